Background: an optimization exercise with open tools, aiming at a short achievable clock period and few clock cycles. Do not read the settings as production practice. At most, simulation tests tie the RTL to the original design; equivalence was not proved. Runs are listed by start time; runs that overlapped did not see each other's results, and the first one shown may already differ from the original design. The series may have gaps, and a smaller design here may also do less where the tests do not look. No functional check of the RTL was part of runs 1 to 5. The clock cells of runs 6 and 8 to 17 come from the design's own scripts or RTL, not from TritonCTS. No driver is modelled on the clock port, so clock power and skew are understated where the tree is cut down; a real chip needs a root buffer or a tree. No activity file was given, so power comes from the tool's default toggle rates.

[flow/constraint.sdc]
create_clock -name core_clock -period 6.0 [get_ports {i_clk}]
set_input_delay 1.2000 -clock core_clock [delete_from_list [all_inputs] [get_ports {i_clk}]]
set_output_delay 1.2000 -clock core_clock [all_outputs]
set_load 0.01 [all_outputs]
[flow/config.mk]
export PLATFORM = sky130hd
export DESIGN_NAME = ahb_master
export DESIGN_NICKNAME = ahb_master
export VERILOG_FILES = /design/flow/design.v
export SDC_FILE = /design/flow/constraint.sdc
export NUM_CORES = 4
export LEC_CHECK = 0
export ABC_CLOCK_PERIOD_IN_PS = 2000
export CAP_MARGIN = 20
export CORE_MARGIN = 2
export CORE_UTILIZATION = 40
export SETUP_SLACK_MARGIN = 3.5
export SLEW_MARGIN = 20
[flow/design.v]
package ahb_master_pkg;
    localparam int ADDR_W     = 32;
    localparam int DATA_W     = 32;
    localparam int FIFO_DEPTH = 16;    
    localparam int CNT_W      = 5;
    localparam int BEAT_BYTES = 4;     
    typedef logic [ADDR_W-1:0] addr_t;
    typedef logic [DATA_W-1:0] data_t;
    typedef logic [3:0]        beat_cnt_t;
    typedef logic [CNT_W-1:0]  fifo_cnt_t;
    typedef enum logic [1:0] {
        BURST_SINGLE = 2'd0,
        BURST_INCR4  = 2'd1,
        BURST_INCR8  = 2'd2,
        BURST_INCR16 = 2'd3
    } burst_code_e;
    typedef enum logic [1:0] {
        HTRANS_IDLE   = 2'b00,
        HTRANS_BUSY   = 2'b01,
        HTRANS_NONSEQ = 2'b10,
        HTRANS_SEQ    = 2'b11
    } htrans_e;
    typedef logic [2:0] hburst_t;
    localparam hburst_t HBURST_SINGLE = 3'b000;
    localparam hburst_t HBURST_INCR4  = 3'b011;
    localparam hburst_t HBURST_INCR8  = 3'b101;
    localparam hburst_t HBURST_INCR16 = 3'b111;
    localparam logic [2:0] HSIZE_WORD = 3'b010;
    typedef struct packed {
        addr_t       addr;
        logic        write;     
        burst_code_e burst;
    } ahb_req_t;
    typedef struct packed {
        addr_t      haddr;
        htrans_e    htrans;
        hburst_t    hburst;
        logic [2:0] hsize;
        logic       hwrite;
        logic       hmastlock;
    } ahb_addr_phase_t;
endpackage
module ahb_master (
    input  logic                            i_clk,
    input  logic                            i_reset_n,
    input  logic                            i_req_valid,
    input  ahb_master_pkg::ahb_req_t        i_req,
    input  logic                            i_wdata_valid,
    input  ahb_master_pkg::data_t           i_wdata,
    output logic                            o_rdata_valid,
    output ahb_master_pkg::data_t           o_rdata,
    output logic                            o_busy,
    output logic                            o_err,
    output ahb_master_pkg::ahb_addr_phase_t o_ahb,
    output ahb_master_pkg::data_t           o_hwdata,
    input  ahb_master_pkg::data_t           i_hrdata,
    input  logic                            i_hready,
    input  logic                            i_hresp
);
    ahb_master_pkg::ahb_req_t q0, q1;
    logic [1:0] qcnt;
    logic       busy_q;
    logic       take;
    logic       pop;
    assign take = i_req_valid && !busy_q;
    ahb_master_pkg::addr_t   haddr_q;
    ahb_master_pkg::htrans_e htrans_q;
    ahb_master_pkg::hburst_t hburst_q;
    logic                    hwrite_q;
    logic                    hlock_q;
    ahb_master_pkg::beat_cnt_t rem_q;    
    ahb_master_pkg::fifo_cnt_t credit_q;
    logic                    credit_nz_q;
    logic                    cur_xfer;      
    logic                    in_burst;      
    logic                    head_ok;       
    logic                    nx_start;
    ahb_master_pkg::htrans_e nx_htrans;
    logic                    nx_wr_issue;   
    logic [1:0]              hb;
    assign cur_xfer = htrans_q[1];
    assign in_burst = (rem_q != '0);
    assign head_ok  = (qcnt != 2'd0) && (!q0.write || credit_nz_q);
    assign nx_start = !in_burst && head_ok;
    assign hb       = q0.burst;
    always_comb begin
        if (in_burst) begin
            nx_htrans = (!hwrite_q || credit_nz_q) ? ahb_master_pkg::HTRANS_SEQ
                                                   : ahb_master_pkg::HTRANS_BUSY;
        end else if (head_ok) begin
            nx_htrans = ahb_master_pkg::HTRANS_NONSEQ;
        end else begin
            nx_htrans = ahb_master_pkg::HTRANS_IDLE;
        end
    end
    assign nx_wr_issue = in_burst ? (hwrite_q && credit_nz_q) : (nx_start && q0.write);
    assign pop         = i_hready && nx_start;
    always_ff @(posedge i_clk or negedge i_reset_n) begin
        if (!i_reset_n) begin
            htrans_q <= ahb_master_pkg::HTRANS_IDLE;
            hlock_q  <= 1'b0;
            rem_q    <= '0;
            hwrite_q <= 1'b0;
        end else if (i_hready) begin
            htrans_q <= nx_htrans;
            hlock_q  <= (nx_htrans != ahb_master_pkg::HTRANS_IDLE);
            if (nx_start) begin
                rem_q    <= {hb == 2'd3, hb[1], hb != 2'd0, hb != 2'd0};
                hwrite_q <= q0.write;
            end else if (in_burst && nx_htrans == ahb_master_pkg::HTRANS_SEQ) begin
                rem_q <= rem_q - ahb_master_pkg::beat_cnt_t'(1);
            end
        end
    end
    always_ff @(posedge i_clk) begin
        if (i_hready) begin
            if (nx_start) begin
                haddr_q  <= q0.addr;
                hburst_q <= {hb[1], hb[0], hb != 2'd0};
            end else if (cur_xfer) begin
                haddr_q  <= {haddr_q[31:2] + 30'd1, haddr_q[1:0]};
            end
        end
    end
    logic [1:0] qcnt_nx;
    always_comb begin
        qcnt_nx = qcnt;
        case ({take, pop})
            2'b10:   qcnt_nx = qcnt + 2'd1;
            2'b01:   qcnt_nx = qcnt - 2'd1;
            default: qcnt_nx = qcnt;
        endcase
    end
    always_ff @(posedge i_clk or negedge i_reset_n) begin
        if (!i_reset_n) begin
            qcnt   <= 2'd0;
            busy_q <= 1'b0;
        end else begin
            qcnt   <= qcnt_nx;
            busy_q <= (qcnt_nx == 2'd2);
        end
    end
    always_ff @(posedge i_clk) begin
        if (pop) begin
            q0 <= (qcnt == 2'd2) ? q1 : i_req;
        end else if (qcnt == 2'd0) begin
            q0 <= i_req;
        end
        if (qcnt == 2'd1 && !pop) begin
            q1 <= i_req;
        end
    end
    ahb_master_pkg::data_t mem [ahb_master_pkg::FIFO_DEPTH];
    logic [3:0]            wptr;
    logic [3:0]            dptr;         
    ahb_master_pkg::data_t hwdata_q;
    logic                  wr_issue;
    ahb_master_pkg::fifo_cnt_t credit_nx;
    assign wr_issue = i_hready && nx_wr_issue;
    always_comb begin
        case ({i_wdata_valid, wr_issue})
            2'b10:   credit_nx = credit_q + ahb_master_pkg::fifo_cnt_t'(1);
            2'b01:   credit_nx = credit_q - ahb_master_pkg::fifo_cnt_t'(1);
            default: credit_nx = credit_q;
        endcase
    end
    always_ff @(posedge i_clk or negedge i_reset_n) begin
        if (!i_reset_n) begin
            wptr        <= '0;
            dptr        <= '0;
            credit_q    <= '0;
            credit_nz_q <= 1'b0;
        end else begin
            if (i_wdata_valid) begin
                wptr <= wptr + 4'd1;
            end
            if (i_hready && cur_xfer && hwrite_q) begin
                dptr <= dptr + 4'd1;
            end
            credit_q    <= credit_nx;
            credit_nz_q <= (credit_nx != '0);
        end
    end
    always_ff @(posedge i_clk) begin
        if (i_wdata_valid) begin
            mem[wptr] <= i_wdata;
        end
        if (i_hready && cur_xfer && hwrite_q) begin
            hwdata_q <= mem[dptr];
        end
    end
    logic                  dvalid_q;
    logic                  dwrite_q;
    logic                  rdv_q;
    logic                  err_q;
    ahb_master_pkg::data_t rdata_q;
    always_ff @(posedge i_clk or negedge i_reset_n) begin
        if (!i_reset_n) begin
            dvalid_q <= 1'b0;
            dwrite_q <= 1'b0;
            rdv_q    <= 1'b0;
            err_q    <= 1'b0;
        end else begin
            if (i_hready) begin
                dvalid_q <= cur_xfer;
                dwrite_q <= hwrite_q;
            end
            rdv_q <= dvalid_q && !dwrite_q && i_hready;
            err_q <= dvalid_q && i_hready && i_hresp;
        end
    end
    always_ff @(posedge i_clk) begin
        rdata_q <= i_hrdata;
    end
    assign o_busy        = busy_q;
    assign o_rdata_valid = rdv_q;
    assign o_rdata       = rdata_q;
    assign o_err         = err_q;
    assign o_hwdata      = hwdata_q;
    assign o_ahb.haddr     = haddr_q;
    assign o_ahb.htrans    = htrans_q;
    assign o_ahb.hburst    = hburst_q;
    assign o_ahb.hsize     = ahb_master_pkg::HSIZE_WORD;
    assign o_ahb.hwrite    = hwrite_q;
    assign o_ahb.hmastlock = hlock_q;
endmodule
[flow/run.sh]
#!/bin/bash
# synth_recipe.tcl (not shown) runs the flow's synth.tcl, then flattens the netlist and writes it again
# the make line also repeats each setting of config.mk as NAME=value (left out here)
make -C /OpenROAD-flow-scripts/flow DESIGN_CONFIG=/design/flow/config.mk WORK_HOME=/design/flow/orfs CLKGATE_MAP_FILE= SYNTH_SCRIPT=/design/flow/synth_recipe.tcl finish
==> impl_metrics.toml, run 1 <==
[status]
outcome = "timing/DRC/antenna clean"

[floorplanning]
num_rows = 95
fp.dieH_um = 265
die_area_um2 = 70300
die_w_um = 265
core_um2 = 67400
initial_core_util_pct = 40.5
io-pin-count = 214

[drt]
route.met2.wl_um = 31100
top_layer = "met5"
wl_per_cell_um = 23.5
first_pass_iters = 5
initialDrtViolationCount = 1251
routed_wirelength_um = 62200
m1WireLength_um = 25900
drc_errors = 0
ant_nets = 0
num_vias = 13930
wl_met3_um = 3910
viasPerCell = 5.27

[timing]
final_max_slew_viol_count = 0
finalHoldViolations = 0
clock_skew_ps = 19.5
hold_ws_ps = 420
rsz0062_at_grt = "yes"
setup-violations-final = 0
period_minus_slack_ps = 3080
finalCritPeriodShare_pct = 51.3
fin_tns_setup_ps = 0
max_slew_margin_pct = 47.2
fmax_mhz = 325
worst_pin_slew_ps = 792

[clocking]
cts_buffers = 78
root_buffer = "clkbuf_16"
cts_hold_buffers = 0
cts_tree = "done"
clkSinkCount = 710
insertion_delay_ps = 630
htreeDepth = 3
clockBufferDepth = 3
clkSlewWorstSetupHoldPaths_ps = 60

[worst_setup_path]
worst_ep_required_time_ps = 6490
crit_fanout = 3
cp.arrival_ps = 3560
ff2ff_setup_slack_ps = 2920
end_kind = "flop"
cp-start-kind = "flop"
critPathKind = "reg2reg"

[synthesis]
syn_avg_cell_area_um2 = 20.1
ys.flop_type = "edfxtp_1"
syn_inst = 1359
synthTopCellsByArea = "edfxtp_1, mux4_2, dfrtp_1"
yosysSeqAreaShare_pct = 76.4
ys_warn_count = 1
synth.distinct_cells = 45
synth_edf_count = 649
syn_area_um2 = 27300
synth_most_common_cell = "edfxtp_1"
synth_top_area_share_pct = 71.4
synth_top_area_cell = "edfxtp_1"
synthArstFlopShare_pct = 4.08
synthTopCellsByCount = "edfxtp_1, mux4_2, nand2_1, o21ai_0, nor2b_1"
synth_seq_cells = 710

[place]
port_buffers = 210
dpl.hpwl_um = 32400
routabilityCongestion = 0.751

[worst_hold_path]
worstHoldPathType = "reg2reg"

[power]
power.density_nw_per_um2 = 456
p_leak_nw = 11.6
ir_drop_v = 0.000232
power.total_w = 0.0156

[finish]
areaGrowthSynthToFinish_pct = 25.2
fill_cells = 5349
multiInputGateArea_um2 = 6350
nNetsFinal = 1825
drive_gt1_share_pct = 28.8
seq_area_um2 = 20900

[global_routing]
grt_max_degree = 87
grt_use_total_pct = 17.5
grt_pass1_wl_um = 91200
antenna_found_initial = 4
grt_pass1_vias = 14374
gr-total-overflow = 0

[job]
max_cap_viol_count = 0
## worst max-delay path, stage by stage (launching register included)
cell and delay (ps):
dfrtp_1 400, inv_2 90, ha_4 140, or3b_4 390, nand2_2 70, o21ai_2 50, and3_4 190, ha_4 160
xor2_1 150, ha_2 210, nor2b_4 160, a31oi_2 90, o32ai_2 300, xor2_1 110, or4b_1 460
## path summary, 6_finish.rpt
path / depth (start not counted) / start / end
max: 14 / rem_q[0] / credit_nz_q
min: 1 / dwrite_q / rdv_q
max in group asynchronous: 2 / i_reset_n / dptr[2]
min reg2reg: 1 / dwrite_q / rdv_q
max reg2reg: 14 / rem_q[0] / credit_nz_q
min in group asynchronous: 2 / i_reset_n / rdv_q
## repair_timing
action / 4_1_cts / 5_1_grt
endpoints found under the setup margin: 818 / 269
pin swaps: 18 / 8
setup buffers: 58 / 25
gates cloned: 10 / 7
resized for setup: 275 / 43
## per-layer routing
metal / global-route usage [%] / up-vias
li1: - / 6182
met1: 23.0 / 7230
met2: 29.0 / 410
met3: 4.23 / 102
met4: 4.87 / 6
met5: 0 / -
## metrics by stage
stage,cells,cell area (µm²),setup slack (ps),util (%)
3_5_place_dp,2398,30600,1780,45.4
4_1_cts,2612,33800,2910,50.1
5_1_grt,2645,34200,2780,50.7
2_1_floorplan,1360,27500,2510,-
3_3_place_gp,2397,30500,1810,45.3
6_report,2645,34200,2920,50.7
## state kept, by name (all words and copies together), names as in the netlist, 2 cells and up
signal	count
mem	512
q0	35
q1	35
haddr_q	32
hwdata_q	32
rdata_q	32
credit_q	5
dptr	4
rem_q	4
wptr	4
hburst_q	3
htrans_q	2
qcnt	2
## area by class of cell
class	instances	area share, %
Sequential cell	710	61.1
Clock inverter	50	1.60
Antenna cell	1	0.00732
Inverter	11	0.121
Clock buffer	96	6.06
Timing Repair Buffer	332	9.34
Tap cell	873	3.20
Multi-Input combinational cell	572	18.6
## cell usage in the layout, fill, tap and decap left out, drive strengths merged, types with 29 or more instances in the layout
master | synthesis | final
edfxtp | 649 | 649
buf | 38 | 152
mux4 | 128 | 128
clkbuf | 35 | 107
clkdlybuf4s50 | 0 | 102
nand2 | 58 | 58
o21ai | 41 | 41
mux2 | 41 | 41
nor2b | 38 | 38
a21oi | 37 | 37
dlygate4sd2 | 0 | 35
mux2i | 34 | 34
clkinv | 0 | 34
a211oi | 32 | 32
dfxtp | 32 | 32
clkdlybuf4s15 | 0 | 29
dfrtp | 29 | 29
## cells by family (layout without fill, tap and decap cells)
| kind of cell | Yosys count | count (layout) | share of synthesized area (%) |
|---|---|---|---|
| compound gates | 120 | 120 | 2.59 |
| xor+xnor | 40 | 40 | 1.28 |
| fa+ha+maj | 15 | 15 | 0.688 |
| buf+inv | 84 | 489 | 1.50 |
| flops | 710 | 710 | 76.4 |
| mux | 203 | 203 | 13.9 |
| other cells | 2 | 4 | 0.0275 |
| simple gates | 185 | 191 | 3.60 |
## power by group
group          total [W]  switching, W  internal (W)
sequential       0.00667      0.000373       0.00630
combinational    0.00406       0.00211       0.00195
clock            0.00484       0.00197       0.00287
total             0.0156       0.00446        0.0111
==> run 2, diff against run 1 <==
--- a/flow/design.v
+++ b/flow/design.v
@@ -58,8 +58,8 @@
     input  logic                            i_hresp
 );
     ahb_master_pkg::ahb_req_t q0, q1;
-    logic [1:0] qcnt;
-    logic       busy_q;
+    logic       qv0;        
+    logic       busy_q;     
     logic       take;
     logic       pop;
     assign take = i_req_valid && !busy_q;
@@ -69,8 +69,11 @@
     logic                    hwrite_q;
     logic                    hlock_q;
     ahb_master_pkg::beat_cnt_t rem_q;    
-    ahb_master_pkg::fifo_cnt_t credit_q;
+    logic                    more_q;     
+    logic                    rem1_q;     
+    logic [ahb_master_pkg::FIFO_DEPTH-1:0] credit_q;
     logic                    credit_nz_q;
+    assign credit_nz_q = credit_q[0];
     logic                    cur_xfer;      
     logic                    in_burst;      
     logic                    head_ok;       
@@ -79,8 +82,8 @@
     logic                    nx_wr_issue;   
     logic [1:0]              hb;
     assign cur_xfer = htrans_q[1];
-    assign in_burst = (rem_q != '0);
-    assign head_ok  = (qcnt != 2'd0) && (!q0.write || credit_nz_q);
+    assign in_burst = more_q;
+    assign head_ok  = qv0 && (!q0.write || credit_nz_q);
     assign nx_start = !in_burst && head_ok;
     assign hb       = q0.burst;
     always_comb begin
@@ -100,15 +103,21 @@
             htrans_q <= ahb_master_pkg::HTRANS_IDLE;
             hlock_q  <= 1'b0;
             rem_q    <= '0;
+            more_q   <= 1'b0;
+            rem1_q   <= 1'b0;
             hwrite_q <= 1'b0;
         end else if (i_hready) begin
             htrans_q <= nx_htrans;
             hlock_q  <= (nx_htrans != ahb_master_pkg::HTRANS_IDLE);
             if (nx_start) begin
                 rem_q    <= {hb == 2'd3, hb[1], hb != 2'd0, hb != 2'd0};
+                more_q   <= (hb != 2'd0);
+                rem1_q   <= 1'b0;
                 hwrite_q <= q0.write;
             end else if (in_burst && nx_htrans == ahb_master_pkg::HTRANS_SEQ) begin
-                rem_q <= rem_q - ahb_master_pkg::beat_cnt_t'(1);
+                rem_q  <= rem_q - ahb_master_pkg::beat_cnt_t'(1);
+                more_q <= !rem1_q;
+                rem1_q <= (rem_q == 4'd2);
             end
         end
     end
@@ -122,31 +131,31 @@
             end
         end
     end
-    logic [1:0] qcnt_nx;
-    always_comb begin
-        qcnt_nx = qcnt;
-        case ({take, pop})
-            2'b10:   qcnt_nx = qcnt + 2'd1;
-            2'b01:   qcnt_nx = qcnt - 2'd1;
-            default: qcnt_nx = qcnt;
-        endcase
-    end
-    always_ff @(posedge i_clk or negedge i_reset_n) begin
-        if (!i_reset_n) begin
-            qcnt   <= 2'd0;
+    always_ff @(posedge i_clk or negedge i_reset_n) begin
+        if (!i_reset_n) begin
+            qv0    <= 1'b0;
             busy_q <= 1'b0;
         end else begin
-            qcnt   <= qcnt_nx;
-            busy_q <= (qcnt_nx == 2'd2);
+            case ({take, pop})
+                2'b10: begin
+                    qv0    <= 1'b1;
+                    busy_q <= qv0;
+                end
+                2'b01: begin
+                    qv0    <= busy_q;
+                    busy_q <= 1'b0;
+                end
+                default: ;
+            endcase
         end
     end
     always_ff @(posedge i_clk) begin
         if (pop) begin
-            q0 <= (qcnt == 2'd2) ? q1 : i_req;
-        end else if (qcnt == 2'd0) begin
+            q0 <= busy_q ? q1 : i_req;
+        end else if (!qv0) begin
             q0 <= i_req;
         end
-        if (qcnt == 2'd1 && !pop) begin
+        if (qv0 && !busy_q && !pop) begin
             q1 <= i_req;
         end
     end
@@ -155,21 +164,15 @@
     logic [3:0]            dptr;         
     ahb_master_pkg::data_t hwdata_q;
     logic                  wr_issue;
-    ahb_master_pkg::fifo_cnt_t credit_nx;
+    logic                  cr_up, cr_dn;
     assign wr_issue = i_hready && nx_wr_issue;
-    always_comb begin
-        case ({i_wdata_valid, wr_issue})
-            2'b10:   credit_nx = credit_q + ahb_master_pkg::fifo_cnt_t'(1);
-            2'b01:   credit_nx = credit_q - ahb_master_pkg::fifo_cnt_t'(1);
-            default: credit_nx = credit_q;
-        endcase
-    end
+    assign cr_up    = i_wdata_valid && !wr_issue;
+    assign cr_dn    = !i_wdata_valid && wr_issue;
     always_ff @(posedge i_clk or negedge i_reset_n) begin
         if (!i_reset_n) begin
             wptr        <= '0;
             dptr        <= '0;
             credit_q    <= '0;
-            credit_nz_q <= 1'b0;
         end else begin
             if (i_wdata_valid) begin
                 wptr <= wptr + 4'd1;
@@ -177,8 +180,11 @@
             if (i_hready && cur_xfer && hwrite_q) begin
                 dptr <= dptr + 4'd1;
             end
-            credit_q    <= credit_nx;
-            credit_nz_q <= (credit_nx != '0);
+            if (cr_up) begin
+                credit_q <= {credit_q[ahb_master_pkg::FIFO_DEPTH-2:0], 1'b1};
+            end else if (cr_dn) begin
+                credit_q <= {1'b0, credit_q[ahb_master_pkg::FIFO_DEPTH-1:1]};
+            end
         end
     end
     always_ff @(posedge i_clk) begin
--- a/flow/config.mk
+++ b/flow/config.mk
@@ -5,9 +5,9 @@
 export SDC_FILE = /design/flow/constraint.sdc
 export NUM_CORES = 4
 export LEC_CHECK = 0
-export ABC_CLOCK_PERIOD_IN_PS = 2000
+export ABC_CLOCK_PERIOD_IN_PS = 1500
 export CAP_MARGIN = 20
 export CORE_MARGIN = 2
 export CORE_UTILIZATION = 40
-export SETUP_SLACK_MARGIN = 3.5
+export SETUP_SLACK_MARGIN = 4.5
 export SLEW_MARGIN = 20
==> run 2 against run 1 <==
Effect of this change:
- still clean
- clock power grew 3%
- synthesized cell count shrank 4.3%
- register-to-register slack gained 760 ps
- global-route usage grew 5.8 points
- power grew 19%
- combinational power grew 64%
- first-iteration DRC count grew 43%
- via count grew 17%
==> impl_metrics.toml, run 2 <==
[status]
outcome = "timing/DRC/antenna clean"

[worst_setup_path]
path_delay_family = "flip-flops"
path_buf_inv = 1
end_kind = "output port"
crit_fanout = 2
cp.arrival_ps = 1240
critPathMaxStageDelay_ps = 440
critPathKind = "reg2out"
worst_ep_required_time_ps = 4800
crit_chain = "buf_2"
cp-start-kind = "flop"
critical-path-slowest-cell = "edfxtp_1"

[timing]
finalHoldViolations = 0
rsz0062_at_grt = "yes"
period_minus_slack_ps = 2440
fmax_mhz = 410
fin_tns_setup_ps = 0
setup-violations-final = 0
max_slew_margin_pct = 44.6
final_max_slew_viol_count = 0
worst_pin_slew_ps = 831
finalCritPeriodShare_pct = 40.7
hold_ws_ps = 437
clock_skew_ps = 31.1

[power]
switchingPower_w = 0.00549
p_clk_share_pct = 27.1
pwr-share-seq_pct = 36.9
pwr-share-comb_pct = 36.0
intPower_w = 0.0130
ir_drop_v = 0.000287
p_leak_nw = 14.0
power.density_nw_per_um2 = 466
swShare_pct = 29.7

[finish]
fill_cells = 4761
mostFrequentLayoutCell = "edfxtp_1"
nNetsFinal = 2000
drive_gt1_share_pct = 49.6
multiInputGateArea_um2 = 7100
final_cell_mix = "edfxtp_1, mux4_2, buf_6"
postLayoutCoreUtil_pct = 58.2
max_flop_register = "mem"
finalNonFillerCells = 2829
areaGrowthSynthToFinish_pct = 44.7
largest_reg_flops = 512
reg_top3 = "mem (512), q0 (35), q1 (35)"
seq_area_um2 = 21200

[floorplanning]
die_area_um2 = 70700
die_w_um = 266
io-pin-count = 214
fp.dieH_um = 266
initial_core_util_pct = 40.2
core_um2 = 68200
num_rows = 96

[drt]
drc_errors = 0
viasPerCell = 5.74
initialDrtViolationCount = 1786
ant_nets = 0
routed_wirelength_um = 85900
wl_per_cell_um = 30.4
first_pass_iters = 7
num_vias = 16251

[synthesis]
syn_inst = 1300
synth_seq_cells = 721
synthTopCellsByArea = "edfxtp_1, mux4_2, dfrtp_1"
syn_avg_cell_area_um2 = 21.1
syn_area_um2 = 27400
synth_most_common_cell = "edfxtp_1"
synthTopCellsByCount = "edfxtp_1, mux4_2, nand2_1, dfrtp_1, o21ai_0"
synthArstFlopShare_pct = 5.55
synth_top_area_cell = "edfxtp_1"
synth_edf_count = 649
ys_warn_count = 1
yosysSeqAreaShare_pct = 77.0
synth_top_area_share_pct = 71.0
ys.flop_type = "edfxtp_1"
synth.distinct_cells = 52

[clocking]
root_buffer = "clkbuf_16"
insertion_delay_ps = 630
clockBufferDepth = 3
htreeDepth = 3
cts_tree = "done"
clkSinkCount = 721
clkSlewWorstSetupHoldPaths_ps = 60
cts_buffers = 78

[job]
max_cap_viol_count = 0

[place]
routabilityCongestion = 0.733
dpl.hpwl_um = 33000
port_buffers = 210
dp_cells = 2348

[global_routing]
grt_pass1_vias = 16256
grt_pass1_wl_um = 117000
grt_use_total_pct = 23.3
gr-total-overflow = 0
antenna_found_initial = 6
grt_max_degree = 57

[worst_hold_path]
worstHoldPathType = "reg2reg"
## run 2: cell count changes after synthesis, moves of 30 or more
cell	previous run	this run
nor2b_1	38	1
mux4_2	128	160
a211oi_1	32	2
a21oi_1	37	7
mux2_1	0	30
mux2_4	30	0
## run 2: worst paths after layout
path	from	endpoint	slack, ps	depth (start not counted)
worst min-delay path	dwrite_q	rdv_q	440	1
worst max register to register	dptr[0]	hwdata_q[30]	3680	5
worst min register to register	dwrite_q	rdv_q	440	1
worst max-delay path	haddr_q[12]	o_ahb[22]	3560	1
min in group asynchronous	i_reset_n	hlock_q	590	1
max in group asynchronous	i_reset_n	dptr[0]	4970	1
## run 2: logic make-up (layout without fill, tap and decap cells)
| group | after synthesis | count (layout) | synth area share (%) |
|---|---|---|---|
| compound gates | 80 | 80 | 1.77 |
| flops | 721 | 721 | 77.0 |
| other cells | 2 | 4 | 0.0274 |
| fa+ha+maj | 10 | 10 | 0.456 |
| mux | 219 | 219 | 15.5 |
| xor+xnor | 17 | 17 | 0.543 |
| simple gates | 171 | 183 | 3.15 |
| buf+inv | 80 | 713 | 1.54 |
## run 2: power by group through the flow
stage,sequential (W),combinational (W),clock (W)
2_1_floorplan,0.00677,0.00285,0
3_3_place_gp,0.00703,0.00364,0
3_5_place_dp,0.00706,0.00367,0
4_1_cts,0.00678,0.00614,0.00505
5_1_grt,0.00688,0.00691,0.00526
6_report,0.00682,0.00666,0.00500
## run 2: final cells by class
type / instances / share of cell area (%)
flip-flops and latches: 721 / 53.4
clock inverters: 42 / 1.29
well taps: 882 / 2.78
diodes: 1 / 0.00630
repair buffers: 563 / 19.2
multi-input cells: 512 / 17.9
clock buffers: 99 / 5.38
inverters: 9 / 0.123
## run 2: timing repair
action	CTS	global route
hold buffers	0	0
gates resized for setup	833	134
pin swaps	50	48
setup endpoints to repair	1408	1027
gates cloned	78	18
setup buffers	192	51
## run 2: per-layer routing
| layer | share of wire [%] | track usage, % |
|---|---|---|
| met1 | 37 | 30.3 |
| met3 | 8.3 | 4.33 |
| met2 | 51 | 39.2 |
| met5 | 0.066 | 0 |
| met4 | 4.3 | 8.50 |
## run 2: stage by stage
stage / area [µm²] / setup WS (ps) / power, W
6_report: 39700 / 3560 / 0.0185
5_1_grt: 39700 / 3520 / 0.0191
4_1_cts: 38400 / 3460 / 0.0180
3_5_place_dp: 31100 / 2440 / 0.0107
3_3_place_gp: 31100 / 2470 / 0.0107
2_1_floorplan: 28400 / 3240 / 0.00962
==> run 3, diff against run 2 <==
--- a/flow/design.v
+++ b/flow/design.v
@@ -160,9 +160,10 @@
         end
     end
     ahb_master_pkg::data_t mem [ahb_master_pkg::FIFO_DEPTH];
-    logic [3:0]            wptr;
-    logic [3:0]            dptr;         
+    logic [ahb_master_pkg::FIFO_DEPTH-1:0] wsel;    
+    logic [ahb_master_pkg::FIFO_DEPTH-1:0] dsel;    
     ahb_master_pkg::data_t hwdata_q;
+    ahb_master_pkg::data_t head_word;
     logic                  wr_issue;
     logic                  cr_up, cr_dn;
     assign wr_issue = i_hready && nx_wr_issue;
@@ -170,15 +171,15 @@
     assign cr_dn    = !i_wdata_valid && wr_issue;
     always_ff @(posedge i_clk or negedge i_reset_n) begin
         if (!i_reset_n) begin
-            wptr        <= '0;
-            dptr        <= '0;
+            wsel        <= ahb_master_pkg::FIFO_DEPTH'(1);
+            dsel        <= ahb_master_pkg::FIFO_DEPTH'(1);
             credit_q    <= '0;
         end else begin
             if (i_wdata_valid) begin
-                wptr <= wptr + 4'd1;
+                wsel <= {wsel[ahb_master_pkg::FIFO_DEPTH-2:0], wsel[ahb_master_pkg::FIFO_DEPTH-1]};
             end
             if (i_hready && cur_xfer && hwrite_q) begin
-                dptr <= dptr + 4'd1;
+                dsel <= {dsel[ahb_master_pkg::FIFO_DEPTH-2:0], dsel[ahb_master_pkg::FIFO_DEPTH-1]};
             end
             if (cr_up) begin
                 credit_q <= {credit_q[ahb_master_pkg::FIFO_DEPTH-2:0], 1'b1};
@@ -187,12 +188,20 @@
             end
         end
     end
-    always_ff @(posedge i_clk) begin
-        if (i_wdata_valid) begin
-            mem[wptr] <= i_wdata;
+    always_comb begin
+        head_word = '0;
+        for (int k = 0; k < ahb_master_pkg::FIFO_DEPTH; k++) begin
+            head_word = head_word | (mem[k] & {ahb_master_pkg::DATA_W{dsel[k]}});
+        end
+    end
+    always_ff @(posedge i_clk) begin
+        for (int k = 0; k < ahb_master_pkg::FIFO_DEPTH; k++) begin
+            if (i_wdata_valid && wsel[k]) begin
+                mem[k] <= i_wdata;
+            end
         end
         if (i_hready && cur_xfer && hwrite_q) begin
-            hwdata_q <= mem[dptr];
+            hwdata_q <= head_word;
         end
     end
     logic                  dvalid_q;
--- a/flow/config.mk
+++ b/flow/config.mk
@@ -9,5 +9,8 @@
 export CAP_MARGIN = 20
 export CORE_MARGIN = 2
 export CORE_UTILIZATION = 40
+export CTS_BUF_LIST = sky130_fd_sc_hd__clkbuf_8
+export CTS_CLUSTER_DIAMETER = 50
+export CTS_CLUSTER_SIZE = 20
 export SETUP_SLACK_MARGIN = 4.5
 export SLEW_MARGIN = 20
==> run 3 against run 2 <==
Effect of this change:
- clock-buffer cell count shrank 15
- final area down 5.7%
- non-clock buffer count decreased by 60
- combinational power decreased by 63%
- power decreased by 33%
- clock skew is 13 ps higher
- register-to-register slack lost 70 ps
- worst setup slack got worse by 140 ps
- maximum frequency fell by 5.5%
- largest cell class unchanged
==> impl_metrics.toml, run 3 <==
[status]
outcome = "timing/DRC/antenna clean"

[floorplanning]
fp.dieH_um = 264
die_w_um = 264
io-pin-count = 214
initial_core_util_pct = 40.4
die_area_um2 = 69800
core_um2 = 67000
num_rows = 95

[power]
power.total_w = 0.0125
power.density_nw_per_um2 = 333
p_leak_nw = 13.4
ir_drop_v = 0.000366

[global_routing]
grt_max_degree = 65
use_met2_pct = 37.6
grt_use_total_pct = 23.5
use_met3_pct = 5.78
grt_pass1_wl_um = 119000
grt_use_met1_pct = 30.9
top_usage_layer = "met2"
gr-total-overflow = 0
antenna_found_initial = 10
grt_pass1_vias = 17163

[worst_hold_path]
min_path_cells = 1
min-delay-start = "dwrite_q"
holdPathEnd = "rdv_q"
worstHoldPathType = "reg2reg"

[synthesis]
ys.flop_type = "edfxtp_1"
syn_area_um2 = 27100
syn_inst = 1482
synth_edf_count = 649
syn_avg_cell_area_um2 = 18.3
synth_most_common_cell = "edfxtp_1"
yosysSeqAreaShare_pct = 80.3
synthTopCellsByArea = "edfxtp_1, dfrtp_1, a221oi_1"
synth_top_area_share_pct = 72.0
synth_seq_cells = 745
synth_top_area_cell = "edfxtp_1"
synthArstFlopShare_pct = 8.59
ys_warn_count = 2
synth.distinct_cells = 53
synthTopCellsByCount = "edfxtp_1, a221oi_1, a22o_1, clkbuf_1, mux2_2"

[worst_setup_path]
critPathMaxStageDelay_ps = 500
crit_chain = "buf_2"
cp.arrival_ps = 1380
cp-start-kind = "flop"
worstReg2RegStart = "haddr_q[2]"
worstRegToRegCells = 9
end_kind = "output port"
r2r_end = "haddr_q[26]"
ff2ff_setup_slack_ps = 3610
crit_cells = 1
critPathKind = "reg2out"
crit_fanout = 1
worst_ep_required_time_ps = 4800
critPathLaunch = "hwdata_q[11]"
path_buf_inv = 1
critical-path-slowest-cell = "edfxtp_1"
path_delay_family = "flip-flops"

[place]
dpl.hpwl_um = 33200
routabilityCongestion = 0.764
port_buffers = 210
dp_cells = 2493

[clocking]
cts_tree = "done"
insertion_delay_ps = 710
clkSlewWorstSetupHoldPaths_ps = 90
root_buffer = "clkbuf_8"
htreeDepth = 3
clockBufferDepth = 3
clkSinkCount = 745
cts_buffers = 78
cts_hold_buffers = 0

[timing]
hold_ws_ps = 445
fmax_mhz = 387
max_slew_margin_pct = 56.9
setup-violations-final = 0
clock_skew_ps = 44.0
finalCritPeriodShare_pct = 43.0
worst_pin_slew_ps = 646
rsz0062_at_grt = "yes"
finalHoldViolations = 0
final_max_slew_viol_count = 0
fin_tns_setup_ps = 0
period_minus_slack_ps = 2580

[drt]
drc_errors = 0
routed_wirelength_um = 83900
initialDrtViolationCount = 2162
first_pass_iters = 5
ant_nets = 0
wl_per_cell_um = 28.6
viasPerCell = 5.87
num_vias = 17237

[finish]
mostFrequentLayoutCell = "edfxtp_1"
finalNonFillerCells = 2937
max_flop_register = "mem"
final_cell_mix = "edfxtp_1, a22o_1, buf_6"
largest_reg_flops = 512
reg_top3 = "mem (512), q0 (35), q1 (35)"
postLayoutCoreUtil_pct = 55.8
drive_gt1_share_pct = 42.2
areaGrowthSynthToFinish_pct = 38.3
nNetsFinal = 2106

[job]
max_cap_viol_count = 0
run 3: cell count changes after synthesis, moves of 8 or more:
cell	previous run	this run
a22o_1	0	128
a221oi_1	0	128
mux2_2	13	72
nor2_1	30	22
nand4_1	10	40
and2_1	2	19
buf_2	14	3
clkbuf_1	31	81
buf_6	11	2
dfrtp_1	40	62
nand2_1	60	49
or4_1	12	4
mux2_1	30	0
mux4_2	160	0
run 3: layout make-up:
cell class	count	area, µm²
inverters	11	52.6
well taps	873	1090
clock buffers	84	1160
repair inverters	1	7.51
fillers	5020	29600
clock inverters	61	696
flip-flops and latches	745	21800
repair buffers	503	6280
multi-input cells	656	6350
diodes	3	7.51
run 3: per-layer routing:
metal  vias to the layer above  share of wire (%)
li1                       7196                  -
met1                      8849                 38
met2                       964                 47
met3                       218                 11
met4                        10                4.0
met5                         -              0.077
run 3: worst max-delay path by stage:
stage                              end  slack [ps]
after floorplan                  q1[0]        3090
after global placement     hwdata_q[0]        2330
after detailed placement  hwdata_q[23]        2310
after CTS                 o_hwdata[11]        3390
after global routing      o_hwdata[11]        3390
final                     o_hwdata[11]        3420
run 3: cell families after synthesis:
kind of cell	count (synthesis)	synth area share, %
flip-flops	745	80.3
adder cells (fa/ha/maj)	5	0.231
other	2	0.0277
buffers and inverters	106	1.62
XOR/XNOR	13	0.421
multiplexers	87	3.55
AO/OA/AOI/OAI	337	10.1
AND/OR/NAND/NOR	187	3.78
run 3: timing repair:
action | 4_1_cts | 5_1_grt
cloned | 54 | 3
pin swaps | 100 | 55
setup buffers | 202 | 37
endpoints found under the setup margin | 1238 | 532
gates resized for setup | 854 | 120
run 3: stage by stage:
stage          setup slack, ps  instance area, µm²
6_report                  3420               37400
5_1_grt                   3390               37400
4_1_cts                   3390               36600
3_5_place_dp              2310               30300
3_3_place_gp              2330               30300
2_1_floorplan             3090               27500
run 3: report_power, final:
group	internal (W)	total [W]	switching (W)	leakage, nW
sequential	0.00604	0.00624	0.000199	7.01
combinational	0.00131	0.00249	0.00118	5.48
clock	0.00163	0.00374	0.00211	0.936
total	0.00899	0.0125	0.00349	13.4
==> run 4, diff against run 3 <==
--- a/flow/config.mk
+++ b/flow/config.mk
@@ -9,8 +9,5 @@
 export CAP_MARGIN = 20
 export CORE_MARGIN = 2
 export CORE_UTILIZATION = 40
-export CTS_BUF_LIST = sky130_fd_sc_hd__clkbuf_8
-export CTS_CLUSTER_DIAMETER = 50
-export CTS_CLUSTER_SIZE = 20
 export SETUP_SLACK_MARGIN = 4.5
 export SLEW_MARGIN = 20
==> run 4 against run 3 <==
Effect of this change:
- clock power increased by 27%
- critical path depth unchanged
- highest routed layer unchanged
- sequential power about the same
- final area increased by 2.9%
- maximum frequency increased by 2.5%
- utilization increased by 1.6 points
- global-route usage increased by 0.27 points
- critical endpoint unchanged
- combinational power increased by 6%
- clock-buffer cell count increased by 17
- register-to-register slack got worse by 40 ps
==> impl_metrics.toml, run 4 <==
[floorplanning]
io-pin-count = 214
die_w_um = 264
core_um2 = 67000
initial_core_util_pct = 40.4
fp.dieH_um = 264
die_area_um2 = 69800
num_rows = 95

[worst_setup_path]
critPathMaxStageDelay_ps = 500
critical-path-slowest-cell = "edfxtp_1"
ff2ff_setup_slack_ps = 3570
worst_ep_required_time_ps = 4800
path_buf_inv = 1
critPathKind = "reg2out"
cp-start-kind = "flop"
crit_cells = 1
worstRegToRegCells = 7
end_kind = "output port"
crit_chain = "buf_2"
path_delay_family = "flip-flops"
crit_fanout = 1
cp.arrival_ps = 1320

[synthesis]
synthMuxAreaShare_pct = 3.55
syn_area_um2 = 27100
ys.flop_type = "edfxtp_1"
synth_xor_xnor_area_share_pct = 0.421
synthTopCellsByCount = "edfxtp_1, a221oi_1, a22o_1, clkbuf_1, mux2_2"
syn_inst = 1482
synth_seq_cells = 745
synth_most_common_cell = "edfxtp_1"
ys_warn_count = 2
synth_top_area_cell = "edfxtp_1"
synth.distinct_cells = 53
synth_comb_area_leader = "compound AO/OA/AOI/OAI gates"
syn_avg_cell_area_um2 = 18.3
synthTopCellsByArea = "edfxtp_1, dfrtp_1, a221oi_1"
synthArstFlopShare_pct = 8.59
synth-adder-area-share_pct = 0.231
synth_top_area_share_pct = 72.0
synth-compound-area-share_pct = 10.1
yosysSeqAreaShare_pct = 80.3
synth-simple-area-share_pct = 3.78
synth_edf_count = 649

[clocking]
cts_hold_buffers = 0
clockBufferDepth = 3
clkSinkCount = 745
htreeDepth = 3
root_buffer = "clkbuf_16"
cts_tree = "done"
clkSlewWorstSetupHoldPaths_ps = 60
insertion_delay_ps = 630
cts_buffers = 79

[drt]
viasPerCell = 5.98
routed_wirelength_um = 87200
num_vias = 17664
drc_errors = 0
wl_per_cell_um = 29.5
ant_nets = 0
first_pass_iters = 6
initialDrtViolationCount = 2388

[power]
power.total_w = 0.0136
p_leak_nw = 13.9
power.density_nw_per_um2 = 354
ir_drop_v = 0.000302

[global_routing]
gr-total-overflow = 0
grt_max_degree = 65
grt_pass1_wl_um = 120000
grt_pass1_vias = 17244
antenna_found_initial = 7
grt_use_total_pct = 23.8

[finish]
mostFrequentLayoutCell = "edfxtp_1"
max_flop_register = "mem"
reg_top3 = "mem (512), q0 (35), q1 (35)"
fill_cells = 4900
drive_gt1_share_pct = 42.4
nNetsFinal = 2125
largest_reg_flops = 512
final_cell_mix = "edfxtp_1, a22o_1, buf_6"
postLayoutCoreUtil_pct = 57.4
finalNonFillerCells = 2954
areaGrowthSynthToFinish_pct = 42.3

[status]
outcome = "timing/DRC/antenna clean"

[job]
max_cap_viol_count = 0

[place]
dp_cells = 2493
routabilityCongestion = 0.764
port_buffers = 210
dp_slack_ps = 2310
dpl.hpwl_um = 33200

[timing]
worst_pin_slew_ps = 641
max_slew_margin_pct = 57.3
final_max_slew_viol_count = 0
period_minus_slack_ps = 2520
finalHoldViolations = 0
fin_tns_setup_ps = 0
setup_ws_ps = 3480
finalCritPeriodShare_pct = 42.0
rsz0062_at_grt = "yes"
fmax_mhz = 397
clock_skew_ps = 26.7
setup-violations-final = 0

[worst_hold_path]
min_path_cells = 1
worstHoldPathType = "reg2reg"
-- run 4: where the power goes --
| part | switching [W] | internal (W) |
|---|---|---|
| combinational | 0.00124 | 0.00140 |
| sequential | 0.000202 | 0.00605 |
| clock | 0.00202 | 0.00273 |
-- run 4: final cells by class --
cell class / count / area, µm² / share of cell area, %
inverter: 11 / 60.1 / 0.156
sequential: 745 / 21800 / 56.6
clock buffer: 101 / 2120 / 5.51
clock inverter: 44 / 369 / 0.958
tap: 873 / 1090 / 2.84
timing repair buffer: 520 / 6490 / 16.9
antenna: 2 / 5.00 / 0.0130
multi-input combinational: 657 / 6560 / 17.0
timing repair inverter: 1 / 7.51 / 0.0195
-- run 4: per-stage QoR --
stage | hold WS (ps) | cell area [µm²]
6_report | 439 | 38500
5_1_grt | 479 | 38500
4_1_cts | 441 | 37300
3_5_place_dp | 433 | 30300
3_3_place_gp | 409 | 30300
2_1_floorplan | 396 | 27500
-- run 4: path summary, 6_finish.rpt --
kind / start / endpoint
setup / recovery: hwdata_q[11] / o_hwdata[11]
hold / removal: dwrite_q / rdv_q
setup reg to reg: haddr_q[8] / haddr_q[21]
hold reg to reg: dwrite_q / rdv_q
max in group asynchronous: i_reset_n / dsel[7]
min in group asynchronous: i_reset_n / err_q
-- run 4: routing by layer --
metal / vias up / wire [µm] / track usage (%)
met1: 8955 / 32300 / 31.3
met3: 247 / 9730 / 5.76
met2: 1218 / 41400 / 38.8
met4: 6 / 3720 / 8.03
li1: 7238 / - / -
met5: - / 44 / 0
-- run 4: cell families (layout without fill, tap and decap cells) --
| logic type | after synthesis | after routing |
|---|---|---|
| AND/OR/NAND/NOR | 187 | 211 |
| flip-flops | 745 | 745 |
| XOR/XNOR | 13 | 13 |
| buffers and inverters | 106 | 677 |
| AO/OA/AOI/OAI | 337 | 338 |
| adder cells (fa/ha/maj) | 5 | 5 |
| multiplexers | 87 | 87 |
| other | 2 | 5 |
-- run 4: what timing repair did --
item                        CTS  global route
resized for setup           898           119
setup buffers               178            65
gates cloned                 66             5
pin swaps                   108            65
setup endpoints to repair  1427           484
==> run 5, diff against run 4 <==
==> flow/design.v (replaced) <==
package ahb_master_pkg;
    localparam int ADDR_W     = 32;
    localparam int DATA_W     = 32;
    localparam int FIFO_DEPTH = 16;    
    localparam int CNT_W      = 5;
    localparam int BEAT_BYTES = 4;     
    typedef logic [ADDR_W-1:0] addr_t;
    typedef logic [DATA_W-1:0] data_t;
    typedef logic [3:0]        beat_cnt_t;
    typedef logic [CNT_W-1:0]  fifo_cnt_t;
    typedef enum logic [1:0] {
        BURST_SINGLE = 2'd0,
        BURST_INCR4  = 2'd1,
        BURST_INCR8  = 2'd2,
        BURST_INCR16 = 2'd3
    } burst_code_e;
    typedef enum logic [1:0] {
        HTRANS_IDLE   = 2'b00,
        HTRANS_BUSY   = 2'b01,
        HTRANS_NONSEQ = 2'b10,
        HTRANS_SEQ    = 2'b11
    } htrans_e;
    typedef logic [2:0] hburst_t;
    localparam hburst_t HBURST_SINGLE = 3'b000;
    localparam hburst_t HBURST_INCR4  = 3'b011;
    localparam hburst_t HBURST_INCR8  = 3'b101;
    localparam hburst_t HBURST_INCR16 = 3'b111;
    localparam logic [2:0] HSIZE_WORD = 3'b010;
    typedef struct packed {
        addr_t       addr;
        logic        write;     
        burst_code_e burst;
    } ahb_req_t;
    typedef struct packed {
        addr_t      haddr;
        htrans_e    htrans;
        hburst_t    hburst;
        logic [2:0] hsize;
        logic       hwrite;
        logic       hmastlock;
    } ahb_addr_phase_t;
endpackage
module ahb_master (
    input  logic                            i_clk,
    input  logic                            i_reset_n,
    input  logic                            i_req_valid,
    input  ahb_master_pkg::ahb_req_t        i_req,
    input  logic                            i_wdata_valid,
    input  ahb_master_pkg::data_t           i_wdata,
    output logic                            o_rdata_valid,
    output ahb_master_pkg::data_t           o_rdata,
    output logic                            o_busy,
    output logic                            o_err,
    output ahb_master_pkg::ahb_addr_phase_t o_ahb,
    output ahb_master_pkg::data_t           o_hwdata,
    input  ahb_master_pkg::data_t           i_hrdata,
    input  logic                            i_hready,
    input  logic                            i_hresp
);
    localparam int DEPTH = ahb_master_pkg::FIFO_DEPTH;
    ahb_master_pkg::ahb_req_t q0, q1;
    logic       qv0;        
    logic       busy_q;     
    logic       take;
    logic       pop;
    assign take = i_req_valid && !busy_q;
    ahb_master_pkg::htrans_e   htrans_q;
    logic                      hlock_q;
    ahb_master_pkg::hburst_t   hburst_q;
    logic                      hwrite_q;
    ahb_master_pkg::beat_cnt_t rem_q;      
    logic                      more_q;     
    logic                      rem1_q;     
    logic [31:10]              hi_q;
    logic [9:2]                lo_q;
    logic [1:0]                a10_q;
    logic                      lo_full_q;  
    logic [31:10]              hi_inc_q;   
    logic [DEPTH-1:0]          credit_q;
    logic                      credit_nz;
    assign credit_nz = credit_q[0];
    logic                    cur_xfer;      
    logic                    head_ok;       
    logic                    nx_start;      
    logic                    nx_seq;        
    ahb_master_pkg::htrans_e nx_htrans;
    logic                    nx_wr_issue;   
    logic [1:0]              hb;
    ahb_master_pkg::addr_t   addr_cur;
    ahb_master_pkg::addr_t   addr_nx;
    assign cur_xfer = htrans_q[1];
    assign head_ok  = qv0 && (!q0.write || credit_nz);
    assign nx_start = !more_q && head_ok;
    assign nx_seq   = more_q && (!hwrite_q || credit_nz);
    assign hb       = q0.burst;
    assign addr_cur = {hi_q, lo_q, a10_q};
    always_comb begin
        if (nx_seq) begin
            nx_htrans = ahb_master_pkg::HTRANS_SEQ;
        end else if (more_q) begin
            nx_htrans = ahb_master_pkg::HTRANS_BUSY;    
        end else if (nx_start) begin
            nx_htrans = ahb_master_pkg::HTRANS_NONSEQ;
        end else begin
            nx_htrans = ahb_master_pkg::HTRANS_IDLE;
        end
    end
    always_comb begin
        if (nx_start) begin
            addr_nx = q0.addr;
        end else if (nx_seq) begin
            addr_nx = {lo_full_q ? hi_inc_q : hi_q, lo_q + 8'd1, a10_q};
        end else begin
            addr_nx = addr_cur;
        end
    end
    assign nx_wr_issue = more_q ? (hwrite_q && credit_nz) : (nx_start && q0.write);
    assign pop         = i_hready && nx_start;
    always_ff @(posedge i_clk or negedge i_reset_n) begin
        if (!i_reset_n) begin
            htrans_q <= ahb_master_pkg::HTRANS_IDLE;
            hlock_q  <= 1'b0;
            rem_q    <= '0;
            more_q   <= 1'b0;
            rem1_q   <= 1'b0;
        end else if (i_hready) begin
            htrans_q <= nx_htrans;
            hlock_q  <= (nx_htrans != ahb_master_pkg::HTRANS_IDLE);
            if (nx_start) begin
                rem_q  <= {hb == 2'd3, hb[1], hb != 2'd0, hb != 2'd0};
                more_q <= (hb != 2'd0);
                rem1_q <= 1'b0;
            end else if (nx_seq) begin
                rem_q  <= rem_q - ahb_master_pkg::beat_cnt_t'(1);
                more_q <= !rem1_q;
                rem1_q <= (rem_q == 4'd2);
            end
        end
    end
    always_ff @(posedge i_clk) begin
        if (i_hready) begin
            {hi_q, lo_q, a10_q} <= addr_nx;
            if (nx_start) begin
                hburst_q  <= {hb[1], hb[0], hb != 2'd0};
                hwrite_q  <= q0.write;
                lo_full_q <= (q0.addr[9:2] == 8'hff);
            end else if (nx_seq) begin
                lo_full_q <= (lo_q == 8'hfe);
            end
        end
        hi_inc_q <= pop ? q0.addr[31:10] + 22'd1 : hi_q + 22'd1;
    end
    ahb_master_pkg::addr_t haddr_o;
    always_ff @(posedge i_clk) begin
        haddr_o <= i_hready ? addr_nx : addr_cur;
    end
    always_ff @(posedge i_clk or negedge i_reset_n) begin
        if (!i_reset_n) begin
            qv0    <= 1'b0;
            busy_q <= 1'b0;
        end else begin
            case ({take, pop})
                2'b10: begin
                    qv0    <= 1'b1;
                    busy_q <= qv0;
                end
                2'b01: begin
                    qv0    <= busy_q;
                    busy_q <= 1'b0;
                end
                default: ;
            endcase
        end
    end
    always_ff @(posedge i_clk) begin
        if (pop || !qv0) begin
            q0 <= busy_q ? q1 : i_req;
        end
        if (!busy_q) begin
            q1 <= i_req;
        end
    end
    ahb_master_pkg::data_t mem [DEPTH];
    logic [DEPTH-1:0]      wsel;         
    logic [DEPTH-1:0]      dsel;         
    ahb_master_pkg::data_t head_word;
    ahb_master_pkg::data_t hw_q;         
    ahb_master_pkg::data_t hwdata_o;     
    logic                  wr_acc;       
    logic                  wr_issue;
    logic                  cr_up, cr_dn;
    assign wr_acc   = i_hready && cur_xfer && hwrite_q;
    assign wr_issue = i_hready && nx_wr_issue;
    assign cr_up    = i_wdata_valid && !wr_issue;
    assign cr_dn    = !i_wdata_valid && wr_issue;
    always_comb begin
        head_word = '0;
        for (int k = 0; k < DEPTH; k++) begin
            head_word = head_word | (mem[k] & {ahb_master_pkg::DATA_W{dsel[k]}});
        end
    end
    always_ff @(posedge i_clk or negedge i_reset_n) begin
        if (!i_reset_n) begin
            wsel     <= DEPTH'(1);
            dsel     <= DEPTH'(1);
            credit_q <= '0;
        end else begin
            if (i_wdata_valid) begin
                wsel <= {wsel[DEPTH-2:0], wsel[DEPTH-1]};
            end
            if (wr_acc) begin
                dsel <= {dsel[DEPTH-2:0], dsel[DEPTH-1]};
            end
            if (cr_up) begin
                credit_q <= {credit_q[DEPTH-2:0], 1'b1};
            end else if (cr_dn) begin
                credit_q <= {1'b0, credit_q[DEPTH-1:1]};
            end
        end
    end
    always_ff @(posedge i_clk) begin
        for (int k = 0; k < DEPTH; k++) begin
            if (i_wdata_valid && wsel[k]) begin
                mem[k] <= i_wdata;
            end
        end
        if (wr_acc) begin
            hw_q <= head_word;
        end
        hwdata_o <= wr_acc ? head_word : hw_q;
    end
    logic                  dvalid_q;
    logic                  dwrite_q;
    logic                  rdv_q;
    logic                  err_q;
    ahb_master_pkg::data_t rdata_q;
    always_ff @(posedge i_clk or negedge i_reset_n) begin
        if (!i_reset_n) begin
            dvalid_q <= 1'b0;
            dwrite_q <= 1'b0;
            rdv_q    <= 1'b0;
            err_q    <= 1'b0;
        end else begin
            if (i_hready) begin
                dvalid_q <= cur_xfer;
                dwrite_q <= hwrite_q;
            end
            rdv_q <= dvalid_q && !dwrite_q && i_hready;
            err_q <= dvalid_q && i_hready && i_hresp;
        end
    end
    always_ff @(posedge i_clk) begin
        rdata_q <= i_hrdata;
    end
    assign o_busy        = busy_q;
    assign o_rdata_valid = rdv_q;
    assign o_rdata       = rdata_q;
    assign o_err         = err_q;
    assign o_hwdata      = hwdata_o;
    assign o_ahb.haddr     = haddr_o;
    assign o_ahb.htrans    = htrans_q;
    assign o_ahb.hburst    = hburst_q;
    assign o_ahb.hsize     = ahb_master_pkg::HSIZE_WORD;
    assign o_ahb.hwrite    = hwrite_q;
    assign o_ahb.hmastlock = hlock_q;
endmodule
==> run 5 against run 4 <==
Effect of this change:
- still clean
- die area up 7.6%
- hold slack got worse by 1.4 ps
- maximum frequency hardly changed
- synthesized cell count increased by 18%
- sequential share of layout area down 2.6 points
- worst setup slack gained 0.79 ps
==> impl_metrics.toml, run 5 <==
[status]
outcome = "timing/DRC/antenna clean"

[timing]
clock_skew_ps = 24.0
fmax_mhz = 397
finalCritPeriodShare_pct = 42.0
worst_pin_slew_ps = 663
max_slew_margin_pct = 55.8
final_max_slew_viol_count = 0
period_minus_slack_ps = 2520
setup-violations-final = 0
rsz0062_at_grt = "yes"
fin_tns_setup_ps = 0
finalHoldViolations = 0

[clocking]
cts_buffers = 85
cts_hold_buffers = 0
htreeDepth = 3
cts_tree = "done"
clkSlewWorstSetupHoldPaths_ps = 60
root_buffer = "clkbuf_16"
clkSinkCount = 800
insertion_delay_ps = 640
clockBufferDepth = 3

[drt]
ant_nets = 0
m1WireLength_um = 35300
first_pass_iters = 6
routed_wirelength_um = 97800
initialDrtViolationCount = 2429
viasPerCell = 5.92
drc_errors = 0
num_vias = 19799
route.met2.wl_um = 48300
top_layer = "met5"
wl_met3_um = 9060
wl_per_cell_um = 29.2

[place]
port_buffers = 210
dpl.hpwl_um = 38800
routabilityCongestion = 0.800

[finish]
largest_reg_flops = 512
final_cell_mix = "edfxtp_1, buf_6, buf_4"
areaGrowthSynthToFinish_pct = 43.9
reg_top3 = "mem (512), q0 (35), q1 (35)"
nNetsFinal = 2437
postLayoutCoreUtil_pct = 58.4
mostFrequentLayoutCell = "edfxtp_1"
drive_gt1_share_pct = 42.8
max_flop_register = "mem"

[synthesis]
synthTopCellsByArea = "edfxtp_1, dfxtp_1, dfrtp_1"
syn_area_um2 = 29100
synth_edf_count = 616
synth_most_common_cell = "edfxtp_1"
yosysSeqAreaShare_pct = 77.2
synthArstFlopShare_pct = 7.88
synth_top_area_share_pct = 63.5
synth.distinct_cells = 61
synth_top_area_cell = "edfxtp_1"
syn_inst = 1751
synth_seq_cells = 800
ys.flop_type = "edfxtp_1"
synthTopCellsByCount = "edfxtp_1, a22o_1, a221oi_1, dfxtp_1, nand2_1"
ys_warn_count = 2
syn_avg_cell_area_um2 = 16.6

[floorplanning]
core_um2 = 71900
fp.dieH_um = 274
num_rows = 98
io-pin-count = 214
die_w_um = 274
die_area_um2 = 75000
initial_core_util_pct = 40.6

[global_routing]
antenna_found_initial = 7
grt_max_degree = 64
grt_use_total_pct = 24.6
grt_pass1_wl_um = 133000
grt_pass1_vias = 19055
gr-total-overflow = 0

[power]
p_leak_nw = 15.4
ir_drop_v = 0.000337
power.density_nw_per_um2 = 382

[worst_setup_path]
crit_fanout = 1
critPathLaunch = "hwdata_o[9]"
worstRegToRegCells = 10
worstReg2RegStart = "more_q"
crit_chain = "buf_2"
end_kind = "output port"
path_delay_family = "flip-flops"
path_buf_inv = 1
ff2ff_setup_slack_ps = 3500
cp-start-kind = "flop"
critical-path-slowest-cell = "edfxtp_1"
critPathKind = "reg2out"
worst_ep_required_time_ps = 4800
crit_end = "o_hwdata[9]"
crit_cells = 1
critPathMaxStageDelay_ps = 490
r2r_end = "hi_inc_q[24]"
cp.arrival_ps = 1320

[worst_hold_path]
worstHoldPathType = "reg2reg"

[job]
max_cap_viol_count = 0
-- run 5: cell types whose count changed in the layout (fill, tap and decap cells not counted), sizes merged, moves of 28 or more --
cell / previous run / this run
buf: 412 / 459
edfxtp: 649 / 616
nor2: 22 / 50
dfxtp: 32 / 121
nand2: 55 / 117
-- run 5: layer usage --
metal / up-vias / track usage (%)
li1: 8219 / -
met1: 9951 / 30.5
met2: 1279 / 42.4
met3: 346 / 4.43
met4: 4 / 9.91
met5: - / 0
-- run 5: worst min-delay path by stage --
stage	depth (start not counted)	endpoint	startpoint	slack, ps
2_1_floorplan	1	rdv_q	dwrite_q	400
3_3_place_gp	1	rdv_q	dwrite_q	420
3_5_place_dp	1	rdv_q	dwrite_q	430
4_1_cts	1	rdv_q	dwrite_q	440
5_1_grt	1	rdv_q	dwrite_q	480
6_report	1	rdv_q	dwrite_q	440
-- run 5: what timing repair did --
action	in CTS	in global routing
setup buffers	255	58
gates cloned	52	11
resized for setup	873	144
pin swaps	97	64
endpoints found under the setup margin	1389	872
-- run 5: power breakdown --
part	leakage, nW	switching [W]	total (W)	internal [W]
Clock	1.38	0.00223	0.00536	0.00313
Combinational	6.65	0.00167	0.00347	0.00180
Sequential	7.40	0.000477	0.00717	0.00669
-- run 5: kinds of logic (layout without fill, tap and decap cells) --
| logic type | Yosys count | after routing | synth area share, % |
|---|---|---|---|
| compound gates | 385 | 386 | 10.6 |
| xor+xnor | 43 | 43 | 1.29 |
| fa+ha+maj | 7 | 7 | 0.300 |
| buf+inv | 130 | 740 | 1.88 |
| flops | 800 | 800 | 77.2 |
| mux | 101 | 101 | 3.79 |
| other cells | 2 | 5 | 0.0258 |
| simple gates | 283 | 314 | 4.87 |
-- run 5: cell type report --
cell class              count  area (µm²)
fillers                  5238       29900
diodes                      2        5.00
clock buffers             101        2220
repair buffers            572        7150
multi-input cells         854        8040
clock inverters            55         621
well taps                 950        1190
repair inverters            1        7.51
inverters                  11        65.1
flip-flops and latches    800       22600
-- run 5: per-stage QoR --
stage	power [W]	setup WS, ps	instances	hold WS, ps	instance area [µm²]
finish	0.0160	3480	3346	437	41900
global placement	0.00914	2330	2812	425	32500
global route	0.0165	3410	3344	482	41900
CTS	0.0154	3470	3275	440	40600
floorplan	0.00845	3250	1752	400	29900
detailed placement	0.00920	2210	2812	432	32500
==> run 6, diff against run 5 <==
--- a/flow/design.v
+++ b/flow/design.v
@@ -65,8 +65,7 @@
     logic       pop;
     assign take = i_req_valid && !busy_q;
     ahb_master_pkg::htrans_e   htrans_q;
-    logic                      hlock_q;
-    ahb_master_pkg::hburst_t   hburst_q;
+    logic [1:0]                bcode_q;    
     logic                      hwrite_q;
     ahb_master_pkg::beat_cnt_t rem_q;      
     logic                      more_q;     
@@ -76,6 +75,7 @@
     logic [1:0]                a10_q;
     logic                      lo_full_q;  
     logic [31:10]              hi_inc_q;   
+    logic                      inc_ok_q;   
     logic [DEPTH-1:0]          credit_q;
     logic                      credit_nz;
     assign credit_nz = credit_q[0];
@@ -91,14 +91,14 @@
     assign cur_xfer = htrans_q[1];
     assign head_ok  = qv0 && (!q0.write || credit_nz);
     assign nx_start = !more_q && head_ok;
-    assign nx_seq   = more_q && (!hwrite_q || credit_nz);
+    assign nx_seq   = more_q && (!hwrite_q || credit_nz) && (inc_ok_q || !lo_full_q);
     assign hb       = q0.burst;
     assign addr_cur = {hi_q, lo_q, a10_q};
     always_comb begin
         if (nx_seq) begin
             nx_htrans = ahb_master_pkg::HTRANS_SEQ;
         end else if (more_q) begin
-            nx_htrans = ahb_master_pkg::HTRANS_BUSY;    
+            nx_htrans = ahb_master_pkg::HTRANS_BUSY;
         end else if (nx_start) begin
             nx_htrans = ahb_master_pkg::HTRANS_NONSEQ;
         end else begin
@@ -114,18 +114,16 @@
             addr_nx = addr_cur;
         end
     end
-    assign nx_wr_issue = more_q ? (hwrite_q && credit_nz) : (nx_start && q0.write);
+    assign nx_wr_issue = more_q ? (hwrite_q && nx_seq) : (nx_start && q0.write);
     assign pop         = i_hready && nx_start;
     always_ff @(posedge i_clk or negedge i_reset_n) begin
         if (!i_reset_n) begin
             htrans_q <= ahb_master_pkg::HTRANS_IDLE;
-            hlock_q  <= 1'b0;
             rem_q    <= '0;
             more_q   <= 1'b0;
             rem1_q   <= 1'b0;
         end else if (i_hready) begin
             htrans_q <= nx_htrans;
-            hlock_q  <= (nx_htrans != ahb_master_pkg::HTRANS_IDLE);
             if (nx_start) begin
                 rem_q  <= {hb == 2'd3, hb[1], hb != 2'd0, hb != 2'd0};
                 more_q <= (hb != 2'd0);
@@ -141,18 +139,43 @@
         if (i_hready) begin
             {hi_q, lo_q, a10_q} <= addr_nx;
             if (nx_start) begin
-                hburst_q  <= {hb[1], hb[0], hb != 2'd0};
+                bcode_q   <= hb;
                 hwrite_q  <= q0.write;
                 lo_full_q <= (q0.addr[9:2] == 8'hff);
             end else if (nx_seq) begin
                 lo_full_q <= (lo_q == 8'hfe);
             end
         end
-        hi_inc_q <= pop ? q0.addr[31:10] + 22'd1 : hi_q + 22'd1;
-    end
-    ahb_master_pkg::addr_t haddr_o;
-    always_ff @(posedge i_clk) begin
-        haddr_o <= i_hready ? addr_nx : addr_cur;
+        hi_inc_q <= hi_q + 22'd1;
+    end
+    always_ff @(posedge i_clk or negedge i_reset_n) begin
+        if (!i_reset_n) begin
+            inc_ok_q <= 1'b0;
+        end else begin
+            inc_ok_q <= !pop;
+        end
+    end
+    ahb_master_pkg::addr_t   haddr_o;
+    ahb_master_pkg::hburst_t hburst_nx;
+    ahb_master_pkg::hburst_t hburst_o;
+    logic                    hwrite_o;
+    ahb_master_pkg::htrans_e htrans_o;
+    logic                    hlock_o;
+    assign hburst_nx = (i_hready && nx_start) ? {hb[1], hb[0], hb != 2'd0}
+                                              : {bcode_q[1], bcode_q[0], bcode_q != 2'd0};
+    always_ff @(posedge i_clk) begin
+        haddr_o  <= i_hready ? addr_nx : addr_cur;
+        hburst_o <= hburst_nx;
+        hwrite_o <= (i_hready && nx_start) ? q0.write : hwrite_q;
+    end
+    always_ff @(posedge i_clk or negedge i_reset_n) begin
+        if (!i_reset_n) begin
+            htrans_o <= ahb_master_pkg::HTRANS_IDLE;
+            hlock_o  <= 1'b0;
+        end else begin
+            htrans_o <= i_hready ? nx_htrans : htrans_q;
+            hlock_o  <= i_hready ? (nx_htrans != ahb_master_pkg::HTRANS_IDLE) : (htrans_q != ahb_master_pkg::HTRANS_IDLE);
+        end
     end
     always_ff @(posedge i_clk or negedge i_reset_n) begin
         if (!i_reset_n) begin
@@ -180,12 +203,21 @@
             q1 <= i_req;
         end
     end
+    logic busy_o;
+    always_ff @(posedge i_clk or negedge i_reset_n) begin
+        if (!i_reset_n) begin
+            busy_o <= 1'b0;
+        end else begin
+            busy_o <= (busy_q && !pop) || (qv0 && take && !pop);
+        end
+    end
     ahb_master_pkg::data_t mem [DEPTH];
     logic [DEPTH-1:0]      wsel;         
     logic [DEPTH-1:0]      dsel;         
+    logic [DEPTH-1:0]      csel;         
     ahb_master_pkg::data_t head_word;
-    ahb_master_pkg::data_t hw_q;         
-    ahb_master_pkg::data_t hwdata_o;     
+    ahb_master_pkg::data_t cur_word;
+    ahb_master_pkg::data_t hwdata_o;
     logic                  wr_acc;       
     logic                  wr_issue;
     logic                  cr_up, cr_dn;
@@ -193,10 +225,13 @@
     assign wr_issue = i_hready && nx_wr_issue;
     assign cr_up    = i_wdata_valid && !wr_issue;
     assign cr_dn    = !i_wdata_valid && wr_issue;
+    assign csel = {dsel[0], dsel[DEPTH-1:1]};
     always_comb begin
         head_word = '0;
+        cur_word  = '0;
         for (int k = 0; k < DEPTH; k++) begin
             head_word = head_word | (mem[k] & {ahb_master_pkg::DATA_W{dsel[k]}});
+            cur_word  = cur_word  | (mem[k] & {ahb_master_pkg::DATA_W{csel[k]}});
         end
     end
     always_ff @(posedge i_clk or negedge i_reset_n) begin
@@ -224,10 +259,7 @@
                 mem[k] <= i_wdata;
             end
         end
-        if (wr_acc) begin
-            hw_q <= head_word;
-        end
-        hwdata_o <= wr_acc ? head_word : hw_q;
+        hwdata_o <= wr_acc ? head_word : cur_word;
     end
     logic                  dvalid_q;
     logic                  dwrite_q;
@@ -252,15 +284,15 @@
     always_ff @(posedge i_clk) begin
         rdata_q <= i_hrdata;
     end
-    assign o_busy        = busy_q;
+    assign o_busy        = busy_o;
     assign o_rdata_valid = rdv_q;
     assign o_rdata       = rdata_q;
     assign o_err         = err_q;
     assign o_hwdata      = hwdata_o;
     assign o_ahb.haddr     = haddr_o;
-    assign o_ahb.htrans    = htrans_q;
-    assign o_ahb.hburst    = hburst_q;
+    assign o_ahb.htrans    = htrans_o;
+    assign o_ahb.hburst    = hburst_o;
     assign o_ahb.hsize     = ahb_master_pkg::HSIZE_WORD;
-    assign o_ahb.hwrite    = hwrite_q;
-    assign o_ahb.hmastlock = hlock_q;
+    assign o_ahb.hwrite    = hwrite_o;
+    assign o_ahb.hmastlock = hlock_o;
 endmodule
==> flow/flow/run.sh (new file) <==
#!/bin/bash
# The standard layout, except for the clock tree: flow/mycts.tcl builds a
# two-level tree of clkbuf_16 (the clock port feeds 4 root buffers, each of
# which feeds the leaf buffers of its part of the die) in place of TritonCTS's
# three-level H-tree. Everything else, synthesis included, is standard.sh.
set -euo pipefail
cd "$(dirname "$0")/.."
export PRE_CTS_TCL="$PWD/flow/mycts.tcl"
bash standard.sh finish > standard.log 2>&1
==> flow/flow/mycts.tcl (new file) <==
# Two-level clock tree, built before (and in place of) TritonCTS.
# The clock port feeds NROOT root buffers; each root feeds the leaf buffers of
# its part of the die; each leaf buffer feeds a compact group of about
# LEAF_SINKS clock pins, found by recursive median bisection of the pins'
# positions. Then clock_tree_synthesis is turned into a no-op so that the rest
# of ORFS's cts.tcl (legalization, repair_timing) runs as usual.

set clk_port  [expr {[info exists ::env(MYCTS_PORT)] ? $::env(MYCTS_PORT) : "i_clk"}]
set leaf_max  [expr {[info exists ::env(MYCTS_LEAF)] ? $::env(MYCTS_LEAF) : 28}]
set nroot     [expr {[info exists ::env(MYCTS_NROOT)] ? $::env(MYCTS_NROOT) : 4}]
set leaf_cell [expr {[info exists ::env(MYCTS_LEAF_CELL)] ? $::env(MYCTS_LEAF_CELL) : "sky130_fd_sc_hd__clkbuf_16"}]
set root_cell [expr {[info exists ::env(MYCTS_ROOT_CELL)] ? $::env(MYCTS_ROOT_CELL) : "sky130_fd_sc_hd__clkbuf_16"}]

set db    [ord::get_db]
set block [ord::get_db_block]
set clk   [$block findNet $clk_port]

# Sinks: {x y iterm}
set sinks {}
foreach it [$clk getITerms] {
  set xy [$it getAvgXY]
  lappend sinks [list [lindex $xy 1] [lindex $xy 2] $it]
}
puts "MYCTS: [llength $sinks] sinks on $clk_port"

# Split a list of points into groups of at most max, by median cuts along the
# longer side of their bounding box
proc bisect {pts max} {
  if {[llength $pts] <= $max} { return [list $pts] }
  set xs [lmap p $pts {lindex $p 0}]
  set ys [lmap p $pts {lindex $p 1}]
  set dx [expr {[tcl::mathfunc::max {*}$xs] - [tcl::mathfunc::min {*}$xs]}]
  set dy [expr {[tcl::mathfunc::max {*}$ys] - [tcl::mathfunc::min {*}$ys]}]
  set k [expr {$dx >= $dy ? 0 : 1}]
  set s [lsort -integer -index $k $pts]
  set h [expr {[llength $s] / 2}]
  return [concat [bisect [lrange $s 0 [expr {$h - 1}]] $max] [bisect [lrange $s $h end] $max]]
}

proc centroid {pts} {
  set sx 0; set sy 0
  foreach p $pts { set sx [expr {$sx + [lindex $p 0]}]; set sy [expr {$sy + [lindex $p 1]}] }
  set n [llength $pts]
  return [list [expr {$sx / $n}] [expr {$sy / $n}]]
}

proc place_at {inst xy} {
  set m [$inst getMaster]
  set x [expr {int([lindex $xy 0] - [$m getWidth] / 2)}]
  set y [expr {int([lindex $xy 1] - [$m getHeight] / 2)}]
  $inst setLocation $x $y
  $inst setPlacementStatus PLACED
}

# Leaf groups: a power-of-two count so the sizes stay even
set n [llength $sinks]
set nleaf 1
while {$n > $nleaf * $leaf_max} { set nleaf [expr {$nleaf * 2}] }
set per [expr {int(ceil(double($n) / $nleaf))}]
set groups [bisect $sinks $per]
puts "MYCTS: [llength $groups] leaf groups of up to $per sinks"

set leaf_master [$db findMaster $leaf_cell]
set root_master [$db findMaster $root_cell]

# Leaves
set leaves {}
set i 0
foreach g $groups {
  set name "mycts_leaf_$i"
  set inst [odb::dbInst_create $block $leaf_master $name]
  set net  [odb::dbNet_create $block "mycts_leaf_net_$i"]
  $net setSigType CLOCK
  foreach p $g {
    set it [lindex $p 2]
    $it disconnect
    $it connect $net
  }
  [$inst findITerm X] connect $net
  set c [centroid $g]
  place_at $inst $c
  lappend leaves [list {*}$c $inst]
  incr i
}

# Roots: one per part of the leaves
set rgroups [bisect $leaves [expr {int(ceil(double([llength $leaves]) / $nroot))}]]
set i 0
foreach g $rgroups {
  set inst [odb::dbInst_create $block $root_master "mycts_root_$i"]
  set net  [odb::dbNet_create $block "mycts_root_net_$i"]
  $net setSigType CLOCK
  foreach p $g {
    [[lindex $p 2] findITerm A] connect $net
  }
  [$inst findITerm X] connect $net
  [$inst findITerm A] connect $clk
  place_at $inst [centroid $g]
  incr i
}
$clk setSigType CLOCK
puts "MYCTS: [llength $rgroups] roots on $clk_port"

# Leave the rest of cts.tcl to run as usual
rename clock_tree_synthesis tcts_clock_tree_synthesis
proc clock_tree_synthesis {args} {
  puts "MYCTS: clock_tree_synthesis $args skipped, tree built by mycts.tcl"
  set_propagated_clock [all_clocks]
}
proc repair_clock_inverters {args} {}
==> flow/standard.sh (new file) <==
#!/bin/bash
# synth_recipe.tcl (not shown) runs the flow's synth.tcl, then flattens the netlist and writes it again
# the make line also repeats each setting of config.mk as NAME=value (left out here)
make -C /OpenROAD-flow-scripts/flow DESIGN_CONFIG=/design/flow/config.mk WORK_HOME=/design/flow/orfs CLKGATE_MAP_FILE= SYNTH_SCRIPT=/design/flow/synth_recipe.tcl "${@:-finish}"
removed: flow/run.sh
==> run 6 against run 5 <==
Effect of this change:
- via count grew 25%
- synthesized cell count grew 17%
- clock power shrank 48%
- synthesized area grew 9.4%
- routed wire length grew 34%
==> impl_metrics.toml, run 6 <==
[finish]
final_cell_mix = "edfxtp_1, a22o_1, buf_6"
drive_gt1_share_pct = 45.1
nNetsFinal = 2651
max_flop_register = "mem"
mostFrequentLayoutCell = "edfxtp_1"
postLayoutCoreUtil_pct = 56.8
seq_area_um2 = 22500
largest_reg_flops = 512
areaGrowthSynthToFinish_pct = 40.8
fill_cells = 5677
multiInputGateArea_um2 = 11400
reg_top3 = "mem (512), q0 (35), q1 (35)"
finalNonFillerCells = 3589

[worst_setup_path]
critPathKind = "reg2out"
ff2ff_setup_slack_ps = 3980
cp-start-kind = "flop"
end_kind = "output port"
worstReg2RegStart = "dsel[2]"
critPathMaxStageDelay_ps = 450
path_delay_family = "flip-flops"
crit_chain = "buf_6"
r2r_end = "hwdata_o[10]"
worst_ep_required_time_ps = 4800
worstRegToRegCells = 6
cp.arrival_ps = 990
path_buf_inv = 1
crit_cells = 1
crit_fanout = 2
critical-path-slowest-cell = "dfrtp_2"

[synthesis]
synth_top_area_share_pct = 54.9
synthTopCellsByCount = "edfxtp_1, a22o_1, a221oi_1, dfxtp_1, mux2_2"
synthArstFlopShare_pct = 8.07
yosysSeqAreaShare_pct = 69.9
ys_warn_count = 2
synth.distinct_cells = 65
synthTopCellsByArea = "edfxtp_1, dfxtp_1, a22o_1"
syn_area_um2 = 31900
syn_avg_cell_area_um2 = 15.5
ys.flop_type = "edfxtp_1"
synth_most_common_cell = "edfxtp_1"
synth_seq_cells = 805
synth_top_area_cell = "edfxtp_1"
syn_inst = 2052
synth_edf_count = 583

[timing]
worst_pin_slew_ps = 595
finalHoldViolations = 0
period_minus_slack_ps = 2190
rsz0062_at_grt = "yes"
fin_tns_setup_ps = 0
max_slew_margin_pct = 60.3
finalCritPeriodShare_pct = 36.5
setup-violations-final = 0
clock_skew_ps = 37.3
final_max_slew_viol_count = 0
fmax_mhz = 456

[global_routing]
top_usage_layer = "met2"
grt_pass1_vias = 24083
grt_max_degree = 67
use_met2_pct = 45.9
grt_use_total_pct = 29.6
grt_use_met1_pct = 37.4
gr-total-overflow = 0
use_met3_pct = 8.35
antenna_found_initial = 6
grt_pass1_wl_um = 176000

[power]
power.density_nw_per_um2 = 322
ir_drop_v = 0.000356
switchingPower_w = 0.00433
pwr-share-comb_pct = 30.4
p_leak_nw = 16.1
intPower_w = 0.0101
pwr-share-seq_pct = 50.4
swShare_pct = 29.9
p_clk_share_pct = 19.2

[worst_hold_path]
min-delay-start = "dwrite_q"
worstHoldPathType = "reg2reg"
min_path_cells = 1
holdPathEnd = "rdv_q"

[drt]
wl_per_cell_um = 36.6
routed_wirelength_um = 131000
num_vias = 24653
viasPerCell = 6.87
ant_nets = 0
initialDrtViolationCount = 3797
drc_errors = 0
first_pass_iters = 8

[status]
outcome = "timing/DRC/antenna clean"

[clocking]
clkSlewWorstSetupHoldPaths_ps = 110
insertion_delay_ps = 420
cts_hold_buffers = 0

[place]
port_buffers = 210
dp_cells = 3160
dpl.hpwl_um = 43600
routabilityCongestion = 0.819

[floorplanning]
initial_core_util_pct = 40.4
num_rows = 103
fp.dieH_um = 286
core_um2 = 79000
die_area_um2 = 82000
io-pin-count = 214
die_w_um = 286

[job]
max_cap_viol_count = 0
-- run 6: worst max-delay path by stage --
stage | startpoint | endpoint
after floorplan | i_hready | credit_q[11]
after global placement | i_hready | hwdata_o[15]
after detailed placement | i_hready | hwdata_o[23]
after CTS | htrans_o[0] | o_ahb[8]
after global routing | htrans_o[0] | o_ahb[8]
final | htrans_o[1] | o_ahb[9]
-- run 6: metal layers --
| metal | up-vias | wire [µm] | part of all wire [%] |
|---|---|---|---|
| li1 | 9539 | - | - |
| met2 | 2202 | 58300 | 44 |
| met3 | 618 | 18100 | 14 |
| met5 | - | 98 | 0.075 |
| met1 | 12284 | 45200 | 34 |
| met4 | 10 | 9740 | 7.4 |
-- run 6: worst register-to-register path: cells and delay by family, from the launching register on --
| kind | cells | cell delay, ps |
|---|---|---|
| flops | 1 | 610 |
| buf+inv | 2 | 350 |
| simple gates | 1 | 180 |
| compound gates | 2 | 470 |
| mux | 1 | 310 |
-- run 6: area by class of cell --
type / count / area share (%)
inverter: 13 / 0.128
tap: 1050 / 2.93
sequential: 805 / 50.1
timing repair buffer: 585 / 19.5
multi-input combinational: 1098 / 25.4
buffer: 36 / 2.01
antenna: 2 / 0.0111
-- run 6: what timing repair did --
action                                   CTS  global route
resized for setup                       1143           272
hold endpoints to repair                   0             0
pin swaps                                117            81
gates cloned                              94             8
setup buffers                            253            36
endpoints found under the setup margin  1514           860
-- run 6: through the flow --
step / worst slack [ps] / power, W / hold slack (ps) / instance area [µm²]
2_1_floorplan: 3740 / 0.00857 / 397 / 32400
3_3_place_gp: 2740 / 0.00927 / 415 / 34800
3_5_place_dp: 2700 / 0.00936 / 422 / 34800
4_1_cts: 3800 / 0.0134 / 456 / 43000
5_1_grt: 3780 / 0.0149 / 478 / 44900
6_report: 3810 / 0.0145 / 464 / 44900
-- run 6: cells by family after synthesis --
logic type               synth area share [%]
flip-flops                               69.9
AND/OR/NAND/NOR                          4.66
XOR/XNOR                                0.687
multiplexers                             4.40
AO/OA/AOI/OAI                            16.9
buffers and inverters                    3.14
other                                  0.0236
adder cells (fa/ha/maj)                 0.275
-- run 6: power groups by stage --
stage | clock network (W) | registers [W] | logic [W]
after CTS | 0.00277 | 0.00718 | 0.00348
after global routing | 0.00296 | 0.00733 | 0.00456
after global placement | 0 | 0.00729 | 0.00198
after detailed placement | 0 | 0.00730 | 0.00206
final | 0.00278 | 0.00729 | 0.00440
after floorplan | 0 | 0.00719 | 0.00138
Testbench counts for the RTL of run 6, summed over its fixed seeds: cycles 14,174.
==> run 7, diff against run 6 <==
==> flow/run.sh (new file) <==
#!/bin/bash
# synth_recipe.tcl (not shown) runs the flow's synth.tcl, then flattens the netlist and writes it again
# the make line also repeats each setting of config.mk as NAME=value (left out here)
make -C /OpenROAD-flow-scripts/flow DESIGN_CONFIG=/design/flow/config.mk WORK_HOME=/design/flow/orfs CLKGATE_MAP_FILE= SYNTH_SCRIPT=/design/flow/synth_recipe.tcl finish
removed: flow/flow/run.sh
removed: flow/flow/mycts.tcl
removed: flow/standard.sh
==> run 7 against run 6 <==
Effect of this change:
- utilization grew 0.26 points
- routed wire length fell by 4.0%
- synthesized area unchanged
- maximum frequency decreased by 8.8%
- worst setup slack lost 210 ps
- register-to-register slack gained 70 ps
- clock skew increased by 21 ps
- critical path type unchanged
- via count fell by 0.38%
- sequential cell count stayed put
- critical path depth is the same
- first-iteration DRC count down 5.8%
- power increased by 16%
==> impl_metrics.toml, run 7 <==
[status]
outcome = "timing/DRC/antenna clean"

[clocking]
clkSinkCount = 805
cts_buffers = 86
clockBufferDepth = 3
htreeDepth = 3
cts_tree = "done"
clkSlewWorstSetupHoldPaths_ps = 60
root_buffer = "clkbuf_16"
insertion_delay_ps = 680

[worst_setup_path]
crit_fanout = 2
path_delay_family = "flip-flops"
path_buf_inv = 1
critPathMaxStageDelay_ps = 440
cp-start-kind = "flop"
critical-path-slowest-cell = "dfrtp_2"
critPathLaunch = "htrans_o[1]"
crit_cells = 1
cp.arrival_ps = 1200
worstRegToRegCells = 11
critPathKind = "reg2out"
end_kind = "output port"
worstReg2RegStart = "credit_q[0]"
worst_ep_required_time_ps = 4800
crit_chain = "buf_6"

[synthesis]
syn_avg_cell_area_um2 = 15.5
synthArstFlopShare_pct = 8.07
synthTopCellsByCount = "edfxtp_1, a22o_1, a221oi_1, dfxtp_1, mux2_2"
synthTopCellsByArea = "edfxtp_1, dfxtp_1, a22o_1"
ys_warn_count = 2
synth.distinct_cells = 65
synth_most_common_cell = "edfxtp_1"
synth_seq_cells = 805
syn_inst = 2052
synth_top_area_share_pct = 54.9
syn_area_um2 = 31900
yosysSeqAreaShare_pct = 69.9
synth_edf_count = 583
synth_top_area_cell = "edfxtp_1"
ys.flop_type = "edfxtp_1"

[global_routing]
grt_pass1_wl_um = 172000
grt_use_total_pct = 29.3
grt_pass1_vias = 23987
gr-total-overflow = 0
antenna_found_initial = 9
grt_max_degree = 66

[place]
dpl-instance-area_um2 = 34800
dp_cells = 3160
port_buffers = 210
dpl.hpwl_um = 43600
routabilityCongestion = 0.819

[finish]
finalNonFillerCells = 3657
fill_cells = 5762
largest_reg_flops = 512
areaGrowthSynthToFinish_pct = 41.5
drive_gt1_share_pct = 43.0
stdcell_area_um2 = 45100
final_cell_mix = "edfxtp_1, a22o_1, a221oi_2"
nNetsFinal = 2641
mostFrequentLayoutCell = "edfxtp_1"
reg_top3 = "mem (512), q0 (35), q1 (35)"
max_flop_register = "mem"
postLayoutCoreUtil_pct = 57.1

[drt]
wl_per_cell_um = 34.5
routed_wirelength_um = 126000
first_pass_iters = 7
drc_errors = 0
viasPerCell = 6.72
initialDrtViolationCount = 3575
ant_nets = 0
num_vias = 24560

[timing]
finalHoldViolations = 0
fin_tns_setup_ps = 0
fmax_mhz = 416
rsz0062_at_grt = "yes"
clock_skew_ps = 58.2
final_max_slew_viol_count = 0
setup-violations-final = 0
finalCritPeriodShare_pct = 40.1
max_slew_margin_pct = 54.9
period_minus_slack_ps = 2400
worst_pin_slew_ps = 675

[worst_hold_path]
min-delay-start = "dwrite_q"
min_path_cells = 1
worstHoldPathType = "reg2reg"

[floorplanning]
io-pin-count = 214
die_w_um = 286
num_rows = 103
core_um2 = 79000
initial_core_util_pct = 40.4
die_area_um2 = 82000
fp.dieH_um = 286

[job]
max_cap_viol_count = 0

[power]
power.density_nw_per_um2 = 372
ir_drop_v = 0.000298
p_leak_nw = 16.2
[run 7: per-layer routing]
| layer | vias to the layer above | part of all wire (%) | GRT usage (%) | routed length, µm |
|---|---|---|---|---|
| met5 | - | 0.036 | 0 | 45 |
| met4 | 8 | 7.2 | 17.9 | 9110 |
| met3 | 564 | 13 | 8.08 | 16800 |
| met2 | 2183 | 44 | 44.2 | 56100 |
| met1 | 12203 | 35 | 37.7 | 44200 |
| li1 | 9602 | - | - | - |
[run 7: power breakdown]
part	internal (W)	total [W]	switching (W)
logic	0.00215	0.00410	0.00195
registers	0.00675	0.00730	0.000550
clock network	0.00303	0.00539	0.00235
total	0.0119	0.0168	0.00486
[run 7: kinds of logic (layout without fill, tap and decap cells)]
family / after synthesis / in the layout / share of synthesized area, %
other: 2 / 8 / 0.0236
and+or+nand+nor: 268 / 298 / 4.66
adders and majority gates: 7 / 7 / 0.275
AOI/OAI and AO/OA: 640 / 641 / 16.9
buffers and inverters: 180 / 698 / 3.14
DFF: 805 / 805 / 69.9
muxes: 125 / 125 / 4.40
xor gates and xnor gates: 25 / 25 / 0.687
[run 7: final cells by class]
| class | count | area, µm² | area share [%] |
|---|---|---|---|
| clock inverters | 44 | 507 | 1.12 |
| inverters | 13 | 60.1 | 0.133 |
| diodes | 5 | 12.5 | 0.0277 |
| repair buffers | 524 | 7340 | 16.3 |
| clock buffers | 117 | 2340 | 5.19 |
| multi-input cells | 1099 | 11100 | 24.5 |
| flip-flops and latches | 805 | 22500 | 49.8 |
| well taps | 1050 | 1310 | 2.91 |
[run 7: per-stage QoR]
step,total power (W),setup WS (ps),hold WS (ps)
2_1_floorplan,0.00857,3740,397
3_3_place_gp,0.00927,2740,415
3_5_place_dp,0.00936,2700,422
4_1_cts,0.0160,3570,439
5_1_grt,0.0172,3550,461
6_report,0.0168,3600,441
[run 7: repair_timing]
action,in CTS,in global routing
hold buffers,0,0
endpoints found under the setup margin,1388,358
gates resized for setup,928,217
setup buffers,194,55
pin swaps,91,86
cloned,78,4
[run 7: worst paths after layout]
kind                       slack (ps)        to
setup reg to reg                 4050  hi_q[22]
min in group asynchronous         630   wsel[5]
hold / removal                    440     rdv_q
setup / recovery                 3600  o_ahb[9]
hold reg to reg                   440     rdv_q
max in group asynchronous        4800   dsel[8]
==> run 8, diff against run 7 <==
==> flow/flow/run.sh (new file) <==
#!/bin/bash
# The standard layout, except for the clock tree: flow/mycts.tcl builds a
# two-level tree (the clock port feeds 4 root buf_16, each of
# which feeds the clkbuf_16 leaf buffers of its part of the die, each
# leaf feeding at most 20 flip-flops) in place of TritonCTS's
# three-level H-tree. Everything else, synthesis included, is standard.sh.
set -euo pipefail
cd "$(dirname "$0")/.."
export PRE_CTS_TCL="$PWD/flow/mycts.tcl"
bash standard.sh finish > standard.log 2>&1
==> flow/flow/mycts.tcl (new file) <==
# Two-level clock tree, built before (and in place of) TritonCTS.
# The clock port feeds NROOT root buffers; each root feeds the leaf buffers of
# its part of the die; each leaf buffer feeds a compact group of about
# MYCTS_LEAF clock pins, found by recursive median bisection of the pins'
# positions. Then clock_tree_synthesis is turned into a no-op so that the rest
# of ORFS's cts.tcl (legalization, repair_timing) runs as usual.

set clk_port  [expr {[info exists ::env(MYCTS_PORT)] ? $::env(MYCTS_PORT) : "i_clk"}]
set leaf_max  [expr {[info exists ::env(MYCTS_LEAF)] ? $::env(MYCTS_LEAF) : 20}]
set nroot     [expr {[info exists ::env(MYCTS_NROOT)] ? $::env(MYCTS_NROOT) : 4}]
set leaf_cell [expr {[info exists ::env(MYCTS_LEAF_CELL)] ? $::env(MYCTS_LEAF_CELL) : "sky130_fd_sc_hd__clkbuf_16"}]
set root_cell [expr {[info exists ::env(MYCTS_ROOT_CELL)] ? $::env(MYCTS_ROOT_CELL) : "sky130_fd_sc_hd__buf_16"}]

set db    [ord::get_db]
set block [ord::get_db_block]
set clk   [$block findNet $clk_port]

# Sinks: {x y iterm}
set sinks {}
foreach it [$clk getITerms] {
  set xy [$it getAvgXY]
  lappend sinks [list [lindex $xy 1] [lindex $xy 2] $it]
}
puts "MYCTS: [llength $sinks] sinks on $clk_port"

# Split a list of points into ng groups of near-equal size, by cuts along the
# longer side of their bounding box
proc bisect {pts ng} {
  if {$ng <= 1} { return [list $pts] }
  set xs [lmap p $pts {lindex $p 0}]
  set ys [lmap p $pts {lindex $p 1}]
  set dx [expr {[tcl::mathfunc::max {*}$xs] - [tcl::mathfunc::min {*}$xs]}]
  set dy [expr {[tcl::mathfunc::max {*}$ys] - [tcl::mathfunc::min {*}$ys]}]
  set k [expr {$dx >= $dy ? 0 : 1}]
  set s [lsort -integer -index $k $pts]
  set n1 [expr {$ng / 2}]
  set h [expr {int(round(double([llength $s]) * $n1 / $ng))}]
  return [concat [bisect [lrange $s 0 [expr {$h - 1}]] $n1] [bisect [lrange $s $h end] [expr {$ng - $n1}]]]
}

proc centroid {pts} {
  set sx 0; set sy 0
  foreach p $pts { set sx [expr {$sx + [lindex $p 0]}]; set sy [expr {$sy + [lindex $p 1]}] }
  set n [llength $pts]
  return [list [expr {$sx / $n}] [expr {$sy / $n}]]
}

proc place_at {inst xy} {
  set m [$inst getMaster]
  set x [expr {int([lindex $xy 0] - [$m getWidth] / 2)}]
  set y [expr {int([lindex $xy 1] - [$m getHeight] / 2)}]
  $inst setLocation $x $y
  $inst setPlacementStatus PLACED
}

# Leaf groups of at most leaf_max sinks
set n [llength $sinks]
set nleaf [expr {int(ceil(double($n) / $leaf_max))}]
set groups [bisect $sinks $nleaf]
puts "MYCTS: [llength $groups] leaf groups of up to [tcl::mathfunc::max {*}[lmap g $groups {llength $g}]] sinks"

set leaf_master [$db findMaster $leaf_cell]
set root_master [$db findMaster $root_cell]

# Leaves
set leaves {}
set i 0
foreach g $groups {
  set name "mycts_leaf_$i"
  set inst [odb::dbInst_create $block $leaf_master $name]
  set net  [odb::dbNet_create $block "mycts_leaf_net_$i"]
  $net setSigType CLOCK
  foreach p $g {
    set it [lindex $p 2]
    $it disconnect
    $it connect $net
  }
  [$inst findITerm X] connect $net
  set c [centroid $g]
  place_at $inst $c
  lappend leaves [list {*}$c $inst]
  incr i
}

# Roots: one per part of the leaves
set rgroups [bisect $leaves $nroot]
set i 0
foreach g $rgroups {
  set inst [odb::dbInst_create $block $root_master "mycts_root_$i"]
  set net  [odb::dbNet_create $block "mycts_root_net_$i"]
  $net setSigType CLOCK
  foreach p $g {
    [[lindex $p 2] findITerm A] connect $net
  }
  [$inst findITerm X] connect $net
  [$inst findITerm A] connect $clk
  place_at $inst [centroid $g]
  incr i
}
$clk setSigType CLOCK
puts "MYCTS: [llength $rgroups] roots on $clk_port"

# Leave the rest of cts.tcl to run as usual
rename clock_tree_synthesis tcts_clock_tree_synthesis
proc clock_tree_synthesis {args} {
  puts "MYCTS: clock_tree_synthesis $args skipped, tree built by mycts.tcl"
  set_propagated_clock [all_clocks]
}
proc repair_clock_inverters {args} {}
==> flow/standard.sh (new file) <==
#!/bin/bash
# synth_recipe.tcl (not shown) runs the flow's synth.tcl, then flattens the netlist and writes it again
# the make line also repeats each setting of config.mk as NAME=value (left out here)
make -C /OpenROAD-flow-scripts/flow DESIGN_CONFIG=/design/flow/config.mk WORK_HOME=/design/flow/orfs CLKGATE_MAP_FILE= SYNTH_SCRIPT=/design/flow/synth_recipe.tcl "${@:-finish}"
removed: flow/run.sh
==> run 8 against run 7 <==
Effect of this change:
- worst setup slack better by 86 ps
- clock power down 42%
- global-route usage rose by 0.072 points
- sequential cell count is the same
- register-to-register slack lost 370 ps
- synthesized area unchanged
- final area shrank 0.43%
- largest power group unchanged
- highest routed layer unchanged
==> impl_metrics.toml, run 8 <==
[status]
outcome = "timing/DRC/antenna clean"

[timing]
rsz0062_at_grt = "yes"
hold_ws_ps = 455
finalCritPeriodShare_pct = 38.6
worst_pin_slew_ps = 600
fmax_mhz = 431
setup-violations-final = 0
final_max_slew_viol_count = 0
finalHoldViolations = 0
period_minus_slack_ps = 2320
max_slew_margin_pct = 60.0
fin_tns_setup_ps = 0
clock_skew_ps = 30.7

[floorplanning]
core_um2 = 79000
die_area_um2 = 82000
die_w_um = 286
io-pin-count = 214
num_rows = 103
fp.dieH_um = 286
initial_core_util_pct = 40.4

[synthesis]
synth_top_area_cell = "edfxtp_1"
synth_top_area_share_pct = 54.9
synthTopCellsByArea = "edfxtp_1, dfxtp_1, a22o_1"
synth_seq_cells = 805
syn_avg_cell_area_um2 = 15.5
synth.distinct_cells = 65
ys.flop_type = "edfxtp_1"
synthTopCellsByCount = "edfxtp_1, a22o_1, a221oi_1, dfxtp_1, mux2_2"
synthArstFlopShare_pct = 8.07
synth_most_common_cell = "edfxtp_1"
synth_edf_count = 583
syn_inst = 2052
yosysSeqAreaShare_pct = 69.9
syn_area_um2 = 31900
ys_warn_count = 2

[clocking]
clkSlewWorstSetupHoldPaths_ps = 90
insertion_delay_ps = 410

[place]
dpl-instance-area_um2 = 34800
routabilityCongestion = 0.819
port_buffers = 210
dpl.hpwl_um = 43600

[power]
ir_drop_v = 0.000331
power.density_nw_per_um2 = 322
p_leak_nw = 16.2

[worst_setup_path]
end_kind = "flop"
cp.arrival_ps = 2600
critPathLaunch = "dsel[5]"
worst_ep_required_time_ps = 6280
critPathKind = "reg2reg"
worstReg2RegStart = "dsel[5]"
crit_fanout = 15
cp-start-kind = "flop"

[finish]
nNetsFinal = 2663
stdcell_area_um2 = 44900
areaGrowthSynthToFinish_pct = 40.9
reg_top3 = "mem (512), q0 (35), q1 (35)"
largest_reg_flops = 512
drive_gt1_share_pct = 44.9
mostFrequentLayoutCell = "edfxtp_1"
max_flop_register = "mem"
final_cell_mix = "edfxtp_1, a22o_1, buf_6"

[drt]
drc_errors = 0
viasPerCell = 6.80
wl_per_cell_um = 36.2
initialDrtViolationCount = 3768
ant_nets = 0
num_vias = 24507
first_pass_iters = 6
routed_wirelength_um = 130000

[global_routing]
gr-total-overflow = 0
antenna_found_initial = 11
grt_max_degree = 67
grt_pass1_wl_um = 174000
grt_pass1_vias = 23920
grt_use_total_pct = 29.4

[worst_hold_path]
worstHoldPathType = "reg2reg"
min-delay-start = "dwrite_q"

[job]
max_cap_viol_count = 0
## run 8: cell types whose count changed in the layout (fill, tap and decap cells not counted), sizes merged
| cell | previous run | this run |
|---|---|---|
| buf | 414 | 485 |
| clkbuf | 120 | 59 |
| clkdlybuf4s15 | 0 | 52 |
| dlygate4sd2 | 35 | 0 |
| clkdlybuf4s50 | 65 | 33 |
| clkinv | 33 | 1 |
| bufinv | 6 | 0 |
| inv | 15 | 11 |
| and2 | 39 | 37 |
| bufbuf | 6 | 4 |
| clkinvlp | 3 | 1 |
| dlymetal6s2s | 1 | 0 |
| nand3 | 15 | 16 |
## run 8: metrics by stage
stage / instances / setup slack (ps) / util (%) / power (W)
finish: 3604 / 3680 / 56.8 / 0.0145
floorplan: 2053 / 3740 / - / 0.00857
detailed placement: 3160 / 2700 / 44.0 / 0.00936
global placement: 3159 / 2740 / 44.0 / 0.00927
CTS: 3529 / 3820 / 54.3 / 0.0136
global route: 3601 / 3750 / 56.8 / 0.0149
## run 8: where the power goes
group | internal, W | switching [W]
Combinational | 0.00215 | 0.00193
Clock | 0.00136 | 0.00173
Sequential | 0.00674 | 0.000553
Total | 0.0103 | 0.00421
## run 8: per-layer routing
layer | share of wire (%) | up-vias | global-route usage [%]
li1 | - | 9567 | -
met1 | 34 | 12120 | 36.7
met2 | 44 | 2195 | 45.4
met3 | 14 | 611 | 9.17
met4 | 7.8 | 14 | 16.2
met5 | 0.13 | - | 0
## run 8: path summary, 6_finish.rpt
path	endpoint	slack, ps	cells after the start
min in group asynchronous	wsel[5]	870	2
worst min register to register	rdv_q	460	1
worst max-delay path	hwdata_o[14]	3680	5
max in group asynchronous	dsel[15]	4610	2
worst min-delay path	rdv_q	460	1
worst max register to register	hwdata_o[14]	3680	5
## run 8: cell type report
| cell class | instances | area (µm²) |
|---|---|---|
| multi-input combinational | 1098 | 11100 |
| inverter | 13 | 57.6 |
| fill | 5702 | 34100 |
| sequential | 805 | 22500 |
| tap | 1050 | 1310 |
| timing repair buffer | 588 | 8780 |
| antenna | 5 | 12.5 |
| buffer | 45 | 1140 |
## run 8: worst max-delay path, stage by stage (launching register included)
cell      delay (ps)
dfrtp_4          590
buf_12           220
a22o_1           280
a221oi_2         420
nand4_1          300
mux2_4           360
## run 8: repair_timing
action	CTS	global route
endpoints found under the setup margin	1514	877
cloned	97	7
setup buffers	227	63
gates resized for setup	1109	272
pin swaps	89	93
hold endpoints to repair	0	0
hold buffers	0	0
## run 8: cell families after synthesis
| kind of cell | after synthesis | synth area share [%] |
|---|---|---|
| multiplexers | 125 | 4.40 |
| adder cells (fa/ha/maj) | 7 | 0.275 |
| buffers and inverters | 180 | 3.14 |
| XOR/XNOR | 25 | 0.687 |
| other | 2 | 0.0236 |
| AND/OR/NAND/NOR | 268 | 4.66 |
| flip-flops | 805 | 69.9 |
| AO/OA/AOI/OAI | 640 | 16.9 |
==> run 9, diff against run 8 <==
--- a/flow/config.mk
+++ b/flow/config.mk
@@ -8,6 +8,7 @@
 export ABC_CLOCK_PERIOD_IN_PS = 1500
 export CAP_MARGIN = 20
 export CORE_MARGIN = 2
-export CORE_UTILIZATION = 40
+export CORE_UTILIZATION = 55
+export PLACE_DENSITY = 0.7
 export SETUP_SLACK_MARGIN = 4.5
 export SLEW_MARGIN = 20
==> run 9 against run 8 <==
Effect of this change:
- clock skew is 17 ps higher
- synthesized area stayed put
- sequential cell count stayed put
- utilization is 19 points higher
- power is 0.12% higher
- sequential share of layout area is 1.8 points higher
- routed wire length is 0.68% lower
- global-route usage is 8.0 points higher
- first-iteration DRC count is 11% higher
- final area is 3.5% lower
- synthesized cell count stayed put
- critical path type unchanged
- highest routed layer unchanged
==> impl_metrics.toml, run 9 <==
[worst_setup_path]
ff2ff_setup_slack_ps = 3760
crit_cells = 5
critPathLaunch = "dsel[4]"
crit_chain = "buf_6 > buf_16 > a221oi_4 > nand4_1 > mux2_4"
path_buf_inv = 2
end_kind = "flop"
path_delay_family = "flip-flops"
critPathKind = "reg2reg"
r2r_end = "hwdata_o[4]"
crit_fanout = 11
worst_ep_required_time_ps = 6300
crit_end = "hwdata_o[4]"
worstRegToRegCells = 5
critPathMaxStageDelay_ps = 620
cp.arrival_ps = 2540
cp-start-kind = "flop"
worstReg2RegStart = "dsel[4]"
critical-path-slowest-cell = "dfrtp_4"

[global_routing]
grt_use_total_pct = 37.4
gr-total-overflow = 0
grt_pass1_wl_um = 163000
grt_pass1_vias = 23964
grt_max_degree = 67
antenna_found_initial = 9

[power]
pwr-share-comb_pct = 28.0
switchingPower_w = 0.00431
pwr-share-seq_pct = 50.4
swShare_pct = 29.8
power.density_nw_per_um2 = 334
intPower_w = 0.0102
p_leak_nw = 15.8
p_clk_share_pct = 21.6
ir_drop_v = 0.000375

[synthesis]
synth_xor_xnor_area_share_pct = 0.687
syn_inst = 2052
synth_top_area_cell = "edfxtp_1"
syn_avg_cell_area_um2 = 15.5
synth_top_area_share_pct = 54.9
synthArstFlopShare_pct = 8.07
synthTopCellsByCount = "edfxtp_1, a22o_1, a221oi_1, dfxtp_1, mux2_2"
ys_warn_count = 2
synth_edf_count = 583
synth_comb_area_leader = "compound AO/OA/AOI/OAI gates"
synthTopCellsByArea = "edfxtp_1, dfxtp_1, a22o_1"
synth-compound-area-share_pct = 16.9
synth_seq_cells = 805
yosysSeqAreaShare_pct = 69.9
synth.distinct_cells = 65
synth_most_common_cell = "edfxtp_1"
ys.flop_type = "edfxtp_1"
synthMuxAreaShare_pct = 4.40
syn_area_um2 = 31900
synth-adder-area-share_pct = 0.275
synth-simple-area-share_pct = 4.66

[finish]
multiInputGateArea_um2 = 10800
largest_reg_flops = 512
seq_area_um2 = 22500
reg_top3 = "mem (512), q0 (35), q1 (35)"
areaGrowthSynthToFinish_pct = 36.0
nNetsFinal = 2642
max_flop_register = "mem"
drive_gt1_share_pct = 41.9
stdcell_area_um2 = 43400
fill_cells = 3079
final_cell_mix = "edfxtp_1, a22o_1, buf_6"
mostFrequentLayoutCell = "edfxtp_1"

[floorplanning]
fp.dieH_um = 245
die_area_um2 = 59900
num_rows = 88
io-pin-count = 214
initial_core_util_pct = 55.5
die_w_um = 245
core_um2 = 57500

[place]
routabilityCongestion = 0.850
dpl.hpwl_um = 42900
port_buffers = 210
dpl-instance-area_um2 = 34400

[timing]
rsz0062_at_grt = "yes"
fmax_mhz = 446
worst_pin_slew_ps = 859
max_slew_margin_pct = 42.7
period_minus_slack_ps = 2240
finalHoldViolations = 0
final_max_slew_viol_count = 0
setup-violations-final = 0
clock_skew_ps = 47.3
finalCritPeriodShare_pct = 37.3
fin_tns_setup_ps = 0

[drt]
drc_errors = 0
initialDrtViolationCount = 4182
ant_nets = 0
first_pass_iters = 6
num_vias = 25254
viasPerCell = 7.66
wl_per_cell_um = 39.3
routed_wirelength_um = 130000

[clocking]
insertion_delay_ps = 410
cts_hold_buffers = 0
clkSlewWorstSetupHoldPaths_ps = 100

[worst_hold_path]
worstHoldPathType = "reg2reg"

[job]
max_cap_viol_count = 0

[status]
outcome = "timing/DRC/antenna clean"
## run 9: cell counts after synthesis
No cell type changed its count.
## run 9: timing repair
item,in CTS,in global routing
gates cloned,59,20
resized for setup,1038,296
pin swaps,37,83
endpoints found under the setup margin,1514,920
setup buffers,234,58
## run 9: logic make-up after synthesis
| kind of cell | Yosys count |
|---|---|
| AO/OA/AOI/OAI | 640 |
| XOR/XNOR | 25 |
| adder cells (fa/ha/maj) | 7 |
| buffers and inverters | 180 |
| flip-flops | 805 |
| multiplexers | 125 |
| other | 2 |
| AND/OR/NAND/NOR | 268 |
## run 9: worst min-delay path by stage
stage	startpoint	end	cells past startpoint
after floorplan	dwrite_q	rdv_q	1
after global placement	q1[13]	q1[13]	1
after detailed placement	q1[31]	q1[31]	1
after CTS	q1[15]	q1[15]	1
after global routing	q1[34]	q1[34]	1
final	q1[29]	q1[29]	1
## run 9: layout make-up
type                    count  area share, %
flip-flops and latches    805           51.8
multi-input cells        1095           24.9
repair buffers            569           18.3
plain buffers              45           2.62
well taps                 765           2.21
inverters                  13          0.139
repair inverters            1         0.0173
diodes                      2         0.0115
## run 9: layer usage
metal / wire length, µm / GRT usage, %
met5: 76 / 0
met2: 56300 / 57.6
met4: 12700 / 24.4
met3: 20400 / 11.1
met1: 40000 / 46.0
## run 9: through the flow
stage | worst slack (ps) | std cells | util, % | hold WS, ps | total power, W
after floorplan | 3740 | 2053 | - | 397 | 0.00857
after global placement | 2410 | 2877 | 59.9 | 455 | 0.00923
after detailed placement | 2390 | 2877 | 59.9 | 460 | 0.00932
after CTS | 3830 | 3215 | 71.4 | 477 | 0.0133
after global routing | 3810 | 3294 | 75.4 | 488 | 0.0148
final | 3760 | 3295 | 75.4 | 480 | 0.0145
## run 9: power groups by stage
stage	clock network, W	logic [W]	registers (W)
after floorplan	0	0.00138	0.00719
after global placement	0	0.00195	0.00728
after detailed placement	0	0.00203	0.00729
after CTS	0.00303	0.00312	0.00717
after global routing	0.00329	0.00418	0.00734
final	0.00313	0.00405	0.00731
==> run 10, diff against run 9 <==
--- a/flow/design.v
+++ b/flow/design.v
@@ -64,7 +64,7 @@
     logic       take;
     logic       pop;
     assign take = i_req_valid && !busy_q;
-    ahb_master_pkg::htrans_e   htrans_q;
+    logic                      xfer_q;     
     logic [1:0]                bcode_q;    
     logic                      hwrite_q;
     ahb_master_pkg::beat_cnt_t rem_q;      
@@ -88,7 +88,7 @@
     logic [1:0]              hb;
     ahb_master_pkg::addr_t   addr_cur;
     ahb_master_pkg::addr_t   addr_nx;
-    assign cur_xfer = htrans_q[1];
+    assign cur_xfer = xfer_q;
     assign head_ok  = qv0 && (!q0.write || credit_nz);
     assign nx_start = !more_q && head_ok;
     assign nx_seq   = more_q && (!hwrite_q || credit_nz) && (inc_ok_q || !lo_full_q);
@@ -118,12 +118,12 @@
     assign pop         = i_hready && nx_start;
     always_ff @(posedge i_clk or negedge i_reset_n) begin
         if (!i_reset_n) begin
-            htrans_q <= ahb_master_pkg::HTRANS_IDLE;
+            xfer_q   <= 1'b0;
             rem_q    <= '0;
             more_q   <= 1'b0;
             rem1_q   <= 1'b0;
         end else if (i_hready) begin
-            htrans_q <= nx_htrans;
+            xfer_q   <= nx_seq || nx_start;
             if (nx_start) begin
                 rem_q  <= {hb == 2'd3, hb[1], hb != 2'd0, hb != 2'd0};
                 more_q <= (hb != 2'd0);
@@ -173,8 +173,10 @@
             htrans_o <= ahb_master_pkg::HTRANS_IDLE;
             hlock_o  <= 1'b0;
         end else begin
-            htrans_o <= i_hready ? nx_htrans : htrans_q;
-            hlock_o  <= i_hready ? (nx_htrans != ahb_master_pkg::HTRANS_IDLE) : (htrans_q != ahb_master_pkg::HTRANS_IDLE);
+            if (i_hready) begin
+                htrans_o <= nx_htrans;
+                hlock_o  <= (nx_htrans != ahb_master_pkg::HTRANS_IDLE);
+            end
         end
     end
     always_ff @(posedge i_clk or negedge i_reset_n) begin
@@ -225,7 +227,6 @@
     assign wr_issue = i_hready && nx_wr_issue;
     assign cr_up    = i_wdata_valid && !wr_issue;
     assign cr_dn    = !i_wdata_valid && wr_issue;
-    assign csel = {dsel[0], dsel[DEPTH-1:1]};
     always_comb begin
         head_word = '0;
         cur_word  = '0;
@@ -238,6 +239,7 @@
         if (!i_reset_n) begin
             wsel     <= DEPTH'(1);
             dsel     <= DEPTH'(1);
+            csel     <= DEPTH'(1) << (DEPTH - 1);
             credit_q <= '0;
         end else begin
             if (i_wdata_valid) begin
@@ -245,6 +247,7 @@
             end
             if (wr_acc) begin
                 dsel <= {dsel[DEPTH-2:0], dsel[DEPTH-1]};
+                csel <= {csel[DEPTH-2:0], csel[DEPTH-1]};
             end
             if (cr_up) begin
                 credit_q <= {credit_q[DEPTH-2:0], 1'b1};
--- a/flow/config.mk
+++ b/flow/config.mk
@@ -8,7 +8,6 @@
 export ABC_CLOCK_PERIOD_IN_PS = 1500
 export CAP_MARGIN = 20
 export CORE_MARGIN = 2
-export CORE_UTILIZATION = 55
-export PLACE_DENSITY = 0.7
-export SETUP_SLACK_MARGIN = 4.5
+export CORE_UTILIZATION = 40
+export SETUP_SLACK_MARGIN = 4.0
 export SLEW_MARGIN = 20
==> run 10 against run 9 <==
Effect of this change:
- final area fell by 11%
- synthesized area rose by 1.6%
- hold slack got worse by 30 ps
- global-route usage fell by 13 points
- via count fell by 11%
- combinational power fell by 45%
- highest routed layer unchanged
- clock skew fell by 16 ps
- sequential power barely moved
- synthesized cell count rose by 2.7%
- still clean on timing, DRC and antenna
- first-iteration DRC count fell by 23%
- die area rose by 39%
- routed wire length fell by 18%
==> impl_metrics.toml, run 10 <==
[drt]
first_pass_iters = 6
route.met2.wl_um = 47800
routed_wirelength_um = 107000
wl_per_cell_um = 31.4
initialDrtViolationCount = 3233
m1WireLength_um = 40300
drc_errors = 0
num_vias = 22443
viasPerCell = 6.60
top_layer = "met5"
ant_nets = 0
wl_met3_um = 13400

[worst_setup_path]
path_delay_family = "flip-flops"
path_buf_inv = 1
critPathKind = "reg2out"
crit_fanout = 2
crit_chain = "buf_2"
cp.arrival_ps = 970
critical-path-slowest-cell = "dfrtp_1"
cp-start-kind = "flop"
critPathMaxStageDelay_ps = 430
end_kind = "output port"
worst_ep_required_time_ps = 4800

[timing]
rsz0062_at_grt = "yes"
fmax_mhz = 460
finalHoldViolations = 0
hold_ws_ps = 450
finalCritPeriodShare_pct = 36.2
final_max_slew_viol_count = 0
period_minus_slack_ps = 2170
setup-violations-final = 0
clock_skew_ps = 31.0
max_slew_margin_pct = 39.8
fin_tns_setup_ps = 0
worst_pin_slew_ps = 880

[finish]
stdcell_area_um2 = 38500
largest_reg_flops = 512
nNetsFinal = 2454
max_flop_register = "mem"
reg_top3 = "mem (512), q0 (35), q1 (35)"
n_antenna_cell = 0
areaGrowthSynthToFinish_pct = 18.8
drive_gt1_share_pct = 24.3
final_cell_mix = "edfxtp_1, a22o_1, a221oi_1"
mostFrequentLayoutCell = "edfxtp_1"

[synthesis]
syn_inst = 2107
synthTopCellsByArea = "edfxtp_1, dfxtp_1, a22o_1"
synth.distinct_cells = 61
ys.flop_type = "edfxtp_1"
synth_most_common_cell = "edfxtp_1"
synthArstFlopShare_pct = 9.98
syn_area_um2 = 32400
synth_top_area_cell = "edfxtp_1"
ys_warn_count = 2
yosysSeqAreaShare_pct = 70.1
synth_top_area_share_pct = 54.1
synth_edf_count = 583
synth_seq_cells = 822
synthTopCellsByCount = "edfxtp_1, a22o_1, a221oi_1, dfxtp_1, mux2_2"
syn_avg_cell_area_um2 = 15.4

[floorplanning]
core_um2 = 80300
initial_core_util_pct = 40.3
num_rows = 104
die_area_um2 = 83300
fp.dieH_um = 289
io-pin-count = 214
die_w_um = 289

[place]
routabilityCongestion = 0.845
port_buffers = 210
dpl.hpwl_um = 52500
dpl-instance-area_um2 = 35300

[global_routing]
grt_max_degree = 77
gr-total-overflow = 0
grt_pass1_vias = 22242
grt_pass1_wl_um = 151000
antenna_found_initial = 4
grt_use_total_pct = 24.7

[power]
ir_drop_v = 0.000245
p_leak_nw = 13.4
power.density_nw_per_um2 = 328

[clocking]
cts_hold_buffers = 0
clkSlewWorstSetupHoldPaths_ps = 80
insertion_delay_ps = 400

[status]
outcome = "timing/DRC/antenna clean"

[worst_hold_path]
worstHoldPathType = "reg2reg"

[job]
max_cap_viol_count = 0
## run 10: changes by cell type after synthesis, sizes merged, moves of 4 or more
cell,delta
buf,+20
clkbuf,-4
dfrtp,+16
mux2,+16
nand2,-4
nor2,+4
## run 10: metal layers
layer | GRT usage, % | vias up
met4 | 9.37 | 8
met1 | 33.8 | 11222
met5 | 0 | -
met3 | 5.55 | 373
met2 | 38.5 | 1728
li1 | - | 9112
## run 10: cells by family (layout without fill, tap and decap cells)
kind of cell / after synthesis / count (layout) / share of synthesized area, %
flops: 822 / 822 / 70.1
xor+xnor: 25 / 25 / 0.676
mux: 142 / 142 / 4.87
buf+inv: 200 / 413 / 2.94
simple gates: 265 / 283 / 4.43
compound gates: 644 / 645 / 16.7
other cells: 2 / 3 / 0.0232
fa+ha+maj: 7 / 7 / 0.270
## run 10: cell type report
type,count,area (µm²)
inverter,17,66.3
multi-input combinational,1105,9060
timing repair buffer,350,4010
fill,6747,41800
tap,1060,1330
sequential,822,22900
buffer,46,1160
## run 10: per-stage QoR
| step | setup WS (ps) | util, % | power, W | std cells |
|---|---|---|---|---|
| 2_1_floorplan | 3730 | - | 0.00862 | 2108 |
| 3_3_place_gp | 2820 | 44.0 | 0.00938 | 3233 |
| 3_5_place_dp | 2810 | 44.0 | 0.00944 | 3234 |
| 4_1_cts | 3800 | 47.5 | 0.0126 | 3377 |
| 5_1_grt | 3790 | 47.9 | 0.0132 | 3400 |
| 6_report | 3830 | 47.9 | 0.0126 | 3400 |
## run 10: timing repair
item | in CTS | in global routing
gates resized for setup | 622 | 57
setup buffers | 74 | 22
cloned | 23 | 1
pin swaps | 29 | 0
endpoints found under the setup margin | 849 | 394
## run 10: power by group
| group | internal (W) | total (W) | switching [W] | leakage, nW |
|---|---|---|---|---|
| clock network | 0.00139 | 0.00309 | 0.00170 | 0.568 |
| logic | 0.00107 | 0.00221 | 0.00114 | 5.17 |
| registers | 0.00685 | 0.00733 | 0.000474 | 7.65 |
| total | 0.00932 | 0.0126 | 0.00332 | 13.4 |
## run 10: final timing paths
path | endpoint | cells after the start | start | slack, ps
max | o_ahb[9] | 1 | htrans_o[1] | 3830
min | rdv_q | 1 | dwrite_q | 450
max reg2reg | hwdata_o[4] | 5 | csel[3] | 4020
min reg2reg | rdv_q | 1 | dwrite_q | 450
max in group asynchronous | csel[1] | 2 | i_reset_n | 4340
min in group asynchronous | wsel[6] | 1 | i_reset_n | 610
Testbench counts for the RTL of run 10, summed over its fixed seeds: cycles 14,174.
==> run 11, diff against run 10 <==
--- a/flow/config.mk
+++ b/flow/config.mk
@@ -8,6 +8,6 @@
 export ABC_CLOCK_PERIOD_IN_PS = 1500
 export CAP_MARGIN = 20
 export CORE_MARGIN = 2
-export CORE_UTILIZATION = 40
+export CORE_UTILIZATION = 55
 export SETUP_SLACK_MARGIN = 4.0
 export SLEW_MARGIN = 20
==> run 11 against run 10 <==
Effect of this change:
- synthesized cell count did not move
- global-route usage grew 8.3 points
- power is 0.63% lower
- synthesized area is the same
- first-iteration DRC count down 5.6%
- still clean on timing, DRC and antenna
- sequential power about the same
- clock skew rose by 3.8 ps
- critical path type unchanged
- largest cell class unchanged
- die area fell by 27%
- largest power group unchanged
- clock power barely moved
- combinational power down 2%
- routed wire length fell by 4.7%
- final cell count shrank 10%
==> impl_metrics.toml, run 11 <==
[drt]
viasPerCell = 7.18
first_pass_iters = 6
initialDrtViolationCount = 3051
ant_nets = 0
routed_wirelength_um = 102000
drc_errors = 0
num_vias = 21869
wl_per_cell_um = 33.4

[finish]
final_cell_mix = "edfxtp_1, a22o_1, a221oi_1"
postLayoutCoreUtil_pct = 63.9
areaGrowthSynthToFinish_pct = 14.3
reg_top3 = "mem (512), q0 (35), q1 (35)"
largest_reg_flops = 512
max_flop_register = "mem"
nNetsFinal = 2394
mostFrequentLayoutCell = "edfxtp_1"
drive_gt1_share_pct = 22.3
finalNonFillerCells = 3046

[status]
outcome = "timing/DRC/antenna clean"

[timing]
rsz0062_at_grt = "yes"
setup-violations-final = 0
period_minus_slack_ps = 2140
finalCritPeriodShare_pct = 35.6
final_max_slew_viol_count = 0
finalHoldViolations = 0
fin_tns_setup_ps = 0
max_slew_margin_pct = 49.4
fmax_mhz = 468
clock_skew_ps = 34.9
worst_pin_slew_ps = 760

[clocking]
clkSlewWorstSetupHoldPaths_ps = 80
cts_hold_buffers = 0
insertion_delay_ps = 400

[global_routing]
grt_max_degree = 55
grt_pass1_wl_um = 147000
grt_use_total_pct = 33.0
antenna_found_initial = 4
gr-total-overflow = 0
grt_pass1_vias = 21851

[worst_hold_path]
worstHoldPathType = "reg2reg"
holdPathEnd = "rdv_q"
min-delay-start = "dwrite_q"
min_path_cells = 1

[floorplanning]
fp.dieH_um = 247
num_rows = 88
io-pin-count = 214
initial_core_util_pct = 55.9
die_w_um = 247
core_um2 = 57900
die_area_um2 = 60800

[worst_setup_path]
cp.arrival_ps = 940
critPathMaxStageDelay_ps = 420
crit_chain = "buf_6"
cp-start-kind = "flop"
path_delay_family = "flip-flops"
critical-path-slowest-cell = "dfrtp_1"
path_buf_inv = 1
r2r_end = "hwdata_o[10]"
end_kind = "output port"
critPathKind = "reg2out"
crit_fanout = 2
worstReg2RegStart = "dsel[14]"
ff2ff_setup_slack_ps = 4020
worst_ep_required_time_ps = 4800
worstRegToRegCells = 5

[synthesis]
synthTopCellsByCount = "edfxtp_1, a22o_1, a221oi_1, dfxtp_1, mux2_2"
synth_most_common_cell = "edfxtp_1"
synth_top_area_share_pct = 54.1
yosysSeqAreaShare_pct = 70.1
ys_warn_count = 2
ys.flop_type = "edfxtp_1"
synth.distinct_cells = 61
synthArstFlopShare_pct = 9.98
syn_avg_cell_area_um2 = 15.4
synth_seq_cells = 822
syn_inst = 2107
synthTopCellsByArea = "edfxtp_1, dfxtp_1, a22o_1"
syn_area_um2 = 32400
synth_top_area_cell = "edfxtp_1"
synth_edf_count = 583

[place]
port_buffers = 210
dp_cells = 2938
dpl.hpwl_um = 51700
routabilityCongestion = 0.880

[power]
ir_drop_v = 0.000358
p_leak_nw = 12.9
power.density_nw_per_um2 = 339

[job]
max_cap_viol_count = 0
## run 11: changes by cell type in the layout (fill, tap and decap cells not counted), moves of 3 or more
cell	change
buf_12	-44
a221oi_2	+7
a221oi_1	-7
dfxtp_1	+13
dfxtp_2	-10
dfxtp_4	-3
dfrtp_1	-6
clkdlybuf4s50_1	+3
dfrtp_2	+4
buf_4	-14
buf_2	+12
buf_6	-11
## run 11: worst max path at each step
| stage | start | to | slack (ps) | cells after the start |
|---|---|---|---|---|
| after global placement | i_wdata_valid | mem[15][25] | 2430 | 3 |
| after floorplan | i_hready | credit_q[10] | 3730 | 8 |
| final | htrans_o[1] | o_ahb[9] | 3860 | 1 |
| after CTS | htrans_o[1] | o_ahb[9] | 3840 | 1 |
| after detailed placement | i_wdata_valid | mem[15][25] | 2390 | 3 |
| after global routing | htrans_o[1] | o_ahb[9] | 3830 | 1 |
## run 11: cell type report
type                            count  area, µm²
Multi-Input combinational cell   1106       9110
Inverter                           17       68.8
Fill cell                        4327      20900
Antenna cell                        1       2.50
Tap cell                          765        957
Timing Repair Buffer              289       2870
Buffer                             46       1160
Sequential cell                   822      22900
## run 11: cell families after synthesis
family,Yosys count,share of synthesized area [%]
simple gates,265,4.43
flops,822,70.1
buf+inv,200,2.94
mux,142,4.87
other cells,2,0.0232
compound gates,644,16.7
xor+xnor,25,0.676
fa+ha+maj,7,0.270
## run 11: through the flow
step	worst slack (ps)	hold slack (ps)	instance area (µm²)	total power (W)
final	3860	446	37000	0.0126
after global routing	3830	474	37000	0.0131
after CTS	3840	449	36600	0.0126
after detailed placement	2390	439	35000	0.00942
after global placement	2430	440	35000	0.00935
after floorplan	3730	397	32600	0.00862
## run 11: routing by layer
metal / vias up / part of all wire, % / routed length [µm] / GRT usage, %
li1: 8995 / - / - / -
met1: 10929 / 37 / 37700 / 44.4
met2: 1569 / 46 / 47200 / 52.4
met3: 370 / 11 / 11400 / 6.24
met4: 6 / 5.2 / 5320 / 14.9
met5: - / 0.044 / 45 / 0
## run 11: power by group
group          switching, W  internal, W  total, W
clock network       0.00167      0.00139   0.00306
registers          0.000467      0.00685   0.00732
logic               0.00113      0.00105   0.00217
total               0.00327      0.00929    0.0126
## run 11: timing repair
| action | 4_1_cts | 5_1_grt |
|---|---|---|
| gates resized for setup | 601 | 67 |
| gates cloned | 22 | 0 |
| setup buffers | 25 | 14 |
| endpoints found under the setup margin | 853 | 265 |
| endpoints found under the hold margin | 0 | 0 |
| pin swaps | 19 | 0 |
==> run 12, diff against run 11 <==
--- a/flow/config.mk
+++ b/flow/config.mk
@@ -8,6 +8,6 @@
 export ABC_CLOCK_PERIOD_IN_PS = 1500
 export CAP_MARGIN = 20
 export CORE_MARGIN = 2
-export CORE_UTILIZATION = 55
+export CORE_UTILIZATION = 65
 export SETUP_SLACK_MARGIN = 4.0
 export SLEW_MARGIN = 20
==> run 12 against run 11 <==
Effect of this change:
- still clean on timing, DRC and antenna
- critical path depth unchanged
- hold slack improved by 3.5 ps
- final area rose by 0.34%
- combinational power barely moved
- clock skew grew 4.2 ps
- worst setup slack lost 26 ps
- clock power is essentially flat
- first-iteration DRC count up 22%
- sequential share of layout area down 0.22 points
- largest power group unchanged
==> impl_metrics.toml, run 12 <==
[status]
outcome = "timing/DRC/antenna clean"

[timing]
finalHoldViolations = 0
fin_tns_setup_ps = 0
final_max_slew_viol_count = 0
finalCritPeriodShare_pct = 36.0
clock_skew_ps = 39.1
setup-violations-final = 0
fmax_mhz = 462
max_slew_margin_pct = 44.7
period_minus_slack_ps = 2160
rsz0062_at_grt = "yes"
worst_pin_slew_ps = 829

[finish]
largest_reg_flops = 512
fill_cells = 3010
nNetsFinal = 2409
max_flop_register = "mem"
drive_gt1_share_pct = 22.5
final_cell_mix = "edfxtp_1, a22o_1, a221oi_1"
mostFrequentLayoutCell = "edfxtp_1"
n_antenna_cell = 0
reg_top3 = "mem (512), q0 (35), q1 (35)"
finalNonFillerCells = 2959
areaGrowthSynthToFinish_pct = 14.7

[clocking]
cts_hold_buffers = 0
insertion_delay_ps = 400
clkSlewWorstSetupHoldPaths_ps = 90

[drt]
initialDrtViolationCount = 3731
ant_nets = 0
first_pass_iters = 6
viasPerCell = 7.56
num_vias = 22366
routed_wirelength_um = 98100
drc_errors = 0
wl_per_cell_um = 33.2

[floorplanning]
die_area_um2 = 51600
core_um2 = 49100
fp.dieH_um = 227
num_rows = 81
io-pin-count = 214
die_w_um = 227
initial_core_util_pct = 66.0

[global_routing]
gr-total-overflow = 0
grt_use_total_pct = 37.3
antenna_found_initial = 4
grt_max_degree = 83
grt_pass1_vias = 22192
grt_pass1_wl_um = 141000

[power]
p_leak_nw = 13.0
ir_drop_v = 0.000452
power.density_nw_per_um2 = 338

[place]
port_buffers = 210
dpl.hpwl_um = 49300
routabilityCongestion = 0.912
dp_cells = 2836

[synthesis]
synth.distinct_cells = 61
syn_area_um2 = 32400
synth-compound-area-share_pct = 16.7
synthArstFlopShare_pct = 9.98
synth_top_area_share_pct = 54.1
syn_avg_cell_area_um2 = 15.4
synth_comb_area_leader = "compound AO/OA/AOI/OAI gates"
ys_warn_count = 2
synth_seq_cells = 822
synthTopCellsByArea = "edfxtp_1, dfxtp_1, a22o_1"
synth_xor_xnor_area_share_pct = 0.676
synth_top_area_cell = "edfxtp_1"
synth_edf_count = 583
yosysSeqAreaShare_pct = 70.1
synthTopCellsByCount = "edfxtp_1, a22o_1, a221oi_1, dfxtp_1, mux2_2"
ys.flop_type = "edfxtp_1"
synth-adder-area-share_pct = 0.270
synth-simple-area-share_pct = 4.43
synthMuxAreaShare_pct = 4.87
syn_inst = 2107
synth_most_common_cell = "edfxtp_1"

[worst_setup_path]
critPathKind = "reg2out"
end_kind = "output port"
critical-path-slowest-cell = "dfrtp_1"
path_buf_inv = 1
crit_chain = "buf_2"
critPathMaxStageDelay_ps = 410
cp.arrival_ps = 960
path_delay_family = "flip-flops"
crit_fanout = 2
worst_ep_required_time_ps = 4800
cp-start-kind = "flop"

[worst_hold_path]
worstHoldPathType = "reg2reg"

[job]
max_cap_viol_count = 0
## run 12: cell types whose count changed in the layout (fill, tap and decap cells not counted), sizes merged
cell	before	now
clkdlybuf4s50	101	100
clkinv	0	1
inv	17	16
dlymetal6s2s	0	1
clkbuf	42	44
buf	190	203
diode	1	0
## run 12: worst paths after layout
path	to	depth (start not counted)	slack (ps)	from
worst max-delay path	o_ahb[0]	1	3840	hlock_o
worst min-delay path	rdv_q	1	450	dwrite_q
worst max register to register	hwdata_o[22]	5	4000	csel[11]
worst min register to register	rdv_q	1	450	dwrite_q
max in group asynchronous	csel[10]	1	4450	i_reset_n
min in group asynchronous	credit_q[6]	1	860	i_reset_n
## run 12: metal layers
layer	track usage, %	up-vias	wire [µm]
met5	0	-	52
met4	17.8	8	5490
met3	9.63	450	14300
met2	58.4	2061	44300
met1	49.4	10832	33900
li1	-	9015	-
## run 12: final cells by class
class	instances	area, µm²	share of cell area (%)
tap	664	831	2.24
sequential	822	22800	61.5
timing repair buffer	304	3150	8.47
multi-input combinational	1106	9090	24.5
inverter	17	71.3	0.192
buffer	46	1160	3.13
## run 12: timing repair
action,4_1_cts,5_1_grt
setup endpoints to repair,826,422
hold endpoints to repair,0,0
setup buffers,26,27
gates resized for setup,587,66
pin swaps,21,3
gates cloned,22,2
## run 12: power by group
part | switching [W] | internal, W
clock network | 0.00167 | 0.00139
registers | 0.000470 | 0.00685
logic | 0.00115 | 0.00104
## run 12: per-stage QoR
step                      total power [W]  hold slack, ps  util, %  cell area (µm²)  setup WS, ps
after floorplan                   0.00862             397        -            32600          3730
after global placement            0.00932             435     71.0            34800          2500
after detailed placement          0.00941             447     71.0            34800          2490
after CTS                          0.0125             459     74.6            36600          3820
after global routing               0.0130             480     75.7            37100          3810
final                              0.0126             449     75.7            37100          3840
## run 12: cells by family after synthesis
group / count (synthesis)
muxes: 142
buffers and inverters: 200
DFF: 822
AOI/OAI and AO/OA: 644
other: 2
and+or+nand+nor: 265
adders and majority gates: 7
xor gates and xnor gates: 25
==> run 13, diff against run 12 <==
--- a/flow/design.v
+++ b/flow/design.v
@@ -76,6 +76,8 @@
     logic                      lo_full_q;  
     logic [31:10]              hi_inc_q;   
     logic                      inc_ok_q;   
+    logic [31:10]              q0_inc_q;   
+    logic                      q0_new_q;   
     logic [DEPTH-1:0]          credit_q;
     logic                      credit_nz;
     assign credit_nz = credit_q[0];
@@ -146,13 +148,16 @@
                 lo_full_q <= (lo_q == 8'hfe);
             end
         end
-        hi_inc_q <= hi_q + 22'd1;
+        hi_inc_q <= pop ? q0_inc_q : hi_q + 22'd1;
+        q0_inc_q <= q0.addr[31:10] + 22'd1;
     end
     always_ff @(posedge i_clk or negedge i_reset_n) begin
         if (!i_reset_n) begin
             inc_ok_q <= 1'b0;
+            q0_new_q <= 1'b1;
         end else begin
-            inc_ok_q <= !pop;
+            inc_ok_q <= !(pop && q0_new_q);
+            q0_new_q <= pop || !qv0;
         end
     end
     ahb_master_pkg::addr_t   haddr_o;
--- a/flow/config.mk
+++ b/flow/config.mk
@@ -8,6 +8,6 @@
 export ABC_CLOCK_PERIOD_IN_PS = 1500
 export CAP_MARGIN = 20
 export CORE_MARGIN = 2
-export CORE_UTILIZATION = 65
+export CORE_UTILIZATION = 55
 export SETUP_SLACK_MARGIN = 4.0
 export SLEW_MARGIN = 20
==> run 13 against run 12 <==
Effect of this change:
- largest power group unchanged
- final area increased by 6.5%
- first-iteration DRC count shrank 17%
- hold slack worse by 23 ps
- synthesized cell count grew 5.0%
- highest routed layer unchanged
- combinational power up 25%
- final cell count increased by 9.7%
- clock skew is 1.6 ps lower
- sequential share of layout area fell by 2.6 points
- clock power up 4%
- synthesized area increased by 2.8%
==> impl_metrics.toml, run 13 <==
[global_routing]
grt_pass1_vias = 23260
grt_max_degree = 51
antenna_found_initial = 4
grt_use_total_pct = 34.2
gr-total-overflow = 0
grt_pass1_wl_um = 157000

[timing]
rsz0062_at_grt = "yes"
fmax_mhz = 472
fin_tns_setup_ps = 0
setup-violations-final = 0
finalHoldViolations = 0
clock_skew_ps = 37.5
period_minus_slack_ps = 2120
hold_ws_ps = 427
max_slew_margin_pct = 48.9
final_max_slew_viol_count = 0
finalCritPeriodShare_pct = 35.3
worst_pin_slew_ps = 767

[finish]
fill_cells = 4254
nNetsFinal = 2578
areaGrowthSynthToFinish_pct = 18.8
final_cell_mix = "edfxtp_1, a22o_1, a221oi_1"
reg_top3 = "mem (512), q0 (35), q1 (35)"
max_flop_register = "mem"
drive_gt1_share_pct = 24.2
mostFrequentLayoutCell = "edfxtp_1"
postLayoutCoreUtil_pct = 65.8
largest_reg_flops = 512
stdcell_area_um2 = 39600
finalNonFillerCells = 3245
n_antenna_cell = 0

[job]
max_cap_viol_count = 0

[place]
routabilityCongestion = 0.852
port_buffers = 210
dp_cells = 3057
dpl.hpwl_um = 52700
dpl-instance-area_um2 = 36000

[power]
pwr-share-seq_pct = 56.4
p_clk_share_pct = 23.4
p_leak_nw = 14.0
intPower_w = 0.00985
power.density_nw_per_um2 = 342
swShare_pct = 27.2
ir_drop_v = 0.000379
switchingPower_w = 0.00368
pwr-share-comb_pct = 20.2

[clocking]
insertion_delay_ps = 400
clkSlewWorstSetupHoldPaths_ps = 80

[floorplanning]
io-pin-count = 214
die_w_um = 250
fp.dieH_um = 250
core_um2 = 60100
num_rows = 90
die_area_um2 = 62500
initial_core_util_pct = 55.4

[worst_setup_path]
end_kind = "output port"
critPathMaxStageDelay_ps = 400
path_buf_inv = 1
cp.arrival_ps = 920
critPathKind = "reg2out"
cp-start-kind = "flop"
crit_fanout = 2
path_delay_family = "flip-flops"
worst_ep_required_time_ps = 4800
crit_chain = "buf_6"
critical-path-slowest-cell = "dfrtp_1"

[synthesis]
synthTopCellsByCount = "edfxtp_1, a22o_1, a221oi_1, dfxtp_1, clkbuf_1"
yosysSeqAreaShare_pct = 69.6
synth.distinct_cells = 66
synth_top_area_share_pct = 52.6
ys_warn_count = 2
syn_area_um2 = 33300
synthTopCellsByArea = "edfxtp_1, dfxtp_1, a22o_1"
synth_seq_cells = 845
ys.flop_type = "edfxtp_1"
syn_avg_cell_area_um2 = 15.0
syn_inst = 2213
synth_most_common_cell = "edfxtp_1"
synth_edf_count = 583
synth_top_area_cell = "edfxtp_1"
synthArstFlopShare_pct = 9.82

[status]
outcome = "timing/DRC/antenna clean"

[drt]
routed_wirelength_um = 111000
initialDrtViolationCount = 3114
drc_errors = 0
num_vias = 23580
first_pass_iters = 6
viasPerCell = 7.27
ant_nets = 0
wl_per_cell_um = 34.2

[worst_hold_path]
worstHoldPathType = "reg2reg"
[run 13: cell types whose count changed after synthesis, sizes merged, moves of 12 or more]
cell     before  now
a21oi        15   45
o22ai         3   25
nand2        86   48
clkbuf       64  157
buf         119   31
dfxtp       157  179
o2bb2ai      24    1
nor2         38   54
a22oi        26    1
a2bb2oi       2   27
mux2i        17   36
nand3        10   28
a31oi        23   11
[run 13: worst paths after layout]
| check | startpoint | to | slack (ps) | depth (start not counted) |
|---|---|---|---|---|
| worst max register to register | csel[1] | hwdata_o[22] | 3990 | 5 |
| worst min register to register | dwrite_q | rdv_q | 430 | 1 |
| max in group asynchronous | i_reset_n | csel[2] | 4310 | 2 |
| min in group asynchronous | i_reset_n | dwrite_q | 780 | 1 |
| worst max-delay path | htrans_o[0] | o_ahb[8] | 3880 | 1 |
| worst min-delay path | dwrite_q | rdv_q | 430 | 1 |
[run 13: repair_timing]
item | in CTS | in global routing
endpoints found under the setup margin | 881 | 291
pin swaps | 30 | 6
setup buffers | 84 | 26
resized for setup | 613 | 72
hold buffers | 0 | 0
cloned | 24 | 7
[run 13: final cells by class]
| type | instances | area [µm²] | share of cell area [%] |
|---|---|---|---|
| plain buffers | 47 | 1190 | 3.00 |
| flip-flops and latches | 845 | 23300 | 58.9 |
| repair buffers | 369 | 4340 | 11.0 |
| multi-input cells | 1189 | 9690 | 24.5 |
| well taps | 782 | 978 | 2.47 |
| inverters | 13 | 58.8 | 0.149 |
[run 13: power groups by stage]
stage | clock network, W | logic, W | registers (W)
floorplan | 0 | 0.00156 | 0.00758
global placement | 0 | 0.00225 | 0.00770
detailed placement | 0 | 0.00231 | 0.00771
CTS | 0.00318 | 0.00252 | 0.00761
global route | 0.00338 | 0.00296 | 0.00771
finish | 0.00317 | 0.00273 | 0.00764
[run 13: stage by stage]
step                total power, W  setup slack (ps)
finish                      0.0135              3880
global route                0.0141              3850
CTS                         0.0133              3860
detailed placement          0.0100              2400
global placement           0.00995              2500
floorplan                  0.00913              3700
[run 13: kinds of logic after synthesis]
| group | count (synthesis) | share of synthesized area (%) |
|---|---|---|
| compound gates | 669 | 16.5 |
| flops | 845 | 69.6 |
| xor+xnor | 33 | 0.868 |
| buf+inv | 201 | 2.48 |
| mux | 163 | 5.38 |
| fa+ha+maj | 8 | 0.301 |
| other cells | 2 | 0.0226 |
| simple gates | 292 | 4.84 |
[run 13: routing by layer]
layer / routed length [µm] / vias to the layer above / GRT usage [%] / share of wire [%]
met1: 39100 / 11577 / 44.9 / 35
met2: 50100 / 1913 / 53.8 / 45
met3: 14100 / 503 / 7.48 / 13
met4: 7740 / 8 / 17.9 / 7.0
li1: - / 9579 / - / -
met5: 53 / - / 0 / 0.048
Testbench counts for the RTL of run 13, summed over its fixed seeds: cycles 14,166.
==> run 14, diff against run 13 <==
==> flow/flow/run.sh (replaced) <==
#!/bin/bash
# The standard layout, except for the clock tree: flow/mycts.tcl builds a
# two-level tree (the clock port feeds 4 root buf_16, each of
# which feeds the buf_12 leaf buffers of its part of the die, each
# leaf feeding at most 20 flip-flops) in place of TritonCTS's
# three-level H-tree. Everything else, synthesis included, is standard.sh.
set -euo pipefail
cd "$(dirname "$0")/.."
export PRE_CTS_TCL="$PWD/flow/mycts.tcl"
bash standard.sh finish > standard.log 2>&1
--- a/flow/flow/mycts.tcl
+++ b/flow/flow/mycts.tcl
@@ -8,7 +8,7 @@
 set clk_port  [expr {[info exists ::env(MYCTS_PORT)] ? $::env(MYCTS_PORT) : "i_clk"}]
 set leaf_max  [expr {[info exists ::env(MYCTS_LEAF)] ? $::env(MYCTS_LEAF) : 20}]
 set nroot     [expr {[info exists ::env(MYCTS_NROOT)] ? $::env(MYCTS_NROOT) : 4}]
-set leaf_cell [expr {[info exists ::env(MYCTS_LEAF_CELL)] ? $::env(MYCTS_LEAF_CELL) : "sky130_fd_sc_hd__clkbuf_16"}]
+set leaf_cell [expr {[info exists ::env(MYCTS_LEAF_CELL)] ? $::env(MYCTS_LEAF_CELL) : "sky130_fd_sc_hd__buf_12"}]
 set root_cell [expr {[info exists ::env(MYCTS_ROOT_CELL)] ? $::env(MYCTS_ROOT_CELL) : "sky130_fd_sc_hd__buf_16"}]
 
 set db    [ord::get_db]
==> run 14 against run 13 <==
Effect of this change:
- critical path depth unchanged
- register-to-register slack better by 20 ps
- routed wire length is 0.93% lower
- largest power group unchanged
- highest routed layer unchanged
- hold slack improved by 1.2 ps
==> impl_metrics.toml, run 14 <==
[worst_hold_path]
min-delay-start = "dwrite_q"
min_path_cells = 1
worstHoldPathType = "reg2reg"

[worst_setup_path]
critPathMaxStageDelay_ps = 400
ff2ff_setup_slack_ps = 4010
cp-start-kind = "flop"
crit_cells = 1
crit_fanout = 2
critPathKind = "reg2out"
path_buf_inv = 1
worstReg2RegStart = "csel[9]"
path_delay_family = "flip-flops"
critPathLaunch = "htrans_o[0]"
crit_chain = "buf_6"
worstRegToRegCells = 5
critical-path-slowest-cell = "dfrtp_1"
cp.arrival_ps = 900
end_kind = "output port"
worst_ep_required_time_ps = 4800

[global_routing]
antenna_found_initial = 4
grt_pass1_wl_um = 156000
grt_max_degree = 51
grt_pass1_vias = 23127
grt_use_met1_pct = 43.9
grt_use_total_pct = 33.8
top_usage_layer = "met2"
gr-total-overflow = 0
use_met3_pct = 7.67
use_met2_pct = 53.9

[finish]
final_cell_mix = "edfxtp_1, a22o_1, a221oi_1"
drive_gt1_share_pct = 23.9
areaGrowthSynthToFinish_pct = 18.1
stdcell_area_um2 = 39300
multiInputGateArea_um2 = 9670
n_antenna_cell = 0
seq_area_um2 = 23300
max_flop_register = "mem"
mostFrequentLayoutCell = "edfxtp_1"
fill_cells = 4289
largest_reg_flops = 512
reg_top3 = "mem (512), q0 (35), q1 (35)"
nNetsFinal = 2570

[timing]
final_max_slew_viol_count = 0
fmax_mhz = 476
fin_tns_setup_ps = 0
rsz0062_at_grt = "yes"
worst_pin_slew_ps = 756
finalHoldViolations = 0
setup-violations-final = 0
period_minus_slack_ps = 2100
clock_skew_ps = 41.8
max_slew_margin_pct = 49.6
finalCritPeriodShare_pct = 35.0

[floorplanning]
die_w_um = 250
core_um2 = 60100
num_rows = 90
initial_core_util_pct = 55.4
die_area_um2 = 62500
io-pin-count = 214
fp.dieH_um = 250

[drt]
num_vias = 23483
ant_nets = 0
wl_per_cell_um = 34.0
first_pass_iters = 8
drc_errors = 0
viasPerCell = 7.25
routed_wirelength_um = 110000
initialDrtViolationCount = 3101

[place]
routabilityCongestion = 0.852
port_buffers = 210
dpl-instance-area_um2 = 36000
dpl.hpwl_um = 52700

[synthesis]
ys_warn_count = 2
yosysSeqAreaShare_pct = 69.6
ys.flop_type = "edfxtp_1"
syn_area_um2 = 33300
synthTopCellsByCount = "edfxtp_1, a22o_1, a221oi_1, dfxtp_1, clkbuf_1"
synth_top_area_share_pct = 52.6
syn_avg_cell_area_um2 = 15.0
syn_inst = 2213
synthArstFlopShare_pct = 9.82
synth_top_area_cell = "edfxtp_1"
synth.distinct_cells = 66
synth_edf_count = 583
synthTopCellsByArea = "edfxtp_1, dfxtp_1, a22o_1"
synth_seq_cells = 845
synth_most_common_cell = "edfxtp_1"

[clocking]
cts_hold_buffers = 0
insertion_delay_ps = 390
clkSlewWorstSetupHoldPaths_ps = 80

[job]
max_cap_viol_count = 0

[power]
power.density_nw_per_um2 = 340
ir_drop_v = 0.000362
p_leak_nw = 13.9

[status]
outcome = "timing/DRC/antenna clean"
run 14: cell counts after synthesis:
No cell type changed its count.
run 14: timing repair:
item                       4_1_cts  5_1_grt
gates resized for setup        614       71
gates cloned                    24        7
setup endpoints to repair      897      309
pin swaps                       29        6
setup buffers                   82       20
run 14: layout make-up:
type	instances	area share, %
Buffer	47	2.47
Inverter	13	0.150
Multi-Input combinational cell	1187	24.6
Sequential cell	845	59.3
Tap cell	782	2.49
Timing Repair Buffer	363	11.0
run 14: cells by family (layout without fill, tap and decap cells):
kind of cell / after synthesis / in the layout / share of synthesized area, %
AOI/OAI and AO/OA: 669 / 669 / 16.5
DFF: 845 / 845 / 69.6
muxes: 163 / 163 / 5.38
adders and majority gates: 8 / 8 / 0.301
xor gates and xnor gates: 33 / 33 / 0.868
buffers and inverters: 201 / 423 / 2.48
and+or+nand+nor: 292 / 311 / 4.84
other: 2 / 3 / 0.0226
run 14: final timing paths:
check / end
max: o_ahb[8]
min: rdv_q
max reg2reg: hwdata_o[6]
min reg2reg: rdv_q
max in group asynchronous: csel[6]
min in group asynchronous: dwrite_q
run 14: report_power, final:
part,leakage [nW],internal (W),switching [W],total [W]
Sequential,7.86,0.00711,0.000544,0.00765
Clock,0.455,0.00126,0.00177,0.00303
Combinational,5.61,0.00132,0.00136,0.00268
Total,13.9,0.00969,0.00367,0.0134
run 14: metal layers:
metal / vias to the layer above / wire length, µm
met3: 457 / 13700
met4: 8 / 6890
met2: 1835 / 50300
li1: 9567 / -
met5: - / 50
met1: 11616 / 39000
run 14: metrics by stage:
step                utilization, %  total power, W  worst slack, ps  cells  hold slack, ps
floorplan                        -         0.00913             3700   2214             397
global placement              59.9         0.00995             2500   3057             415
detailed placement            59.9          0.0100             2400   3057             419
CTS                           64.5          0.0132             3870   3210             437
global route                  65.4          0.0139             3870   3237             448
finish                        65.4          0.0134             3900   3237             428
==> run 15, diff against run 14 <==
==> flow/flow/run.sh (replaced) <==
#!/bin/bash
# The standard layout, except for the clock tree: flow/mycts.tcl builds a
# two-level tree (the clock port feeds 4 root buf_16, each of
# which feeds the buf_12 leaf buffers of its part of the die, each
# leaf feeding at most 20 flip-flops) in place of TritonCTS's
# three-level H-tree. Before that, each flip-flop that drives an output
# port's buffer is moved next to that buffer (legalized by cts.tcl's detailed
# placement). Everything else, synthesis included, is standard.sh.
set -euo pipefail
cd "$(dirname "$0")/.."
export PRE_CTS_TCL="$PWD/flow/mycts.tcl"
bash standard.sh finish > standard.log 2>&1
--- a/flow/flow/mycts.tcl
+++ b/flow/flow/mycts.tcl
@@ -14,6 +14,39 @@
 set db    [ord::get_db]
 set block [ord::get_db_block]
 set clk   [$block findNet $clk_port]
+
+# Flip-flops that drive an output port's buffer go next to that buffer, so
+# that their clock-to-output delay sees a short wire; detailed placement
+# legalizes them after this script
+set moved 0
+if {![info exists ::env(MYCTS_MOVE_OUT)] || $::env(MYCTS_MOVE_OUT)} {
+  foreach bt [$block getBTerms] {
+    if {[$bt getIoType] ne "OUTPUT"} { continue }
+    set onet [$bt getNet]
+    if {$onet eq "NULL"} { continue }
+    set buf ""
+    foreach it [$onet getITerms] {
+      if {[$it isOutputSignal]} { set buf [$it getInst] }
+    }
+    if {$buf eq ""} { continue }
+    set ff ""
+    foreach it [$buf getITerms] {
+      if {![$it isInputSignal]} { continue }
+      set n [$it getNet]
+      if {$n eq "NULL"} { continue }
+      foreach d [$n getITerms] {
+        if {[$d isOutputSignal] && [[$d getInst] getMaster] ne "" && [[[$d getInst] getMaster] isSequential]} {
+          set ff [$d getInst]
+        }
+      }
+    }
+    if {$ff eq ""} { continue }
+    set bl [$buf getLocation]
+    $ff setLocation [lindex $bl 0] [lindex $bl 1]
+    incr moved
+  }
+}
+puts "MYCTS: moved $moved output flip-flops next to their port buffers"
 
 # Sinks: {x y iterm}
 set sinks {}
==> run 15 against run 14 <==
Effect of this change:
- still clean
- global-route usage rose by 0.64 points
- combinational power rose by 7%
- clock skew fell by 11 ps
- routed wire length rose by 1.0%
- sequential cell count did not move
- worst setup slack got worse by 2.3 ps
- via count fell by 0.13%
- critical endpoint is now o_ahb[0]
- largest power group unchanged
==> impl_metrics.toml, run 15 <==
[status]
outcome = "timing/DRC/antenna clean"

[power]
p_leak_nw = 14.0
ir_drop_v = 0.000352
pwr-share-comb_pct = 21.1
swShare_pct = 27.8
switchingPower_w = 0.00376
p_clk_share_pct = 22.4
pwr-share-seq_pct = 56.4
power.density_nw_per_um2 = 343
intPower_w = 0.00976

[timing]
finalHoldViolations = 0
period_minus_slack_ps = 2100
clock_skew_ps = 30.7
max_slew_margin_pct = 50.2
final_max_slew_viol_count = 0
setup-violations-final = 0
worst_pin_slew_ps = 747
fmax_mhz = 476
finalCritPeriodShare_pct = 35.0
fin_tns_setup_ps = 0
rsz0062_at_grt = "yes"

[finish]
max_flop_register = "mem"
mostFrequentLayoutCell = "edfxtp_1"
nNetsFinal = 2580
largest_reg_flops = 512
n_antenna_cell = 0
drive_gt1_share_pct = 25.0
final_cell_mix = "edfxtp_1, a22o_1, a221oi_1"
stdcell_area_um2 = 39500
reg_top3 = "mem (512), q0 (35), q1 (35)"
areaGrowthSynthToFinish_pct = 18.6

[synthesis]
ys_warn_count = 2
yosysSeqAreaShare_pct = 69.6
synth_most_common_cell = "edfxtp_1"
syn_avg_cell_area_um2 = 15.0
syn_area_um2 = 33300
ys.flop_type = "edfxtp_1"
synthTopCellsByCount = "edfxtp_1, a22o_1, a221oi_1, dfxtp_1, clkbuf_1"
synth.distinct_cells = 66
synth_seq_cells = 845
syn_inst = 2213
synthTopCellsByArea = "edfxtp_1, dfxtp_1, a22o_1"
synthArstFlopShare_pct = 9.82
synth_top_area_share_pct = 52.6
synth_edf_count = 583
synth_top_area_cell = "edfxtp_1"

[global_routing]
use_met2_pct = 55.0
grt_pass1_vias = 23146
antenna_found_initial = 5
grt_pass1_wl_um = 158000
grt_max_degree = 51
gr-total-overflow = 0
grt_use_total_pct = 34.4
grt_use_met1_pct = 45.6
use_met3_pct = 7.00
top_usage_layer = "met2"

[worst_hold_path]
worstHoldPathType = "reg2reg"

[place]
dpl-instance-area_um2 = 36000
dpl.hpwl_um = 52700
port_buffers = 210
routabilityCongestion = 0.852

[drt]
initialDrtViolationCount = 3079
wl_per_cell_um = 34.2
num_vias = 23453
ant_nets = 0
viasPerCell = 7.22
first_pass_iters = 6
routed_wirelength_um = 111000
drc_errors = 0

[floorplanning]
num_rows = 90
initial_core_util_pct = 55.4
die_w_um = 250
fp.dieH_um = 250
io-pin-count = 214
core_um2 = 60100
die_area_um2 = 62500

[worst_setup_path]
cp-start-kind = "flop"
cp.arrival_ps = 900
crit_fanout = 2
end_kind = "output port"
critPathKind = "reg2out"
path_buf_inv = 1
crit_chain = "buf_6"
worst_ep_required_time_ps = 4800
critPathMaxStageDelay_ps = 400
path_delay_family = "flip-flops"
critical-path-slowest-cell = "dfrtp_1"

[clocking]
clkSlewWorstSetupHoldPaths_ps = 90
insertion_delay_ps = 380

[job]
max_cap_viol_count = 0
## run 15: cell counts after synthesis
Identical to the previous run, type by type.
## run 15: timing repair
| item | 4_1_cts | 5_1_grt |
|---|---|---|
| setup buffers | 82 | 30 |
| gates cloned | 27 | 4 |
| resized for setup | 591 | 128 |
| hold buffers | 0 | 0 |
| setup endpoints to repair | 897 | 273 |
| hold endpoints to repair | 0 | 0 |
| pin swaps | 35 | 8 |
## run 15: path summary, 6_finish.rpt
kind                            from           to  slack [ps]  depth (start not counted)
max reg2reg                  csel[3]  hwdata_o[6]        4010                          5
min reg2reg                 q0_new_q     inc_ok_q         450                          1
max in group asynchronous  i_reset_n      csel[6]        4280                          2
max                          hlock_o     o_ahb[0]        3900                          1
min                         q0_new_q     inc_ok_q         450                          1
min in group asynchronous  i_reset_n     dvalid_q         800                          1
## run 15: power by group through the flow
stage,combinational (W),clock [W],sequential [W]
final,0.00286,0.00303,0.00763
after global routing,0.00309,0.00327,0.00770
after CTS,0.00265,0.00307,0.00759
after detailed placement,0.00231,0,0.00771
after global placement,0.00225,0,0.00770
after floorplan,0.00156,0,0.00758
## run 15: kinds of logic (layout without fill, tap and decap cells)
| kind of cell | after synthesis | after routing | share of synthesized area, % |
|---|---|---|---|
| simple gates | 292 | 312 | 4.84 |
| compound gates | 669 | 669 | 16.5 |
| buf+inv | 201 | 432 | 2.48 |
| fa+ha+maj | 8 | 8 | 0.301 |
| mux | 163 | 163 | 5.38 |
| flops | 845 | 845 | 69.6 |
| other cells | 2 | 3 | 0.0226 |
| xor+xnor | 33 | 33 | 0.868 |
## run 15: cell type report
class                   count  area, µm²
flip-flops and latches    845      23300
fillers                  4285      20700
multi-input cells        1188       9770
repair buffers            372       4400
well taps                 782        978
plain buffers              47        971
inverters                  13       58.8
## run 15: through the flow
step	utilization (%)	hold WS (ps)	setup slack, ps	total power (W)	std cells
5_1_grt	65.7	455	3860	0.0141	3247
3_3_place_gp	59.9	415	2500	0.00995	3057
6_report	65.7	448	3900	0.0135	3247
4_1_cts	64.4	450	3880	0.0133	3213
2_1_floorplan	-	397	3700	0.00913	2214
3_5_place_dp	59.9	419	2400	0.0100	3057
## run 15: metal layers
layer	wire, µm	vias to the layer above
met3	13400	451
met2	50700	1811
li1	-	9573
met4	6710	12
met5	67	-
met1	40200	11606
==> run 16, diff against run 15 <==
--- a/flow/design.v
+++ b/flow/design.v
@@ -61,10 +61,12 @@
     ahb_master_pkg::ahb_req_t q0, q1;
     logic       qv0;        
     logic       busy_q;     
+    logic       busy_o;     
     logic       take;
     logic       pop;
-    assign take = i_req_valid && !busy_q;
+    assign take = i_req_valid && !busy_o;
     logic                      xfer_q;     
+    logic                      sb_q;       
     logic [1:0]                bcode_q;    
     logic                      hwrite_q;
     ahb_master_pkg::beat_cnt_t rem_q;      
@@ -121,11 +123,13 @@
     always_ff @(posedge i_clk or negedge i_reset_n) begin
         if (!i_reset_n) begin
             xfer_q   <= 1'b0;
+            sb_q     <= 1'b0;
             rem_q    <= '0;
             more_q   <= 1'b0;
             rem1_q   <= 1'b0;
         end else if (i_hready) begin
             xfer_q   <= nx_seq || nx_start;
+            sb_q     <= more_q;
             if (nx_start) begin
                 rem_q  <= {hb == 2'd3, hb[1], hb != 2'd0, hb != 2'd0};
                 more_q <= (hb != 2'd0);
@@ -178,10 +182,8 @@
             htrans_o <= ahb_master_pkg::HTRANS_IDLE;
             hlock_o  <= 1'b0;
         end else begin
-            if (i_hready) begin
-                htrans_o <= nx_htrans;
-                hlock_o  <= (nx_htrans != ahb_master_pkg::HTRANS_IDLE);
-            end
+            htrans_o <= i_hready ? nx_htrans : ahb_master_pkg::htrans_e'({xfer_q, sb_q});
+            hlock_o  <= i_hready ? (nx_htrans != ahb_master_pkg::HTRANS_IDLE) : (xfer_q || sb_q);
         end
     end
     always_ff @(posedge i_clk or negedge i_reset_n) begin
@@ -210,13 +212,8 @@
             q1 <= i_req;
         end
     end
-    logic busy_o;
-    always_ff @(posedge i_clk or negedge i_reset_n) begin
-        if (!i_reset_n) begin
-            busy_o <= 1'b0;
-        end else begin
-            busy_o <= (busy_q && !pop) || (qv0 && take && !pop);
-        end
+    always_ff @(posedge i_clk) begin
+        busy_o <= (busy_q && !pop) || (qv0 && take && !pop);
     end
     ahb_master_pkg::data_t mem [DEPTH];
     logic [DEPTH-1:0]      wsel;         
==> run 16 against run 15 <==
Effect of this change:
- clock power barely moved
- die area barely moved
- largest cell class unchanged
- utilization fell by 0.060 points
- final cell count rose by 1.6%
- critical path type unchanged
- routed wire length rose by 1.4%
==> impl_metrics.toml, run 16 <==
[synthesis]
synthArstFlopShare_pct = 9.81
yosysSeqAreaShare_pct = 69.6
synth_comb_area_leader = "compound AO/OA/AOI/OAI gates"
synth-adder-area-share_pct = 0.300
syn_inst = 2264
synth-simple-area-share_pct = 5.25
synth_top_area_cell = "edfxtp_1"
synth_edf_count = 583
synth-compound-area-share_pct = 16.8
syn_area_um2 = 33300
synthMuxAreaShare_pct = 4.22
synth_top_area_share_pct = 52.5
ys_warn_count = 2
synthTopCellsByArea = "edfxtp_1, dfxtp_1, dfrtp_1"
synthTopCellsByCount = "edfxtp_1, a22oi_1, dfxtp_1, a22o_1, a221oi_1"
synth.distinct_cells = 59
synth_seq_cells = 846
synth_most_common_cell = "edfxtp_1"
synth_xor_xnor_area_share_pct = 1.24
ys.flop_type = "edfxtp_1"
syn_avg_cell_area_um2 = 14.7

[drt]
ant_nets = 0
routed_wirelength_um = 113000
viasPerCell = 7.08
wl_per_cell_um = 34.1
drc_errors = 0
first_pass_iters = 8
num_vias = 23349
initialDrtViolationCount = 3153

[worst_setup_path]
end_kind = "output port"
path_delay_family = "flip-flops"
path_buf_inv = 1
cp-start-kind = "flop"
critPathLaunch = "rdv_q"
worstReg2RegStart = "credit_q[0]"
critPathKind = "reg2out"
critPathMaxStageDelay_ps = 400
critical-path-slowest-cell = "dfrtp_1"
worst_ep_required_time_ps = 4800
cp.arrival_ps = 890
crit_chain = "buf_6"
crit_fanout = 1

[power]
pwr-share-comb_pct = 21.8
switchingPower_w = 0.00391
p_leak_nw = 13.7
power.density_nw_per_um2 = 351
p_clk_share_pct = 22.0
power.total_w = 0.0138
swShare_pct = 28.3
pwr-share-seq_pct = 56.2
ir_drop_v = 0.000358
intPower_w = 0.00993

[timing]
setup-violations-final = 0
clock_skew_ps = 39.9
worst_pin_slew_ps = 773
finalHoldViolations = 0
rsz0062_at_grt = "yes"
period_minus_slack_ps = 2090
fin_tns_setup_ps = 0
max_slew_margin_pct = 48.5
fmax_mhz = 479
finalCritPeriodShare_pct = 34.8
final_max_slew_viol_count = 0

[job]
max_cap_viol_count = 0

[finish]
n_antenna_cell = 0
postLayoutCoreUtil_pct = 65.6
max_flop_register = "mem"
final_cell_mix = "edfxtp_1, a22oi_1, a22o_1, a221oi_1, buf_12"
nNetsFinal = 2632
drive_gt1_share_pct = 24.0
areaGrowthSynthToFinish_pct = 18.4
reg_top3 = "mem (512), q0 (35), q1 (35)"
mostFrequentLayoutCell = "edfxtp_1"
largest_reg_flops = 512

[clocking]
cts_hold_buffers = 0
insertion_delay_ps = 390
clkSlewWorstSetupHoldPaths_ps = 90

[floorplanning]
die_w_um = 250
io-pin-count = 214
fp.dieH_um = 250
die_area_um2 = 62600
num_rows = 90
initial_core_util_pct = 55.4
core_um2 = 60100

[place]
dpl.hpwl_um = 52200
routabilityCongestion = 0.856
port_buffers = 210

[global_routing]
grt_use_total_pct = 35.1
grt_pass1_wl_um = 160000
grt_pass1_vias = 22915
gr-total-overflow = 0
antenna_found_initial = 4
grt_max_degree = 74

[status]
outcome = "timing/DRC/antenna clean"

[worst_hold_path]
min-delay-start = "q0_inc_q[20]"
worstHoldPathType = "reg2reg"
-- run 16: cell count changes after synthesis, sizes merged, moves of 31 or more --
cell,before,now
mux2,127,93
a22o,257,161
a22oi,1,194
a41oi,0,32
a221oi,256,160
nand3,28,87
clkbuf,157,124
nand4,81,16
buf,31,62
-- run 16: cell families after synthesis --
family,count (synthesis)
AO/OA/AOI/OAI,697
XOR/XNOR,47
adder cells (fa/ha/maj),8
buffers and inverters,196
flip-flops,846
multiplexers,129
other,2
AND/OR/NAND/NOR,339
-- run 16: through the flow --
stage          cells  cell area [µm²]  hold slack [ps]  setup WS, ps
4_1_cts         3274            38800              437          3890
3_5_place_dp    3109            36000              415          2350
6_report        3299            39400              430          3910
5_1_grt         3299            39400              452          3880
2_1_floorplan   2265            33600              392          3690
3_3_place_gp    3109            36000              406          2410
-- run 16: layout make-up --
class	count	area [µm²]
Fill cell	4296	20700
Buffer	47	971
Inverter	10	63.8
Tap cell	782	978
Timing Repair Buffer	368	4330
Sequential cell	846	23300
Multi-Input combinational cell	1246	9750
-- run 16: per-layer routing --
layer	GRT usage, %	vias up	part of all wire [%]
met5	0	-	0.035
met3	8.23	434	13
li1	-	9627	-
met2	55.9	1812	46
met1	46.4	11470	35
met4	15.3	6	5.6
-- run 16: worst paths after layout --
check / end / slack (ps) / depth (start not counted)
worst min register to register: hi_inc_q[20] / 430 / 2
worst max-delay path: o_rdata_valid / 3910 / 1
worst max register to register: credit_q[2] / 3990 / 10
min in group asynchronous: dsel[3] / 710 / 1
max in group asynchronous: dsel[5] / 4290 / 2
worst min-delay path: hi_inc_q[20] / 430 / 2
-- run 16: timing repair --
action / CTS / global route
endpoints found under the setup margin: 875 / 224
setup buffers: 91 / 24
endpoints found under the hold margin: 0 / 0
gates resized for setup: 603 / 115
gates cloned: 27 / 1
pin swaps: 40 / 9
-- run 16: power groups by stage --
stage	Clock (W)	Combinational, W	Sequential, W
2_1_floorplan	0	0.00172	0.00773
3_3_place_gp	0	0.00250	0.00784
3_5_place_dp	0	0.00257	0.00786
4_1_cts	0.00306	0.00288	0.00774
5_1_grt	0.00327	0.00326	0.00787
6_report	0.00304	0.00302	0.00778
Testbench counts for the RTL of run 16, summed over its fixed seeds: cycles 14,166.
==> run 17, diff against run 16 <==
--- a/flow/flow/run.sh
+++ b/flow/flow/run.sh
@@ -2,7 +2,7 @@
 # The standard layout, except for the clock tree: flow/mycts.tcl builds a
 # two-level tree (the clock port feeds 4 root buf_16, each of
 # which feeds the buf_12 leaf buffers of its part of the die, each
-# leaf feeding at most 20 flip-flops) in place of TritonCTS's
+# leaf feeding at most 24 flip-flops) in place of TritonCTS's
 # three-level H-tree. Before that, each flip-flop that drives an output
 # port's buffer is moved next to that buffer (legalized by cts.tcl's detailed
 # placement). Everything else, synthesis included, is standard.sh.
--- a/flow/flow/mycts.tcl
+++ b/flow/flow/mycts.tcl
@@ -6,7 +6,7 @@
 # of ORFS's cts.tcl (legalization, repair_timing) runs as usual.
 
 set clk_port  [expr {[info exists ::env(MYCTS_PORT)] ? $::env(MYCTS_PORT) : "i_clk"}]
-set leaf_max  [expr {[info exists ::env(MYCTS_LEAF)] ? $::env(MYCTS_LEAF) : 20}]
+set leaf_max  [expr {[info exists ::env(MYCTS_LEAF)] ? $::env(MYCTS_LEAF) : 24}]
 set nroot     [expr {[info exists ::env(MYCTS_NROOT)] ? $::env(MYCTS_NROOT) : 4}]
 set leaf_cell [expr {[info exists ::env(MYCTS_LEAF_CELL)] ? $::env(MYCTS_LEAF_CELL) : "sky130_fd_sc_hd__buf_12"}]
 set root_cell [expr {[info exists ::env(MYCTS_ROOT_CELL)] ? $::env(MYCTS_ROOT_CELL) : "sky130_fd_sc_hd__buf_16"}]
==> run 17 against run 16 <==
Effect of this change:
- via count grew 0.63%
- highest routed layer unchanged
- worst setup slack gained 7.7 ps
- maximum frequency grew 0.37%
- global-route usage grew 0.067 points
- critical path depth is the same
- sequential share of layout area grew 0.063 points
- synthesized cell count is the same
- clock skew shrank 15 ps
- routed wire length shrank 0.35%
- final area is essentially flat
- critical endpoint unchanged
- die area is the same
- utilization shrank 0.052 points
==> impl_metrics.toml, run 17 <==
[worst_setup_path]
crit_chain = "buf_6"
end_kind = "output port"
path_buf_inv = 1
critPathMaxStageDelay_ps = 400
critical-path-slowest-cell = "dfrtp_1"
crit_fanout = 1
worst_ep_required_time_ps = 4800
path_delay_family = "flip-flops"
cp.arrival_ps = 880
critPathKind = "reg2out"
cp-start-kind = "flop"

[power]
p_leak_nw = 13.6
ir_drop_v = 0.000473
power.total_w = 0.0136
power.density_nw_per_um2 = 345

[drt]
viasPerCell = 7.12
routed_wirelength_um = 112000
first_pass_iters = 8
drc_errors = 0
ant_nets = 0
wl_per_cell_um = 34.0
initialDrtViolationCount = 3291
num_vias = 23495

[global_routing]
grt_use_total_pct = 35.2
gr-total-overflow = 0
grt_pass1_wl_um = 161000
grt_max_degree = 74
antenna_found_initial = 3
grt_pass1_vias = 23049

[timing]
finalCritPeriodShare_pct = 34.6
final_max_slew_viol_count = 0
fin_tns_setup_ps = 0
worst_pin_slew_ps = 774
clock_skew_ps = 25.3
finalHoldViolations = 0
setup-violations-final = 0
fmax_mhz = 481
period_minus_slack_ps = 2080
rsz0062_at_grt = "yes"
max_slew_margin_pct = 48.4

[finish]
mostFrequentLayoutCell = "edfxtp_1"
reg_top3 = "mem (512), q0 (35), q1 (35)"
areaGrowthSynthToFinish_pct = 18.3
stdcell_area_um2 = 39400
drive_gt1_share_pct = 24.3
max_flop_register = "mem"
nNetsFinal = 2633
final_cell_mix = "edfxtp_1, a22oi_1, a22o_1, a221oi_1, buf_6"
largest_reg_flops = 512
n_antenna_cell = 0

[synthesis]
syn_area_um2 = 33300
syn_avg_cell_area_um2 = 14.7
synthTopCellsByArea = "edfxtp_1, dfxtp_1, dfrtp_1"
synth.distinct_cells = 59
synth_edf_count = 583
synthArstFlopShare_pct = 9.81
yosysSeqAreaShare_pct = 69.6
synth_most_common_cell = "edfxtp_1"
synth_top_area_share_pct = 52.5
synthTopCellsByCount = "edfxtp_1, a22oi_1, dfxtp_1, a22o_1, a221oi_1"
ys.flop_type = "edfxtp_1"
synth_top_area_cell = "edfxtp_1"
synth_seq_cells = 846
ys_warn_count = 2
syn_inst = 2264

[floorplanning]
fp.dieH_um = 250
die_area_um2 = 62600
die_w_um = 250
core_um2 = 60100
num_rows = 90
io-pin-count = 214
initial_core_util_pct = 55.4

[clocking]
clkSlewWorstSetupHoldPaths_ps = 100
insertion_delay_ps = 370
cts_hold_buffers = 0

[status]
outcome = "timing/DRC/antenna clean"

[job]
max_cap_viol_count = 0

[place]
dpl.hpwl_um = 52200
port_buffers = 210
routabilityCongestion = 0.856
dpl-instance-area_um2 = 36000

[worst_hold_path]
worstHoldPathType = "reg2reg"
## run 17: cell counts after synthesis
Identical to the previous run, type by type.
## run 17: logic make-up (layout without fill, tap and decap cells)
kind of cell	after synthesis	in the layout	share of synthesized area, %
simple gates	339	360	5.25
buf+inv	196	427	2.57
flops	846	846	69.6
xor+xnor	47	47	1.24
fa+ha+maj	8	8	0.300
compound gates	697	698	16.8
mux	129	129	4.22
other cells	2	3	0.0225
## run 17: stage by stage
stage	util (%)	worst slack, ps	std cells	hold WS [ps]
detailed placement	59.9	2350	3109	415
global placement	59.9	2410	3109	406
global route	65.5	3880	3300	454
CTS	64.5	3900	3267	429
finish	65.5	3920	3300	431
floorplan	-	3690	2265	392
## run 17: cell type report
cell class | instances | area (µm²)
plain buffers | 40 | 831
fillers | 4255 | 20700
inverters | 10 | 63.8
multi-input cells | 1245 | 9750
flip-flops and latches | 846 | 23300
well taps | 782 | 978
repair buffers | 377 | 4440
## run 17: final timing paths
| kind | startpoint | to | slack, ps | depth (start not counted) |
|---|---|---|---|---|
| worst max-delay path | rdv_q | o_rdata_valid | 3920 | 1 |
| worst min-delay path | q0_inc_q[16] | hi_inc_q[16] | 430 | 2 |
| worst max register to register | credit_q[0] | credit_q[8] | 3950 | 10 |
| worst min register to register | q0_inc_q[16] | hi_inc_q[16] | 430 | 2 |
| max in group asynchronous | i_reset_n | dsel[13] | 4290 | 2 |
| min in group asynchronous | i_reset_n | dsel[1] | 730 | 1 |
## run 17: power by group
group,switching (W),internal (W)
logic,0.00154,0.00149
registers,0.000581,0.00719
clock network,0.00171,0.00109
## run 17: repair_timing
action | in CTS | in global routing
endpoints found under the setup margin | 875 | 231
setup buffers | 90 | 33
gates resized for setup | 631 | 103
pin swaps | 37 | 8
cloned | 28 | 0
## run 17: routing by layer
metal / up-vias / part of all wire, % / GRT usage, %
li1: 9626 / - / -
met1: 11612 / 35 / 46.5
met2: 1872 / 46 / 55.5
met3: 381 / 14 / 9.23
met4: 4 / 5.2 / 14.6
met5: - / 0.022 / 0

-- static timing again, ports no longer ideal --
No port has a modelled driver above. Below, the same layouts with a new extraction and two added sets of constraints. Step 1, drivers: a clkbuf_16 drives i_clk and a buf_2 each remaining input, both assumed. Step 2, shift: input delay + t, output delay - t, t = (earliest + latest rising clock arrival at the registers) / 2. This alone moves slack from input paths to output paths. a / b / c = no drivers / after step 1 / after step 2; a / b = the first two.
run	t (ns)	setup slack, ns	worst register clock-pin slew, ns
run 1	0.669	2.921 / 2.921 / 2.312	0.07 / 0.07
run 2	0.675	3.560 / 3.495 / 3.398	0.07 / 0.07
run 3	0.740	3.418 / 3.361 / 3.373	0.12 / 0.12
run 4	0.675	3.480 / 3.419 / 3.383	0.07 / 0.07
run 5	0.690	3.481 / 3.421 / 2.811	0.07 / 0.07
run 6	0.546	3.808 / 3.663 / 3.381	0.12 / 0.12
run 7	0.720	3.596 / 3.528 / 3.456	0.07 / 0.07
run 8	0.553	3.682 / 3.669 / 3.398	0.09 / 0.09
run 9	0.553	3.760 / 3.659 / 3.460	0.10 / 0.10
run 10	0.530	3.825 / 3.678 / 3.565	0.09 / 0.09
run 11	0.532	3.864 / 3.715 / 3.548	0.09 / 0.09
run 12	0.529	3.837 / 3.688 / 3.533	0.09 / 0.09
run 13	0.538	3.884 / 3.731 / 3.448	0.09 / 0.09
run 14	0.518	3.901 / 3.750 / 3.507	0.09 / 0.09
run 15	0.521	3.899 / 3.742 / 3.452	0.09 / 0.09
run 16	0.525	3.914 / 3.760 / 3.417	0.09 / 0.09
run 17	0.514	3.922 / 3.763 / 3.375	0.10 / 0.10
After both steps setup and hold are still met in every run listed. For run 5, which loses most, drivers alone change the setup slack by -0.060 ns; drivers and shift together by -0.670 ns.
